This design comes from an exercise in tuning for a short achievable clock period and few clock cycles on the open sky130 flow, not from production work. At most, simulation tests tie the RTL to the original design; equivalence was not proved. Runs are listed by start time; runs that overlapped did not see each other's results, and the first one shown may already differ from the original design. Some runs may be left out. An edit can pass the tests and still lose a function that they never use. The RTL of runs 5, 7 and 11 to 14 was laid out without a check of its function.

$ cat flow/config.mk
export PLATFORM = sky130hd
export DESIGN_NAME = cache_top
export DESIGN_NICKNAME = cache_top
export VERILOG_FILES = /design/flow/design.v
export SDC_FILE = /design/flow/constraint.sdc
export NUM_CORES = 4
export LEC_CHECK = 0
export CAP_MARGIN = 20
export CORE_MARGIN = 2
export CORE_UTILIZATION = 40
export SLEW_MARGIN = 20
$ cat flow/constraint.sdc
create_clock -name core_clock -period 8.0 [get_ports {clk}]
set_input_delay 1.6000 -clock core_clock [delete_from_list [all_inputs] [get_ports {clk}]]
set_output_delay 1.6000 -clock core_clock [all_outputs]
set_load 0.01 [all_outputs]
$ cat flow/design.v
`default_nettype none
package cache_pkg;
	localparam int addr_w = 16;
	localparam int data_w = 32;
	localparam int index_w = 4;
	localparam int tag_w = addr_w - index_w;
	localparam int lines = 1 << index_w;
	localparam int csr_sel_w = 2;
	localparam logic [csr_sel_w-1:0] csr_ctrl = 2'd0;
	localparam logic [csr_sel_w-1:0] csr_hits = 2'd1;
	localparam logic [csr_sel_w-1:0] csr_misses = 2'd2;
endpackage
`default_nettype wire
`timescale 1ns/1ps
`default_nettype none
module cache_store
(
	input  logic                           clk,
	input  logic                           rst,
	input  logic [cache_pkg::index_w-1:0]  lookup_index,
	input  logic [cache_pkg::tag_w-1:0]    lookup_tag,
	output logic                           hit,
	output logic                           victim_dirty,
	output logic [cache_pkg::tag_w-1:0]    victim_tag,
	output logic [cache_pkg::data_w-1:0]   victim_data,
	output logic [cache_pkg::data_w-1:0]   line_data,
	input  logic                           fill_en,
	input  logic [cache_pkg::tag_w-1:0]    fill_tag,
	input  logic [cache_pkg::data_w-1:0]   fill_data,
	input  logic                           fill_dirty
);
	logic [cache_pkg::lines-1:0] valid_q;
	logic [cache_pkg::lines-1:0] dirty_q;
	logic [cache_pkg::tag_w-1:0] tag_q [cache_pkg::lines];
	logic [cache_pkg::data_w-1:0] data_q [cache_pkg::lines];
	logic [cache_pkg::data_w-1:0] word;
	assign word = data_q[lookup_index];
	assign victim_tag = tag_q[lookup_index];
	assign hit = valid_q[lookup_index] && (victim_tag == lookup_tag);
	assign victim_dirty = valid_q[lookup_index] && dirty_q[lookup_index];
	assign victim_data = word;
	assign line_data = word;
	always_ff @(posedge clk or negedge rst)
	begin
		if (!rst)
		begin
			valid_q <= '0;
			dirty_q <= '0;
		end
		else if (fill_en)
		begin
			valid_q[lookup_index] <= 1'b1;
			dirty_q[lookup_index] <= fill_dirty;
		end
	end
	always_ff @(posedge clk)
	begin
		if (fill_en)
		begin
			tag_q[lookup_index] <= fill_tag;
			data_q[lookup_index] <= fill_data;
		end
	end
endmodule
`default_nettype wire
`timescale 1ns/1ps
`default_nettype none
module cache_csr
(
	input  logic                             clk,
	input  logic                             rst,
	input  logic                             csr_req,
	input  logic                             csr_we,
	input  logic [cache_pkg::csr_sel_w-1:0]  csr_sel,
	input  logic [cache_pkg::data_w-1:0]     csr_wdata,
	output logic                             csr_ack,
	output logic [cache_pkg::data_w-1:0]     csr_rdata,
	output logic                             enable,
	input  logic                             hit_pulse,
	input  logic                             miss_pulse
);
	logic [cache_pkg::data_w-1:0] hits_q;
	logic [cache_pkg::data_w-1:0] misses_q;
	logic access;
	assign access = csr_req && !csr_ack;
	always_ff @(posedge clk or negedge rst)
	begin
		if (!rst)
		begin
			csr_ack <= 1'b0;
			enable <= 1'b1;
			hits_q <= '0;
			misses_q <= '0;
		end
		else
		begin
			csr_ack <= csr_req;
			if (access && csr_we && (csr_sel == cache_pkg::csr_ctrl))
				enable <= csr_wdata[0];
			if (access && csr_we && (csr_sel == cache_pkg::csr_hits))
				hits_q <= '0;
			else if (hit_pulse && (hits_q != '1))
				hits_q <= hits_q + 1'b1;
			if (access && csr_we && (csr_sel == cache_pkg::csr_misses))
				misses_q <= '0;
			else if (miss_pulse && (misses_q != '1))
				misses_q <= misses_q + 1'b1;
		end
	end
	always_ff @(posedge clk)
	begin
		if (access && !csr_we)
		begin
			case (csr_sel)
				cache_pkg::csr_ctrl:   csr_rdata <= {{(cache_pkg::data_w-1){1'b0}}, enable};
				cache_pkg::csr_hits:   csr_rdata <= hits_q;
				cache_pkg::csr_misses: csr_rdata <= misses_q;
				default:               csr_rdata <= '0;
			endcase
		end
	end
endmodule
`default_nettype wire
`timescale 1ns/1ps
`default_nettype none
module cache_ctrl
(
	input  logic                           clk,
	input  logic                           rst,
	input  logic                           cpu_req,
	input  logic                           cpu_we,
	input  logic [cache_pkg::addr_w-1:0]   cpu_addr,
	input  logic [cache_pkg::data_w-1:0]   cpu_wdata,
	output logic                           cpu_ack,
	output logic [cache_pkg::data_w-1:0]   cpu_rdata,
	output logic                           mem_req,
	output logic                           mem_we,
	output logic [cache_pkg::addr_w-1:0]   mem_addr,
	output logic [cache_pkg::data_w-1:0]   mem_wdata,
	input  logic                           mem_ack,
	input  logic [cache_pkg::data_w-1:0]   mem_rdata,
	input  logic                           enable,
	output logic                           hit_pulse,
	output logic                           miss_pulse,
	output logic [cache_pkg::index_w-1:0]  lookup_index,
	output logic [cache_pkg::tag_w-1:0]    lookup_tag,
	input  logic                           hit,
	input  logic                           victim_dirty,
	input  logic [cache_pkg::tag_w-1:0]    victim_tag,
	input  logic [cache_pkg::data_w-1:0]   victim_data,
	output logic                           fill_en,
	output logic [cache_pkg::tag_w-1:0]    fill_tag,
	output logic [cache_pkg::data_w-1:0]   fill_data,
	output logic                           fill_dirty,
	input  logic [cache_pkg::data_w-1:0]   line_data
);
	localparam logic [2:0] s_idle        = 3'd0;
	localparam logic [2:0] s_compare     = 3'd1;
	localparam logic [2:0] s_write_back  = 3'd2;
	localparam logic [2:0] s_allocate    = 3'd3;
	localparam logic [2:0] s_bypass      = 3'd4;
	localparam logic [2:0] s_mem_release = 3'd5;
	localparam logic [2:0] s_done        = 3'd6;
	logic [2:0] state;
	logic [2:0] ret_state;
	logic first_q;
	logic [cache_pkg::addr_w-1:0] addr_q;
	logic we_q;
	logic [cache_pkg::data_w-1:0] wdata_q;
	logic accept;
	logic cmp_dirty;
	logic cmp_clean;
	logic rel_alloc;
	assign accept = (state == s_idle) && cpu_req;
	assign cmp_dirty = (state == s_compare) && !hit && victim_dirty;
	assign cmp_clean = (state == s_compare) && !hit && !victim_dirty;
	assign rel_alloc = (state == s_mem_release) && !mem_ack && (ret_state == s_allocate);
	assign lookup_index = addr_q[cache_pkg::index_w-1:0];
	assign lookup_tag = addr_q[cache_pkg::addr_w-1:cache_pkg::index_w];
	assign hit_pulse = (state == s_compare) && first_q && hit;
	assign miss_pulse = (state == s_compare) && first_q && !hit;
	assign fill_en = ((state == s_compare) && hit && we_q) || ((state == s_allocate) && mem_ack);
	assign fill_tag = lookup_tag;
	assign fill_data = we_q ? wdata_q : mem_rdata;
	assign fill_dirty = we_q;
	always_ff @(posedge clk or negedge rst)
	begin
		if (!rst)
		begin
			state <= s_idle;
			ret_state <= s_idle;
			first_q <= 1'b0;
			cpu_ack <= 1'b0;
			mem_req <= 1'b0;
			mem_we <= 1'b0;
		end
		else
		begin
			case (state)
				s_idle:
				begin
					if (cpu_req && enable)
					begin
						first_q <= 1'b1;
						state <= s_compare;
					end
					else if (cpu_req)
					begin
						mem_req <= 1'b1;
						mem_we <= cpu_we;
						state <= s_bypass;
					end
				end
				s_compare:
				begin
					first_q <= 1'b0;
					if (hit)
					begin
						cpu_ack <= 1'b1;
						state <= s_done;
					end
					else
					begin
						mem_req <= 1'b1;
						mem_we <= victim_dirty;
						state <= victim_dirty ? s_write_back : s_allocate;
					end
				end
				s_write_back, s_allocate, s_bypass:
				begin
					if (mem_ack)
					begin
						mem_req <= 1'b0;
						state <= s_mem_release;
						if (state == s_write_back)
							ret_state <= s_allocate;
						else if (state == s_allocate)
							ret_state <= s_compare;
						else
							ret_state <= s_done;
					end
				end
				s_mem_release:
				begin
					if (!mem_ack)
					begin
						if (ret_state == s_allocate)
						begin
							mem_req <= 1'b1;
							mem_we <= 1'b0;
						end
						else if (ret_state == s_done)
							cpu_ack <= 1'b1;
						state <= ret_state;
					end
				end
				s_done:
				begin
					if (!cpu_req)
					begin
						cpu_ack <= 1'b0;
						state <= s_idle;
					end
				end
				default:
					state <= s_idle;
			endcase
		end
	end
	always_ff @(posedge clk)
	begin
		if (accept)
		begin
			addr_q <= cpu_addr;
			we_q <= cpu_we;
			wdata_q <= cpu_wdata;
		end
		if (accept && !enable)
		begin
			mem_addr <= cpu_addr;
			mem_wdata <= cpu_wdata;
		end
		else if (cmp_dirty)
		begin
			mem_addr <= {victim_tag, lookup_index};
			mem_wdata <= victim_data;
		end
		else if (cmp_clean || rel_alloc)
			mem_addr <= addr_q;
		if ((state == s_compare) && hit && !we_q)
			cpu_rdata <= line_data;
		else if ((state == s_bypass) && mem_ack && !we_q)
			cpu_rdata <= mem_rdata;
	end
endmodule
`default_nettype wire
`timescale 1ns/1ps
`default_nettype none
module cache_top
(
	input  logic                             clk,
	input  logic                             rst,
	input  logic                             cpu_req,
	input  logic                             cpu_we,
	input  logic [cache_pkg::addr_w-1:0]     cpu_addr,
	input  logic [cache_pkg::data_w-1:0]     cpu_wdata,
	output logic                             cpu_ack,
	output logic [cache_pkg::data_w-1:0]     cpu_rdata,
	output logic                             mem_req,
	output logic                             mem_we,
	output logic [cache_pkg::addr_w-1:0]     mem_addr,
	output logic [cache_pkg::data_w-1:0]     mem_wdata,
	input  logic                             mem_ack,
	input  logic [cache_pkg::data_w-1:0]     mem_rdata,
	input  logic                             csr_req,
	input  logic                             csr_we,
	input  logic [cache_pkg::csr_sel_w-1:0]  csr_sel,
	input  logic [cache_pkg::data_w-1:0]     csr_wdata,
	output logic                             csr_ack,
	output logic [cache_pkg::data_w-1:0]     csr_rdata
);
	logic enable;
	logic hit_pulse;
	logic miss_pulse;
	logic [cache_pkg::index_w-1:0] lookup_index;
	logic [cache_pkg::tag_w-1:0] lookup_tag;
	logic hit;
	logic victim_dirty;
	logic [cache_pkg::tag_w-1:0] victim_tag;
	logic [cache_pkg::data_w-1:0] victim_data;
	logic [cache_pkg::data_w-1:0] line_data;
	logic fill_en;
	logic [cache_pkg::tag_w-1:0] fill_tag;
	logic [cache_pkg::data_w-1:0] fill_data;
	logic fill_dirty;
	cache_ctrl i_ctrl (.*);
	cache_store i_store (.*);
	cache_csr i_csr (.*);
endmodule
`default_nettype wire
$ cat flow/run.sh
#!/bin/bash
# synth_recipe.tcl (not shown) runs the flow's synth.tcl, then flattens the netlist and writes it again
# the make line also repeats each setting of config.mk as NAME=value (left out here)
make -C /OpenROAD-flow-scripts/flow DESIGN_CONFIG=/design/flow/config.mk WORK_HOME=/design/flow/orfs CLKGATE_MAP_FILE= SYNTH_SCRIPT=/design/flow/synth_recipe.tcl finish
==> results of run 1 <==
[flip-flops by register name, summed over array words and instances, names as in the netlist, 3 cells and up, named ones only]
name              cells
i_store.data_q      512
i_store.tag_q       192
i_csr.csr_rdata      32
i_csr.hits_q         32
i_csr.misses_q       32
i_ctrl.cpu_rdata     32
i_ctrl.mem_wdata     32
i_ctrl.wdata_q       32
i_ctrl.addr_q        16
i_ctrl.mem_addr      16
i_store.dirty_q      16
i_store.valid_q      16
i_ctrl.ret_state      3
i_ctrl.state          3
[final timing paths]
path / slack (ps) / to / startpoint
worst min-delay path: 470 / i_store.valid_q[8] / i_store.valid_q[8]
max in group asynchronous: 6050 / i_csr.hits_q[20] / rst
worst min register to register: 470 / i_store.valid_q[8] / i_store.valid_q[8]
worst max-delay path: 2180 / i_store.data_q[7][6] / flop
min in group asynchronous: 870 / i_csr.misses_q[1] / rst
worst max register to register: 2180 / i_store.data_q[7][6] / flop
[logic make-up after synthesis]
kind of cell | Yosys count | share of synthesized area
multiplexers | 340 | 0.151
buffers and inverters | 140 | 0.0174
XOR/XNOR | 27 | 0.00594
flip-flops | 977 | 0.722
AO/OA/AOI/OAI | 248 | 0.0413
adder cells (fa/ha/maj) | 7 | 0.00220
AND/OR/NAND/NOR | 480 | 0.0601
[critical path: cells and delay by family, from the launching register on]
kind	cells	cell delay, ps
simple gates	5	2220
mux	1	550
compound gates	3	1040
flops	1	830
buf+inv	2	770
[per-stage QoR]
step / worst slack [ps] / cell area, µm² / utilization / hold WS (ps)
after global placement: 2200 / 43500 / 0.441 / 455
after CTS: 2120 / 46600 / 0.473 / 473
final: 2180 / 46600 / 0.473 / 470
after floorplan: 1670 / 39800 / - / 435
after global routing: 1820 / 46600 / 0.473 / 493
after detailed placement: 2170 / 43500 / 0.441 / 453
[area by class of cell]
class	instances	area [µm²]
fill	8197	51900
inverter	20	75.1
sequential	977	28800
tap	1287	1610
antenna	1	2.50
multi-input combinational	1102	10500
clock buffer	131	2680
timing repair buffer	252	2510
clock inverter	50	439
[metal layers]
layer  part of all wire  vias to the layer above  GRT usage
li1                   -                     9363          -
met1               0.42                    11349      0.253
met2               0.49                      694      0.313
met3              0.057                      165     0.0326
met4              0.031                        4     0.0659
met5            0.00024                        -          0
[cell usage after synthesis (7+ instances only)]
library cell | count | area share
a21oi_1 | 51 | 0.0064
a22o_1 | 33 | 0.0073
a22oi_1 | 12 | 0.0023
and2_1 | 11 | 0.0017
and3_1 | 11 | 0.0017
buf_1 | 19 | 0.0018
buf_2 | 13 | 0.0016
buf_4 | 10 | 0.0019
clkbuf_1 | 68 | 0.0064
dfrtp_1 | 107 | 0.067
edfxtp_1 | 865 | 0.65
ha_1 | 7 | 0.0022
inv_1 | 18 | 0.0017
mux2_2 | 77 | 0.022
mux2i_1 | 60 | 0.015
mux4_2 | 198 | 0.11
nand2_1 | 202 | 0.019
nand2b_1 | 19 | 0.0030
nand3_1 | 40 | 0.0050
nand4_1 | 20 | 0.0031
nor2_1 | 55 | 0.0052
nor2b_1 | 16 | 0.0025
nor3_1 | 18 | 0.0023
o211ai_1 | 8 | 0.0015
o21ai_0 | 77 | 0.0097
o21bai_1 | 12 | 0.0023
o31ai_1 | 10 | 0.0019
or3_1 | 36 | 0.0057
or4_1 | 16 | 0.0030
xnor2_1 | 14 | 0.0031
xor2_1 | 13 | 0.0029
==> impl_metrics.env, run 1 <==
export IMPL_grt_usage=0.189
export IMPL_drt_first_pass_iters=7
export IMPL_antenna_left=0
export IMPL_maxSlewHeadroom=0.285
export IMPL_layout_nets=2581
export IMPL_ys_ff_latch=977
export IMPL_required_ps=8340
export IMPL_start_kind="flop"
export IMPL_crit_top_cell="buf_12"
export IMPL_cts_root_buf="clkbuf_16"
export IMPL_setup_tns_final_ps=0
export IMPL_ioPinCount=237
export IMPL_ys_seq_area_frac=0.722
export IMPL_drive_gt1_frac=0.204
export IMPL_syn_inst=2219
export IMPL_fp_dieW_um=320
export IMPL_async_flop_share=0.111
export IMPL_path_cells="buf_12 -> mux4_2 -> a22oi_1 -> and3_1 -> nor2_1 -> a21oi_1 -> or4bb_1 -> o21ai_1 -> nand2_1 -> nor2_4 -> buf_12"
export IMPL_clock_latency_ps=680
export IMPL_via_per_inst=5.65
export IMPL_maxCapViolCount=0
export IMPL_holdBufCountCts=0
export IMPL_rsz0062_at_grt="no"
export IMPL_grt_overflow_total=0
export IMPL_place_inst=3638
export IMPL_drc_errors=0
export IMPL_worst_r2r_path_depth=11
export IMPL_area_growth_syn_to_layout_pct=17.0
export IMPL_outcome="no timing/DRC/antenna violations"
export IMPL_layout_cells_non_filler=3820
export IMPL_initial_core_util=0.404
export IMPL_grt_pass1_wl_um=144000
export IMPL_routabilityCongestion=0.848
export IMPL_layout_commonest_cell="edfxtp_1"
export IMPL_grt_pass1_vias=22211
export IMPL_ys_warnings_count=3
export IMPL_worstMarginPinSlew_ps=1070
export IMPL_syn_avg_cell_area_um2=17.9
export IMPL_timing_final_crit_period_ps=5820
export IMPL_antenna_found_initial=2
export IMPL_crit_path_end_kind="flop"
export IMPL_htree_levels=3
export IMPL_vias=21575
export IMPL_cts_tree="done"
export IMPL_rows=115
export IMPL_arrival_ps=6160
export IMPL_whs_path_depth=1
export IMPL_core_area_um2=98600
export IMPL_holdCritPathClass="reg -> reg"
export IMPL_io_buffers=205
export IMPL_routedWlPerCell_um=25.3
export IMPL_dieArea_um2=102000
export IMPL_cts_clk_slew_worst_paths_ps=70
export IMPL_ys_types=83
export IMPL_slowest_stage="dfxtp_4"
export IMPL_worstSetupPathType="reg -> reg"
export IMPL_cts_resized=0
export IMPL_synth_edf_count=865
export IMPL_die_h_um=320
export IMPL_finalCritPeriodShare=0.728
export IMPL_post_cts_buffers=0
export IMPL_synth_area_um2=39800
export IMPL_cts_sinks=977
export IMPL_final_cell_mix="edfxtp_1 (865), clkdlybuf4s50_1 (204), nand2_1 (202), mux4_2 (198), dfrtp_1 (107)"
export IMPL_drtIter0Drc=1921
export IMPL_setup_viol=0
export IMPL_cts_buffers=100
export IMPL_grt_max_degree=76
export IMPL_finalWirelength_um=96500
export IMPL_slowest_delay_ps=830
export IMPL_dp_hpwl_um=55900
export IMPL_hold_viol=0
export IMPL_maxSlewViolCount=0
export IMPL_synth_main_ff_cell="edfxtp_1"
export IMPL_max_clock_freq_mhz=172
export IMPL_fin_worst_skew_ps=33.4
export IMPL_syn_nets=2347
export IMPL_path_max_fanout=55
export IMPL_clockBufferDepth=3
Testbench counts, summed over its fixed seeds: cycles 43,241.
Power of run 1 is not shown: the default activity estimate is doubtful for this run.
==> inputs of run 2 (changes only) <==
--- a/flow/design.v
+++ b/flow/design.v
@@ -22,24 +22,22 @@
 	output logic                           hit,
 	output logic                           victim_dirty,
 	output logic [cache_pkg::tag_w-1:0]    victim_tag,
-	output logic [cache_pkg::data_w-1:0]   victim_data,
 	output logic [cache_pkg::data_w-1:0]   line_data,
+	input  logic                           cpu_wr_en,
+	input  logic [cache_pkg::data_w-1:0]   cpu_wr_data,
 	input  logic                           fill_en,
+	input  logic [cache_pkg::index_w-1:0]  fill_index,
 	input  logic [cache_pkg::tag_w-1:0]    fill_tag,
-	input  logic [cache_pkg::data_w-1:0]   fill_data,
-	input  logic                           fill_dirty
+	input  logic [cache_pkg::data_w-1:0]   fill_data
 );
 	logic [cache_pkg::lines-1:0] valid_q;
 	logic [cache_pkg::lines-1:0] dirty_q;
 	logic [cache_pkg::tag_w-1:0] tag_q [cache_pkg::lines];
 	logic [cache_pkg::data_w-1:0] data_q [cache_pkg::lines];
-	logic [cache_pkg::data_w-1:0] word;
-	assign word = data_q[lookup_index];
+	assign line_data = data_q[lookup_index];
 	assign victim_tag = tag_q[lookup_index];
 	assign hit = valid_q[lookup_index] && (victim_tag == lookup_tag);
 	assign victim_dirty = valid_q[lookup_index] && dirty_q[lookup_index];
-	assign victim_data = word;
-	assign line_data = word;
 	always_ff @(posedge clk or negedge rst)
 	begin
 		if (!rst)
@@ -47,18 +45,37 @@
 			valid_q <= '0;
 			dirty_q <= '0;
 		end
-		else if (fill_en)
+		else
 		begin
-			valid_q[lookup_index] <= 1'b1;
-			dirty_q[lookup_index] <= fill_dirty;
+			for (int i = 0; i < cache_pkg::lines; i++)
+			begin
+				if (cpu_wr_en && (lookup_index == i))
+				begin
+					valid_q[i] <= 1'b1;
+					dirty_q[i] <= 1'b1;
+				end
+				else if (fill_en && (fill_index == i))
+				begin
+					valid_q[i] <= 1'b1;
+					dirty_q[i] <= 1'b0;
+				end
+			end
 		end
 	end
 	always_ff @(posedge clk)
 	begin
-		if (fill_en)
+		for (int i = 0; i < cache_pkg::lines; i++)
 		begin
-			tag_q[lookup_index] <= fill_tag;
-			data_q[lookup_index] <= fill_data;
+			if (cpu_wr_en && (lookup_index == i))
+			begin
+				tag_q[i] <= lookup_tag;
+				data_q[i] <= cpu_wr_data;
+			end
+			else if (fill_en && (fill_index == i))
+			begin
+				tag_q[i] <= fill_tag;
+				data_q[i] <= fill_data;
+			end
 		end
 	end
 endmodule
@@ -147,150 +164,123 @@
 	input  logic                           hit,
 	input  logic                           victim_dirty,
 	input  logic [cache_pkg::tag_w-1:0]    victim_tag,
-	input  logic [cache_pkg::data_w-1:0]   victim_data,
+	input  logic [cache_pkg::data_w-1:0]   line_data,
+	output logic                           cpu_wr_en,
 	output logic                           fill_en,
-	output logic [cache_pkg::tag_w-1:0]    fill_tag,
-	output logic [cache_pkg::data_w-1:0]   fill_data,
-	output logic                           fill_dirty,
-	input  logic [cache_pkg::data_w-1:0]   line_data
+	output logic [cache_pkg::index_w-1:0]  fill_index,
+	output logic [cache_pkg::tag_w-1:0]    fill_tag
 );
-	localparam logic [2:0] s_idle        = 3'd0;
-	localparam logic [2:0] s_compare     = 3'd1;
-	localparam logic [2:0] s_write_back  = 3'd2;
-	localparam logic [2:0] s_allocate    = 3'd3;
-	localparam logic [2:0] s_bypass      = 3'd4;
-	localparam logic [2:0] s_mem_release = 3'd5;
-	localparam logic [2:0] s_done        = 3'd6;
-	logic [2:0] state;
-	logic [2:0] ret_state;
-	logic first_q;
+	logic idle_q;
+	logic ack_q;
+	logic rdw_q;
+	logic fill_q;
+	logic rd_pend_q;
+	logic rd_wait_q;
 	logic [cache_pkg::addr_w-1:0] addr_q;
-	logic we_q;
-	logic [cache_pkg::data_w-1:0] wdata_q;
-	logic accept;
-	logic cmp_dirty;
-	logic cmp_clean;
-	logic rel_alloc;
-	assign accept = (state == s_idle) && cpu_req;
-	assign cmp_dirty = (state == s_compare) && !hit && victim_dirty;
-	assign cmp_clean = (state == s_compare) && !hit && !victim_dirty;
-	assign rel_alloc = (state == s_mem_release) && !mem_ack && (ret_state == s_allocate);
-	assign lookup_index = addr_q[cache_pkg::index_w-1:0];
-	assign lookup_tag = addr_q[cache_pkg::addr_w-1:cache_pkg::index_w];
-	assign hit_pulse = (state == s_compare) && first_q && hit;
-	assign miss_pulse = (state == s_compare) && first_q && !hit;
-	assign fill_en = ((state == s_compare) && hit && we_q) || ((state == s_allocate) && mem_ack);
-	assign fill_tag = lookup_tag;
-	assign fill_data = we_q ? wdata_q : mem_rdata;
-	assign fill_dirty = we_q;
+	logic [cache_pkg::data_w-1:0] rdata_q;
+	logic start;
+	logic busy;
+	logic go_hit;
+	logic go_mem;
+	logic mem_done;
+	assign lookup_index = cpu_addr[cache_pkg::index_w-1:0];
+	assign lookup_tag = cpu_addr[cache_pkg::addr_w-1:cache_pkg::index_w];
+	assign start = idle_q && cpu_req;
+	assign busy = mem_req || rd_pend_q;
+	assign go_hit = start && enable && hit;
+	assign go_mem = start && !(enable && hit) && !busy;
+	assign mem_done = mem_req && mem_ack;
+	assign hit_pulse = go_hit;
+	assign miss_pulse = go_mem && enable;
+	assign cpu_wr_en = (go_hit || go_mem) && enable && cpu_we;
+	assign fill_en = rdw_q && fill_q && mem_ack;
+	assign fill_index = addr_q[cache_pkg::index_w-1:0];
+	assign fill_tag = addr_q[cache_pkg::addr_w-1:cache_pkg::index_w];
+	assign cpu_ack = cpu_req && (ack_q || (rdw_q && mem_ack));
+	assign cpu_rdata = rdw_q ? mem_rdata : rdata_q;
 	always_ff @(posedge clk or negedge rst)
 	begin
 		if (!rst)
 		begin
-			state <= s_idle;
-			ret_state <= s_idle;
-			first_q <= 1'b0;
-			cpu_ack <= 1'b0;
+			idle_q <= 1'b1;
+			ack_q <= 1'b0;
+			rdw_q <= 1'b0;
+			fill_q <= 1'b0;
+			rd_pend_q <= 1'b0;
+			rd_wait_q <= 1'b0;
 			mem_req <= 1'b0;
 			mem_we <= 1'b0;
 		end
 		else
 		begin
-			case (state)
-				s_idle:
-				begin
-					if (cpu_req && enable)
-					begin
-						first_q <= 1'b1;
-						state <= s_compare;
-					end
-					else if (cpu_req)
-					begin
-						mem_req <= 1'b1;
-						mem_we <= cpu_we;
-						state <= s_bypass;
-					end
-				end
-				s_compare:
+			if (go_hit)
+			begin
+				idle_q <= 1'b0;
+				ack_q <= 1'b1;
+			end
+			else if (go_mem)
+			begin
+				idle_q <= 1'b0;
+				ack_q <= cpu_we;
+				fill_q <= enable;
+				mem_req <= 1'b1;
+				if (enable && victim_dirty)
 				begin
-					first_q <= 1'b0;
-					if (hit)
-					begin
-						cpu_ack <= 1'b1;
-						state <= s_done;
-					end
-					else
-					begin
-						mem_req <= 1'b1;
-						mem_we <= victim_dirty;
-						state <= victim_dirty ? s_write_back : s_allocate;
-					end
+					mem_we <= 1'b1;
+					rd_pend_q <= 1'b1;
+					rd_wait_q <= !cpu_we;
 				end
-				s_write_back, s_allocate, s_bypass:
+				else
 				begin
-					if (mem_ack)
-					begin
-						mem_req <= 1'b0;
-						state <= s_mem_release;
-						if (state == s_write_back)
-							ret_state <= s_allocate;
-						else if (state == s_allocate)
-							ret_state <= s_compare;
-						else
-							ret_state <= s_done;
-					end
+					mem_we <= cpu_we && !enable;
+					rdw_q <= !cpu_we;
 				end
-				s_mem_release:
+			end
+			else if (ack_q && !cpu_req)
+			begin
+				idle_q <= 1'b1;
+				ack_q <= 1'b0;
+			end
+			if (mem_done)
+			begin
+				mem_req <= 1'b0;
+				if (rdw_q)
 				begin
-					if (!mem_ack)
-					begin
-						if (ret_state == s_allocate)
-						begin
-							mem_req <= 1'b1;
-							mem_we <= 1'b0;
-						end
-						else if (ret_state == s_done)
-							cpu_ack <= 1'b1;
-						state <= ret_state;
-					end
+					rdw_q <= 1'b0;
+					ack_q <= 1'b1;
 				end
-				s_done:
-				begin
-					if (!cpu_req)
-					begin
-						cpu_ack <= 1'b0;
-						state <= s_idle;
-					end
-				end
-				default:
-					state <= s_idle;
-			endcase
+			end
+			else if (!mem_req && rd_pend_q)
+			begin
+				mem_req <= 1'b1;
+				mem_we <= 1'b0;
+				rd_pend_q <= 1'b0;
+				rdw_q <= rd_wait_q;
+			end
 		end
 	end
 	always_ff @(posedge clk)
 	begin
-		if (accept)
+		if (go_mem)
 		begin
 			addr_q <= cpu_addr;
-			we_q <= cpu_we;
-			wdata_q <= cpu_wdata;
-		end
-		if (accept && !enable)
-		begin
-			mem_addr <= cpu_addr;
-			mem_wdata <= cpu_wdata;
-		end
-		else if (cmp_dirty)
-		begin
-			mem_addr <= {victim_tag, lookup_index};
-			mem_wdata <= victim_data;
+			if (enable && victim_dirty)
+			begin
+				mem_addr <= {victim_tag, lookup_index};
+				mem_wdata <= line_data;
+			end
+			else
+			begin
+				mem_addr <= cpu_addr;
+				mem_wdata <= cpu_wdata;
+			end
 		end
-		else if (cmp_clean || rel_alloc)
+		else if (!mem_req && rd_pend_q)
 			mem_addr <= addr_q;
-		if ((state == s_compare) && hit && !we_q)
-			cpu_rdata <= line_data;
-		else if ((state == s_bypass) && mem_ack && !we_q)
-			cpu_rdata <= mem_rdata;
+		if (go_hit)
+			rdata_q <= line_data;
+		else if (rdw_q && mem_ack)
+			rdata_q <= mem_rdata;
 	end
 endmodule
 `default_nettype wire
@@ -327,14 +317,28 @@
 	logic hit;
 	logic victim_dirty;
 	logic [cache_pkg::tag_w-1:0] victim_tag;
-	logic [cache_pkg::data_w-1:0] victim_data;
 	logic [cache_pkg::data_w-1:0] line_data;
+	logic cpu_wr_en;
 	logic fill_en;
+	logic [cache_pkg::index_w-1:0] fill_index;
 	logic [cache_pkg::tag_w-1:0] fill_tag;
-	logic [cache_pkg::data_w-1:0] fill_data;
-	logic fill_dirty;
 	cache_ctrl i_ctrl (.*);
-	cache_store i_store (.*);
+	cache_store i_store (
+		.clk(clk),
+		.rst(rst),
+		.lookup_index(lookup_index),
+		.lookup_tag(lookup_tag),
+		.hit(hit),
+		.victim_dirty(victim_dirty),
+		.victim_tag(victim_tag),
+		.line_data(line_data),
+		.cpu_wr_en(cpu_wr_en),
+		.cpu_wr_data(cpu_wdata),
+		.fill_en(fill_en),
+		.fill_index(fill_index),
+		.fill_tag(fill_tag),
+		.fill_data(mem_rdata)
+	);
 	cache_csr i_csr (.*);
 endmodule
 `default_nettype wire
==> run 2 against run 1 <==
Against the previous run: via count grew 43%; synthesized cell count up 48%; hold slack got worse by 3.1 ps; setup slack got worse by 480 ps; non-clock buffer count grew 92; first-iteration DRC count up 72%; fmax decreased by 7.7%; clock-buffer cell count fell by 1; sequential cell count down 39; highest routed layer unchanged; critical path depth is 1 higher; still clean.
==> impl_metrics.env, run 2 <==
export IMPL_synth_common_cells="edfxtp_1 (832), mux2_2 (812), clkbuf_1 (160)"
export IMPL_ys_seq_area_frac=0.596
export IMPL_routedWlPerCell_um=31.0
export IMPL_synth_top_area_share=0.539
export IMPL_async_flop_share=0.113
export IMPL_ys_types=79
export IMPL_layout_nets=3537
export IMPL_ys_ff_latch=938
export IMPL_dp_hpwl_um=90700
export IMPL_final_util=0.473
export IMPL_cts_tree="done"
export IMPL_cts_root_buf="clkbuf_16"
export IMPL_min_delay_start="i_store.valid_q[11]"
export IMPL_fin_worst_skew_ps=58.9
export IMPL_post_cts_buffers=0
export IMPL_hold_viol=0
export IMPL_crit_path_end_kind="flop"
export IMPL_synth_most_common_cell="edfxtp_1"
export IMPL_finalCritPeriodShare=0.788
export IMPL_grt_usage=0.260
export IMPL_maxSlewHeadroom=0.316
export IMPL_worst_r2r_path_depth=11
export IMPL_ys_warnings_count=5
export IMPL_cts_sinks=938
export IMPL_whs_path_depth=1
export IMPL_drt_first_pass_iters=5
export IMPL_syn_avg_cell_area_um2=14.1
export IMPL_synth_edf_count=832
export IMPL_dieArea_um2=119000
export IMPL_fillCellCount=10059
export IMPL_required_ps=8460
export IMPL_rsz0062_at_grt="no"
export IMPL_timing_final_crit_period_ps=6310
export IMPL_largest_reg_flops=512
export IMPL_final_cell_mix="edfxtp_1 (832), mux2_2 (812), clkdlybuf4s50_1 (200), nand2_1 (106), clkbuf_16 (106)"
export IMPL_syn_inst=3283
export IMPL_max_clock_freq_mhz=159
export IMPL_cts_resized=0
export IMPL_grt_overflow_total=0
export IMPL_grt_pass1_vias=30735
export IMPL_start_kind="input pin"
export IMPL_largest_register="i_store.data_q"
export IMPL_antenna_found_initial=4
export IMPL_via_per_inst=6.16
export IMPL_vias=30873
export IMPL_worstMarginPinSlew_ps=1030
export IMPL_grt_pass1_wl_um=223000
export IMPL_synth_area_top_cells="edfxtp_1 (54%), mux2_2 (20%), dfrtp_1 (5.6%)"
export IMPL_maxSlewViolCount=0
export IMPL_holdBufCountCts=0
export IMPL_setup_tns_final_ps=0
export IMPL_outcome="no timing/DRC/antenna violations"
export IMPL_regArea_um2=27600
export IMPL_path_max_fanout=36
export IMPL_clockBufferDepth=3
export IMPL_htree_levels=3
export IMPL_rr_endpoint="i_store.data_q[5][4]"
export IMPL_syn_nets=3406
export IMPL_fp_dieW_um=345
export IMPL_hold_worst_slack_ps=466
export IMPL_synth_area_um2=46400
export IMPL_cts_clk_slew_worst_paths_ps=60
export IMPL_routabilityCongestion=0.870
export IMPL_rr_startpoint="i_store.tag_q[11][5]"
export IMPL_yosys_area_top_type="edfxtp_1"
export IMPL_antenna_cells=0
export IMPL_clock_latency_ps=730
export IMPL_finalWirelength_um=156000
export IMPL_rows=124
export IMPL_worstSetupPathType="in -> reg"
export IMPL_die_h_um=345
export IMPL_ioPinCount=237
export IMPL_maxCapViolCount=0
export IMPL_largestRegisters="i_store.data_q (512), i_store.tag_q (192)"
export IMPL_layout_commonest_cell="edfxtp_1"
export IMPL_holdCritPathClass="reg -> reg"
export IMPL_setup_viol=0
export IMPL_io_buffers=205
export IMPL_drtIter0Drc=3302
export IMPL_cts_buffers=106
export IMPL_arrival_ps=6770
export IMPL_rrSetupSlack_ps=3460
export IMPL_core_area_um2=115000
export IMPL_worstHoldEndpoint="i_store.valid_q[11]"
export IMPL_multi_input_area_um2=17500
export IMPL_area_growth_syn_to_layout_pct=17.0
export IMPL_drc_errors=0
export IMPL_synth_main_ff_cell="edfxtp_1"
export IMPL_antenna_left=0
export IMPL_grt_max_degree=59
export IMPL_drive_gt1_frac=0.340
export IMPL_initial_core_util=0.405
==> run 2: metal layers <==
| layer | global-route usage | vias to the layer above | wire length, µm |
|---|---|---|---|
| met3 | 0.0422 | 282 | 12000 |
| met2 | 0.421 | 1395 | 73800 |
| met4 | 0.0892 | 4 | 5220 |
| li1 | - | 13171 | - |
| met5 | 0 | - | 24 |
| met1 | 0.355 | 16021 | 64700 |
==> run 2: stage by stage <==
stage          instances  instance area, µm²  setup WS [ps]
3_5_place_dp        4818               50800           1110
4_1_cts             5015               54300           1830
3_3_place_gp        4817               50800           1130
6_report            5015               54300           1690
5_1_grt             5015               54300           1580
2_1_floorplan       3283               46400           1410
==> run 2: worst max-delay path, stage by stage <==
cell and delay, ps:
buf_2 700, nand2_1 660, nor2_4 540, a221oi_1 180, a31oi_1 640, xnor2_1 210
and3_1 190, nand4_1 160, a21o_1 480, nor3_2 510, buf_4 440, mux2_2 390
==> run 2: kinds of logic after synthesis <==
logic type               Yosys count  share of synthesized area
AO/OA/AOI/OAI                    522                     0.0852
buffers and inverters            346                     0.0332
adder cells (fa/ha/maj)            2                   0.000539
AND/OR/NAND/NOR                  583                     0.0684
XOR/XNOR                          28                    0.00529
multiplexers                     864                      0.212
flip-flops                       938                      0.596
==> run 2: area by class of cell <==
type | count | share of cell area
clock buffers | 130 | 0.0505
clock inverters | 67 | 0.0128
inverters | 25 | 0.00175
multi-input cells | 1999 | 0.322
flip-flops and latches | 938 | 0.509
well taps | 1512 | 0.0349
repair buffers | 344 | 0.0688
==> run 2: worst max-delay path by stage <==
stage / depth (start not counted) / slack [ps] / endpoint / from
CTS: 13 / 1830 / i_store.tag_q[2][1] / cpu_addr[1]
detailed placement: 12 / 1110 / i_store.data_q[5][4] / cpu_addr[1]
finish: 12 / 1690 / i_store.data_q[5][4] / cpu_addr[1]
floorplan: 13 / 1410 / i_store.data_q[0][0] / cpu_addr[3]
global route: 13 / 1580 / i_store.data_q[1][17] / cpu_addr[1]
global placement: 13 / 1130 / i_store.data_q[1][14] / cpu_addr[1]
Testbench counts for the RTL of run 2, summed over its fixed seeds: cycles 22,434.
Power of run 2 is not shown: the default activity estimate is doubtful for this run.
==> inputs of run 3 (changes only) <==
--- a/flow/config.mk
+++ b/flow/config.mk
@@ -5,7 +5,9 @@
 export SDC_FILE = /design/flow/constraint.sdc
 export NUM_CORES = 4
 export LEC_CHECK = 0
+export ABC_CLOCK_PERIOD_IN_PS = 3000
 export CAP_MARGIN = 20
 export CORE_MARGIN = 2
 export CORE_UTILIZATION = 40
+export SETUP_SLACK_MARGIN = 4.5
 export SLEW_MARGIN = 20
==> run 3 against run 2 <==
Against the previous run: synthesized cell count unchanged; global-route usage increased by 8.1 points; core utilization is 13 points higher; clock-buffer cell count rose by 12; non-clock buffer count grew 598; critical endpoint is now i_store.data_q[9][1]; highest routed layer unchanged.
==> impl_metrics.env, run 3 <==
export IMPL_required_ps=8450
export IMPL_timing_final_crit_period_ps=4940
export IMPL_hold_viol=0
export IMPL_arrival_ps=5390
export IMPL_worstMarginPinSlew_ps=1250
export IMPL_cts_clk_slew_worst_paths_ps=60
export IMPL_largest_reg_flops=512
export IMPL_cts_root_buf="clkbuf_16"
export IMPL_cts_buffers=106
export IMPL_htree_levels=3
export IMPL_max_clock_freq_mhz=202
export IMPL_synth_top_area_share=0.539
export IMPL_fin_worst_skew_ps=35.7
export IMPL_ys_warnings_count=5
export IMPL_layout_commonest_cell="edfxtp_1"
export IMPL_syn_nets=3406
export IMPL_synth_edf_count=832
export IMPL_rows=124
export IMPL_layout_nets=4142
export IMPL_ys_types=79
export IMPL_ys_ff_latch=938
export IMPL_largestRegisters="i_store.data_q (512), i_store.tag_q (192)"
export IMPL_drt_first_pass_iters=7
export IMPL_clockBufferDepth=3
export IMPL_ys_seq_area_frac=0.596
export IMPL_grt_overflow_total=0
export IMPL_cts_sinks=938
export IMPL_area_growth_syn_to_layout_pct=49.2
export IMPL_worstSetupPathType="in -> reg"
export IMPL_grt_max_degree=70
export IMPL_path_max_fanout=7
export IMPL_synth_main_ff_cell="edfxtp_1"
export IMPL_syn_avg_cell_area_um2=14.1
export IMPL_routabilityCongestion=0.869
export IMPL_antenna_left=0
export IMPL_io_buffers=205
export IMPL_holdCritPathClass="reg -> reg"
export IMPL_cts_tree="done"
export IMPL_drc_errors=0
export IMPL_maxSlewViolCount=0
export IMPL_setup_tns_final_ps=0
export IMPL_async_flop_share=0.113
export IMPL_die_h_um=345
export IMPL_hold_worst_slack_ps=466
export IMPL_largest_register="i_store.data_q"
export IMPL_maxSlewHeadroom=0.165
export IMPL_crit_path_end_kind="flop"
export IMPL_start_kind="input pin"
export IMPL_dp_hpwl_um=90200
export IMPL_finalCritPeriodShare=0.617
export IMPL_synth_area_top_cells="edfxtp_1 (54%), mux2_2 (20%), dfrtp_1 (5.6%)"
export IMPL_outcome="no timing/DRC/antenna violations"
export IMPL_antenna_found_initial=9
export IMPL_worst_slack_ps=3060
export IMPL_via_per_inst=6.69
export IMPL_grt_pass1_vias=35706
export IMPL_final_cell_mix="edfxtp_1 (832), mux2_4 (487), mux2_2 (325), buf_12 (210), buf_16 (192)"
export IMPL_routedWlPerCell_um=38.2
export IMPL_initial_core_util=0.405
export IMPL_dieArea_um2=119000
export IMPL_finalWirelength_um=215000
export IMPL_fp_dieW_um=345
export IMPL_syn_inst=3283
export IMPL_setup_viol=0
export IMPL_clock_latency_ps=750
export IMPL_place_ws_ps=1130
export IMPL_synth_most_common_cell="edfxtp_1"
export IMPL_ioPinCount=237
export IMPL_maxCapViolCount=0
export IMPL_grt_pass1_wl_um=283000
export IMPL_synth_area_um2=46400
export IMPL_vias=37633
export IMPL_grt_usage=0.340
export IMPL_synth_common_cells="edfxtp_1 (832), mux2_2 (812), clkbuf_1 (160)"
export IMPL_yosys_area_top_type="edfxtp_1"
export IMPL_core_area_um2=115000
export IMPL_drive_gt1_frac=0.491
export IMPL_drtIter0Drc=5716
export IMPL_rsz0062_at_grt="yes"
## run 3: cell counts after synthesis
No cell type changed its count.
## run 3: stage by stage
stage / area, µm² / utilization / cells
finish: 69200 / 0.604 / 5624
detailed placement: 52200 / 0.455 / 4832
global placement: 52200 / 0.455 / 4832
CTS: 67400 / 0.588 / 5533
global route: 69200 / 0.603 / 5619
floorplan: 48300 / - / 3283
## run 3: logic make-up after synthesis
logic type | Yosys count | synth area share
compound gates | 522 | 0.0852
flops | 938 | 0.596
fa+ha+maj | 2 | 0.000539
mux | 864 | 0.212
xor+xnor | 28 | 0.00529
simple gates | 583 | 0.0684
buf+inv | 346 | 0.0332
## run 3: per-layer routing
layer  vias to the layer above  global-route usage  wire length (µm)
li1                      14479                   -                 -
met3                      1065               0.124             32500
met5                         -             0.00441                88
met2                      3212               0.498             90300
met1                     18871               0.426             73200
met4                         6               0.213             18800
## run 3: layout make-up
type,instances,area [µm²]
Timing Repair Buffer,942,15400
Inverter,25,101
Antenna cell,6,15.0
Multi-Input combinational cell,2006,20800
Clock inverter,53,488
Tap cell,1512,1890
Sequential cell,938,27600
Fill cell,7978,45400
Clock buffer,142,2850
## run 3: path summary, 6_finish.rpt
check | from | to | slack (ps) | depth (start not counted)
max reg2reg | i_store.tag_q[11][2] | i_store.data_q[9][1] | 3810 | 16
max in group asynchronous | rst | i_ctrl.rdw_q | 5660 | 2
min reg2reg | i_store.valid_q[11] | i_store.valid_q[11] | 470 | 1
min | i_store.valid_q[11] | i_store.valid_q[11] | 470 | 1
max | cpu_addr[2] | i_store.data_q[9][1] | 3060 | 19
min in group asynchronous | rst | i_csr.hits_q[28] | 850 | 1
## run 3: repair_timing
action	4_1_cts	5_1_grt
setup buffers	333	57
hold buffers	0	0
gates resized for setup	1392	116
pin swaps	134	44
setup endpoints to repair	1721	1712
gates cloned	173	27
## run 3: critical path, stage by stage
cell	delay, ps
buf_16	150
buf_8	140
or3b_4	420
buf_12	150
o211ai_1	490
nor4_4	130
nor4_2	200
and4_1	260
nand4_1	120
buf_6	160
a21o_4	240
buf_16	160
nor3_4	300
buf_6	150
buf_6	100
or2_4	180
buf_12	160
buf_8	120
buf_16	120
Power of run 3 is not shown: the default activity estimate is doubtful for this run.
==> inputs of run 4 (changes only) <==
--- a/flow/config.mk
+++ b/flow/config.mk
@@ -5,7 +5,6 @@
 export SDC_FILE = /design/flow/constraint.sdc
 export NUM_CORES = 4
 export LEC_CHECK = 0
-export ABC_CLOCK_PERIOD_IN_PS = 3000
 export CAP_MARGIN = 20
 export CORE_MARGIN = 2
 export CORE_UTILIZATION = 40
==> run 4 against run 3 <==
Against the previous run: core utilization stayed put; fmax stayed put; sequential cell count stayed put; hold slack stayed put; synthesized area stayed put; critical endpoint unchanged; register-to-register slack hardly changed; routed wire length stayed put; synthesized cell count stayed put; clock skew stayed put; die area stayed put.
==> impl_metrics.env, run 4 <==
export IMPL_hold_worst_slack_ps=466
export IMPL_largestRegisters="i_store.data_q (512), i_store.tag_q (192)"
export IMPL_grt_overflow_total=0
export IMPL_drtIter0Drc=5716
export IMPL_start_kind="input pin"
export IMPL_drt_first_pass_iters=7
export IMPL_grt_max_degree=70
export IMPL_routedWlPerCell_um=38.2
export IMPL_initial_core_util=0.405
export IMPL_cts_tree="done"
export IMPL_hold_viol=0
export IMPL_layout_cells_non_filler=5624
export IMPL_place_area_um2=52200
export IMPL_synth_area_um2=46400
export IMPL_rsz0062_at_grt="yes"
export IMPL_synth_area_top_cells="edfxtp_1 (54%), mux2_2 (20%), dfrtp_1 (5.6%)"
export IMPL_ys_seq_area_frac=0.596
export IMPL_die_h_um=345
export IMPL_core_area_um2=115000
export IMPL_layout_nets=4142
export IMPL_final_cell_mix="edfxtp_1 (832), mux2_4 (487), mux2_2 (325), buf_12 (210), buf_16 (192)"
export IMPL_clockBufferDepth=3
export IMPL_dieArea_um2=119000
export IMPL_required_ps=8450
export IMPL_htree_levels=3
export IMPL_worstSetupPathType="in -> reg"
export IMPL_cts_buffers=106
export IMPL_setup_tns_final_ps=0
export IMPL_maxSlewHeadroom=0.165
export IMPL_timing_final_crit_period_ps=4940
export IMPL_fp_dieW_um=345
export IMPL_rows=124
export IMPL_path_cells="buf_16 -> buf_8 -> or3b_4 -> buf_12 -> o211ai_1 -> nor4_4 -> nor4_2 -> and4_1 -> nand4_1 -> buf_6 -> a21o_4 -> buf_16 -> nor3_4 -> buf_6 -> buf_6 -> or2_4 -> buf_12 -> buf_8 -> buf_16"
export IMPL_max_clock_freq_mhz=202
export IMPL_synth_main_ff_cell="edfxtp_1"
export IMPL_clock_latency_ps=750
export IMPL_async_flop_share=0.113
export IMPL_grt_usage=0.340
export IMPL_holdCritPathClass="reg -> reg"
export IMPL_syn_avg_cell_area_um2=14.1
export IMPL_slowest_stage="o211ai_1"
export IMPL_cts_clk_slew_worst_paths_ps=60
export IMPL_slowest_delay_ps=490
export IMPL_io_buffers=205
export IMPL_ys_warnings_count=5
export IMPL_via_per_inst=6.69
export IMPL_outcome="no timing/DRC/antenna violations"
export IMPL_ys_ff_latch=938
export IMPL_fin_worst_skew_ps=35.7
export IMPL_grt_pass1_wl_um=283000
export IMPL_maxCapViolCount=0
export IMPL_drc_errors=0
export IMPL_stdcell_area_um2=69200
export IMPL_arrival_ps=5390
export IMPL_synth_top_area_share=0.539
export IMPL_syn_nets=3406
export IMPL_cts_sinks=938
export IMPL_drive_gt1_frac=0.491
export IMPL_synth_edf_count=832
export IMPL_synth_most_common_cell="edfxtp_1"
export IMPL_area_growth_syn_to_layout_pct=49.2
export IMPL_cts_root_buf="clkbuf_16"
export IMPL_setup_viol=0
export IMPL_synth_common_cells="edfxtp_1 (832), mux2_2 (812), clkbuf_1 (160)"
export IMPL_worstMarginPinSlew_ps=1250
export IMPL_ioPinCount=237
export IMPL_finalWirelength_um=215000
export IMPL_largest_register="i_store.data_q"
export IMPL_largest_reg_flops=512
export IMPL_crit_path_end_kind="flop"
export IMPL_syn_inst=3283
export IMPL_finalCritPeriodShare=0.617
export IMPL_place_inst=4832
export IMPL_maxSlewViolCount=0
export IMPL_antenna_left=0
export IMPL_routabilityCongestion=0.869
export IMPL_layout_commonest_cell="edfxtp_1"
export IMPL_ys_types=79
export IMPL_dp_hpwl_um=90200
export IMPL_path_max_fanout=7
export IMPL_antenna_found_initial=9
export IMPL_yosys_area_top_type="edfxtp_1"
export IMPL_vias=37633
export IMPL_grt_pass1_vias=35706
[run 4: cell counts after synthesis]
Identical to the previous run, type by type.
[run 4: logic make-up (layout without fill, tap and decap cells)]
logic type               Yosys count  in the layout  share of synthesized area
flip-flops                       938            938                      0.596
multiplexers                     864            864                      0.212
AND/OR/NAND/NOR                  583            590                     0.0684
AO/OA/AOI/OAI                    522            522                     0.0852
buffers and inverters            346           1162                     0.0332
XOR/XNOR                          28             28                    0.00529
adder cells (fa/ha/maj)            2              2                   0.000539
other                              0              6                          0
[run 4: metrics by stage]
stage / worst slack, ps / utilization
after floorplan: 2880 / -
after global placement: 1170 / 0.455
after detailed placement: 1130 / 0.455
after CTS: 3430 / 0.588
after global routing: 3070 / 0.603
final: 3060 / 0.604
[run 4: final cells by class]
cell class / count / area, µm²
flip-flops and latches: 938 / 27600
inverters: 25 / 101
clock inverters: 53 / 488
diodes: 6 / 15.0
fillers: 7978 / 45400
well taps: 1512 / 1890
clock buffers: 142 / 2850
repair buffers: 942 / 15400
multi-input cells: 2006 / 20800
[run 4: critical path, delay by kind of cell]
kind / cells / cell delay (ps)
compound gates: 2 / 730
buf+inv: 10 / 1410
simple gates: 7 / 1610
[run 4: path summary, 6_finish.rpt]
check | end | cells past startpoint | start | slack (ps)
setup / recovery | i_store.data_q[9][1] | 19 | cpu_addr[2] | 3060
hold / removal | i_store.valid_q[11] | 1 | i_store.valid_q[11] | 470
setup reg to reg | i_store.data_q[9][1] | 16 | i_store.tag_q[11][2] | 3810
hold reg to reg | i_store.valid_q[11] | 1 | i_store.valid_q[11] | 470
max in group asynchronous | i_ctrl.rdw_q | 2 | rst | 5660
min in group asynchronous | i_csr.hits_q[28] | 1 | rst | 850
[run 4: repair_timing]
| action | 4_1_cts | 5_1_grt |
|---|---|---|
| pin swaps | 134 | 44 |
| gates resized for setup | 1392 | 116 |
| setup endpoints to repair | 1721 | 1712 |
| setup buffers | 333 | 57 |
| hold buffers | 0 | 0 |
| gates cloned | 173 | 27 |
[run 4: routing by layer]
layer,vias to the layer above,global-route usage,wire [µm]
met5,-,0.00441,88
met4,6,0.213,18800
met3,1065,0.124,32500
met2,3212,0.498,90300
met1,18871,0.426,73200
li1,14479,-,-
Power of run 4 is not shown: the default activity estimate is doubtful for this run.
==> inputs of run 5 (changes only) <==
--- a/flow/design.v
+++ b/flow/design.v
@@ -187,12 +187,12 @@
 	assign lookup_tag = cpu_addr[cache_pkg::addr_w-1:cache_pkg::index_w];
 	assign start = idle_q && cpu_req;
 	assign busy = mem_req || rd_pend_q;
-	assign go_hit = start && enable && hit;
+	assign go_hit = start && enable && hit && !(cpu_we && busy);
 	assign go_mem = start && !(enable && hit) && !busy;
 	assign mem_done = mem_req && mem_ack;
 	assign hit_pulse = go_hit;
 	assign miss_pulse = go_mem && enable;
-	assign cpu_wr_en = (go_hit || go_mem) && enable && cpu_we;
+	assign cpu_wr_en = start && !busy && enable && cpu_we;
 	assign fill_en = rdw_q && fill_q && mem_ack;
 	assign fill_index = addr_q[cache_pkg::index_w-1:0];
 	assign fill_tag = addr_q[cache_pkg::addr_w-1:cache_pkg::index_w];
@@ -261,7 +261,7 @@
 	end
 	always_ff @(posedge clk)
 	begin
-		if (go_mem)
+		if (start && !busy)
 		begin
 			addr_q <= cpu_addr;
 			if (enable && victim_dirty)
@@ -277,7 +277,7 @@
 		end
 		else if (!mem_req && rd_pend_q)
 			mem_addr <= addr_q;
-		if (go_hit)
+		if (start)
 			rdata_q <= line_data;
 		else if (rdw_q && mem_ack)
 			rdata_q <= mem_rdata;
--- a/flow/config.mk
+++ b/flow/config.mk
@@ -8,5 +8,5 @@
 export CAP_MARGIN = 20
 export CORE_MARGIN = 2
 export CORE_UTILIZATION = 40
-export SETUP_SLACK_MARGIN = 4.5
+export SETUP_SLACK_MARGIN = 5
 export SLEW_MARGIN = 20
==> run 5 against run 4 <==
Against the previous run: clock-buffer cell count down 7; final cell count up 14%; non-clock buffer count down 178; setup slack better by 250 ps; via count up 13%; clock skew up 10 ps; critical endpoint is now i_csr.misses_q[23]; largest cell class unchanged.
==> impl_metrics.env, run 5 <==
export IMPL_outcome="no timing/DRC/antenna violations"
export IMPL_hold_viol=0
export IMPL_yosys_area_top_type="edfxtp_1"
export IMPL_crit_top_cell="buf_6"
export IMPL_dp_hpwl_um=91200
export IMPL_start_kind="input pin"
export IMPL_worstMarginPinSlew_ps=1090
export IMPL_finalCritPeriodShare=0.586
export IMPL_timing_final_crit_period_ps=4690
export IMPL_synth_main_ff_cell="edfxtp_1"
export IMPL_drc_errors=0
export IMPL_synth_common_cells="nand2_1 (1560), edfxtp_1 (832), clkbuf_1 (296)"
export IMPL_grt_usage=0.342
export IMPL_synthXorXnorAreaFrac=0.00380
export IMPL_antenna_left=0
export IMPL_rows=124
export IMPL_drt_first_pass_iters=10
export IMPL_max_clock_freq_mhz=213
export IMPL_clockBufferDepth=3
export IMPL_cts_root_buf="clkbuf_16"
export IMPL_htree_levels=3
export IMPL_grt_pass1_wl_um=285000
export IMPL_worstSetupPathType="in -> reg"
export IMPL_path_buf_inv=10
export IMPL_holdBufCountCts=0
export IMPL_initial_core_util=0.403
export IMPL_synth_area_um2=46100
export IMPL_fin_worst_skew_ps=46.1
export IMPL_layout_nets=4945
export IMPL_required_ps=8620
export IMPL_maxSlewHeadroom=0.276
export IMPL_clock_latency_ps=740
export IMPL_path_max_fanout=7
export IMPL_synth_most_common_cell="nand2_1"
export IMPL_hold_worst_slack_ps=464
export IMPL_largest_reg_flops=512
export IMPL_synth_compound_area_frac=0.0990
export IMPL_holdCritPathClass="reg -> reg"
export IMPL_antenna_found_initial=20
export IMPL_synth_simple_area_share=0.178
export IMPL_cts_sinks=938
export IMPL_grt_overflow_total=0
export IMPL_rsz0062_at_grt="yes"
export IMPL_crit_family="buffers and inverters"
export IMPL_largest_register="i_store.data_q"
export IMPL_grt_pass1_vias=37361
export IMPL_maxSlewViolCount=0
export IMPL_fp_dieW_um=343
export IMPL_setup_tns_final_ps=0
export IMPL_drtIter0Drc=8100
export IMPL_cts_buffers=104
export IMPL_async_flop_share=0.113
export IMPL_place_inst=5725
export IMPL_dieArea_um2=118000
export IMPL_drive_gt1_frac=0.299
export IMPL_syn_inst=4309
export IMPL_setup_viol=0
export IMPL_synth_top_area_share=0.542
export IMPL_routabilityCongestion=0.845
export IMPL_syn_nets=4432
export IMPL_largestRegisters="i_store.data_q (512), i_store.tag_q (192)"
export IMPL_arrival_ps=5310
export IMPL_maxCapViolCount=0
export IMPL_routedWlPerCell_um=35.1
export IMPL_final_cell_mix="nand2_1 (1520), edfxtp_1 (832), buf_4 (254), mux2_4 (177), buf_12 (141)"
export IMPL_cts_tree="done"
export IMPL_layout_commonest_cell="nand2_1"
export IMPL_area_growth_syn_to_layout_pct=37.6
export IMPL_slowest_stage="or4_1"
export IMPL_grt_max_degree=69
export IMPL_crit_path_end_kind="flop"
export IMPL_ys_types=87
export IMPL_layout_cells_non_filler=6436
export IMPL_muxShareOfSynthArea=0.0822
export IMPL_cts_clk_slew_worst_paths_ps=60
export IMPL_synth_area_top_cells="edfxtp_1 (54%), nand2_1 (13%), mux2_2 (6.8%)"
export IMPL_syn_avg_cell_area_um2=10.7
export IMPL_ioPinCount=237
export IMPL_finalWirelength_um=226000
export IMPL_ys_seq_area_frac=0.600
export IMPL_path_cells="buf_16 -> buf_16 -> buf_8 -> buf_6 -> mux2i_1 -> o21ai_0 -> a32oi_1 -> a31oi_4 -> xnor2_2 -> nand4_1 -> buf_4 -> buf_6 -> buf_6 -> nor4_4 -> buf_4 -> buf_12 -> buf_12 -> or4_4 -> or4_1 -> a21oi_1"
export IMPL_ys_ff_latch=938
export IMPL_via_per_inst=6.61
export IMPL_ys_warnings_count=5
export IMPL_vias=42542
export IMPL_io_buffers=205
export IMPL_core_area_um2=114000
export IMPL_die_h_um=343
export IMPL_synth_comb_area_leader="simple AND/OR/NAND/NOR gates"
export IMPL_synth_edf_count=832
export IMPL_slowest_delay_ps=510
export IMPL_yosys_area_share_adder=0.000543
run 5: cell count changes in the layout (fill, tap and decap cells not counted), moves of 72 or more:
cell             before   now
nand2_1              91  1520
buf_4               182   254
buf_16              192    59
mux2_2              325   101
clkdlybuf4s50_1     128    43
mux2_4              487   177
run 5: worst register-to-register path, cell delays in order (launching register included):
cell and delay, ps:
dfstp_2 680, inv_1 240, o41ai_4 540, o311ai_1 170, a211o_1 370, or4_4 580, or4_4 640, or3_4 400
a21oi_2 130
run 5: cell families after synthesis:
kind of cell             after synthesis
XOR/XNOR                              20
buffers and inverters                423
AO/OA/AOI/OAI                        636
AND/OR/NAND/NOR                     1954
flip-flops                           938
adder cells (fa/ha/maj)                2
multiplexers                         336
run 5: through the flow:
| step | utilization | area [µm²] | setup slack, ps |
|---|---|---|---|
| final | 0.555 | 63400 | 3310 |
| after global routing | 0.554 | 63400 | 3310 |
| after CTS | 0.527 | 60300 | 3490 |
| after detailed placement | 0.441 | 50500 | 1380 |
| after global placement | 0.441 | 50400 | 1430 |
| after floorplan | - | 48800 | 3160 |
run 5: final cells by class:
class / instances / area [µm²]
Fill cell: 9005 / 50900
Sequential cell: 938 / 27600
Multi-Input combinational cell: 2985 / 20200
Timing Repair Buffer: 764 / 10300
Clock buffer: 135 / 2800
Tap cell: 1512 / 1890
Clock inverter: 52 / 400
Inverter: 28 / 140
Antenna cell: 21 / 52.6
Timing Repair inverter: 1 / 8.76
run 5: worst paths after layout:
kind	startpoint	endpoint	slack, ps	cells past startpoint
worst max-delay path	cpu_addr[0]	i_csr.misses_q[23]	3310	20
worst min-delay path	i_store.valid_q[4]	i_store.valid_q[4]	460	1
worst max register to register	i_csr.enable	i_csr.hits_q[25]	4180	8
worst min register to register	i_store.valid_q[4]	i_store.valid_q[4]	460	1
max in group asynchronous	rst	i_ctrl.rdw_q	5690	2
min in group asynchronous	rst	i_store.valid_q[11]	880	1
run 5: routing by layer:
layer,share of wire,vias up,GRT usage,routed length (µm)
met3,0.18,1265,0.120,40400
met5,0.0017,-,0,376
li1,-,16566,-,-
met4,0.090,27,0.214,20300
met1,0.33,20395,0.437,74200
met2,0.40,4289,0.498,90800
run 5: timing repair:
item / CTS / global route
setup endpoints to repair: 1774 / 880
setup buffers: 262 / 120
gates cloned: 78 / 43
pin swaps: 170 / 152
gates resized for setup: 1107 / 291
Power of run 5 is not shown: the default activity estimate is doubtful for this run.
==> inputs of run 6 (changes only) <==
--- a/flow/design.v
+++ b/flow/design.v
@@ -23,12 +23,11 @@
 	output logic                           victim_dirty,
 	output logic [cache_pkg::tag_w-1:0]    victim_tag,
 	output logic [cache_pkg::data_w-1:0]   line_data,
-	input  logic                           cpu_wr_en,
-	input  logic [cache_pkg::data_w-1:0]   cpu_wr_data,
-	input  logic                           fill_en,
-	input  logic [cache_pkg::index_w-1:0]  fill_index,
-	input  logic [cache_pkg::tag_w-1:0]    fill_tag,
-	input  logic [cache_pkg::data_w-1:0]   fill_data
+	input  logic                           wr_en,
+	input  logic [cache_pkg::index_w-1:0]  wr_index,
+	input  logic [cache_pkg::tag_w-1:0]    wr_tag,
+	input  logic [cache_pkg::data_w-1:0]   wr_data,
+	input  logic                           wr_dirty
 );
 	logic [cache_pkg::lines-1:0] valid_q;
 	logic [cache_pkg::lines-1:0] dirty_q;
@@ -45,37 +44,18 @@
 			valid_q <= '0;
 			dirty_q <= '0;
 		end
-		else
+		else if (wr_en)
 		begin
-			for (int i = 0; i < cache_pkg::lines; i++)
-			begin
-				if (cpu_wr_en && (lookup_index == i))
-				begin
-					valid_q[i] <= 1'b1;
-					dirty_q[i] <= 1'b1;
-				end
-				else if (fill_en && (fill_index == i))
-				begin
-					valid_q[i] <= 1'b1;
-					dirty_q[i] <= 1'b0;
-				end
-			end
+			valid_q[wr_index] <= 1'b1;
+			dirty_q[wr_index] <= wr_dirty;
 		end
 	end
 	always_ff @(posedge clk)
 	begin
-		for (int i = 0; i < cache_pkg::lines; i++)
+		if (wr_en)
 		begin
-			if (cpu_wr_en && (lookup_index == i))
-			begin
-				tag_q[i] <= lookup_tag;
-				data_q[i] <= cpu_wr_data;
-			end
-			else if (fill_en && (fill_index == i))
-			begin
-				tag_q[i] <= fill_tag;
-				data_q[i] <= fill_data;
-			end
+			tag_q[wr_index] <= wr_tag;
+			data_q[wr_index] <= wr_data;
 		end
 	end
 endmodule
@@ -165,10 +145,11 @@
 	input  logic                           victim_dirty,
 	input  logic [cache_pkg::tag_w-1:0]    victim_tag,
 	input  logic [cache_pkg::data_w-1:0]   line_data,
-	output logic                           cpu_wr_en,
-	output logic                           fill_en,
-	output logic [cache_pkg::index_w-1:0]  fill_index,
-	output logic [cache_pkg::tag_w-1:0]    fill_tag
+	output logic                           wr_en,
+	output logic [cache_pkg::index_w-1:0]  wr_index,
+	output logic [cache_pkg::tag_w-1:0]    wr_tag,
+	output logic [cache_pkg::data_w-1:0]   wr_data,
+	output logic                           wr_dirty
 );
 	logic idle_q;
 	logic ack_q;
@@ -180,22 +161,20 @@
 	logic [cache_pkg::data_w-1:0] rdata_q;
 	logic start;
 	logic busy;
+	logic cached;
 	logic go_hit;
 	logic go_mem;
 	logic mem_done;
+	logic fill;
 	assign lookup_index = cpu_addr[cache_pkg::index_w-1:0];
 	assign lookup_tag = cpu_addr[cache_pkg::addr_w-1:cache_pkg::index_w];
 	assign start = idle_q && cpu_req;
 	assign busy = mem_req || rd_pend_q;
-	assign go_hit = start && enable && hit && !(cpu_we && busy);
-	assign go_mem = start && !(enable && hit) && !busy;
+	assign cached = enable && hit;
+	assign go_hit = start && cached;
+	assign go_mem = start && !cached && !busy;
 	assign mem_done = mem_req && mem_ack;
-	assign hit_pulse = go_hit;
-	assign miss_pulse = go_mem && enable;
-	assign cpu_wr_en = start && !busy && enable && cpu_we;
-	assign fill_en = rdw_q && fill_q && mem_ack;
-	assign fill_index = addr_q[cache_pkg::index_w-1:0];
-	assign fill_tag = addr_q[cache_pkg::addr_w-1:cache_pkg::index_w];
+	assign fill = rdw_q && fill_q && mem_ack;
 	assign cpu_ack = cpu_req && (ack_q || (rdw_q && mem_ack));
 	assign cpu_rdata = rdw_q ? mem_rdata : rdata_q;
 	always_ff @(posedge clk or negedge rst)
@@ -210,9 +189,15 @@
 			rd_wait_q <= 1'b0;
 			mem_req <= 1'b0;
 			mem_we <= 1'b0;
+			wr_en <= 1'b0;
+			hit_pulse <= 1'b0;
+			miss_pulse <= 1'b0;
 		end
 		else
 		begin
+			wr_en <= ((go_hit || go_mem) && enable && cpu_we) || fill;
+			hit_pulse <= go_hit;
+			miss_pulse <= go_mem && enable;
 			if (go_hit)
 			begin
 				idle_q <= 1'b0;
@@ -281,6 +266,20 @@
 			rdata_q <= line_data;
 		else if (rdw_q && mem_ack)
 			rdata_q <= mem_rdata;
+		if (start)
+		begin
+			wr_index <= lookup_index;
+			wr_tag <= lookup_tag;
+			wr_data <= cpu_wdata;
+			wr_dirty <= 1'b1;
+		end
+		else if (rdw_q && mem_ack)
+		begin
+			wr_index <= addr_q[cache_pkg::index_w-1:0];
+			wr_tag <= addr_q[cache_pkg::addr_w-1:cache_pkg::index_w];
+			wr_data <= mem_rdata;
+			wr_dirty <= 1'b0;
+		end
 	end
 endmodule
 `default_nettype wire
@@ -318,27 +317,13 @@
 	logic victim_dirty;
 	logic [cache_pkg::tag_w-1:0] victim_tag;
 	logic [cache_pkg::data_w-1:0] line_data;
-	logic cpu_wr_en;
-	logic fill_en;
-	logic [cache_pkg::index_w-1:0] fill_index;
-	logic [cache_pkg::tag_w-1:0] fill_tag;
+	logic wr_en;
+	logic [cache_pkg::index_w-1:0] wr_index;
+	logic [cache_pkg::tag_w-1:0] wr_tag;
+	logic [cache_pkg::data_w-1:0] wr_data;
+	logic wr_dirty;
 	cache_ctrl i_ctrl (.*);
-	cache_store i_store (
-		.clk(clk),
-		.rst(rst),
-		.lookup_index(lookup_index),
-		.lookup_tag(lookup_tag),
-		.hit(hit),
-		.victim_dirty(victim_dirty),
-		.victim_tag(victim_tag),
-		.line_data(line_data),
-		.cpu_wr_en(cpu_wr_en),
-		.cpu_wr_data(cpu_wdata),
-		.fill_en(fill_en),
-		.fill_index(fill_index),
-		.fill_tag(fill_tag),
-		.fill_data(mem_rdata)
-	);
+	cache_store i_store (.*);
 	cache_csr i_csr (.*);
 endmodule
 `default_nettype wire
==> run 6 against run 5 <==
Against the previous run: still clean; fmax increased by 25%; sequential share of layout area increased by 16 points; clock-buffer cell count decreased by 14; non-clock buffer count decreased by 434; synthesized area decreased by 13%; design area decreased by 23%; global-route usage decreased by 14 points; core utilization decreased by 6.4 points; die area decreased by 13%; synthesized cell count decreased by 48%; critical path type is now in -> out; highest routed layer is now met4.
==> impl_metrics.env, run 6 <==
export IMPL_syn_inst=2239
export IMPL_crit_path_end_kind="primary output"
export IMPL_layout_nets=2695
export IMPL_drtIter0Drc=2224
export IMPL_syn_avg_cell_area_um2=17.9
export IMPL_min_delay_start="i_store.valid_q[5]"
export IMPL_die_h_um=321
export IMPL_async_flop_share=0.110
export IMPL_maxSlewHeadroom=0.263
export IMPL_synthXorXnorAreaFrac=0.0155
export IMPL_finalCritPeriodShare=0.470
export IMPL_vias=21941
export IMPL_routedWlPerCell_um=26.2
export IMPL_drc_errors=0
export IMPL_drive_gt1_frac=0.263
export IMPL_grt_usage=0.199
export IMPL_rsz0062_at_grt="yes"
export IMPL_path_max_fanout=2
export IMPL_cts_sinks=990
export IMPL_yosys_area_top_type="edfxtp_1"
export IMPL_ys_seq_area_frac=0.727
export IMPL_fillCellCount=8088
export IMPL_rr_startpoint="i_store.tag_q[15][8]"
export IMPL_whs_path_depth=1
export IMPL_syn_nets=2367
export IMPL_holdCritPathClass="reg -> reg"
export IMPL_final_cell_mix="edfxtp_1 (880), nand2_1 (301), mux4_2 (197), clkbuf_16 (109), dfrtp_1 (105)"
export IMPL_arrival_ps=2160
export IMPL_synth_most_common_cell="edfxtp_1"
export IMPL_synth_comb_area_leader="multiplexers"
export IMPL_cts_clk_slew_worst_paths_ps=60
export IMPL_ys_types=76
export IMPL_worstHoldEndpoint="i_store.valid_q[5]"
export IMPL_worstSetupPathType="in -> out"
export IMPL_layout_commonest_cell="edfxtp_1"
export IMPL_fin_worst_skew_ps=24.9
export IMPL_io_buffers=205
export IMPL_outcome="no timing/DRC/antenna violations"
export IMPL_via_per_inst=5.56
export IMPL_core_area_um2=99700
export IMPL_cts_buffers=103
export IMPL_clock_latency_ps=680
export IMPL_area_growth_syn_to_layout_pct=21.9
export IMPL_worstMarginPinSlew_ps=1110
export IMPL_ioPinCount=237
export IMPL_maxSlewViolCount=0
export IMPL_cts_tree="done"
export IMPL_largestRegisters="i_store.data_q (512), i_store.tag_q (192)"
export IMPL_routabilityCongestion=0.825
export IMPL_setup_tns_final_ps=0
export IMPL_required_ps=6400
export IMPL_hold_viol=0
export IMPL_grt_max_degree=78
export IMPL_initial_core_util=0.402
export IMPL_ys_ff_latch=990
export IMPL_dieArea_um2=103000
export IMPL_max_clock_freq_mhz=266
export IMPL_synth_common_cells="edfxtp_1 (880), nand2_1 (306), mux4_2 (194)"
export IMPL_rrSetupSlack_ps=5090
export IMPL_dp_hpwl_um=54600
export IMPL_worst_r2r_path_depth=9
export IMPL_synth_edf_count=880
export IMPL_rows=116
export IMPL_maxCapViolCount=0
export IMPL_synth_compound_area_frac=0.0246
export IMPL_rr_endpoint="i_ctrl.idle_q"
export IMPL_htree_levels=3
export IMPL_clockBufferDepth=3
export IMPL_fp_dieW_um=321
export IMPL_synth_main_ff_cell="edfxtp_1"
export IMPL_muxShareOfSynthArea=0.149
export IMPL_grt_pass1_wl_um=150000
export IMPL_antenna_left=0
export IMPL_synth_area_um2=40100
export IMPL_grt_overflow_total=0
export IMPL_finalWirelength_um=103000
export IMPL_yosys_area_share_adder=0.00218
export IMPL_ys_warnings_count=3
export IMPL_cts_root_buf="clkbuf_16"
export IMPL_largest_reg_flops=512
export IMPL_drt_first_pass_iters=5
export IMPL_antenna_found_initial=1
export IMPL_grt_pass1_vias=22408
export IMPL_start_kind="input pin"
export IMPL_synth_area_top_cells="edfxtp_1 (66%), mux4_2 (11%), dfrtp_1 (6.7%)"
export IMPL_synth_simple_area_share=0.0654
export IMPL_synth_top_area_share=0.659
export IMPL_antenna_cells=0
export IMPL_largest_register="i_store.data_q"
export IMPL_timing_final_crit_period_ps=3760
export IMPL_setup_viol=0
run 6: cell count changes after synthesis, sizes merged, moves of 64 or more:
cell    before  now
mux4         6  208
a22o        95   31
mux2       278   70
o21ai      158   43
nand2     1560  306
clkbuf     296   64
a22oi      125   12
run 6: how the worst max path moves through the flow:
stage	endpoint	slack, ps	from
floorplan	i_ctrl.fill_q	4060	cpu_addr[1]
global placement	i_ctrl.hit_pulse	2260	cpu_addr[1]
detailed placement	i_ctrl.hit_pulse	2260	cpu_addr[1]
CTS	cpu_rdata[29]	4240	mem_rdata[29]
global route	cpu_rdata[29]	4240	mem_rdata[29]
finish	cpu_rdata[29]	4240	mem_rdata[29]
run 6: stage by stage:
stage	cell area (µm²)	utilization	hold slack [ps]	std cells	worst slack, ps
after CTS	48500	0.486	469	3920	4240
after global placement	43900	0.440	448	3673	2260
after detailed placement	43900	0.440	451	3673	2260
after floorplan	40700	-	429	2239	4060
after global routing	48900	0.491	489	3948	4240
final	48900	0.491	466	3948	4240
run 6: what timing repair did:
item | CTS | global route
endpoints found under the setup margin | 374 | 235
resized for setup | 530 | 39
cloned | 19 | 6
setup buffers | 40 | 22
pin swaps | 16 | 10
hold buffers | 0 | 0
run 6: logic make-up (layout without fill, tap and decap cells):
group / count (synthesis) / count (layout)
fa+ha+maj: 7 / 7
flops: 990 / 990
mux: 325 / 325
compound gates: 138 / 138
buf+inv: 124 / 535
xor+xnor: 70 / 70
simple gates: 585 / 585
run 6: worst max-delay path: stages:
cell and delay, ps:
buf_12 110, mux2_4 310, buf_6 140
run 6: routing by layer:
metal | vias to the layer above | GRT usage | wire length, µm
li1 | 9468 | - | -
met1 | 11605 | 0.271 | 43700
met2 | 725 | 0.340 | 52100
met3 | 143 | 0.0278 | 5740
met4 | 0 | 0.0480 | 1930
met5 | - | 0 | 0
run 6: area by class of cell:
type / count / area [µm²] / area share
Sequential cell: 990 / 29200 / 0.596
Multi-Input combinational cell: 1125 / 10900 / 0.223
Timing Repair Buffer: 330 / 3840 / 0.0784
Clock buffer: 121 / 2670 / 0.0545
Tap cell: 1298 / 1620 / 0.0332
Clock inverter: 67 / 619 / 0.0127
Inverter: 17 / 68.8 / 0.00141
Testbench counts for the RTL of run 6, summed over its fixed seeds: cycles 22,434.
Power of run 6 is not shown: the default activity estimate is doubtful for this run.
==> inputs of run 7 (changes only) <==
--- a/flow/design.v
+++ b/flow/design.v
@@ -33,9 +33,13 @@
 	logic [cache_pkg::lines-1:0] dirty_q;
 	logic [cache_pkg::tag_w-1:0] tag_q [cache_pkg::lines];
 	logic [cache_pkg::data_w-1:0] data_q [cache_pkg::lines];
+	logic [cache_pkg::lines-1:0] match;
+	always_comb
+		for (int i = 0; i < cache_pkg::lines; i++)
+			match[i] = valid_q[i] && (tag_q[i] == lookup_tag);
 	assign line_data = data_q[lookup_index];
 	assign victim_tag = tag_q[lookup_index];
-	assign hit = valid_q[lookup_index] && (victim_tag == lookup_tag);
+	assign hit = match[lookup_index];
 	assign victim_dirty = valid_q[lookup_index] && dirty_q[lookup_index];
 	always_ff @(posedge clk or negedge rst)
 	begin
@@ -175,8 +179,8 @@
 	assign go_mem = start && !cached && !busy;
 	assign mem_done = mem_req && mem_ack;
 	assign fill = rdw_q && fill_q && mem_ack;
-	assign cpu_ack = cpu_req && (ack_q || (rdw_q && mem_ack));
-	assign cpu_rdata = rdw_q ? mem_rdata : rdata_q;
+	assign cpu_ack = (cpu_req && ack_q) || (cpu_req && rdw_q && mem_ack);
+	assign cpu_rdata = rdata_q | (mem_rdata & {cache_pkg::data_w{rdw_q}});
 	always_ff @(posedge clk or negedge rst)
 	begin
 		if (!rst)
@@ -207,25 +211,23 @@
 			begin
 				idle_q <= 1'b0;
 				ack_q <= cpu_we;
-				fill_q <= enable;
 				mem_req <= 1'b1;
 				if (enable && victim_dirty)
-				begin
-					mem_we <= 1'b1;
 					rd_pend_q <= 1'b1;
-					rd_wait_q <= !cpu_we;
-				end
 				else
-				begin
-					mem_we <= cpu_we && !enable;
 					rdw_q <= !cpu_we;
-				end
 			end
 			else if (ack_q && !cpu_req)
 			begin
 				idle_q <= 1'b1;
 				ack_q <= 1'b0;
 			end
+			if (start && !busy)
+			begin
+				fill_q <= enable;
+				rd_wait_q <= !cpu_we;
+				mem_we <= enable ? victim_dirty : cpu_we;
+			end
 			if (mem_done)
 			begin
 				mem_req <= 1'b0;
@@ -266,6 +268,8 @@
 			rdata_q <= line_data;
 		else if (rdw_q && mem_ack)
 			rdata_q <= mem_rdata;
+		else if (!idle_q && !ack_q)
+			rdata_q <= '0;
 		if (start)
 		begin
 			wr_index <= lookup_index;
==> run 7 against run 6 <==
Against the previous run: core utilization grew 0.85 points; setup slack lost 7.5 ps; final cell count grew 7.4%; fmax shrank 0.20%; synthesized cell count grew 7.0%; critical endpoint is now cpu_ack; largest cell class unchanged.
==> impl_metrics.env, run 7 <==
export IMPL_synth_common_cells="edfxtp_1 (880), nand2_1 (236), mux4_2 (221)"
export IMPL_htree_levels=3
export IMPL_stdcell_area_um2=51700
export IMPL_grt_pass1_wl_um=167000
export IMPL_syn_nets=2524
export IMPL_holdCritPathClass="reg -> reg"
export IMPL_path_max_fanout=2
export IMPL_maxCapViolCount=0
export IMPL_via_per_inst=5.71
export IMPL_hold_viol=0
export IMPL_arrival_ps=2170
export IMPL_finalWirelength_um=118000
export IMPL_worstSetupPathType="in -> out"
export IMPL_worst_r2r_path_depth=4
export IMPL_drt_first_pass_iters=7
export IMPL_initial_core_util=0.403
export IMPL_cts_clk_slew_worst_paths_ps=70
export IMPL_place_area_um2=45400
export IMPL_outcome="no timing/DRC/antenna violations"
export IMPL_setup_viol=0
export IMPL_required_ps=6400
export IMPL_drc_errors=0
export IMPL_ys_seq_area_frac=0.700
export IMPL_crit_path_end_kind="primary output"
export IMPL_ys_types=68
export IMPL_area_growth_syn_to_layout_pct=23.9
export IMPL_synth_top_area_share=0.634
export IMPL_rows=118
export IMPL_ys_ff_latch=990
export IMPL_max_clock_freq_mhz=265
export IMPL_min_delay_start="i_ctrl.rd_wait_q"
export IMPL_largestRegisters="i_store.data_q (512), i_store.tag_q (192)"
export IMPL_antenna_found_initial=4
export IMPL_dp_hpwl_um=63400
export IMPL_holdBufCountCts=0
export IMPL_syn_avg_cell_area_um2=17.4
export IMPL_timing_final_crit_period_ps=3770
export IMPL_syn_inst=2396
export IMPL_fillCellCount=8421
export IMPL_synth_main_ff_cell="edfxtp_1"
export IMPL_die_h_um=327
export IMPL_routedWlPerCell_um=27.8
export IMPL_antenna_left=0
export IMPL_yosys_area_top_type="edfxtp_1"
export IMPL_maxSlewViolCount=0
export IMPL_async_flop_share=0.110
export IMPL_worstHoldEndpoint="i_ctrl.rd_wait_q"
export IMPL_grt_max_degree=63
export IMPL_grt_pass1_vias=24276
export IMPL_largest_register="i_store.data_q"
export IMPL_vias=24205
export IMPL_multi_input_area_um2=12600
export IMPL_io_buffers=205
export IMPL_layout_commonest_cell="edfxtp_1"
export IMPL_synth_area_top_cells="edfxtp_1 (63%), mux4_2 (12%), dfrtp_1 (6.4%)"
export IMPL_finalCritPeriodShare=0.471
export IMPL_rrSetupSlack_ps=5110
export IMPL_clock_latency_ps=710
export IMPL_routabilityCongestion=0.904
export IMPL_rr_endpoint="i_store.data_q[3][1]"
export IMPL_synth_area_um2=41700
export IMPL_final_util=0.499
export IMPL_core_area_um2=103000
export IMPL_grt_overflow_total=0
export IMPL_layout_nets=2900
export IMPL_start_kind="input pin"
export IMPL_cts_buffers=103
export IMPL_antenna_cells=0
export IMPL_ys_warnings_count=3
export IMPL_largest_reg_flops=512
export IMPL_final_cell_mix="edfxtp_1 (880), nand2_1 (235), mux4_2 (221), xor2_1 (136), buf_4 (124)"
export IMPL_drive_gt1_frac=0.286
export IMPL_fp_dieW_um=327
export IMPL_ioPinCount=237
export IMPL_dieArea_um2=107000
export IMPL_maxSlewHeadroom=0.302
export IMPL_drtIter0Drc=2475
export IMPL_synth_most_common_cell="edfxtp_1"
export IMPL_fin_worst_skew_ps=57.6
export IMPL_whs_path_depth=2
export IMPL_cts_root_buf="clkbuf_16"
export IMPL_cts_tree="done"
export IMPL_grt_usage=0.215
export IMPL_setup_tns_final_ps=0
export IMPL_cts_sinks=990
export IMPL_worstMarginPinSlew_ps=1050
export IMPL_rsz0062_at_grt="yes"
export IMPL_regArea_um2=29200
export IMPL_synth_edf_count=880
export IMPL_clockBufferDepth=3
export IMPL_rr_startpoint="i_ctrl.wr_index[0]"
==> run 7: cell types whose count changed after synthesis, sizes merged, moves of 12 or more <==
cell | previous run | this run
nand4 | 15 | 39
a21o | 2 | 33
xnor2 | 31 | 91
nor2 | 107 | 93
a22o | 31 | 74
nand2 | 306 | 237
buf | 42 | 60
mux2i | 47 | 14
a22oi | 12 | 0
mux4 | 208 | 221
nor4 | 4 | 30
xor2 | 39 | 153
mux2 | 70 | 37
==> run 7: through the flow <==
stage	hold slack [ps]	setup WS, ps	instances
floorplan	446	4410	2396
global placement	460	2770	3898
detailed placement	475	2750	3898
CTS	496	4240	4188
global route	518	4230	4241
finish	494	4230	4241
==> run 7: cells by family after synthesis <==
family / after synthesis / synth area share
XOR/XNOR: 244 / 0.0513
flip-flops: 990 / 0.700
multiplexers: 272 / 0.133
buffers and inverters: 149 / 0.0190
adder cells (fa/ha/maj): 7 / 0.00210
AO/OA/AOI/OAI: 193 / 0.0340
AND/OR/NAND/NOR: 541 / 0.0609
==> run 7: area by class of cell <==
class / instances / share of cell area
sequential: 990 / 0.565
multi-input combinational: 1258 / 0.244
timing repair buffer: 398 / 0.0868
clock buffer: 112 / 0.0510
tap: 1380 / 0.0334
clock inverter: 82 / 0.0181
inverter: 20 / 0.00211
timing repair inverter: 1 / 0.000315
==> run 7: per-layer routing <==
| layer | routed length [µm] | GRT usage |
|---|---|---|
| met1 | 49000 | 0.301 |
| met2 | 56600 | 0.348 |
| met3 | 9120 | 0.0370 |
| met4 | 2980 | 0.0591 |
| met5 | 41 | 0 |
==> run 7: worst max-delay path by stage <==
stage                             from            to  slack (ps)  depth (start not counted)
after floorplan           cpu_addr[12]  i_ctrl.ack_q        4410                          9
after detailed placement   cpu_addr[5]  i_ctrl.ack_q        2750                          9
after global routing           mem_ack       cpu_ack        4230                          4
final                          mem_ack       cpu_ack        4230                          4
after CTS                      mem_ack       cpu_ack        4240                          4
after global placement     cpu_addr[5]  i_ctrl.ack_q        2770                          9
==> run 7: critical path: stages <==
cell	delay [ps]
buf_8	100
and2_4	130
o21a_4	210
buf_6	120
==> run 7: what timing repair did <==
item                                    in CTS  in global routing
endpoints found under the hold margin        0                  0
setup buffers                               72                 39
resized for setup                          628                 86
gates cloned                                24                 14
endpoints found under the setup margin     391                154
pin swaps                                   25                 20
Power of run 7 is not shown: the default activity estimate is doubtful for this run.
==> inputs of run 8 (changes only) <==
--- a/flow/design.v
+++ b/flow/design.v
@@ -179,7 +179,7 @@
 	assign go_mem = start && !cached && !busy;
 	assign mem_done = mem_req && mem_ack;
 	assign fill = rdw_q && fill_q && mem_ack;
-	assign cpu_ack = (cpu_req && ack_q) || (cpu_req && rdw_q && mem_ack);
+	assign cpu_ack = (cpu_req && ack_q) || (rdw_q && mem_ack);
 	assign cpu_rdata = rdata_q | (mem_rdata & {cache_pkg::data_w{rdw_q}});
 	always_ff @(posedge clk or negedge rst)
 	begin
--- a/flow/config.mk
+++ b/flow/config.mk
@@ -7,6 +7,6 @@
 export LEC_CHECK = 0
 export CAP_MARGIN = 20
 export CORE_MARGIN = 2
-export CORE_UTILIZATION = 40
+export CORE_UTILIZATION = 60
 export SETUP_SLACK_MARGIN = 5
 export SLEW_MARGIN = 20
==> run 8 against run 7 <==
Against the previous run: still clean on timing, DRC and antenna; largest cell class unchanged; sequential cell count stayed put; critical path depth down 1; hold slack got worse by 5.7 ps; final cell count shrank 11%.
==> impl_metrics.env, run 8 <==
export IMPL_crit_path_end_kind="primary output"
export IMPL_outcome="no timing/DRC/antenna violations"
export IMPL_synth_main_ff_cell="edfxtp_1"
export IMPL_max_clock_freq_mhz=271
export IMPL_place_ws_ps=2510
export IMPL_clock_latency_ps=670
export IMPL_grt_pass1_wl_um=164000
export IMPL_cts_root_buf="clkbuf_16"
export IMPL_finalWirelength_um=115000
export IMPL_core_area_um2=68700
export IMPL_area_growth_syn_to_layout_pct=22.4
export IMPL_ioPinCount=237
export IMPL_largest_reg_flops=512
export IMPL_syn_inst=2405
export IMPL_synth_area_um2=41700
export IMPL_grt_overflow_total=0
export IMPL_ys_ff_latch=990
export IMPL_cts_sinks=990
export IMPL_setup_viol=0
export IMPL_worstSetupPathType="in -> out"
export IMPL_largestRegisters="i_store.data_q (512), i_store.tag_q (192)"
export IMPL_via_per_inst=6.45
export IMPL_drt_first_pass_iters=7
export IMPL_final_util=0.743
export IMPL_syn_nets=2533
export IMPL_place_inst=3456
export IMPL_maxCapViolCount=0
export IMPL_layout_cells_non_filler=3791
export IMPL_initial_core_util=0.607
export IMPL_cts_buffers=98
export IMPL_ys_types=62
export IMPL_dp_hpwl_um=58200
export IMPL_yosys_area_top_type="edfxtp_1"
export IMPL_holdCritPathClass="reg -> reg"
export IMPL_die_h_um=268
export IMPL_grt_usage=0.324
export IMPL_layout_commonest_cell="edfxtp_1"
export IMPL_vias=24433
export IMPL_finalCritPeriodShare=0.461
export IMPL_ys_seq_area_frac=0.700
export IMPL_worst_slack_ps=4310
export IMPL_synth_area_top_cells="edfxtp_1 (63%), mux4_2 (12%), dfrtp_1 (6.4%)"
export IMPL_maxSlewViolCount=0
export IMPL_routabilityCongestion=0.895
export IMPL_drc_errors=0
export IMPL_arrival_ps=2090
export IMPL_drtIter0Drc=2852
export IMPL_fin_worst_skew_ps=29.5
export IMPL_synth_edf_count=880
export IMPL_largest_register="i_store.data_q"
export IMPL_htree_levels=3
export IMPL_slowest_delay_ps=220
export IMPL_cts_clk_slew_worst_paths_ps=60
export IMPL_setup_tns_final_ps=0
export IMPL_synth_most_common_cell="edfxtp_1"
export IMPL_grt_pass1_vias=24648
export IMPL_timing_final_crit_period_ps=3690
export IMPL_hold_viol=0
export IMPL_layout_nets=2902
export IMPL_synth_top_area_share=0.634
export IMPL_path_max_fanout=2
export IMPL_final_cell_mix="edfxtp_1 (880), nand2_1 (247), mux4_2 (222), xnor2_1 (145), buf_4 (108)"
export IMPL_dieArea_um2=71600
export IMPL_clockBufferDepth=3
export IMPL_cts_tree="done"
export IMPL_required_ps=6400
export IMPL_slowest_stage="a21o_1"
export IMPL_async_flop_share=0.110
export IMPL_rows=96
export IMPL_fp_dieW_um=268
export IMPL_start_kind="input pin"
export IMPL_antenna_found_initial=3
export IMPL_io_buffers=205
export IMPL_routedWlPerCell_um=30.2
export IMPL_rsz0062_at_grt="yes"
export IMPL_synth_common_cells="edfxtp_1 (880), nand2_1 (253), mux4_2 (222)"
export IMPL_worstMarginPinSlew_ps=1010
export IMPL_syn_avg_cell_area_um2=17.3
export IMPL_path_cells="buf_8 -> a21o_1 -> buf_2"
export IMPL_ys_warnings_count=3
export IMPL_grt_max_degree=82
export IMPL_maxSlewHeadroom=0.327
export IMPL_drive_gt1_frac=0.283
export IMPL_antenna_left=0
-- run 8: changes by cell type in the layout (fill, tap and decap cells not counted), moves of 13 or more --
cell             delta
buf_4              -16
clkinv_1           -17
buf_16             +13
mux2_2             +17
xnor2_1            +67
clkdlybuf4s15_1    -22
xor2_1             -64
dlygate4sd2_1      +31
mux2_4             -17
-- run 8: worst max-delay path, delay by kind of cell --
| kind | cells | cell delay, ps |
|---|---|---|
| compound gates | 1 | 220 |
| buf+inv | 2 | 270 |
-- run 8: final cells by class --
cell class	instances	area, µm²
repair buffers	395	4610
multi-input cells	1271	12600
diodes	1	2.50
clock inverters	58	679
flip-flops and latches	990	29200
inverters	18	68.8
clock buffers	127	2670
fillers	4119	17700
well taps	931	1160
-- run 8: final timing paths --
check                                        start                    end  slack [ps]  cells after the start
worst min-delay path                 i_ctrl.fill_q          i_ctrl.fill_q         490                      2
min in group asynchronous                      rst          i_ctrl.mem_we         900                      1
worst max register to register  i_ctrl.wr_index[0]  i_store.data_q[5][30]        5140                      4
worst min register to register       i_ctrl.fill_q          i_ctrl.fill_q         490                      2
max in group asynchronous                      rst           i_ctrl.rdw_q        5710                      2
worst max-delay path                  mem_rdata[4]           cpu_rdata[4]        4310                      3
-- run 8: per-layer routing --
metal  vias to the layer above  track usage  routed length (µm)
li1                      10143            -                   -
met1                     12719        0.450               44100
met2                      1325        0.513               55400
met3                       246       0.0736               11300
met4                         0        0.115                3770
met5                         -            0                   0
-- run 8: through the flow --
step | area (µm²) | hold WS, ps
global placement | 44900 | 467
finish | 51000 | 489
floorplan | 42300 | 448
global route | 51000 | 519
CTS | 50500 | 489
detailed placement | 44900 | 474
-- run 8: kinds of logic after synthesis --
family,share of synthesized area
adders and majority gates,0.00210
AOI/OAI and AO/OA,0.0323
and+or+nand+nor,0.0626
muxes,0.133
xor gates and xnor gates,0.0519
buffers and inverters,0.0184
DFF,0.700
-- run 8: timing repair --
action,CTS,global route
setup buffers,81,28
cloned,36,4
resized for setup,630,41
hold buffers,0,0
endpoints found under the setup margin,466,188
pin swaps,48,17
Testbench counts for the RTL of run 8, summed over its fixed seeds: cycles 22,434.
Power of run 8 is not shown: the default activity estimate is doubtful for this run.
==> inputs of run 9 (changes only) <==
--- a/flow/config.mk
+++ b/flow/config.mk
@@ -7,6 +7,6 @@
 export LEC_CHECK = 0
 export CAP_MARGIN = 20
 export CORE_MARGIN = 2
-export CORE_UTILIZATION = 60
+export CORE_UTILIZATION = 40
 export SETUP_SLACK_MARGIN = 5
 export SLEW_MARGIN = 20
==> run 9 against run 8 <==
Against the previous run: still clean on timing, DRC and antenna; core utilization decreased by 25 points; fmax grew 1.3%; non-clock buffer count fell by 29; synthesized cell count unchanged; design area grew 0.24%; final cell count increased by 11%; via count down 0.90%; register-to-register slack worse by 20 ps; hold slack gained 10 ps; critical path type unchanged; largest cell class unchanged.
==> impl_metrics.env, run 9 <==
export IMPL_outcome="no timing/DRC/antenna violations"
export IMPL_dr_wl_met3_um=10500
export IMPL_cts_sinks=990
export IMPL_clock_latency_ps=720
export IMPL_timing_final_crit_period_ps=3640
export IMPL_grt_pass1_vias=24252
export IMPL_yosys_area_top_type="edfxtp_1"
export IMPL_io_buffers=205
export IMPL_worstMarginPinSlew_ps=1070
export IMPL_clockBufferDepth=3
export IMPL_cts_root_buf="clkbuf_16"
export IMPL_grt_overflow_total=0
export IMPL_cts_tree="done"
export IMPL_layout_commonest_cell="edfxtp_1"
export IMPL_syn_avg_cell_area_um2=17.3
export IMPL_topRoutingLayerUsed="met4"
export IMPL_ys_ff_latch=990
export IMPL_synth_area_top_cells="edfxtp_1 (63%), mux4_2 (12%), dfrtp_1 (6.4%)"
export IMPL_regArea_um2=29200
export IMPL_max_clock_freq_mhz=275
export IMPL_fp_dieW_um=327
export IMPL_maxCapViolCount=0
export IMPL_dieArea_um2=107000
export IMPL_setup_tns_final_ps=0
export IMPL_synth_top_area_share=0.634
export IMPL_drt_first_pass_iters=5
export IMPL_cts_buffers=103
export IMPL_layout_nets=2884
export IMPL_fin_worst_skew_ps=71.7
export IMPL_fillCellCount=8452
export IMPL_area_growth_syn_to_layout_pct=22.6
export IMPL_finalWirelength_um=119000
export IMPL_synth_most_common_cell="edfxtp_1"
export IMPL_synth_common_cells="edfxtp_1 (880), nand2_1 (253), mux4_2 (222)"
export IMPL_die_h_um=327
export IMPL_antenna_found_initial=2
export IMPL_largest_reg_flops=512
export IMPL_rows=118
export IMPL_initial_core_util=0.403
export IMPL_drtIter0Drc=2883
export IMPL_wl_met2_um=55800
export IMPL_grt_max_degree=61
export IMPL_grt_usage=0.220
export IMPL_async_flop_share=0.110
export IMPL_routedWlPerCell_um=28.2
export IMPL_drive_gt1_frac=0.283
export IMPL_finalCritPeriodShare=0.455
export IMPL_grt_pass1_wl_um=169000
export IMPL_largest_register="i_store.data_q"
export IMPL_routabilityCongestion=0.921
export IMPL_routedLengthMet1_um=49600
export IMPL_ioPinCount=237
export IMPL_syn_inst=2405
export IMPL_start_kind="input pin"
export IMPL_arrival_ps=2040
export IMPL_path_max_fanout=2
export IMPL_holdCritPathClass="reg -> reg"
export IMPL_dp_hpwl_um=66800
export IMPL_core_area_um2=103000
export IMPL_syn_nets=2533
export IMPL_vias=24212
export IMPL_synth_main_ff_cell="edfxtp_1"
export IMPL_hold_viol=0
export IMPL_ys_types=62
export IMPL_final_cell_mix="edfxtp_1 (880), nand2_1 (247), mux4_2 (222), xnor2_1 (133), buf_4 (110)"
export IMPL_worstSetupPathType="in -> out"
export IMPL_htree_levels=3
export IMPL_holdBufCountCts=0
export IMPL_rsz0062_at_grt="yes"
export IMPL_synth_area_um2=41700
export IMPL_setup_viol=0
export IMPL_crit_path_end_kind="primary output"
export IMPL_ys_warnings_count=3
export IMPL_drc_errors=0
export IMPL_multi_input_area_um2=12900
export IMPL_largestRegisters="i_store.data_q (512), i_store.tag_q (192)"
export IMPL_maxSlewViolCount=0
export IMPL_synth_edf_count=880
export IMPL_required_ps=6400
export IMPL_via_per_inst=5.73
export IMPL_maxSlewHeadroom=0.289
export IMPL_cts_clk_slew_worst_paths_ps=60
export IMPL_antenna_left=0
export IMPL_ys_seq_area_frac=0.700
-- run 9: final timing paths --
kind                                   from          endpoint  slack (ps)  depth (start not counted)
setup / recovery               mem_rdata[0]      cpu_rdata[0]        4360                          3
hold / removal                i_ctrl.fill_q     i_ctrl.fill_q         500                          2
setup reg to reg           i_csr.hits_q[11]  i_csr.hits_q[31]        5120                          8
hold reg to reg               i_ctrl.fill_q     i_ctrl.fill_q         500                          2
max in group asynchronous               rst      i_ctrl.rdw_q        5710                          2
min in group asynchronous               rst  i_csr.hits_q[24]         940                          1
-- run 9: through the flow --
stage	hold slack [ps]	area [µm²]	setup slack (ps)	instances	utilization
2_1_floorplan	448	42300	4350	2405	-
3_3_place_gp	466	45500	2570	3908	0.439
3_5_place_dp	481	45500	2620	3911	0.440
4_1_cts	495	50500	4340	4185	0.488
5_1_grt	520	51100	4330	4224	0.494
6_report	499	51100	4360	4225	0.494
-- run 9: final cells by class --
class,instances,share of cell area
Multi-Input combinational cell,1277,0.252
Clock buffer,134,0.0531
Clock inverter,58,0.0111
Timing Repair Buffer,366,0.0781
Antenna cell,2,0.0000978
Sequential cell,990,0.570
Tap cell,1380,0.0338
Inverter,18,0.00157
-- run 9: timing repair --
item	4_1_cts	5_1_grt
gates cloned	23	2
hold endpoints to repair	0	0
setup buffers	59	36
setup endpoints to repair	377	247
pin swaps	41	30
gates resized for setup	690	64
-- run 9: logic make-up (layout without fill, tap and decap cells) --
kind of cell             Yosys count  in the layout  share of synthesized area
AND/OR/NAND/NOR                  560            567                     0.0626
AO/OA/AOI/OAI                    183            183                     0.0323
XOR/XNOR                         247            247                     0.0519
flip-flops                       990            990                      0.700
multiplexers                     273            273                      0.133
adder cells (fa/ha/maj)            7              7                    0.00210
other                              0              2                          0
buffers and inverters            145            576                     0.0184
-- run 9: layer usage --
layer,GRT usage,vias up
met5,0,-
met4,0.0686,0
met3,0.0490,182
met2,0.342,1150
met1,0.310,12768
li1,-,10112
-- run 9: critical path, cell delays in order --
cell and delay, ps:
buf_8 100, a21o_1 210, buf_6 130
Power of run 9 is not shown: the default activity estimate is doubtful for this run.
==> inputs of run 10 (changes only) <==
--- a/flow/design.v
+++ b/flow/design.v
@@ -173,7 +173,7 @@
 	assign lookup_index = cpu_addr[cache_pkg::index_w-1:0];
 	assign lookup_tag = cpu_addr[cache_pkg::addr_w-1:cache_pkg::index_w];
 	assign start = idle_q && cpu_req;
-	assign busy = mem_req || rd_pend_q;
+	assign busy = mem_req || mem_ack || rd_pend_q;
 	assign cached = enable && hit;
 	assign go_hit = start && cached;
 	assign go_mem = start && !cached && !busy;
@@ -237,7 +237,7 @@
 					ack_q <= 1'b1;
 				end
 			end
-			else if (!mem_req && rd_pend_q)
+			else if (!mem_req && !mem_ack && rd_pend_q)
 			begin
 				mem_req <= 1'b1;
 				mem_we <= 1'b0;
@@ -262,7 +262,7 @@
 				mem_wdata <= cpu_wdata;
 			end
 		end
-		else if (!mem_req && rd_pend_q)
+		else if (!mem_req && !mem_ack && rd_pend_q)
 			mem_addr <= addr_q;
 		if (start)
 			rdata_q <= line_data;
==> run 10 against run 9 <==
Against the previous run: synthesized cell count increased by 0.50%; via count up 0.91%; clock-buffer cell count down 9; first-iteration DRC count down 12%; final cell count grew 1.2%; setup slack better by 43 ps; design area is 1.9% higher; synthesized area is 0.33% lower; core utilization up 1.0 points; routed wire length rose by 0.16%; critical path depth unchanged; critical endpoint is now cpu_rdata[3].
==> impl_metrics.env, run 10 <==
export IMPL_worstMarginPinSlew_ps=1080
export IMPL_drtIter0Drc=2529
export IMPL_htree_levels=3
export IMPL_synth_area_um2=41600
export IMPL_drc_errors=0
export IMPL_routabilityCongestion=0.911
export IMPL_cts_tree="done"
export IMPL_drt_first_pass_iters=5
export IMPL_slowest_stage="a21o_1"
export IMPL_finalCritPeriodShare=0.450
export IMPL_grt_usage=0.219
export IMPL_area_growth_syn_to_layout_pct=25.4
export IMPL_layout_nets=2932
export IMPL_hold_viol=0
export IMPL_worstSetupPathType="in -> out"
export IMPL_ys_types=56
export IMPL_largestRegisters="i_store.data_q (512), i_store.tag_q (192)"
export IMPL_die_h_um=326
export IMPL_maxCapViolCount=0
export IMPL_max_clock_freq_mhz=278
export IMPL_layout_commonest_cell="edfxtp_1"
export IMPL_maxSlewHeadroom=0.280
export IMPL_synth_main_ff_cell="edfxtp_1"
export IMPL_synth_edf_count=880
export IMPL_clock_latency_ps=690
export IMPL_path_cells="buf_6 -> a21o_1 -> buf_2"
export IMPL_largest_register="i_store.data_q"
export IMPL_synth_top_area_share=0.636
export IMPL_cts_buffers=105
export IMPL_timing_final_crit_period_ps=3600
export IMPL_grt_overflow_total=0
export IMPL_cts_sinks=990
export IMPL_io_buffers=205
export IMPL_required_ps=6400
export IMPL_syn_avg_cell_area_um2=17.2
export IMPL_final_util=0.505
export IMPL_synth_area_top_cells="edfxtp_1 (64%), mux4_2 (12%), dfrtp_1 (6.4%)"
export IMPL_cts_clk_slew_worst_paths_ps=60
export IMPL_final_cell_mix="edfxtp_1 (880), nand2_1 (237), mux4_2 (220), xnor2_1 (118), buf_4 (117)"
export IMPL_arrival_ps=2000
export IMPL_ys_warnings_count=3
export IMPL_maxSlewViolCount=0
export IMPL_synth_most_common_cell="edfxtp_1"
export IMPL_setup_tns_final_ps=0
export IMPL_finalWirelength_um=119000
export IMPL_start_kind="input pin"
export IMPL_via_per_inst=5.72
export IMPL_ys_seq_area_frac=0.702
export IMPL_rsz0062_at_grt="yes"
export IMPL_routedWlPerCell_um=27.9
export IMPL_vias=24432
export IMPL_cts_root_buf="clkbuf_16"
export IMPL_initial_core_util=0.402
export IMPL_grt_pass1_wl_um=170000
export IMPL_fin_worst_skew_ps=26.4
export IMPL_outcome="no timing/DRC/antenna violations"
export IMPL_clockBufferDepth=3
export IMPL_dieArea_um2=107000
export IMPL_crit_path_end_kind="primary output"
export IMPL_largest_reg_flops=512
export IMPL_holdBufCountCts=0
export IMPL_async_flop_share=0.110
export IMPL_rows=118
export IMPL_core_area_um2=103000
export IMPL_path_max_fanout=2
export IMPL_fp_dieW_um=326
export IMPL_yosys_area_top_type="edfxtp_1"
export IMPL_grt_pass1_vias=24465
export IMPL_setup_viol=0
export IMPL_antenna_left=0
export IMPL_antenna_found_initial=5
export IMPL_slowest_delay_ps=170
export IMPL_syn_nets=2545
export IMPL_holdCritPathClass="reg -> reg"
export IMPL_synth_common_cells="edfxtp_1 (880), nand2_1 (243), mux4_2 (220)"
export IMPL_ioPinCount=237
export IMPL_drive_gt1_frac=0.294
export IMPL_ys_ff_latch=990
export IMPL_grt_max_degree=81
export IMPL_syn_inst=2417
export IMPL_dp_hpwl_um=63700
## run 10: cell types whose count changed after synthesis, moves of 7 or more
| cell | change |
|---|---|
| nand4_1 | +11 |
| buf_1 | +8 |
| nand2_1 | -10 |
| buf_2 | +11 |
| xor2_1 | +10 |
| xnor2_1 | -13 |
| clkbuf_1 | +7 |
| buf_6 | -22 |
## run 10: layout make-up
class                           count  area (µm²)
Clock buffer                      125        2720
Antenna cell                        1        2.50
Fill cell                        8441       51200
Multi-Input combinational cell   1283       12900
Inverter                           17        80.1
Timing Repair Buffer              407        4720
Tap cell                         1380        1730
Sequential cell                   990       29200
Clock inverter                     72         826
## run 10: layer usage
layer  up-vias  wire [µm]  global-route usage
li1      10263          -                   -
met1     12901      47800               0.298
met2      1056      58900               0.365
met3       206       8780              0.0316
met4         6       3680              0.0687
met5         -         34                   0
## run 10: kinds of logic after synthesis
kind of cell	count (synthesis)	share of synthesized area
mux	271	0.133
xor+xnor	244	0.0514
fa+ha+maj	7	0.00211
buf+inv	145	0.0141
flops	990	0.702
compound gates	196	0.0334
simple gates	564	0.0644
## run 10: critical path, delay by kind of cell
kind	cells	cell delay, ps
compound gates	1	170
buf+inv	2	220
## run 10: what timing repair did
action                     in CTS  in global routing
gates resized for setup       673                 58
setup endpoints to repair     491                164
pin swaps                      54                 20
setup buffers                  94                 23
gates cloned                   30                  8
## run 10: per-stage QoR
step	hold slack, ps	cell area, µm²	cells	setup WS [ps]
after floorplan	443	42600	2417	4610
after global placement	457	45500	3921	2790
after detailed placement	469	45500	3922	2740
after CTS	483	51500	4243	4400
after global routing	497	52100	4274	4390
final	483	52100	4275	4400
## run 10: final timing paths
check	startpoint	slack [ps]	end	cells after the start
min in group asynchronous	rst	850	i_csr.hits_q[8]	1
min	i_ctrl.rd_wait_q	480	i_ctrl.rd_wait_q	1
max	mem_rdata[3]	4400	cpu_rdata[3]	3
max reg2reg	i_ctrl.wr_index[3]	5070	i_store.tag_q[10][8]	3
min reg2reg	i_ctrl.rd_wait_q	480	i_ctrl.rd_wait_q	1
max in group asynchronous	rst	6030	i_ctrl.rdw_q	2
Testbench counts for the RTL of run 10, summed over its fixed seeds: cycles 23,692.
Power of run 10 is not shown: the default activity estimate is doubtful for this run.
==> inputs of run 11 (changes only) <==
--- a/flow/design.v
+++ b/flow/design.v
@@ -161,6 +161,10 @@
 	logic fill_q;
 	logic rd_pend_q;
 	logic rd_wait_q;
+	logic mem_req_q;
+	logic mem_we_q;
+	logic [cache_pkg::addr_w-1:0] mem_addr_q;
+	logic [cache_pkg::data_w-1:0] mem_wdata_q;
 	logic [cache_pkg::addr_w-1:0] addr_q;
 	logic [cache_pkg::data_w-1:0] rdata_q;
 	logic start;
@@ -170,17 +174,29 @@
 	logic go_mem;
 	logic mem_done;
 	logic fill;
+	logic victim_wb;
+	logic new_we;
+	logic [cache_pkg::addr_w-1:0] new_addr;
+	logic [cache_pkg::data_w-1:0] new_wdata;
 	assign lookup_index = cpu_addr[cache_pkg::index_w-1:0];
 	assign lookup_tag = cpu_addr[cache_pkg::addr_w-1:cache_pkg::index_w];
 	assign start = idle_q && cpu_req;
-	assign busy = mem_req || mem_ack || rd_pend_q;
+	assign busy = mem_req_q || rd_pend_q || mem_ack;
 	assign cached = enable && hit;
 	assign go_hit = start && cached;
 	assign go_mem = start && !cached && !busy;
-	assign mem_done = mem_req && mem_ack;
+	assign mem_done = mem_req_q && mem_ack;
 	assign fill = rdw_q && fill_q && mem_ack;
-	assign cpu_ack = (cpu_req && ack_q) || (rdw_q && mem_ack);
-	assign cpu_rdata = rdata_q | (mem_rdata & {cache_pkg::data_w{rdw_q}});
+	assign victim_wb = enable && victim_dirty;
+	assign new_we = enable ? victim_dirty : cpu_we;
+	assign new_addr = victim_wb ? {victim_tag, lookup_index} : cpu_addr;
+	assign new_wdata = victim_wb ? line_data : cpu_wdata;
+	assign mem_req = mem_req_q || go_mem;
+	assign mem_we = mem_req_q ? mem_we_q : new_we;
+	assign mem_addr = mem_req_q ? mem_addr_q : new_addr;
+	assign mem_wdata = mem_req_q ? mem_wdata_q : new_wdata;
+	assign cpu_ack = (cpu_req && ack_q) || (rdw_q && mem_ack) || go_hit || (go_mem && cpu_we);
+	assign cpu_rdata = rdw_q ? mem_rdata : (idle_q ? line_data : rdata_q);
 	always_ff @(posedge clk or negedge rst)
 	begin
 		if (!rst)
@@ -191,8 +207,8 @@
 			fill_q <= 1'b0;
 			rd_pend_q <= 1'b0;
 			rd_wait_q <= 1'b0;
-			mem_req <= 1'b0;
-			mem_we <= 1'b0;
+			mem_req_q <= 1'b0;
+			mem_we_q <= 1'b0;
 			wr_en <= 1'b0;
 			hit_pulse <= 1'b0;
 			miss_pulse <= 1'b0;
@@ -211,8 +227,8 @@
 			begin
 				idle_q <= 1'b0;
 				ack_q <= cpu_we;
-				mem_req <= 1'b1;
-				if (enable && victim_dirty)
+				mem_req_q <= 1'b1;
+				if (victim_wb)
 					rd_pend_q <= 1'b1;
 				else
 					rdw_q <= !cpu_we;
@@ -226,21 +242,21 @@
 			begin
 				fill_q <= enable;
 				rd_wait_q <= !cpu_we;
-				mem_we <= enable ? victim_dirty : cpu_we;
+				mem_we_q <= new_we;
 			end
 			if (mem_done)
 			begin
-				mem_req <= 1'b0;
+				mem_req_q <= 1'b0;
 				if (rdw_q)
 				begin
 					rdw_q <= 1'b0;
 					ack_q <= 1'b1;
 				end
 			end
-			else if (!mem_req && !mem_ack && rd_pend_q)
+			else if (!mem_req_q && rd_pend_q)
 			begin
-				mem_req <= 1'b1;
-				mem_we <= 1'b0;
+				mem_req_q <= 1'b1;
+				mem_we_q <= 1'b0;
 				rd_pend_q <= 1'b0;
 				rdw_q <= rd_wait_q;
 			end
@@ -251,25 +267,15 @@
 		if (start && !busy)
 		begin
 			addr_q <= cpu_addr;
-			if (enable && victim_dirty)
-			begin
-				mem_addr <= {victim_tag, lookup_index};
-				mem_wdata <= line_data;
-			end
-			else
-			begin
-				mem_addr <= cpu_addr;
-				mem_wdata <= cpu_wdata;
-			end
+			mem_addr_q <= new_addr;
+			mem_wdata_q <= new_wdata;
 		end
-		else if (!mem_req && !mem_ack && rd_pend_q)
-			mem_addr <= addr_q;
+		else if (!mem_req_q && rd_pend_q)
+			mem_addr_q <= addr_q;
 		if (start)
 			rdata_q <= line_data;
 		else if (rdw_q && mem_ack)
 			rdata_q <= mem_rdata;
-		else if (!idle_q && !ack_q)
-			rdata_q <= '0;
 		if (start)
 		begin
 			wr_index <= lookup_index;
==> run 11 against run 10 <==
Against the previous run: critical endpoint is now mem_addr[4]; sequential cell count unchanged; design area up 2.7%; largest cell class unchanged; fmax down 35%; critical path depth up 10; clock skew up 35 ps; still clean on timing, DRC and antenna.
==> impl_metrics.env, run 11 <==
export IMPL_outcome="no timing/DRC/antenna violations"
export IMPL_syn_nets=2678
export IMPL_grt_usage=0.220
export IMPL_yosys_area_top_type="edfxtp_1"
export IMPL_slowest_delay_ps=520
export IMPL_rows=119
export IMPL_synth_main_ff_cell="edfxtp_1"
export IMPL_cts_tree="done"
export IMPL_crit_path_end_kind="primary output"
export IMPL_worstMarginPinSlew_ps=1010
export IMPL_syn_inst=2550
export IMPL_worstHoldEndpoint="i_store.dirty_q[2]"
export IMPL_drive_gt1_frac=0.302
export IMPL_routabilityCongestion=0.886
export IMPL_slowest_stage="mux4_2"
export IMPL_cts_sinks=990
export IMPL_grt_pass1_vias=25392
export IMPL_maxSlewViolCount=0
export IMPL_max_clock_freq_mhz=181
export IMPL_synth_area_top_cells="edfxtp_1 (62%), mux4_2 (12%), dfrtp_1 (6.3%)"
export IMPL_via_per_inst=5.65
export IMPL_ys_types=62
export IMPL_arrival_ps=3930
export IMPL_holdBufCountCts=0
export IMPL_rsz0062_at_grt="yes"
export IMPL_min_delay_start="i_store.dirty_q[2]"
export IMPL_vias=24974
export IMPL_path_max_fanout=8
export IMPL_synth_common_cells="edfxtp_1 (880), nand2_1 (359), mux4_2 (221)"
export IMPL_ys_warnings_count=3
export IMPL_worstSetupPathType="in -> out"
export IMPL_rrSetupSlack_ps=5140
export IMPL_rr_endpoint="i_store.data_q[7][3]"
export IMPL_setup_tns_final_ps=0
export IMPL_clock_latency_ps=710
export IMPL_ioPinCount=237
export IMPL_finalCritPeriodShare=0.691
export IMPL_path_cells="buf_16 -> nand3_2 -> o21ai_1 -> mux4_2 -> nor2_4 -> a311oi_4 -> buf_12 -> buf_12 -> buf_16 -> buf_12 -> mux2_4 -> mux2_4 -> buf_6"
export IMPL_htree_levels=3
export IMPL_final_cell_mix="edfxtp_1 (880), nand2_1 (347), mux4_2 (221), xnor2_1 (127), clkbuf_16 (112)"
export IMPL_routedWlPerCell_um=27.1
export IMPL_crit_top_cell="buf_12"
export IMPL_drtIter0Drc=2686
export IMPL_grt_use_met3=0.0380
export IMPL_layout_nets=3067
export IMPL_crit_family="multiplexers"
export IMPL_setup_viol=0
export IMPL_ys_seq_area_frac=0.687
export IMPL_largest_reg_flops=512
export IMPL_ys_ff_latch=990
export IMPL_worst_r2r_path_depth=3
export IMPL_layout_commonest_cell="edfxtp_1"
export IMPL_synth_edf_count=880
export IMPL_die_h_um=330
export IMPL_whs_path_depth=2
export IMPL_hold_viol=0
export IMPL_grt_max_degree=80
export IMPL_rr_startpoint="i_ctrl.wr_index[2]"
export IMPL_cts_buffers=104
export IMPL_largest_register="i_store.data_q"
export IMPL_finalWirelength_um=120000
export IMPL_syn_avg_cell_area_um2=16.7
export IMPL_grt_overflow_total=0
export IMPL_area_growth_syn_to_layout_pct=26.1
export IMPL_timing_final_crit_period_ps=5530
export IMPL_path_buf_inv=6
export IMPL_io_buffers=205
export IMPL_grt_busiest_layer="met2"
export IMPL_drc_errors=0
export IMPL_clockBufferDepth=3
export IMPL_drt_first_pass_iters=5
export IMPL_antenna_left=0
export IMPL_fp_dieW_um=330
export IMPL_grt_pass1_wl_um=173000
export IMPL_largestRegisters="i_store.data_q (512), i_store.tag_q (192)"
export IMPL_dieArea_um2=109000
export IMPL_cts_clk_slew_worst_paths_ps=60
export IMPL_antenna_found_initial=4
export IMPL_fin_worst_skew_ps=61.4
export IMPL_async_flop_share=0.110
export IMPL_initial_core_util=0.404
export IMPL_required_ps=6400
export IMPL_synth_area_um2=42500
export IMPL_use_met2=0.359
export IMPL_cts_root_buf="clkbuf_16"
export IMPL_maxCapViolCount=0
export IMPL_dp_hpwl_um=63700
export IMPL_holdCritPathClass="reg -> reg"
export IMPL_met1_usage=0.305
export IMPL_start_kind="input pin"
export IMPL_maxSlewHeadroom=0.327
export IMPL_synth_top_area_share=0.622
export IMPL_core_area_um2=105000
export IMPL_synth_most_common_cell="edfxtp_1"
export IMPL_fillCellCount=8470
## run 11: cell count changes after synthesis, moves of 9 or more
cell / change
buf_4: +12
a21o_1: -34
o21ai_0: +10
mux2i_1: +22
nand2_1: +116
xor2_1: +9
a22o_1: -22
mux2_2: +59
## run 11: layer usage
metal	routed length (µm)	vias to the layer above
met3	8940	194
met2	57300	1014
met4	3350	6
li1	-	10644
met1	49900	13116
met5	32	-
## run 11: through the flow
step | setup WS [ps] | util | hold slack [ps] | instance area, µm² | cells
floorplan | 2860 | - | 448 | 43400 | 2550
global placement | 955 | 0.442 | 464 | 46600 | 4061
detailed placement | 933 | 0.442 | 473 | 46600 | 4061
CTS | 2440 | 0.500 | 487 | 52700 | 4370
global route | 2440 | 0.509 | 513 | 53600 | 4418
finish | 2470 | 0.509 | 487 | 53600 | 4419
## run 11: worst max-delay path by stage
stage	from	end	slack (ps)	depth (start not counted)
after floorplan	cpu_addr[0]	mem_addr[4]	2860	8
after global placement	cpu_addr[9]	cpu_ack	960	11
after detailed placement	cpu_addr[9]	cpu_ack	930	11
after CTS	cpu_addr[0]	mem_addr[4]	2440	13
after global routing	cpu_addr[0]	mem_addr[4]	2440	13
final	cpu_addr[0]	mem_addr[4]	2470	13
## run 11: timing repair
item / 4_1_cts / 5_1_grt
setup buffers: 73 / 43
cloned: 42 / 5
setup endpoints to repair: 454 / 267
pin swaps: 26 / 21
resized for setup: 582 / 177
## run 11: tightest hold or removal path, cell delays in order (launching register included)
cell	delay [ps]
dfrtp_1	350
nand2_1	50
o21ai_0	60
## run 11: layout make-up
type,count,area [µm²],share of cell area
clock inverter,58,587,0.0110
multi-input combinational,1406,13800,0.258
tap,1391,1740,0.0325
timing repair buffer,419,5310,0.0992
sequential,990,29200,0.545
clock buffer,136,2840,0.0529
antenna,1,2.50,0.0000467
inverter,18,75.1,0.00140
## run 11: kinds of logic after synthesis
group | synth area share
AOI/OAI and AO/OA | 0.0237
DFF | 0.687
xor gates and xnor gates | 0.0507
adders and majority gates | 0.00206
muxes | 0.151
buffers and inverters | 0.0163
and+or+nand+nor | 0.0696
Power of run 11 is not shown: the default activity estimate is doubtful for this run.
==> inputs of run 12 (changes only) <==
--- a/flow/design.v
+++ b/flow/design.v
@@ -161,10 +161,6 @@
 	logic fill_q;
 	logic rd_pend_q;
 	logic rd_wait_q;
-	logic mem_req_q;
-	logic mem_we_q;
-	logic [cache_pkg::addr_w-1:0] mem_addr_q;
-	logic [cache_pkg::data_w-1:0] mem_wdata_q;
 	logic [cache_pkg::addr_w-1:0] addr_q;
 	logic [cache_pkg::data_w-1:0] rdata_q;
 	logic start;
@@ -174,29 +170,17 @@
 	logic go_mem;
 	logic mem_done;
 	logic fill;
-	logic victim_wb;
-	logic new_we;
-	logic [cache_pkg::addr_w-1:0] new_addr;
-	logic [cache_pkg::data_w-1:0] new_wdata;
 	assign lookup_index = cpu_addr[cache_pkg::index_w-1:0];
 	assign lookup_tag = cpu_addr[cache_pkg::addr_w-1:cache_pkg::index_w];
 	assign start = idle_q && cpu_req;
-	assign busy = mem_req_q || rd_pend_q || mem_ack;
+	assign busy = mem_req || rd_pend_q;
 	assign cached = enable && hit;
 	assign go_hit = start && cached;
 	assign go_mem = start && !cached && !busy;
-	assign mem_done = mem_req_q && mem_ack;
+	assign mem_done = mem_req && mem_ack;
 	assign fill = rdw_q && fill_q && mem_ack;
-	assign victim_wb = enable && victim_dirty;
-	assign new_we = enable ? victim_dirty : cpu_we;
-	assign new_addr = victim_wb ? {victim_tag, lookup_index} : cpu_addr;
-	assign new_wdata = victim_wb ? line_data : cpu_wdata;
-	assign mem_req = mem_req_q || go_mem;
-	assign mem_we = mem_req_q ? mem_we_q : new_we;
-	assign mem_addr = mem_req_q ? mem_addr_q : new_addr;
-	assign mem_wdata = mem_req_q ? mem_wdata_q : new_wdata;
-	assign cpu_ack = (cpu_req && ack_q) || (rdw_q && mem_ack) || go_hit || (go_mem && cpu_we);
-	assign cpu_rdata = rdw_q ? mem_rdata : (idle_q ? line_data : rdata_q);
+	assign cpu_ack = ack_q;
+	assign cpu_rdata = rdata_q;
 	always_ff @(posedge clk or negedge rst)
 	begin
 		if (!rst)
@@ -207,8 +191,8 @@
 			fill_q <= 1'b0;
 			rd_pend_q <= 1'b0;
 			rd_wait_q <= 1'b0;
-			mem_req_q <= 1'b0;
-			mem_we_q <= 1'b0;
+			mem_req <= 1'b0;
+			mem_we <= 1'b0;
 			wr_en <= 1'b0;
 			hit_pulse <= 1'b0;
 			miss_pulse <= 1'b0;
@@ -227,8 +211,8 @@
 			begin
 				idle_q <= 1'b0;
 				ack_q <= cpu_we;
-				mem_req_q <= 1'b1;
-				if (victim_wb)
+				mem_req <= 1'b1;
+				if (enable && victim_dirty)
 					rd_pend_q <= 1'b1;
 				else
 					rdw_q <= !cpu_we;
@@ -242,21 +226,21 @@
 			begin
 				fill_q <= enable;
 				rd_wait_q <= !cpu_we;
-				mem_we_q <= new_we;
+				mem_we <= enable ? victim_dirty : cpu_we;
 			end
 			if (mem_done)
 			begin
-				mem_req_q <= 1'b0;
+				mem_req <= 1'b0;
 				if (rdw_q)
 				begin
 					rdw_q <= 1'b0;
 					ack_q <= 1'b1;
 				end
 			end
-			else if (!mem_req_q && rd_pend_q)
+			else if (!mem_req && rd_pend_q)
 			begin
-				mem_req_q <= 1'b1;
-				mem_we_q <= 1'b0;
+				mem_req <= 1'b1;
+				mem_we <= 1'b0;
 				rd_pend_q <= 1'b0;
 				rdw_q <= rd_wait_q;
 			end
@@ -267,11 +251,19 @@
 		if (start && !busy)
 		begin
 			addr_q <= cpu_addr;
-			mem_addr_q <= new_addr;
-			mem_wdata_q <= new_wdata;
+			if (enable && victim_dirty)
+			begin
+				mem_addr <= {victim_tag, lookup_index};
+				mem_wdata <= line_data;
+			end
+			else
+			begin
+				mem_addr <= cpu_addr;
+				mem_wdata <= cpu_wdata;
+			end
 		end
-		else if (!mem_req_q && rd_pend_q)
-			mem_addr_q <= addr_q;
+		else if (!mem_req && rd_pend_q)
+			mem_addr <= addr_q;
 		if (start)
 			rdata_q <= line_data;
 		else if (rdw_q && mem_ack)
==> run 12 against run 11 <==
Against the previous run: still clean on timing, DRC and antenna; clock-buffer cell count is 6 lower; sequential cell count stayed put; sequential share of layout area is 2.7 points higher; setup slack better by 2400 ps; final cell count is 5.6% lower; first-iteration DRC count is 12% lower; via count is 5.9% lower; synthesized cell count is 6.2% lower; critical path type is now in -> reg; highest routed layer unchanged.
==> impl_metrics.env, run 12 <==
export IMPL_die_h_um=326
export IMPL_setup_tns_final_ps=0
export IMPL_synth_top_area_share=0.639
export IMPL_rows=117
export IMPL_synth_most_common_cell="edfxtp_1"
export IMPL_antenna_found_initial=3
export IMPL_grt_pass1_vias=24054
export IMPL_fp_dieW_um=326
export IMPL_synth_area_um2=41400
export IMPL_path_buf_inv=4
export IMPL_largest_register="i_store.data_q"
export IMPL_core_area_um2=102000
export IMPL_maxSlewViolCount=0
export IMPL_via_per_inst=5.63
export IMPL_drc_errors=0
export IMPL_final_util=0.499
export IMPL_slowest_delay_ps=320
export IMPL_max_clock_freq_mhz=317
export IMPL_synth_main_ff_cell="edfxtp_1"
export IMPL_hold_viol=0
export IMPL_largestRegisters="i_store.data_q (512), i_store.tag_q (192)"
export IMPL_io_buffers=205
export IMPL_finalWirelength_um=119000
export IMPL_ys_warnings_count=3
export IMPL_finalCritPeriodShare=0.395
export IMPL_maxSlewHeadroom=0.287
export IMPL_grt_overflow_total=0
export IMPL_slowest_stage="o311ai_4"
export IMPL_crit_family="compound AO/OA/AOI/OAI gates"
export IMPL_initial_core_util=0.405
export IMPL_layout_cells_non_filler=4171
export IMPL_clockBufferDepth=3
export IMPL_antenna_left=0
export IMPL_fillCellCount=8509
export IMPL_synth_area_top_cells="edfxtp_1 (64%), mux4_2 (12%), dfrtp_1 (6.5%)"
export IMPL_grt_max_degree=78
export IMPL_routedWlPerCell_um=28.6
export IMPL_place_inst=3886
export IMPL_synth_common_cells="edfxtp_1 (880), nand2_1 (306), mux4_2 (221)"
export IMPL_grt_pass1_wl_um=168000
export IMPL_synth_edf_count=880
export IMPL_timing_final_crit_period_ps=3160
export IMPL_path_max_fanout=8
export IMPL_ioPinCount=237
export IMPL_async_flop_share=0.110
export IMPL_yosys_area_top_type="edfxtp_1"
export IMPL_routabilityCongestion=0.885
export IMPL_largest_reg_flops=512
export IMPL_layout_nets=2844
export IMPL_clock_latency_ps=700
export IMPL_holdCritPathClass="reg -> reg"
export IMPL_path_cells="buf_6 -> buf_12 -> buf_12 -> xnor2_1 -> nand4_1 -> nor4_4 -> a311oi_2 -> o311ai_4 -> buf_12 -> nand3_4 -> o21a_1 -> o31ai_2"
export IMPL_outcome="no timing/DRC/antenna violations"
export IMPL_syn_avg_cell_area_um2=17.3
export IMPL_worstSetupPathType="in -> reg"
export IMPL_drive_gt1_frac=0.244
export IMPL_cts_clk_slew_worst_paths_ps=60
export IMPL_place_ws_ps=2890
export IMPL_area_growth_syn_to_layout_pct=23.3
export IMPL_required_ps=8600
export IMPL_final_cell_mix="edfxtp_1 (880), nand2_1 (304), mux4_2 (221), xnor2_1 (136), clkbuf_16 (110)"
export IMPL_ys_types=66
export IMPL_dp_hpwl_um=60800
export IMPL_arrival_ps=3760
export IMPL_grt_usage=0.220
export IMPL_vias=23493
export IMPL_syn_inst=2391
export IMPL_rsz0062_at_grt="yes"
export IMPL_worst_slack_ps=4840
export IMPL_layout_commonest_cell="edfxtp_1"
export IMPL_antenna_cells=0
export IMPL_crit_path_end_kind="flop"
export IMPL_maxCapViolCount=0
export IMPL_fin_worst_skew_ps=50.2
export IMPL_setup_viol=0
export IMPL_drt_first_pass_iters=7
export IMPL_cts_root_buf="clkbuf_16"
export IMPL_ys_seq_area_frac=0.705
export IMPL_cts_tree="done"
export IMPL_syn_nets=2519
export IMPL_crit_top_cell="buf_12"
export IMPL_ys_ff_latch=990
export IMPL_dieArea_um2=106000
export IMPL_htree_levels=3
export IMPL_worstMarginPinSlew_ps=1070
export IMPL_cts_sinks=990
export IMPL_drtIter0Drc=2358
export IMPL_cts_buffers=104
export IMPL_start_kind="input pin"
## run 12: changes by cell type in the layout (fill, tap and decap cells not counted), moves of 13 or more
cell / previous run / this run
buf_12: 40 / 21
buf_16: 47 / 26
buf_2: 28 / 4
buf_6: 88 / 18
clkbuf_2: 19 / 2
clkdlybuf4s15_1: 4 / 66
clkinv_2: 24 / 11
dlygate4sd2_1: 29 / 47
mux2_4: 82 / 24
mux2i_1: 34 / 12
nand2_1: 347 / 304
o21ai_0: 16 / 31
o21ai_1: 39 / 13
## run 12: worst paths after layout
kind                                     from             endpoint  slack (ps)  cells after the start
max                              cpu_addr[14]         i_ctrl.wr_en        4840                     12
min                             i_ctrl.fill_q        i_ctrl.fill_q         480                      2
max reg2reg                i_ctrl.wr_index[0]   i_store.dirty_q[0]        5170                      7
min reg2reg                     i_ctrl.fill_q        i_ctrl.fill_q         480                      2
max in group asynchronous                 rst        i_ctrl.idle_q        6020                      3
min in group asynchronous                 rst  i_store.dirty_q[14]         860                      1
## run 12: what timing repair did
action	CTS	global route
gates resized for setup	386	89
gates cloned	26	6
setup endpoints to repair	468	122
pin swaps	51	18
setup buffers	45	14
hold buffers	0	0
## run 12: layout make-up
class	count	area (µm²)	share of cell area
clock buffer	130	2750	0.0539
clock inverter	63	762	0.0149
inverter	13	75.1	0.00147
multi-input combinational	1270	12500	0.245
sequential	990	29200	0.572
tap	1368	1710	0.0335
timing repair buffer	336	4040	0.0792
timing repair inverter	1	11.3	0.000221
## run 12: per-layer routing
| layer | GRT usage | up-vias | part of all wire |
|---|---|---|---|
| met1 | 0.299 | 12390 | 0.40 |
| li1 | - | 9943 | - |
| met5 | 0 | - | 0.00018 |
| met2 | 0.360 | 966 | 0.49 |
| met3 | 0.0401 | 190 | 0.075 |
| met4 | 0.0697 | 4 | 0.030 |
## run 12: kinds of logic after synthesis
| group | Yosys count | synth area share |
|---|---|---|
| xor gates and xnor gates | 246 | 0.0521 |
| DFF | 990 | 0.705 |
| buffers and inverters | 133 | 0.0167 |
| and+or+nand+nor | 616 | 0.0686 |
| AOI/OAI and AO/OA | 127 | 0.0217 |
| muxes | 272 | 0.134 |
| adders and majority gates | 7 | 0.00212 |
## run 12: metrics by stage
| step | instance area, µm² | hold slack, ps |
|---|---|---|
| floorplan | 42000 | 445 |
| global placement | 45100 | 461 |
| detailed placement | 45100 | 471 |
| CTS | 50500 | 483 |
| global route | 51000 | 527 |
| finish | 51000 | 484 |
## run 12: tightest hold or removal path, delay by kind of cell (launching register included)
family,cells,cell delay (ps)
flops,1,340
compound gates,1,60
simple gates,1,50
Power of run 12 is not shown: the default activity estimate is doubtful for this run.
==> inputs of run 13 (changes only) <==
--- a/flow/design.v
+++ b/flow/design.v
@@ -179,8 +179,8 @@
 	assign go_mem = start && !cached && !busy;
 	assign mem_done = mem_req && mem_ack;
 	assign fill = rdw_q && fill_q && mem_ack;
-	assign cpu_ack = ack_q;
-	assign cpu_rdata = rdata_q;
+	assign cpu_ack = (cpu_req && ack_q) || (cpu_req && cpu_we && idle_q && !busy) || (rdw_q && mem_ack);
+	assign cpu_rdata = rdata_q | (mem_rdata & {cache_pkg::data_w{rdw_q}});
 	always_ff @(posedge clk or negedge rst)
 	begin
 		if (!rst)
@@ -268,6 +268,8 @@
 			rdata_q <= line_data;
 		else if (rdw_q && mem_ack)
 			rdata_q <= mem_rdata;
+		else if (!idle_q && !ack_q)
+			rdata_q <= '0;
 		if (start)
 		begin
 			wr_index <= lookup_index;
==> run 13 against run 12 <==
Against the previous run: still clean on timing, DRC and antenna; die area up 0.80%; register-to-register slack worse by 160 ps; setup slack worse by 840 ps; sequential share of layout area down 0.72 points; routed wire length up 3.0%; via count up 4.9%; non-clock buffer count up 47; design area up 1.3%; critical path depth down 5; clock skew down 11 ps; critical endpoint is now cpu_ack; largest cell class unchanged.
==> impl_metrics.env, run 13 <==
export IMPL_outcome="no timing/DRC/antenna violations"
export IMPL_required_ps=6400
export IMPL_area_growth_syn_to_layout_pct=23.9
export IMPL_largest_reg_flops=512
export IMPL_setup_tns_final_ps=0
export IMPL_largestRegisters="i_store.data_q (512), i_store.tag_q (192)"
export IMPL_synth_area_top_cells="edfxtp_1 (63%), mux4_2 (12%), dfrtp_1 (6.4%)"
export IMPL_drive_gt1_frac=0.283
export IMPL_maxSlewHeadroom=0.208
export IMPL_place_area_um2=45500
export IMPL_worstSetupPathType="in -> out"
export IMPL_initial_core_util=0.403
export IMPL_synth_top_area_share=0.634
export IMPL_holdBufCountCts=0
export IMPL_rr_startpoint="i_ctrl.wr_index[3]"
export IMPL_grt_max_degree=66
export IMPL_crit_path_end_kind="primary output"
export IMPL_ys_seq_area_frac=0.699
export IMPL_clock_latency_ps=710
export IMPL_fin_worst_skew_ps=39.5
export IMPL_finalCritPeriodShare=0.500
export IMPL_grt_pass1_wl_um=172000
export IMPL_layout_cells_non_filler=4252
export IMPL_core_area_um2=103000
export IMPL_timing_final_crit_period_ps=4000
export IMPL_arrival_ps=2400
export IMPL_synth_edf_count=880
export IMPL_yosys_area_top_type="edfxtp_1"
export IMPL_grt_overflow_total=0
export IMPL_setup_viol=0
export IMPL_start_kind="input pin"
export IMPL_async_flop_share=0.110
export IMPL_drtIter0Drc=2903
export IMPL_via_per_inst=5.79
export IMPL_rsz0062_at_grt="yes"
export IMPL_path_max_fanout=2
export IMPL_fillCellCount=8416
export IMPL_cts_tree="done"
export IMPL_min_delay_start="i_store.dirty_q[3]"
export IMPL_whs_path_depth=2
export IMPL_rr_endpoint="i_store.data_q[9][17]"
export IMPL_io_buffers=205
export IMPL_hold_viol=0
export IMPL_grt_pass1_vias=24693
export IMPL_ioPinCount=237
export IMPL_synth_area_um2=41700
export IMPL_clockBufferDepth=3
export IMPL_layout_nets=2911
export IMPL_syn_nets=2539
export IMPL_holdCritPathClass="reg -> reg"
export IMPL_drc_errors=0
export IMPL_cts_clk_slew_worst_paths_ps=60
export IMPL_largest_register="i_store.data_q"
export IMPL_rows=118
export IMPL_cts_sinks=990
export IMPL_ys_ff_latch=990
export IMPL_maxCapViolCount=0
export IMPL_htree_levels=3
export IMPL_cts_root_buf="clkbuf_16"
export IMPL_grt_usage=0.223
export IMPL_syn_avg_cell_area_um2=17.3
export IMPL_maxSlewViolCount=0
export IMPL_antenna_left=0
export IMPL_antenna_cells=0
export IMPL_routedWlPerCell_um=28.9
export IMPL_place_inst=3910
export IMPL_worstMarginPinSlew_ps=1190
export IMPL_stdcell_area_um2=51700
export IMPL_antenna_found_initial=3
export IMPL_finalWirelength_um=123000
export IMPL_syn_inst=2411
export IMPL_ys_types=61
export IMPL_die_h_um=327
export IMPL_synth_common_cells="edfxtp_1 (880), nand2_1 (231), mux4_2 (222)"
export IMPL_synth_most_common_cell="edfxtp_1"
export IMPL_drt_first_pass_iters=6
export IMPL_worst_r2r_path_depth=3
export IMPL_cts_buffers=106
export IMPL_routabilityCongestion=1.00
export IMPL_fp_dieW_um=327
export IMPL_rrSetupSlack_ps=5010
export IMPL_max_clock_freq_mhz=250
export IMPL_synth_main_ff_cell="edfxtp_1"
export IMPL_worstHoldEndpoint="i_store.dirty_q[3]"
export IMPL_vias=24637
export IMPL_ys_warnings_count=3
export IMPL_final_cell_mix="edfxtp_1 (880), nand2_1 (226), mux4_2 (222), xor2_1 (151), clkbuf_16 (119)"
export IMPL_dieArea_um2=107000
export IMPL_layout_commonest_cell="edfxtp_1"
export IMPL_dp_hpwl_um=65500
-- run 13: cell count changes after synthesis, moves of 10 or more --
| cell | delta |
|---|---|
| xnor2_1 | -78 |
| nand2_1 | -75 |
| xor2_1 | +73 |
| a22o_1 | +32 |
| a21o_1 | +31 |
| o21ai_0 | +28 |
| o21ai_1 | -13 |
| clkbuf_1 | +11 |
| nor4_1 | +10 |
-- run 13: layout make-up --
type | instances | area [µm²] | share of cell area
Clock inverter | 67 | 752 | 0.0146
Clock buffer | 130 | 2840 | 0.0549
Inverter | 18 | 106 | 0.00206
Sequential cell | 990 | 29200 | 0.565
Timing Repair inverter | 2 | 32.5 | 0.000630
Multi-Input combinational cell | 1282 | 12700 | 0.246
Timing Repair Buffer | 383 | 4320 | 0.0837
Tap cell | 1380 | 1730 | 0.0334
-- run 13: repair_timing --
item                                    4_1_cts  5_1_grt
setup buffers                                67       33
endpoints found under the setup margin      450      399
gates resized for setup                     668       66
pin swaps                                    40       23
cloned                                       32       13
-- run 13: per-stage QoR --
stage,util,hold slack (ps),setup WS [ps]
after detailed placement,0.439,475,2140
after global placement,0.439,468,2170
after global routing,0.499,524,3990
final,0.499,489,4000
after floorplan,-,447,3780
after CTS,0.491,488,4020
-- run 13: worst max-delay path, stage by stage --
cell and delay [ps]:
buf_12 100, and2_4 180, nand2_8 100, clkinv_16 70, nand2_8 70, nand3_4 120
buf_6 150
-- run 13: how the worst max path moves through the flow --
stage,start,to,slack [ps]
detailed placement,cpu_req,cpu_ack,2140
finish,cpu_req,cpu_ack,4000
floorplan,cpu_req,cpu_ack,3780
global placement,cpu_req,cpu_ack,2170
CTS,cpu_req,cpu_ack,4020
global route,cpu_req,cpu_ack,3990
-- run 13: logic make-up after synthesis --
group           count (synthesis)  synth area share
fa+ha+maj                       7           0.00210
buf+inv                       148            0.0174
xor+xnor                      241            0.0506
compound gates                201            0.0339
simple gates                  550            0.0632
mux                           274             0.133
flops                         990             0.699
-- run 13: layer usage --
layer,up-vias,track usage,routed length [µm]
met5,-,0,34
met4,6,0.0786,4520
met1,12924,0.303,48600
li1,10223,-,-
met2,1226,0.358,58700
met3,258,0.0475,10800
Power of run 13 is not shown: the default activity estimate is doubtful for this run.
==> inputs of run 14 (changes only) <==
--- a/flow/design.v
+++ b/flow/design.v
@@ -163,23 +163,43 @@
 	logic rd_wait_q;
 	logic [cache_pkg::addr_w-1:0] addr_q;
 	logic [cache_pkg::data_w-1:0] rdata_q;
+	logic nx_valid_q;
+	logic nx_we_q;
+	logic [cache_pkg::addr_w-1:0] nx_addr_q;
+	logic [cache_pkg::data_w-1:0] nx_wdata_q;
+	logic nx_pend_q;
+	logic [cache_pkg::addr_w-1:0] nx_raddr_q;
 	logic start;
 	logic busy;
+	logic promote;
+	logic full;
 	logic cached;
 	logic go_hit;
-	logic go_mem;
+	logic go_cur;
+	logic go_nx;
 	logic mem_done;
 	logic fill;
+	logic victim_wb;
+	logic new_we;
+	logic [cache_pkg::addr_w-1:0] new_addr;
+	logic [cache_pkg::data_w-1:0] new_wdata;
 	assign lookup_index = cpu_addr[cache_pkg::index_w-1:0];
 	assign lookup_tag = cpu_addr[cache_pkg::addr_w-1:cache_pkg::index_w];
 	assign start = idle_q && cpu_req;
 	assign busy = mem_req || rd_pend_q;
+	assign promote = !busy && nx_valid_q;
+	assign full = busy && nx_valid_q;
 	assign cached = enable && hit;
 	assign go_hit = start && cached;
-	assign go_mem = start && !cached && !busy;
+	assign go_cur = start && !cached && !busy && !nx_valid_q;
+	assign go_nx = start && !cached && cpu_we && !go_cur && !full;
 	assign mem_done = mem_req && mem_ack;
 	assign fill = rdw_q && fill_q && mem_ack;
-	assign cpu_ack = (cpu_req && ack_q) || (cpu_req && cpu_we && idle_q && !busy) || (rdw_q && mem_ack);
+	assign victim_wb = enable && victim_dirty;
+	assign new_we = enable ? victim_dirty : cpu_we;
+	assign new_addr = victim_wb ? {victim_tag, lookup_index} : cpu_addr;
+	assign new_wdata = victim_wb ? line_data : cpu_wdata;
+	assign cpu_ack = (cpu_req && ack_q) || (cpu_req && cpu_we && idle_q && !full) || (rdw_q && mem_ack);
 	assign cpu_rdata = rdata_q | (mem_rdata & {cache_pkg::data_w{rdw_q}});
 	always_ff @(posedge clk or negedge rst)
 	begin
@@ -193,40 +213,55 @@
 			rd_wait_q <= 1'b0;
 			mem_req <= 1'b0;
 			mem_we <= 1'b0;
+			nx_valid_q <= 1'b0;
 			wr_en <= 1'b0;
 			hit_pulse <= 1'b0;
 			miss_pulse <= 1'b0;
 		end
 		else
 		begin
-			wr_en <= ((go_hit || go_mem) && enable && cpu_we) || fill;
+			wr_en <= ((go_hit || go_cur || go_nx) && enable && cpu_we) || fill;
 			hit_pulse <= go_hit;
-			miss_pulse <= go_mem && enable;
-			if (go_hit)
+			miss_pulse <= (go_cur || go_nx) && enable;
+			if (go_hit || go_nx)
 			begin
 				idle_q <= 1'b0;
 				ack_q <= 1'b1;
 			end
-			else if (go_mem)
+			else if (go_cur)
 			begin
 				idle_q <= 1'b0;
 				ack_q <= cpu_we;
-				mem_req <= 1'b1;
-				if (enable && victim_dirty)
-					rd_pend_q <= 1'b1;
-				else
-					rdw_q <= !cpu_we;
 			end
 			else if (ack_q && !cpu_req)
 			begin
 				idle_q <= 1'b1;
 				ack_q <= 1'b0;
 			end
-			if (start && !busy)
+			if (go_cur)
+			begin
+				mem_req <= 1'b1;
+				if (victim_wb)
+					rd_pend_q <= 1'b1;
+				else
+					rdw_q <= !cpu_we;
+			end
+			if (start && !busy && !nx_valid_q)
 			begin
 				fill_q <= enable;
 				rd_wait_q <= !cpu_we;
-				mem_we <= enable ? victim_dirty : cpu_we;
+				mem_we <= new_we;
+			end
+			if (go_nx)
+				nx_valid_q <= 1'b1;
+			else if (promote)
+				nx_valid_q <= 1'b0;
+			if (promote)
+			begin
+				mem_req <= 1'b1;
+				mem_we <= nx_we_q;
+				rd_pend_q <= nx_pend_q;
+				rd_wait_q <= 1'b0;
 			end
 			if (mem_done)
 			begin
@@ -248,22 +283,28 @@
 	end
 	always_ff @(posedge clk)
 	begin
-		if (start && !busy)
+		if (start && !busy && !nx_valid_q)
 		begin
 			addr_q <= cpu_addr;
-			if (enable && victim_dirty)
-			begin
-				mem_addr <= {victim_tag, lookup_index};
-				mem_wdata <= line_data;
-			end
-			else
-			begin
-				mem_addr <= cpu_addr;
-				mem_wdata <= cpu_wdata;
-			end
+			mem_addr <= new_addr;
+			mem_wdata <= new_wdata;
+		end
+		else if (promote)
+		begin
+			addr_q <= nx_raddr_q;
+			mem_addr <= nx_addr_q;
+			mem_wdata <= nx_wdata_q;
 		end
 		else if (!mem_req && rd_pend_q)
 			mem_addr <= addr_q;
+		if (start && !full)
+		begin
+			nx_we_q <= new_we;
+			nx_addr_q <= new_addr;
+			nx_wdata_q <= new_wdata;
+			nx_pend_q <= victim_wb;
+			nx_raddr_q <= cpu_addr;
+		end
 		if (start)
 			rdata_q <= line_data;
 		else if (rdw_q && mem_ack)
==> run 14 against run 13 <==
Against the previous run: routed wire length rose by 9.9%; sequential cell count rose by 63; non-clock buffer count rose by 42; largest cell class unchanged; first-iteration DRC count fell by 1.1%; die area rose by 6.6%; global-route usage rose by 1.1 points; synthesized area rose by 6.7%; clock skew fell by 17 ps; critical path depth fell by 2; highest routed layer unchanged.
==> impl_metrics.env, run 14 <==
export IMPL_routedWlPerCell_um=29.2
export IMPL_grt_usage=0.234
export IMPL_worstSetupPathType="in -> out"
export IMPL_fillCellCount=8903
export IMPL_worstMarginPinSlew_ps=1120
export IMPL_clockBufferDepth=3
export IMPL_critical_path_depth=5
export IMPL_synth_area_top_cells="edfxtp_1 (64%), mux4_2 (11%), dfrtp_1 (6.1%)"
export IMPL_holdCritPathClass="reg -> reg"
export IMPL_rr_startpoint="i_ctrl.wr_index[0]"
export IMPL_largestRegisters="i_store.data_q (512), i_store.tag_q (192)"
export IMPL_synth_comb_area_leader="multiplexers"
export IMPL_crit_top_cell="nand3_4"
export IMPL_grt_max_degree=71
export IMPL_start_kind="input pin"
export IMPL_area_growth_syn_to_layout_pct=26.4
export IMPL_yosys_area_top_type="edfxtp_1"
export IMPL_regArea_um2=31100
export IMPL_slowest_delay_ps=160
export IMPL_required_ps=6400
export IMPL_vias=26760
export IMPL_rows=122
export IMPL_die_h_um=338
export IMPL_cts_root_buf="clkbuf_16"
export IMPL_rr_endpoint="i_store.data_q[5][1]"
export IMPL_finalWirelength_um=135000
export IMPL_async_flop_share=0.104
export IMPL_drtIter0Drc=2871
export IMPL_crit_end="cpu_ack"
export IMPL_grt_overflow_total=0
export IMPL_ioPinCount=237
export IMPL_synth_most_common_cell="edfxtp_1"
export IMPL_via_per_inst=5.79
export IMPL_path_buf_inv=2
export IMPL_dp_hpwl_um=70800
export IMPL_crit_path_end_kind="primary output"
export IMPL_muxShareOfSynthArea=0.125
export IMPL_syn_nets=2785
export IMPL_routabilityCongestion=0.917
export IMPL_grt_pass1_wl_um=191000
export IMPL_crit_family="simple AND/OR/NAND/NOR gates"
export IMPL_rrSetupSlack_ps=5090
export IMPL_initial_core_util=0.403
export IMPL_rsz0062_at_grt="yes"
export IMPL_synth_area_um2=44500
export IMPL_antenna_found_initial=4
export IMPL_ys_seq_area_frac=0.698
export IMPL_setup_tns_final_ps=0
export IMPL_synthXorXnorAreaFrac=0.0490
export IMPL_synth_simple_area_share=0.0683
export IMPL_syn_inst=2657
export IMPL_maxSlewHeadroom=0.252
export IMPL_antenna_left=0
export IMPL_dieArea_um2=114000
export IMPL_max_clock_freq_mhz=265
export IMPL_synth_common_cells="edfxtp_1 (942), nand2_1 (363), mux4_2 (222)"
export IMPL_drt_first_pass_iters=6
export IMPL_path_cells="buf_12 -> and2_4 -> nand3_4 -> nand3_4 -> buf_6"
export IMPL_maxSlewViolCount=0
export IMPL_arrival_ps=2170
export IMPL_ys_types=64
export IMPL_maxCapViolCount=0
export IMPL_finalCritPeriodShare=0.472
export IMPL_core_area_um2=111000
export IMPL_worst_r2r_path_depth=4
export IMPL_path_max_fanout=4
export IMPL_outcome="no timing/DRC/antenna violations"
export IMPL_layout_nets=3172
export IMPL_fp_dieW_um=338
export IMPL_cp_startpoint="cpu_req"
export IMPL_cts_buffers=107
export IMPL_final_cell_mix="edfxtp_1 (942), nand2_1 (321), mux4_2 (222), clkbuf_16 (110), buf_4 (109)"
export IMPL_htree_levels=3
export IMPL_synth_compound_area_frac=0.0383
export IMPL_largest_reg_flops=512
export IMPL_slowest_stage="and2_4"
export IMPL_yosys_area_share_adder=0.00197
export IMPL_synth_edf_count=942
export IMPL_timing_final_crit_period_ps=3770
export IMPL_ys_ff_latch=1053
export IMPL_cts_tree="done"
export IMPL_setup_viol=0
export IMPL_clock_latency_ps=690
export IMPL_cts_clk_slew_worst_paths_ps=60
export IMPL_layout_commonest_cell="edfxtp_1"
export IMPL_largest_register="i_store.data_q"
export IMPL_ys_warnings_count=3
export IMPL_drc_errors=0
export IMPL_drive_gt1_frac=0.306
export IMPL_synth_main_ff_cell="edfxtp_1"
export IMPL_syn_avg_cell_area_um2=16.8
export IMPL_multi_input_area_um2=14400
export IMPL_hold_viol=0
export IMPL_cts_sinks=1053
export IMPL_io_buffers=205
export IMPL_grt_pass1_vias=26916
export IMPL_synth_top_area_share=0.636
export IMPL_fin_worst_skew_ps=23.0
[run 14: changes by cell type in the layout (fill, tap and decap cells not counted), moves of 12 or more]
cell,previous run,this run
a22oi_1,0,18
a22oi_2,0,12
buf_12,14,30
buf_16,23,50
edfxtp_1,880,942
mux2_2,35,2
mux2_4,2,44
nand2_1,226,321
nand2_2,1,38
nor4_2,18,6
xnor2_1,63,98
xor2_1,151,81
xor2_2,7,30
xor2_4,3,20
[run 14: cell type report]
| cell class | instances | area share |
|---|---|---|
| Sequential cell | 1053 | 0.552 |
| Multi-Input combinational cell | 1438 | 0.255 |
| Timing Repair Buffer | 425 | 0.0940 |
| Clock buffer | 134 | 0.0508 |
| Tap cell | 1488 | 0.0331 |
| Clock inverter | 62 | 0.0130 |
| Inverter | 19 | 0.00133 |
| Antenna cell | 1 | 0.0000445 |
[run 14: metal layers]
layer,up-vias,GRT usage,share of wire
li1,11060,-,-
met1,14071,0.322,0.40
met4,2,0.0713,0.033
met5,-,0,0.000096
met3,252,0.0490,0.090
met2,1375,0.376,0.48
[run 14: logic make-up after synthesis]
family / Yosys count
flops: 1053
compound gates: 238
simple gates: 669
buf+inv: 169
xor+xnor: 249
mux: 272
fa+ha+maj: 7
[run 14: through the flow]
stage,util,cell area (µm²),setup slack (ps),hold slack [ps],cells
2_1_floorplan,-,45400,4370,448,2657
3_3_place_gp,0.440,48600,2620,466,4253
4_1_cts,0.501,55400,4230,486,4580
5_1_grt,0.509,56300,4210,523,4620
3_5_place_dp,0.440,48600,2620,473,4253
6_report,0.509,56300,4230,483,4620
[run 14: worst min-delay path, delay by kind of cell, from the launching register on]
family | cells | cell delay, ps
flops | 1 | 340
simple gates | 1 | 50
compound gates | 1 | 60
[run 14: how the worst min path moves through the flow]
stage	from	endpoint	slack (ps)	cells past startpoint
after global placement	i_ctrl.fill_q	i_ctrl.fill_q	470	2
after detailed placement	i_ctrl.fill_q	i_ctrl.fill_q	470	2
final	i_ctrl.fill_q	i_ctrl.fill_q	480	2
after global routing	i_store.dirty_q[13]	i_store.dirty_q[13]	520	2
after floorplan	i_store.dirty_q[5]	i_store.dirty_q[5]	450	2
after CTS	i_ctrl.fill_q	i_ctrl.fill_q	490	2
[run 14: repair_timing]
action	4_1_cts	5_1_grt
endpoints found under the hold margin	0	0
pin swaps	29	22
cloned	53	3
setup buffers	78	36
resized for setup	794	121
hold buffers	0	0
setup endpoints to repair	682	212
Power of run 14 is not shown: the default activity estimate is doubtful for this run.
==> inputs of run 15 (changes only) <==
--- a/flow/design.v
+++ b/flow/design.v
@@ -169,6 +169,7 @@
 	logic [cache_pkg::data_w-1:0] nx_wdata_q;
 	logic nx_pend_q;
 	logic [cache_pkg::addr_w-1:0] nx_raddr_q;
+	logic room_q;
 	logic start;
 	logic busy;
 	logic promote;
@@ -183,6 +184,9 @@
 	logic new_we;
 	logic [cache_pkg::addr_w-1:0] new_addr;
 	logic [cache_pkg::data_w-1:0] new_wdata;
+	logic mem_req_d;
+	logic rd_pend_d;
+	logic nx_valid_d;
 	assign lookup_index = cpu_addr[cache_pkg::index_w-1:0];
 	assign lookup_tag = cpu_addr[cache_pkg::addr_w-1:cache_pkg::index_w];
 	assign start = idle_q && cpu_req;
@@ -199,7 +203,10 @@
 	assign new_we = enable ? victim_dirty : cpu_we;
 	assign new_addr = victim_wb ? {victim_tag, lookup_index} : cpu_addr;
 	assign new_wdata = victim_wb ? line_data : cpu_wdata;
-	assign cpu_ack = (cpu_req && ack_q) || (cpu_req && cpu_we && idle_q && !full) || (rdw_q && mem_ack);
+	assign cpu_ack = (cpu_req && ack_q) || (cpu_req && cpu_we && room_q) || (rdw_q && mem_ack);
+	assign mem_req_d = (mem_req && !mem_ack) || go_cur || promote || (!mem_req && rd_pend_q);
+	assign rd_pend_d = (go_cur && victim_wb) || (promote && nx_pend_q) || (rd_pend_q && mem_req);
+	assign nx_valid_d = go_nx || (nx_valid_q && !promote);
 	assign cpu_rdata = rdata_q | (mem_rdata & {cache_pkg::data_w{rdw_q}});
 	always_ff @(posedge clk or negedge rst)
 	begin
@@ -214,12 +221,14 @@
 			mem_req <= 1'b0;
 			mem_we <= 1'b0;
 			nx_valid_q <= 1'b0;
+			room_q <= 1'b1;
 			wr_en <= 1'b0;
 			hit_pulse <= 1'b0;
 			miss_pulse <= 1'b0;
 		end
 		else
 		begin
+			room_q <= !((mem_req_d || rd_pend_d) && nx_valid_d);
 			wr_en <= ((go_hit || go_cur || go_nx) && enable && cpu_we) || fill;
 			hit_pulse <= go_hit;
 			miss_pulse <= (go_cur || go_nx) && enable;
==> run 15 against run 14 <==
Against the previous run: first-iteration DRC count up 11%; largest cell class unchanged; core utilization is 0.78 points lower; critical path type unchanged; fmax is 3.7% higher; clock skew grew 11 ps.
==> impl_metrics.env, run 15 <==
export IMPL_routedWlPerCell_um=28.5
export IMPL_core_area_um2=111000
export IMPL_synth_area_um2=44500
export IMPL_outcome="no timing/DRC/antenna violations"
export IMPL_rrSetupSlack_ps=5180
export IMPL_area_growth_syn_to_layout_pct=24.5
export IMPL_vias=26736
export IMPL_rsz0062_at_grt="yes"
export IMPL_finalCritPeriodShare=0.455
export IMPL_finalWirelength_um=131000
export IMPL_worstMarginPinSlew_ps=1120
export IMPL_drc_errors=0
export IMPL_synth_area_top_cells="edfxtp_1 (64%), mux4_2 (11%), dfrtp_1 (6.1%)"
export IMPL_via_per_inst=5.79
export IMPL_slowest_delay_ps=150
export IMPL_antenna_found_initial=3
export IMPL_holdCritPathClass="reg -> reg"
export IMPL_worstSetupPathType="in -> out"
export IMPL_required_ps=6400
export IMPL_routabilityCongestion=0.877
export IMPL_grt_max_degree=75
export IMPL_synth_edf_count=942
export IMPL_cts_tree="done"
export IMPL_antenna_left=0
export IMPL_final_util=0.501
export IMPL_synth_main_ff_cell="edfxtp_1"
export IMPL_dp_hpwl_um=70200
export IMPL_slowest_stage="buf_2"
export IMPL_drtIter0Drc=3184
export IMPL_initial_core_util=0.402
export IMPL_cts_root_buf="clkbuf_16"
export IMPL_grt_usage=0.230
export IMPL_largestRegisters="i_store.data_q (512), i_store.tag_q (192)"
export IMPL_setup_viol=0
export IMPL_ys_ff_latch=1054
export IMPL_fin_worst_skew_ps=33.9
export IMPL_holdBufCountCts=0
export IMPL_cts_clk_slew_worst_paths_ps=60
export IMPL_layout_commonest_cell="edfxtp_1"
export IMPL_place_inst=4261
export IMPL_fp_dieW_um=337
export IMPL_start_kind="input pin"
export IMPL_path_cells="buf_4 -> nand2_4 -> o21ai_2 -> buf_2"
export IMPL_fillCellCount=9088
export IMPL_layout_nets=3165
export IMPL_multi_input_area_um2=13800
export IMPL_htree_levels=3
export IMPL_maxSlewViolCount=0
export IMPL_place_area_um2=48600
export IMPL_yosys_area_top_type="edfxtp_1"
export IMPL_ioPinCount=237
export IMPL_grt_pass1_wl_um=188000
export IMPL_largest_register="i_store.data_q"
export IMPL_regArea_um2=31100
export IMPL_path_max_fanout=4
export IMPL_whs_path_depth=2
export IMPL_layout_cells_non_filler=4617
export IMPL_worst_r2r_path_depth=9
export IMPL_largest_reg_flops=512
export IMPL_die_h_um=337
export IMPL_synth_top_area_share=0.636
export IMPL_drt_first_pass_iters=5
export IMPL_hold_viol=0
export IMPL_dieArea_um2=114000
export IMPL_stdcell_area_um2=55400
export IMPL_arrival_ps=2040
export IMPL_grt_pass1_vias=26712
export IMPL_ys_types=62
export IMPL_timing_final_crit_period_ps=3640
export IMPL_crit_path_end_kind="primary output"
export IMPL_syn_avg_cell_area_um2=16.7
export IMPL_drive_gt1_frac=0.292
export IMPL_ys_seq_area_frac=0.699
export IMPL_setup_tns_final_ps=0
export IMPL_syn_nets=2787
export IMPL_max_clock_freq_mhz=275
export IMPL_synth_most_common_cell="edfxtp_1"
export IMPL_final_cell_mix="edfxtp_1 (942), nand2_1 (312), mux4_2 (221), xnor2_1 (117), clkbuf_16 (113)"
export IMPL_grt_overflow_total=0
export IMPL_io_buffers=205
export IMPL_syn_inst=2659
export IMPL_cts_sinks=1054
export IMPL_synth_common_cells="edfxtp_1 (942), nand2_1 (359), mux4_2 (221)"
export IMPL_maxSlewHeadroom=0.251
export IMPL_async_flop_share=0.105
export IMPL_cts_buffers=110
export IMPL_clock_latency_ps=720
export IMPL_maxCapViolCount=0
export IMPL_ys_warnings_count=3
export IMPL_rows=122
export IMPL_clockBufferDepth=3
-- run 15: worst max-delay path: cells and delay by family --
kind | cells | cell delay, ps
buffers and inverters | 2 | 280
AO/OA/AOI/OAI | 1 | 100
AND/OR/NAND/NOR | 1 | 60
-- run 15: through the flow --
step | setup slack, ps | hold WS, ps
after floorplan | 4350 | 449
after global placement | 2510 | 469
after detailed placement | 2530 | 477
after CTS | 4360 | 490
after global routing | 4330 | 515
final | 4360 | 486
-- run 15: path summary, 6_finish.rpt --
check	startpoint	endpoint
max	mem_ack	cpu_ack
max reg2reg	i_store.tag_q[8][11]	i_ctrl.nx_valid_q
max in group asynchronous	rst	i_store.valid_q[6]
min	i_store.dirty_q[14]	i_store.dirty_q[14]
min in group asynchronous	rst	i_csr.hits_q[15]
min reg2reg	i_store.dirty_q[14]	i_store.dirty_q[14]
-- run 15: cell type report --
class | count | share of cell area
sequential | 1054 | 0.561
clock inverter | 65 | 0.0112
inverter | 15 | 0.00138
timing repair buffer | 410 | 0.0898
timing repair inverter | 1 | 0.000136
antenna | 2 | 0.0000904
multi-input combinational | 1445 | 0.250
tap | 1488 | 0.0336
clock buffer | 137 | 0.0525
-- run 15: what timing repair did --
action | CTS | global route
pin swaps | 32 | 47
setup buffers | 91 | 18
cloned | 42 | 1
gates resized for setup | 765 | 113
setup endpoints to repair | 486 | 185
-- run 15: cell families after synthesis --
| family | synth area share |
|---|---|
| AO/OA/AOI/OAI | 0.0384 |
| XOR/XNOR | 0.0486 |
| adder cells (fa/ha/maj) | 0.00222 |
| buffers and inverters | 0.0167 |
| flip-flops | 0.699 |
| multiplexers | 0.125 |
| AND/OR/NAND/NOR | 0.0701 |
-- run 15: layer usage --
metal,share of wire,wire length (µm),global-route usage
met5,0.00021,28,0
met4,0.030,3890,0.0657
met3,0.083,10900,0.0401
met1,0.41,54100,0.320
met2,0.48,62500,0.371
Testbench counts for the RTL of run 15, summed over its fixed seeds: cycles 21,218.
Power of run 15 is not shown: the default activity estimate is doubtful for this run.
==> inputs of run 16 (changes only) <==
--- a/flow/design.v
+++ b/flow/design.v
@@ -170,6 +170,7 @@
 	logic nx_pend_q;
 	logic [cache_pkg::addr_w-1:0] nx_raddr_q;
 	logic room_q;
+	logic tail_q;
 	logic start;
 	logic busy;
 	logic promote;
@@ -190,7 +191,7 @@
 	assign lookup_index = cpu_addr[cache_pkg::index_w-1:0];
 	assign lookup_tag = cpu_addr[cache_pkg::addr_w-1:cache_pkg::index_w];
 	assign start = idle_q && cpu_req;
-	assign busy = mem_req || rd_pend_q;
+	assign busy = mem_req || rd_pend_q || tail_q;
 	assign promote = !busy && nx_valid_q;
 	assign full = busy && nx_valid_q;
 	assign cached = enable && hit;
@@ -204,8 +205,8 @@
 	assign new_addr = victim_wb ? {victim_tag, lookup_index} : cpu_addr;
 	assign new_wdata = victim_wb ? line_data : cpu_wdata;
 	assign cpu_ack = (cpu_req && ack_q) || (cpu_req && cpu_we && room_q) || (rdw_q && mem_ack);
-	assign mem_req_d = (mem_req && !mem_ack) || go_cur || promote || (!mem_req && rd_pend_q);
-	assign rd_pend_d = (go_cur && victim_wb) || (promote && nx_pend_q) || (rd_pend_q && mem_req);
+	assign mem_req_d = (mem_req && !mem_ack) || go_cur || promote || (!mem_req && !tail_q && rd_pend_q);
+	assign rd_pend_d = (go_cur && victim_wb) || (promote && nx_pend_q) || (rd_pend_q && (mem_req || tail_q));
 	assign nx_valid_d = go_nx || (nx_valid_q && !promote);
 	assign cpu_rdata = rdata_q | (mem_rdata & {cache_pkg::data_w{rdw_q}});
 	always_ff @(posedge clk or negedge rst)
@@ -222,13 +223,15 @@
 			mem_we <= 1'b0;
 			nx_valid_q <= 1'b0;
 			room_q <= 1'b1;
+			tail_q <= 1'b0;
 			wr_en <= 1'b0;
 			hit_pulse <= 1'b0;
 			miss_pulse <= 1'b0;
 		end
 		else
 		begin
-			room_q <= !((mem_req_d || rd_pend_d) && nx_valid_d);
+			room_q <= !((mem_req_d || rd_pend_d || mem_done) && nx_valid_d);
+			tail_q <= mem_done;
 			wr_en <= ((go_hit || go_cur || go_nx) && enable && cpu_we) || fill;
 			hit_pulse <= go_hit;
 			miss_pulse <= (go_cur || go_nx) && enable;
@@ -281,7 +284,7 @@
 					ack_q <= 1'b1;
 				end
 			end
-			else if (!mem_req && rd_pend_q)
+			else if (!mem_req && !tail_q && rd_pend_q)
 			begin
 				mem_req <= 1'b1;
 				mem_we <= 1'b0;
@@ -304,7 +307,7 @@
 			mem_addr <= nx_addr_q;
 			mem_wdata <= nx_wdata_q;
 		end
-		else if (!mem_req && rd_pend_q)
+		else if (!mem_req && !tail_q && rd_pend_q)
 			mem_addr <= addr_q;
 		if (start && !full)
 		begin
==> run 16 against run 15 <==
Against the previous run: fmax shrank 0.38%; core utilization is essentially flat; clock skew shrank 1.1 ps; critical path type unchanged; hold slack better by 11 ps; via count shrank 1.8%; first-iteration DRC count up 2.2%; sequential cell count is 1 higher; global-route usage decreased by 0.26 points; final cell count shrank 1.1%; synthesized area is 0.44% higher; die area increased by 0.44%.
==> impl_metrics.env, run 16 <==
export IMPL_drt_first_pass_iters=7
export IMPL_synth_main_ff_cell="edfxtp_1"
export IMPL_outcome="no timing/DRC/antenna violations"
export IMPL_synth_simple_area_share=0.0590
export IMPL_dieArea_um2=114000
export IMPL_worst_r2r_path_depth=3
export IMPL_path_cells="buf_8 -> a21o_1 -> buf_2"
export IMPL_clock_latency_ps=720
export IMPL_dp_hpwl_um=71400
export IMPL_ys_ff_latch=1055
export IMPL_max_clock_freq_mhz=274
export IMPL_synth_comb_area_leader="multiplexers"
export IMPL_finalCritPeriodShare=0.457
export IMPL_fin_worst_skew_ps=32.8
export IMPL_cts_root_buf="clkbuf_16"
export IMPL_grt_pass1_wl_um=189000
export IMPL_maxSlewViolCount=0
export IMPL_synthXorXnorAreaFrac=0.0482
export IMPL_worstHoldEndpoint="i_ctrl.fill_q"
export IMPL_grt_usage=0.227
export IMPL_largest_register="i_store.data_q"
export IMPL_initial_core_util=0.404
export IMPL_ys_types=65
export IMPL_min_delay_start="i_ctrl.fill_q"
export IMPL_layout_nets=3106
export IMPL_core_area_um2=111000
export IMPL_cts_tree="done"
export IMPL_drc_errors=0
export IMPL_routedWlPerCell_um=28.6
export IMPL_worstMarginPinSlew_ps=1180
export IMPL_routabilityCongestion=0.903
export IMPL_grt_max_degree=67
export IMPL_cts_buffers=111
export IMPL_hold_worst_slack_ps=496
export IMPL_path_max_fanout=2
export IMPL_worstSetupPathType="in -> out"
export IMPL_rr_endpoint="i_store.data_q[6][2]"
export IMPL_ys_warnings_count=3
export IMPL_synth_most_common_cell="edfxtp_1"
export IMPL_synth_compound_area_frac=0.0394
export IMPL_yosys_area_share_adder=0.00218
export IMPL_rrSetupSlack_ps=5080
export IMPL_layout_commonest_cell="edfxtp_1"
export IMPL_htree_levels=3
export IMPL_slowest_delay_ps=200
export IMPL_drive_gt1_frac=0.291
export IMPL_synth_area_um2=44700
export IMPL_syn_nets=2712
export IMPL_syn_avg_cell_area_um2=17.3
export IMPL_vias=26248
export IMPL_yosys_area_top_type="edfxtp_1"
export IMPL_rows=122
export IMPL_ioPinCount=237
export IMPL_synth_top_area_share=0.633
export IMPL_holdCritPathClass="reg -> reg"
export IMPL_synth_edf_count=942
export IMPL_whs_path_depth=2
export IMPL_setup_viol=0
export IMPL_crit_path_end_kind="primary output"
export IMPL_maxCapViolCount=0
export IMPL_cts_clk_slew_worst_paths_ps=60
export IMPL_holdBufCountCts=0
export IMPL_muxShareOfSynthArea=0.137
export IMPL_slowest_stage="a21o_1"
export IMPL_cts_sinks=1055
export IMPL_maxSlewHeadroom=0.214
export IMPL_synth_area_top_cells="edfxtp_1 (63%), mux4_2 (11%), dfrtp_1 (6.1%)"
export IMPL_timing_final_crit_period_ps=3650
export IMPL_final_cell_mix="edfxtp_1 (942), nand2_1 (255), mux4_2 (216), xor2_1 (131), buf_4 (119)"
export IMPL_drtIter0Drc=3255
export IMPL_syn_inst=2584
export IMPL_io_buffers=205
export IMPL_required_ps=6400
export IMPL_antenna_found_initial=3
export IMPL_synth_common_cells="edfxtp_1 (942), nand2_1 (259), mux4_2 (213)"
export IMPL_hold_viol=0
export IMPL_arrival_ps=2050
export IMPL_antenna_left=0
export IMPL_via_per_inst=5.75
export IMPL_largestRegisters="i_store.data_q (512), i_store.tag_q (192)"
export IMPL_finalWirelength_um=131000
export IMPL_grt_overflow_total=0
export IMPL_area_growth_syn_to_layout_pct=24.1
export IMPL_fillCellCount=8920
export IMPL_rr_startpoint="i_ctrl.wr_index[2]"
export IMPL_rsz0062_at_grt="yes"
export IMPL_die_h_um=338
export IMPL_async_flop_share=0.106
export IMPL_setup_tns_final_ps=0
export IMPL_largest_reg_flops=512
export IMPL_fp_dieW_um=338
export IMPL_ys_seq_area_frac=0.696
export IMPL_clockBufferDepth=3
export IMPL_start_kind="input pin"
export IMPL_grt_pass1_vias=26294
## run 16: logic make-up after synthesis
| logic type | count (synthesis) |
|---|---|
| XOR/XNOR | 246 |
| adder cells (fa/ha/maj) | 8 |
| AO/OA/AOI/OAI | 239 |
| AND/OR/NAND/NOR | 569 |
| multiplexers | 302 |
| buffers and inverters | 165 |
| flip-flops | 1055 |
## run 16: final cells by class
class	instances	area (µm²)	share of cell area
multi-input combinational	1366	13700	0.248
timing repair buffer	428	5060	0.0912
tap	1488	1860	0.0336
antenna	2	5.00	0.0000902
sequential	1055	31100	0.561
clock buffer	148	3020	0.0544
clock inverter	61	576	0.0104
inverter	16	83.8	0.00151
## run 16: how the worst max path moves through the flow
stage | startpoint | to | cells after the start
2_1_floorplan | cpu_addr[1] | i_ctrl.mem_wdata[4] | 7
3_3_place_gp | cpu_addr[15] | i_ctrl.nx_valid_q | 9
3_5_place_dp | cpu_addr[15] | i_ctrl.nx_valid_q | 9
4_1_cts | mem_rdata[30] | cpu_rdata[30] | 3
5_1_grt | mem_rdata[30] | cpu_rdata[30] | 3
6_report | mem_rdata[30] | cpu_rdata[30] | 3
## run 16: layer usage
layer,up-vias,GRT usage,routed length [µm]
met3,206,0.0432,11100
met1,13865,0.322,54500
met4,2,0.0697,3650
met2,1250,0.355,61400
met5,-,0,9
li1,10925,-,-
## run 16: critical path, delay by kind of cell
kind	cells	cell delay, ps
AOI/OAI and AO/OA	1	200
buffers and inverters	2	250
## run 16: what timing repair did
item | in CTS | in global routing
setup endpoints to repair | 695 | 412
resized for setup | 769 | 68
cloned | 38 | 0
pin swaps | 71 | 27
setup buffers | 98 | 34
## run 16: metrics by stage
step / cells / setup slack [ps] / area, µm² / util
CTS: 4528 / 4350 / 54900 / 0.496
finish: 4564 / 4350 / 55500 / 0.501
global placement: 4183 / 2360 / 48600 / 0.440
detailed placement: 4183 / 2330 / 48600 / 0.440
global route: 4562 / 4350 / 55500 / 0.501
floorplan: 2584 / 4140 / 45300 / -
Testbench counts for the RTL of run 16, summed over its fixed seeds: cycles 22,520.
Power of run 16 is not shown: the default activity estimate is doubtful for this run.
==> inputs of run 17 (changes only) <==
--- a/flow/design.v
+++ b/flow/design.v
@@ -170,7 +170,6 @@
 	logic nx_pend_q;
 	logic [cache_pkg::addr_w-1:0] nx_raddr_q;
 	logic room_q;
-	logic tail_q;
 	logic start;
 	logic busy;
 	logic promote;
@@ -191,7 +190,7 @@
 	assign lookup_index = cpu_addr[cache_pkg::index_w-1:0];
 	assign lookup_tag = cpu_addr[cache_pkg::addr_w-1:cache_pkg::index_w];
 	assign start = idle_q && cpu_req;
-	assign busy = mem_req || rd_pend_q || tail_q;
+	assign busy = mem_req || rd_pend_q;
 	assign promote = !busy && nx_valid_q;
 	assign full = busy && nx_valid_q;
 	assign cached = enable && hit;
@@ -205,8 +204,8 @@
 	assign new_addr = victim_wb ? {victim_tag, lookup_index} : cpu_addr;
 	assign new_wdata = victim_wb ? line_data : cpu_wdata;
 	assign cpu_ack = (cpu_req && ack_q) || (cpu_req && cpu_we && room_q) || (rdw_q && mem_ack);
-	assign mem_req_d = (mem_req && !mem_ack) || go_cur || promote || (!mem_req && !tail_q && rd_pend_q);
-	assign rd_pend_d = (go_cur && victim_wb) || (promote && nx_pend_q) || (rd_pend_q && (mem_req || tail_q));
+	assign mem_req_d = (mem_req && !mem_ack) || go_cur || promote || (!mem_req && rd_pend_q);
+	assign rd_pend_d = (go_cur && victim_wb) || (promote && nx_pend_q) || (rd_pend_q && mem_req);
 	assign nx_valid_d = go_nx || (nx_valid_q && !promote);
 	assign cpu_rdata = rdata_q | (mem_rdata & {cache_pkg::data_w{rdw_q}});
 	always_ff @(posedge clk or negedge rst)
@@ -223,15 +222,13 @@
 			mem_we <= 1'b0;
 			nx_valid_q <= 1'b0;
 			room_q <= 1'b1;
-			tail_q <= 1'b0;
 			wr_en <= 1'b0;
 			hit_pulse <= 1'b0;
 			miss_pulse <= 1'b0;
 		end
 		else
 		begin
-			room_q <= !((mem_req_d || rd_pend_d || mem_done) && nx_valid_d);
-			tail_q <= mem_done;
+			room_q <= !((mem_req_d || rd_pend_d) && nx_valid_d);
 			wr_en <= ((go_hit || go_cur || go_nx) && enable && cpu_we) || fill;
 			hit_pulse <= go_hit;
 			miss_pulse <= (go_cur || go_nx) && enable;
@@ -284,7 +281,7 @@
 					ack_q <= 1'b1;
 				end
 			end
-			else if (!mem_req && !tail_q && rd_pend_q)
+			else if (!mem_req && rd_pend_q)
 			begin
 				mem_req <= 1'b1;
 				mem_we <= 1'b0;
@@ -307,7 +304,7 @@
 			mem_addr <= nx_addr_q;
 			mem_wdata <= nx_wdata_q;
 		end
-		else if (!mem_req && !tail_q && rd_pend_q)
+		else if (!mem_req && rd_pend_q)
 			mem_addr <= addr_q;
 		if (start && !full)
 		begin
--- a/flow/config.mk
+++ b/flow/config.mk
@@ -8,5 +8,5 @@
 export CAP_MARGIN = 20
 export CORE_MARGIN = 2
 export CORE_UTILIZATION = 40
-export SETUP_SLACK_MARGIN = 5
+export SETUP_SLACK_MARGIN = 4.45
 export SLEW_MARGIN = 20
==> run 17 against run 16 <==
Against the previous run: non-clock buffer count down 96; first-iteration DRC count fell by 13%; clock skew down 12 ps; setup slack got worse by 1.6 ps; routed wire length decreased by 5.3%; global-route usage shrank 1.2 points; critical path depth up 1; via count shrank 1.3%; sequential share of layout area is 1.9 points higher; design area down 3.4%.
==> impl_metrics.env, run 17 <==
export IMPL_timing_final_crit_period_ps=3660
export IMPL_synth_area_um2=44500
export IMPL_async_flop_share=0.105
export IMPL_layout_cells_non_filler=4540
export IMPL_path_buf_inv=2
export IMPL_outcome="no timing/DRC/antenna violations"
export IMPL_maxSlewHeadroom=0.206
export IMPL_core_area_um2=111000
export IMPL_cts_root_buf="clkbuf_16"
export IMPL_drc_errors=0
export IMPL_ys_seq_area_frac=0.699
export IMPL_path_max_fanout=4
export IMPL_syn_avg_cell_area_um2=16.7
export IMPL_worstMarginPinSlew_ps=1190
export IMPL_area_growth_syn_to_layout_pct=20.5
export IMPL_layout_commonest_cell="edfxtp_1"
export IMPL_routabilityCongestion=0.890
export IMPL_setup_viol=0
export IMPL_antenna_found_initial=5
export IMPL_synth_compound_area_frac=0.0384
export IMPL_grt_max_degree=83
export IMPL_rr_startpoint="i_ctrl.wr_index[0]"
export IMPL_dp_hpwl_um=71500
export IMPL_layout_nets=3085
export IMPL_synth_top_area_share=0.636
export IMPL_slowest_stage="a21oi_4"
export IMPL_maxSlewViolCount=0
export IMPL_maxCapViolCount=0
export IMPL_synth_simple_area_share=0.0701
export IMPL_synth_most_common_cell="edfxtp_1"
export IMPL_clockBufferDepth=3
export IMPL_min_delay_start="i_ctrl.fill_q"
export IMPL_grt_usage=0.215
export IMPL_worstHoldEndpoint="i_ctrl.fill_q"
export IMPL_via_per_inst=5.71
export IMPL_fin_worst_skew_ps=21.1
export IMPL_grt_overflow_total=0
export IMPL_rows=122
export IMPL_muxShareOfSynthArea=0.125
export IMPL_finalWirelength_um=124000
export IMPL_drt_first_pass_iters=6
export IMPL_clock_latency_ps=690
export IMPL_fp_dieW_um=337
export IMPL_place_inst=4262
export IMPL_whs_path_depth=2
export IMPL_largest_register="i_store.data_q"
export IMPL_drtIter0Drc=2825
export IMPL_ys_warnings_count=3
export IMPL_syn_nets=2787
export IMPL_rsz0062_at_grt="yes"
export IMPL_ys_types=62
export IMPL_required_ps=6400
export IMPL_grt_pass1_vias=25900
export IMPL_die_h_um=337
export IMPL_worstSetupPathType="in -> out"
export IMPL_crit_family="buffers and inverters"
export IMPL_cts_clk_slew_worst_paths_ps=60
export IMPL_largestRegisters="i_store.data_q (512), i_store.tag_q (192)"
export IMPL_synth_main_ff_cell="edfxtp_1"
export IMPL_drive_gt1_frac=0.237
export IMPL_arrival_ps=2060
export IMPL_final_cell_mix="edfxtp_1 (942), nand2_1 (356), mux4_2 (221), xnor2_1 (126), clkdlybuf4s50_1 (120)"
export IMPL_ioPinCount=237
export IMPL_synth_common_cells="edfxtp_1 (942), nand2_1 (359), mux4_2 (221)"
export IMPL_rrSetupSlack_ps=4810
export IMPL_grt_pass1_wl_um=178000
export IMPL_finalCritPeriodShare=0.457
export IMPL_synth_comb_area_leader="multiplexers"
export IMPL_path_cells="buf_12 -> a21oi_4 -> o21ai_4 -> buf_6"
export IMPL_ys_ff_latch=1054
export IMPL_hold_viol=0
export IMPL_holdCritPathClass="reg -> reg"
export IMPL_synthXorXnorAreaFrac=0.0486
export IMPL_cts_sinks=1054
export IMPL_worst_r2r_path_depth=5
export IMPL_vias=25912
export IMPL_setup_tns_final_ps=0
export IMPL_cts_tree="done"
export IMPL_rr_endpoint="i_store.tag_q[2][10]"
export IMPL_antenna_left=0
export IMPL_holdBufCountCts=0
export IMPL_routedWlPerCell_um=27.2
export IMPL_synth_edf_count=942
export IMPL_cts_buffers=109
export IMPL_antenna_cells=0
export IMPL_slowest_delay_ps=130
export IMPL_io_buffers=205
export IMPL_crit_path_end_kind="primary output"
export IMPL_htree_levels=3
export IMPL_start_kind="input pin"
export IMPL_max_clock_freq_mhz=273
export IMPL_synth_area_top_cells="edfxtp_1 (64%), mux4_2 (11%), dfrtp_1 (6.1%)"
export IMPL_syn_inst=2659
export IMPL_largest_reg_flops=512
export IMPL_dieArea_um2=114000
export IMPL_yosys_area_top_type="edfxtp_1"
export IMPL_yosys_area_share_adder=0.00222
export IMPL_fillCellCount=9230
export IMPL_initial_core_util=0.402
run 17: worst max-delay path by stage:
stage	start	end	cells after the start
after floorplan	cpu_addr[0]	i_ctrl.mem_addr[8]	8
after CTS	cpu_we	cpu_ack	4
after global routing	cpu_we	cpu_ack	4
final	cpu_we	cpu_ack	4
after detailed placement	cpu_addr[15]	i_ctrl.nx_valid_q	9
after global placement	cpu_addr[15]	i_ctrl.nx_valid_q	9
run 17: layout make-up:
type                            count  area, µm²  area share
Clock buffer                      133       2900      0.0542
Clock inverter                     73        692      0.0129
Inverter                           15       72.6     0.00135
Multi-Input combinational cell   1444      13400       0.249
Sequential cell                  1054      31100       0.580
Tap cell                         1488       1860      0.0347
Timing Repair Buffer              332       3590      0.0671
Timing Repair inverter              1       8.76    0.000163
run 17: logic make-up after synthesis:
| logic type | count (synthesis) |
|---|---|
| flops | 1054 |
| simple gates | 683 |
| mux | 273 |
| xor+xnor | 246 |
| compound gates | 234 |
| buf+inv | 161 |
| fa+ha+maj | 8 |
run 17: per-layer routing:
layer	wire, µm	track usage
met3	10100	0.0335
met5	47	0
met2	58700	0.343
met1	51700	0.308
met4	3100	0.0608
run 17: what timing repair did:
item | CTS | global route
pin swaps | 12 | 15
gates resized for setup | 451 | 35
setup endpoints to repair | 279 | 71
cloned | 9 | 6
setup buffers | 36 | 19
run 17: tightest hold or removal path, stage by stage (launching register included):
cell and delay [ps]:
dfrtp_1 350, nand2_1 50, o21ai_0 60
run 17: per-stage QoR:
step           hold WS [ps]  utilization  setup WS, ps  area, µm²
3_3_place_gp            467        0.439          2520      48600
6_report                487        0.485          4340      53600
3_5_place_dp            472        0.440          2430      48600
4_1_cts                 485        0.481          4340      53100
5_1_grt                 525        0.485          4330      53600
2_1_floorplan           449            -          4350      45100
Testbench counts for the RTL of run 17, summed over its fixed seeds: cycles 21,218.
Power of run 17 is not shown: the default activity estimate is doubtful for this run.
==> inputs of run 18 (changes only) <==
--- a/flow/config.mk
+++ b/flow/config.mk
@@ -8,5 +8,5 @@
 export CAP_MARGIN = 20
 export CORE_MARGIN = 2
 export CORE_UTILIZATION = 40
-export SETUP_SLACK_MARGIN = 4.45
+export SETUP_SLACK_MARGIN = 3.0
 export SLEW_MARGIN = 20
==> run 18 against run 17 <==
Against the previous run: still clean on timing, DRC and antenna; design area shrank 3.4%; largest cell class unchanged; die area is the same; critical path type unchanged; synthesized cell count is the same.
==> impl_metrics.env, run 18 <==
export IMPL_outcome="no timing/DRC/antenna violations"
export IMPL_ys_seq_area_frac=0.699
export IMPL_maxSlewViolCount=0
export IMPL_yosys_area_top_type="edfxtp_1"
export IMPL_worstSetupPathType="in -> out"
export IMPL_worstHoldEndpoint="i_store.dirty_q[3]"
export IMPL_io_buffers=205
export IMPL_finalWirelength_um=122000
export IMPL_grt_usage=0.213
export IMPL_area_growth_syn_to_layout_pct=16.4
export IMPL_grt_overflow_total=0
export IMPL_setup_viol=0
export IMPL_synth_top_area_share=0.636
export IMPL_post_cts_buffers=0
export IMPL_drt_first_pass_iters=5
export IMPL_holdCritPathClass="reg -> reg"
export IMPL_cts_clk_slew_worst_paths_ps=60
export IMPL_antenna_found_initial=5
export IMPL_path_max_fanout=5
export IMPL_via_per_inst=5.74
export IMPL_core_area_um2=111000
export IMPL_async_flop_share=0.105
export IMPL_path_cells="clkdlybuf4s50_1 -> nand2_1 -> o21ai_1 -> clkdlybuf4s50_1"
export IMPL_fillCellCount=9369
export IMPL_rrSetupSlack_ps=4620
export IMPL_worstMarginPinSlew_ps=1140
export IMPL_grt_busiest_layer="met2"
export IMPL_setup_tns_final_ps=0
export IMPL_cts_sinks=1054
export IMPL_rr_endpoint="i_ctrl.rdw_q"
export IMPL_path_buf_inv=2
export IMPL_synth_area_top_cells="edfxtp_1 (64%), mux4_2 (11%), dfrtp_1 (6.1%)"
export IMPL_syn_inst=2659
export IMPL_final_util=0.468
export IMPL_finalCritPeriodShare=0.616
export IMPL_grt_pass1_vias=25789
export IMPL_die_h_um=337
export IMPL_max_clock_freq_mhz=203
export IMPL_arrival_ps=3330
export IMPL_synth_main_ff_cell="edfxtp_1"
export IMPL_drive_gt1_frac=0.176
export IMPL_cts_tree="done"
export IMPL_regArea_um2=31100
export IMPL_antenna_left=0
export IMPL_crit_top_cell="clkdlybuf4s50_1"
export IMPL_whs_path_depth=2
export IMPL_maxCapViolCount=0
export IMPL_multi_input_area_um2=12800
export IMPL_clockBufferDepth=3
export IMPL_rsz0062_at_grt="no"
export IMPL_hold_viol=0
export IMPL_htree_levels=3
export IMPL_dieArea_um2=114000
export IMPL_rr_startpoint="i_store.tag_q[0][0]"
export IMPL_layout_commonest_cell="edfxtp_1"
export IMPL_final_cell_mix="edfxtp_1 (942), nand2_1 (357), mux4_2 (221), clkdlybuf4s50_1 (200), xnor2_1 (136)"
export IMPL_largest_reg_flops=512
export IMPL_cts_root_buf="clkbuf_16"
export IMPL_met1_usage=0.296
export IMPL_grt_use_met3=0.0342
export IMPL_initial_core_util=0.402
export IMPL_min_delay_start="i_store.dirty_q[3]"
export IMPL_fin_worst_skew_ps=53.8
export IMPL_layout_nets=3008
export IMPL_largest_register="i_store.data_q"
export IMPL_fp_dieW_um=337
export IMPL_required_ps=6400
export IMPL_worst_r2r_path_depth=8
export IMPL_ys_types=62
export IMPL_rows=122
export IMPL_ys_ff_latch=1054
export IMPL_synth_edf_count=942
export IMPL_start_kind="input pin"
export IMPL_clock_latency_ps=690
export IMPL_drc_errors=0
export IMPL_timing_final_crit_period_ps=4930
export IMPL_crit_path_end_kind="primary output"
export IMPL_cts_buffers=106
export IMPL_drtIter0Drc=2501
export IMPL_grt_max_degree=125
export IMPL_ioPinCount=237
export IMPL_crit_family="buffers and inverters"
export IMPL_grt_pass1_wl_um=177000
export IMPL_use_met2=0.351
export IMPL_largestRegisters="i_store.data_q (512), i_store.tag_q (192)"
export IMPL_synth_common_cells="edfxtp_1 (942), nand2_1 (359), mux4_2 (221)"
export IMPL_dp_hpwl_um=73000
export IMPL_routabilityCongestion=0.928
export IMPL_synth_most_common_cell="edfxtp_1"
export IMPL_maxSlewHeadroom=0.238
export IMPL_vias=25608
export IMPL_slowest_stage="clkdlybuf4s50_1"
export IMPL_synth_area_um2=44500
export IMPL_syn_nets=2787
export IMPL_ys_warnings_count=3
export IMPL_syn_avg_cell_area_um2=16.7
export IMPL_slowest_delay_ps=620
export IMPL_routedWlPerCell_um=27.3
run 18: cell counts after synthesis:
Identical to the previous run, type by type.
run 18: kinds of logic after synthesis:
logic type	synth area share
buffers and inverters	0.0167
xor gates and xnor gates	0.0486
DFF	0.699
AOI/OAI and AO/OA	0.0384
muxes	0.125
and+or+nand+nor	0.0701
adders and majority gates	0.00222
run 18: worst reg2reg max path: stages, from the launching register on:
cell and delay [ps]:
edfxtp_1 410, xnor2_1 470, nand4_1 180, nor4b_1 720, a311oi_1 280, o21ai_0 280
nand4_1 450, a31oi_1 310, o21ai_0 110
run 18: what timing repair did:
item | 4_1_cts | 5_1_grt
endpoints found under the hold margin | 0 | 0
endpoints found under the setup margin | 1 | 0
hold buffers | 0 | 0
gates resized for setup | 1 | 0
run 18: layout make-up:
| class | count | area share |
|---|---|---|
| flip-flops and latches | 1054 | 0.601 |
| multi-input cells | 1444 | 0.248 |
| clock buffers | 143 | 0.0549 |
| repair buffers | 259 | 0.0493 |
| well taps | 1488 | 0.0360 |
| clock inverters | 56 | 0.0101 |
| inverters | 15 | 0.00111 |
| diodes | 1 | 0.0000483 |
run 18: metal layers:
metal / share of wire / wire [µm]
met5: 0.00043 / 52
met1: 0.42 / 50800
met3: 0.073 / 8920
met2: 0.48 / 59000
met4: 0.026 / 3180
run 18: worst max path at each step:
stage | startpoint | end | slack, ps | cells past startpoint
global placement | cpu_addr[0] | i_ctrl.mem_wdata[19] | 2670 | 7
floorplan | i_ctrl.wr_index[0] | i_store.dirty_q[0] | 3020 | 6
finish | mem_ack | cpu_ack | 3070 | 4
detailed placement | cpu_addr[12] | i_ctrl.rdw_q | 2650 | 9
global route | mem_ack | cpu_ack | 3060 | 4
CTS | mem_ack | cpu_ack | 3110 | 4
run 18: through the flow:
step,cell area (µm²),instances,setup slack [ps],hold slack [ps]
3_3_place_gp,48300,4256,2670,464
6_report,51800,4460,3070,484
5_1_grt,51800,4459,3060,501
3_5_place_dp,48300,4257,2650,471
4_1_cts,51700,4456,3110,485
2_1_floorplan,44500,2659,3020,449
Power of run 18 is not shown: the default activity estimate is doubtful for this run.

-- what the ideal ports hide --
In the flow no input, the clock included, has a driving cell. The finished layouts below were timed again as built, in two steps. Step 1: set_driving_cell puts a clkbuf_16 on clk and a buf_2 on each other input, an assumption about the parent block. Step 2 times the ports against the registers' clock, not the clock port: input delays grow and output delays shrink by t, the midpoint of the rising clock arrivals with the driver on. a / b / c = ideal ports / drivers / drivers and shift; a / b = the first two.
| run | t, ns | slack for setup (ns) | worst register clock-pin slew, ns |
|---|---|---|---|
| run 1 | 0.736 | 2.176 / 2.176 / 2.176 | 0.07 / 0.07 |
| run 2 | 0.772 | 1.693 / 1.739 / 0.968 | 0.07 / 0.07 |
| run 3 | 0.803 | 3.061 / 2.949 / 2.145 | 0.07 / 0.07 |
| run 4 | 0.803 | 3.061 / 2.949 / 2.145 | 0.07 / 0.07 |
| run 5 | 0.791 | 3.313 / 3.072 / 2.281 | 0.07 / 0.07 |
| run 6 | 0.736 | 4.237 / 4.036 / 3.301 | 0.06 / 0.06 |
| run 7 | 0.754 | 4.230 / 4.147 / 3.746 | 0.07 / 0.07 |
| run 8 | 0.728 | 4.310 / 4.271 / 3.721 | 0.07 / 0.07 |
| run 9 | 0.758 | 4.358 / 4.306 / 3.731 | 0.07 / 0.07 |
| run 10 | 0.746 | 4.402 / 4.322 / 3.886 | 0.07 / 0.07 |
| run 11 | 0.744 | 2.474 / 1.878 / 1.878 | 0.07 / 0.07 |
| run 12 | 0.742 | 4.841 / 4.470 / 3.728 | 0.07 / 0.07 |
| run 13 | 0.758 | 4.002 / 3.898 / 3.791 | 0.07 / 0.07 |
| run 14 | 0.749 | 4.225 / 4.145 / 3.601 | 0.07 / 0.07 |
| run 15 | 0.774 | 4.359 / 4.303 / 3.529 | 0.06 / 0.06 |
| run 16 | 0.772 | 4.345 / 4.277 / 3.550 | 0.07 / 0.07 |
| run 17 | 0.755 | 4.344 / 4.284 / 3.632 | 0.06 / 0.06 |
| run 18 | 0.734 | 3.070 / 2.995 / 2.545 | 0.07 / 0.07 |
After both steps setup and hold are still met in every run listed. For run 12, which loses most, drivers alone change the setup slack by -0.371 ns; drivers and shift together by -1.113 ns.
